This is an optimization exercise on Yosys and OpenROAD, whose aim is small area, a short achievable clock period and few clock cycles, not a production implementation. The RTL was checked by simulation tests, not by an equivalence proof against the original design. Order is by start time. A run may have started before the one above it ended, and the first run may already hold edits. The series may have gaps, and a smaller design here may also do less where the tests do not look. Power is estimated from default activity; no workload was simulated.

==> flow/config.mk <==
export PLATFORM = sky130hd
export DESIGN_NAME = interval_task_timer_table
export DESIGN_NICKNAME = interval_task_timer_table
export VERILOG_FILES = /design/flow/design.v
export SDC_FILE = /design/flow/constraint.sdc
export NUM_CORES = 4
export LEC_CHECK = 0
export CAP_MARGIN = 20
export CORE_MARGIN = 2
export CORE_UTILIZATION = 40
export SLEW_MARGIN = 20
==> flow/constraint.sdc <==
create_clock -name core_clock -period 8.0 [get_ports {clk}]
set_input_delay 1.6000 -clock core_clock [delete_from_list [all_inputs] [get_ports {clk}]]
set_output_delay 1.6000 -clock core_clock [all_outputs]
set_load 0.01 [all_outputs]
==> flow/design.v <==
`timescale 1ns / 1ps
package itt_pkg;
	localparam int SLOTS    = 8;
	localparam int IDX_W    = (SLOTS > 1) ? $clog2(SLOTS) : 1;
	localparam int CNT_W    = $clog2(SLOTS + 1);
	localparam int TICK_W   = 32;
	localparam int PERIOD_W = 32;
	localparam int TPM_W    = 16;
	localparam int NEED_W   = PERIOD_W + TPM_W;
	localparam int TIDX_W   = 3;
	localparam int DATA_W   = 32;
	localparam int PADDR_W  = 3;
	localparam logic [PADDR_W-3:0] REG_TICKS_PER_MS = '0;
	localparam logic [TPM_W-1:0]   TPM_RESET        = 16'd1;
	localparam logic CMD_CREATE = 1'b0;
	localparam logic CMD_UPDATE = 1'b1;
endpackage
`timescale 1ns / 1ps
module itt_ram #(
	parameter int WIDTH = 32,
	parameter int DEPTH = 8
) (
	input  logic                                    clk,
	input  logic                                    we,
	input  logic [((DEPTH > 1) ? $clog2(DEPTH) : 1)-1:0] waddr,
	input  logic [WIDTH-1:0]                        wdata,
	input  logic [((DEPTH > 1) ? $clog2(DEPTH) : 1)-1:0] raddr,
	output logic [WIDTH-1:0]                        rdata
);
	logic [WIDTH-1:0] mem [DEPTH];
	always_ff @(posedge clk) begin
		if (we) begin
			mem[waddr] <= wdata;
		end
		rdata <= mem[raddr];
	end
endmodule
`timescale 1ns / 1ps
import itt_pkg::*;
module interval_task_timer_table (
	input  logic               clk,
	input  logic               arst_n,
	input  logic               item_valid,
	output logic               item_ready,
	input  logic               item_cmd,
	input  logic [TICK_W-1:0]  item_now_ticks,
	input  logic [PERIOD_W-1:0] item_period_ms,
	input  logic               item_periodic,
	output logic               result_valid,
	input  logic               result_ready,
	output logic [TIDX_W-1:0]  result_task_index,
	output logic               result_accepted,
	output logic               result_fired,
	output logic               result_last,
	input  logic               psel,
	input  logic               penable,
	input  logic               pwrite,
	input  logic [PADDR_W-1:0] paddr,
	input  logic [DATA_W-1:0]  pwdata,
	output logic [DATA_W-1:0]  prdata,
	output logic               pready
);
	typedef enum logic [1:0] {
		ST_IDLE,
		ST_SCAN,
		ST_EMIT,
		ST_RESP
	} state_t;
	state_t              state_q;
	logic [TPM_W-1:0]    tpm_q;
	logic [CNT_W-1:0]    count_q;
	logic [TICK_W-1:0]   now_q;
	logic [SLOTS-1:0]    active_q;
	logic [SLOTS-1:0]    fire_q;
	logic [CNT_W-1:0]    fire_cnt_q;
	logic [CNT_W-1:0]    rd_cnt_q;
	logic [CNT_W-1:0]    em_cnt_q;
	logic [IDX_W-1:0]    resp_idx_q;
	logic                resp_acc_q;
	logic                v_s1;
	logic [IDX_W-1:0]    idx_s1;
	logic                v_s2;
	logic [IDX_W-1:0]    idx_s2;
	logic [NEED_W-1:0]   need_s2;
	logic [TICK_W-1:0]   elapsed_s2;
	logic                periodic_s2;
	logic                out_valid_q;
	logic [TIDX_W-1:0]   out_index_q;
	logic                out_acc_q;
	logic                out_fired_q;
	logic                out_last_q;
	logic                accept;
	logic                is_create;
	logic                create_ok;
	logic [IDX_W-1:0]    slot_new;
	logic                rd_go;
	logic [IDX_W-1:0]    raddr;
	logic [TICK_W-1:0]   rd_start;
	logic [PERIOD_W:0]   rd_param;
	logic [NEED_W-1:0]   product;
	logic                hit;
	logic                scan_done;
	logic                out_free;
	logic [IDX_W-1:0]    em_idx;
	logic                em_bit;
	logic                start_we;
	logic [IDX_W-1:0]    start_waddr;
	logic [TICK_W-1:0]   start_wdata;
	logic                param_we;
	logic                cfg_wr;
	assign pready = 1'b1;
	assign cfg_wr = psel && penable && pwrite && paddr[PADDR_W-1:2] == REG_TICKS_PER_MS;
	assign prdata = (paddr[PADDR_W-1:2] == REG_TICKS_PER_MS) ?
		{{(DATA_W-TPM_W){1'b0}}, tpm_q} : '0;
	assign item_ready = state_q == ST_IDLE;
	assign accept     = item_valid && item_ready;
	assign is_create  = item_cmd == CMD_CREATE;
	assign create_ok  = count_q < CNT_W'(SLOTS);
	assign slot_new   = count_q[IDX_W-1:0];
	assign rd_go   = state_q == ST_SCAN && rd_cnt_q < count_q;
	assign raddr   = rd_cnt_q[IDX_W-1:0];
	assign product = rd_param[PERIOD_W-1:0] * tpm_q;
	assign hit     = v_s2 && active_q[idx_s2] &&
		{{TPM_W{1'b0}}, elapsed_s2} >= need_s2;
	assign scan_done = state_q == ST_SCAN && !rd_go && !v_s1 && !v_s2;
	assign out_free = !out_valid_q || result_ready;
	assign em_idx   = em_cnt_q[IDX_W-1:0];
	assign em_bit   = fire_q[em_idx];
	assign param_we = accept && is_create && create_ok;
	always_comb begin
		if (hit && periodic_s2) begin
			start_we    = 1'b1;
			start_waddr = idx_s2;
			start_wdata = now_q;
		end else begin
			start_we    = param_we;
			start_waddr = slot_new;
			start_wdata = item_now_ticks;
		end
	end
	itt_ram #(
		.WIDTH(TICK_W),
		.DEPTH(SLOTS)
	) u_start_ram (
		.clk  (clk),
		.we   (start_we),
		.waddr(start_waddr),
		.wdata(start_wdata),
		.raddr(raddr),
		.rdata(rd_start)
	);
	itt_ram #(
		.WIDTH(PERIOD_W + 1),
		.DEPTH(SLOTS)
	) u_param_ram (
		.clk  (clk),
		.we   (param_we),
		.waddr(slot_new),
		.wdata({item_periodic, item_period_ms}),
		.raddr(raddr),
		.rdata(rd_param)
	);
	always_ff @(posedge clk or negedge arst_n) begin
		if (!arst_n) begin
			state_q     <= ST_IDLE;
			tpm_q       <= TPM_RESET;
			count_q     <= '0;
			now_q       <= '0;
			active_q    <= '0;
			fire_q      <= '0;
			fire_cnt_q  <= '0;
			rd_cnt_q    <= '0;
			em_cnt_q    <= '0;
			resp_idx_q  <= '0;
			resp_acc_q  <= 1'b0;
			v_s1        <= 1'b0;
			idx_s1      <= '0;
			v_s2        <= 1'b0;
			idx_s2      <= '0;
			need_s2     <= '0;
			elapsed_s2  <= '0;
			periodic_s2 <= 1'b0;
			out_valid_q <= 1'b0;
			out_index_q <= '0;
			out_acc_q   <= 1'b0;
			out_fired_q <= 1'b0;
			out_last_q  <= 1'b0;
		end else begin
			if (cfg_wr) begin
				tpm_q <= pwdata[TPM_W-1:0];
			end
			if (out_valid_q && result_ready) begin
				out_valid_q <= 1'b0;
			end
			v_s1        <= rd_go;
			idx_s1      <= raddr;
			v_s2        <= v_s1;
			idx_s2      <= idx_s1;
			need_s2     <= product;
			elapsed_s2  <= now_q - rd_start;
			periodic_s2 <= rd_param[PERIOD_W];
			if (hit) begin
				fire_q[idx_s2] <= 1'b1;
				fire_cnt_q     <= fire_cnt_q + 1'b1;
				if (!periodic_s2) begin
					active_q[idx_s2] <= 1'b0;
				end
			end
			case (state_q)
				ST_IDLE: begin
					if (accept) begin
						now_q <= item_now_ticks;
						if (is_create) begin
							if (create_ok) begin
								active_q[slot_new] <= 1'b1;
								count_q            <= count_q + 1'b1;
								resp_idx_q         <= slot_new;
								resp_acc_q         <= 1'b1;
							end else begin
								resp_idx_q <= '0;
								resp_acc_q <= 1'b0;
							end
							state_q <= ST_RESP;
						end else begin
							rd_cnt_q   <= '0;
							fire_q     <= '0;
							fire_cnt_q <= '0;
							state_q    <= ST_SCAN;
						end
					end
				end
				ST_SCAN: begin
					if (rd_go) begin
						rd_cnt_q <= rd_cnt_q + 1'b1;
					end
					if (scan_done) begin
						if (fire_cnt_q == '0) begin
							resp_idx_q <= '0;
							resp_acc_q <= 1'b0;
							state_q    <= ST_RESP;
						end else begin
							em_cnt_q <= '0;
							state_q  <= ST_EMIT;
						end
					end
				end
				ST_EMIT: begin
					if (!em_bit) begin
						em_cnt_q <= em_cnt_q + 1'b1;
					end else if (out_free) begin
						out_valid_q <= 1'b1;
						out_index_q <= TIDX_W'(em_idx);
						out_acc_q   <= 1'b0;
						out_fired_q <= 1'b1;
						out_last_q  <= fire_cnt_q == CNT_W'(1);
						fire_cnt_q  <= fire_cnt_q - 1'b1;
						em_cnt_q    <= em_cnt_q + 1'b1;
						if (fire_cnt_q == CNT_W'(1)) begin
							state_q <= ST_IDLE;
						end
					end
				end
				ST_RESP: begin
					if (out_free) begin
						out_valid_q <= 1'b1;
						out_index_q <= TIDX_W'(resp_idx_q);
						out_acc_q   <= resp_acc_q;
						out_fired_q <= 1'b0;
						out_last_q  <= 1'b1;
						state_q     <= ST_IDLE;
					end
				end
				default: begin
					state_q <= ST_IDLE;
				end
			endcase
		end
	end
	assign result_valid      = out_valid_q;
	assign result_task_index = out_index_q;
	assign result_accepted   = out_acc_q;
	assign result_fired      = out_fired_q;
	assign result_last       = out_last_q;
endmodule
==> flow/run.sh <==
#!/bin/bash
# synth_recipe.tcl (not shown) runs the flow's synth.tcl, then flattens the netlist and writes it again
# the make line also repeats each setting of config.mk as NAME=value (left out here)
make -C /OpenROAD-flow-scripts/flow DESIGN_CONFIG=/design/flow/config.mk WORK_HOME=/design/flow/orfs CLKGATE_MAP_FILE= SYNTH_SCRIPT=/design/flow/synth_recipe.tcl finish
==> out/results.ini, run 1 <==
[setup_path]
crit_chain = nand2_1 -> fa_1 -> fa_1 -> fa_1 -> inv_1 -> fa_1 -> fa_1 -> inv_1 -> fa_1 -> inv_1 -> ha_1 -> nand4_1 -> or3_1 -> or2_2 -> o211ai_2 -> a41oi_2 -> o21ai_0 -> nand4b_1 -> o311ai_1
slowest_stage = dfrtp_1
slowest_delay_ns = 1.11
cp-end-kind = flip-flop
worstSetupPathType = flip-flop to flip-flop
critPathBufInv = 3
required_ns = 8.52
crit_path_frequent_cell = fa_1
arrival_ns = 7.77
critPathTopFamily = adder cells
cp_max_fo = 25
start_kind = flip-flop

[drt]
postRouteWirelength_um = 106000
wl_per_cell_um = 19.9
first_iter_violations = 1885
drc = 0
drt_pre_antenna_iters = 7
route.vias.total = 27000
antenna_left = 0
vias_per_cell = 5.10

[floorplanning]
start_util_pct = 40.2
fp.dieH_um = 345
die_area_um2 = 119000
core_area_um2 = 116000
rows = 125
ios = 149
die_x_um = 345

[global_routing]
grt_antenna_before_repair = 3
grt_overflow_total = 0
grt_usage_pct = 18.5
grt_first_pass_wirelength_um = 169000
grt_max_degree = 105
grt_pass1_vias = 29000

[place]
numPortBuffers = 113
hpwl_um = 73800
dpl_cell_area_um2 = 49500
globalplace.congestion = 0.861

[timing]
slew-limit-headroom_pct = 22.2
drv_slew = 0
tightest_slew_ns = 1.17
finalCritPeriodShare_pct = 90.7
fin_tns_setup_ns = 0
fin_crit_ns = 7.26
setup_viol = 0
hold_viol_final = 0
max_freq_mhz = 138
finClkSkew_ns = 0.0587
rsz0062_at_grt = no

[clock_network]
cts-resized-gates = 0
hold_buffers = 0
clock_latency_ns = 0.69
root_buffer = clkbuf_16
post_cts_buffers = 0
clkTransAtPathRegs_ns = 0.06
cts-htree-levels = 3
cts_buffers = 86
cts_num_sinks = 766
clockBufferDepth = 3
cts_tree = built

[final_layout]
flow.area_growth_from_synthesis_pct = 12.6
drive_above_1_share_pct = 13.8
antennaDiodeCount = 0
seq_area_um2 = 21500
multi_input_area_um2 = 22500
fin_area_um2 = 52400
fin_nets = 4427
nFillCells = 10500

[synth]
synth-edff-count = 520
synthTopCellsByCount = 530 x inv_1, 520 x edfxtp_1, 419 x fa_1, 384 x nand2_1, 218 x and2_1
syn-cell-area_um2 = 46500
postSynth.asyncResetShare_pct = 23.6
netlist_instances = 3586
yosys.cell_types.count = 83
seq_area_frac_synth_pct = 46.1
synth_area_leaders = edfxtp_1 34%, fa_1 18%, dfrtp_1 9.7%
avgSynthCellArea_um2 = 13.0
ys_seq_elements = 766
yosysWarnings = 3
yosysTopAreaCell = edfxtp_1
synth_top_area_share_pct = 33.6
synth_most_common_cell = inv_1
synth_ff_type = edfxtp_1

[status]
status = finished clean

[hold_path]
hold_class = flip-flop to flip-flop

[flow_run]
cap_violations = 0

-- cell usage in the layout, fill, tap and decap left out, types with 14 or more instances in the layout --
cell | synthesis | routed
a21o_1 | 59 | 57
a21oi_1 | 89 | 89
a31oi_1 | 14 | 14
and2_1 | 218 | 217
buf_4 | 20 | 69
clkbuf_1 | 124 | 19
clkbuf_16 | 0 | 88
clkdlybuf4s50_1 | 0 | 112
conb_1 | 2 | 17
dfrtp_1 | 180 | 177
dfxtp_1 | 65 | 65
edfxtp_1 | 520 | 520
fa_1 | 419 | 419
ha_1 | 199 | 199
inv_1 | 530 | 529
mux2_2 | 144 | 144
mux4_2 | 134 | 134
nand2_1 | 384 | 384
nand3_1 | 25 | 25
nand4_1 | 20 | 20
nor2_1 | 71 | 66
nor2b_1 | 26 | 26
nor3_1 | 21 | 19
o21ai_0 | 53 | 52
xnor2_1 | 51 | 51
xor2_1 | 23 | 23
-- worst register-to-register path: stages, from the launching register on --
cell and delay, ns:
dfrtp_1 1.11, nand2_1 0.23, fa_1 0.57, fa_1 0.50
fa_1 0.56, inv_1 0.06, fa_1 0.45, fa_1 0.52
inv_1 0.06, fa_1 0.48, inv_1 0.05, ha_1 0.41
nand4_1 0.26, or3_1 0.39, or2_2 0.29, o211ai_2 0.25
a41oi_2 0.22, o21ai_0 0.41, nand4b_1 0.14, o311ai_1 0.11
-- cell families after synthesis --
kind of cell / count (synthesis) / share of synthesized area (%)
other cells: 2 / 0.0161
buf+inv: 702 / 5.88
simple gates: 819 / 8.52
compound gates: 320 / 4.56
mux: 285 / 10.1
xor+xnor: 74 / 1.39
flops: 766 / 46.1
fa+ha+maj: 618 / 23.4
-- cell type report --
type	count	share of cell area, %
clock buffers	114	4.52
clock inverters	43	0.977
inverters	530	3.80
multi-input cells	2133	42.9
flip-flops and latches	766	41.0
well taps	1524	3.64
repair buffers	184	3.23
-- worst paths after layout --
path,start,to,slack (ns),cells after the start
min in group asynchronous,arst_n,need_s2[27],1.00,1
max in group asynchronous,arst_n,rd_cnt_q[0],5.65,2
min,u_param_ram.rdata[32],periodic_s2,0.34,0
min reg2reg,u_param_ram.rdata[32],periodic_s2,0.34,0
max reg2reg,tpm_q[1],need_s2[40],0.74,19
max,tpm_q[1],need_s2[40],0.74,19
-- stage by stage --
step	std cells	hold slack [ns]	utilization, %	setup slack (ns)
6_report	5294	0.342	45.3	0.745
5_1_grt	5294	0.346	45.3	0.448
4_1_cts	5294	0.342	45.3	0.796
3_5_place_dp	5137	0.334	42.8	0.919
3_3_place_gp	5137	0.332	42.8	0.924
2_1_floorplan	3601	0.316	-	1.89
-- state kept, by name, indices dropped and copies added, names as in the netlist, 2 cells and up --
signal,count
idx_s1,3
idx_s2,3
now_q,32
u_param_ram.mem,264
count_q,4
u_param_ram.rdata,33
need_s2,48
fire_cnt_q,4
state_q,2
active_q,8
em_cnt_q,3
out_index_q,3
fire_q,8
rd_cnt_q,4
u_start_ram.rdata,32
elapsed_s2,32
resp_idx_q,3
tpm_q,16
u_start_ram.mem,256
-- per-layer routing --
metal  part of all wire [%]  vias up  wire length (um)  track usage, %
met1                     44    14100             46900            25.3
met4                    2.3        2              2400            4.90
li1                       -    12200                 -               -
met2                     49      562             51900            31.2
met3                    4.1      139              4350            2.20
met5                  0.012        -                13               0
Testbench counts, summed over its fixed seeds: cycles 40,770.
Power of run 1 is not shown: default switching activity piles up to over one toggle a cycle in this logic, so the estimate is an artifact.
==> run 2: changes to the inputs <==
==> flow/design.v (replaced) <==
`timescale 1ns / 1ps
package itt_pkg;
	localparam int SLOTS    = 8;
	localparam int IDX_W    = (SLOTS > 1) ? $clog2(SLOTS) : 1;
	localparam int CNT_W    = $clog2(SLOTS + 1);
	localparam int TICK_W   = 32;
	localparam int PERIOD_W = 32;
	localparam int TPM_W    = 16;
	localparam int NEED_W   = PERIOD_W + TPM_W;
	localparam int TIDX_W   = 3;
	localparam int DATA_W   = 32;
	localparam int PADDR_W  = 3;
	localparam logic [PADDR_W-3:0] REG_TICKS_PER_MS = '0;
	localparam logic [TPM_W-1:0]   TPM_RESET        = 16'd1;
	localparam logic CMD_CREATE = 1'b0;
	localparam logic CMD_UPDATE = 1'b1;
endpackage
`timescale 1ns / 1ps
module itt_ram #(
	parameter int WIDTH = 32,
	parameter int DEPTH = 8
) (
	input  logic                                    clk,
	input  logic                                    we,
	input  logic [((DEPTH > 1) ? $clog2(DEPTH) : 1)-1:0] waddr,
	input  logic [WIDTH-1:0]                        wdata,
	input  logic [((DEPTH > 1) ? $clog2(DEPTH) : 1)-1:0] raddr,
	output logic [WIDTH-1:0]                        rdata
);
	logic [WIDTH-1:0] mem [DEPTH];
	always_ff @(posedge clk) begin
		if (we) begin
			mem[waddr] <= wdata;
		end
		rdata <= mem[raddr];
	end
endmodule
`timescale 1ns / 1ps
import itt_pkg::*;
module interval_task_timer_table (
	input  logic               clk,
	input  logic               arst_n,
	input  logic               item_valid,
	output logic               item_ready,
	input  logic               item_cmd,
	input  logic [TICK_W-1:0]  item_now_ticks,
	input  logic [PERIOD_W-1:0] item_period_ms,
	input  logic               item_periodic,
	output logic               result_valid,
	input  logic               result_ready,
	output logic [TIDX_W-1:0]  result_task_index,
	output logic               result_accepted,
	output logic               result_fired,
	output logic               result_last,
	input  logic               psel,
	input  logic               penable,
	input  logic               pwrite,
	input  logic [PADDR_W-1:0] paddr,
	input  logic [DATA_W-1:0]  pwdata,
	output logic [DATA_W-1:0]  prdata,
	output logic               pready
);
	localparam int MK  = 4;                   
	localparam int MCH = PERIOD_W / MK;       
	localparam int MCW = $clog2(MCH);
	logic [TPM_W-1:0] tpm_q;
	logic             cfg_wr;
	assign pready = 1'b1;
	assign cfg_wr = psel && penable && pwrite && paddr[PADDR_W-1:2] == REG_TICKS_PER_MS;
	assign prdata = (paddr[PADDR_W-1:2] == REG_TICKS_PER_MS) ?
		{{(DATA_W-TPM_W){1'b0}}, tpm_q} : '0;
	logic [TICK_W-1:0]   start_q    [SLOTS];
	logic [PERIOD_W-1:0] period_q   [SLOTS];
	logic [TICK_W:0]     need_q     [SLOTS];
	logic [SLOTS-1:0]    periodic_q;
	logic [SLOTS-1:0]    active_q;
	logic [CNT_W-1:0]    count_q;
	logic                a_v;
	logic                a_cmd;
	logic [TICK_W-1:0]   a_now;
	logic [PERIOD_W-1:0] a_per;
	logic                a_periodic;
	logic                g_v;
	logic [SLOTS-1:0]    g_mask;
	logic [IDX_W-1:0]    g_idx;
	logic                g_acc;
	logic [1:0]          q_cnt;
	logic [5:0]          q0, q1;
	logic [CNT_W-1:0]    m_done;      
	logic                m_busy;      
	logic [MCW-1:0]      m_ch;        
	logic [TICK_W-1:0]   m_acc;
	logic                m_sat;
	logic [SLOTS-1:0]    fire;
	logic                create_ok;
	logic                g_emit;
	logic                g_fin;
	logic                exec;
	logic                need_ok;
	assign create_ok = count_q < CNT_W'(SLOTS);
	assign need_ok   = m_done == count_q;
	always_comb begin
		for (int i = 0; i < SLOTS; i++) begin
			logic [TICK_W-1:0] el;
			el = a_now - start_q[i];
			fire[i] = active_q[i] && ({1'b0, el} >= need_q[i]);
		end
	end
	assign g_emit = g_v && q_cnt != 2'd2;
	assign g_fin  = g_emit && (g_mask & (g_mask - 1'b1)) == '0;
	assign exec   = a_v && (!g_v || g_fin) && (a_cmd == CMD_CREATE || need_ok);
	assign item_ready = !a_v || exec;
	logic [SLOTS-1:0] g_low;
	logic [IDX_W-1:0] g_low_idx;
	logic [5:0]       g_beat;
	assign g_low = g_mask & (~g_mask + 1'b1);
	always_comb begin
		g_low_idx = '0;
		for (int i = 0; i < SLOTS; i++) begin
			if (g_low[i]) g_low_idx |= IDX_W'(i);
		end
		if (g_mask != '0)
			g_beat = {TIDX_W'(g_low_idx), 1'b0, 1'b1, g_fin};
		else
			g_beat = {TIDX_W'(g_idx), g_acc, 1'b0, 1'b1};
	end
	logic [PERIOD_W-1:0]  m_per;
	logic [MK-1:0]        m_chunk;
	logic [TPM_W+MK-1:0]  m_pp;
	logic [TICK_W+MK:0]   m_sum;
	logic [MCW-1:0]       m_top;      
	logic                 m_nsat;
	assign m_per   = period_q[m_done[IDX_W-1:0]];
	always_comb begin
		m_top = '0;
		for (int c = 0; c < MCH; c++) begin
			if (m_per[c*MK +: MK] != '0) m_top = MCW'(c);
		end
	end
	assign m_chunk = m_per[m_ch*MK +: MK];
	assign m_pp    = tpm_q * m_chunk;
	assign m_sum   = {1'b0, m_acc, {MK{1'b0}}} + {{(TICK_W+1-TPM_W){1'b0}}, m_pp};
	assign m_nsat  = m_sat || m_sum[TICK_W+MK:TICK_W] != '0;
	always_ff @(posedge clk or negedge arst_n) begin
		if (!arst_n) begin
			tpm_q    <= TPM_RESET;
			m_done   <= '0;
			m_busy   <= 1'b0;
			m_ch     <= '0;
			m_acc    <= '0;
			m_sat    <= 1'b0;
		end else begin
			if (cfg_wr) begin
				tpm_q  <= pwdata[TPM_W-1:0];
				m_done <= '0;
				m_busy <= 1'b0;
			end else if (!m_busy) begin
				if (m_done != count_q) begin
					m_busy <= 1'b1;
					m_ch   <= m_top;
					m_acc  <= '0;
					m_sat  <= 1'b0;
				end
			end else begin
				m_acc <= m_sum[TICK_W-1:0];
				m_sat <= m_nsat;
				m_ch  <= m_ch - 1'b1;
				if (m_ch == '0) begin
					m_busy <= 1'b0;
					m_done <= m_done + 1'b1;
				end
			end
		end
	end
	always_ff @(posedge clk) begin
		if (m_busy && m_ch == '0 && !cfg_wr) begin
			need_q[m_done[IDX_W-1:0]] <= {m_nsat, m_sum[TICK_W-1:0]};
		end
	end
	always_ff @(posedge clk) begin
		for (int i = 0; i < SLOTS; i++) begin
			if (exec && ((a_cmd == CMD_CREATE && count_q == CNT_W'(i)) ||
			             (a_cmd != CMD_CREATE && fire[i] && periodic_q[i]))) begin
				start_q[i] <= a_now;
			end
			if (exec && a_cmd == CMD_CREATE && count_q == CNT_W'(i)) begin
				period_q[i]   <= a_per;
				periodic_q[i] <= a_periodic;
			end
		end
	end
	always_ff @(posedge clk or negedge arst_n) begin
		if (!arst_n) begin
			count_q  <= '0;
			active_q <= '0;
		end else if (exec) begin
			if (a_cmd == CMD_CREATE) begin
				if (create_ok) begin
					active_q[count_q[IDX_W-1:0]] <= 1'b1;
					count_q <= count_q + 1'b1;
				end
			end else begin
				active_q <= active_q & ~(fire & ~periodic_q);
			end
		end
	end
	always_ff @(posedge clk) begin
		if (item_valid && item_ready) begin
			a_cmd      <= item_cmd;
			a_now      <= item_now_ticks;
			a_per      <= item_period_ms;
			a_periodic <= item_periodic;
		end
	end
	always_ff @(posedge clk or negedge arst_n) begin
		if (!arst_n) begin
			a_v <= 1'b0;
		end else if (item_ready) begin
			a_v <= item_valid;
		end
	end
	always_ff @(posedge clk or negedge arst_n) begin
		if (!arst_n) begin
			g_v    <= 1'b0;
			g_mask <= '0;
			g_idx  <= '0;
			g_acc  <= 1'b0;
		end else begin
			if (exec) begin
				g_v <= 1'b1;
				if (a_cmd == CMD_CREATE) begin
					g_mask <= '0;
					g_idx  <= create_ok ? count_q[IDX_W-1:0] : '0;
					g_acc  <= create_ok;
				end else begin
					g_mask <= fire;
					g_idx  <= '0;
					g_acc  <= 1'b0;
				end
			end else if (g_emit) begin
				g_mask <= g_mask & ~g_low;
				if (g_fin) g_v <= 1'b0;
			end
		end
	end
	logic q_pop;
	assign q_pop = q_cnt != 2'd0 && result_ready;
	always_ff @(posedge clk or negedge arst_n) begin
		if (!arst_n) begin
			q_cnt <= 2'd0;
		end else begin
			q_cnt <= q_cnt - {1'b0, q_pop} + {1'b0, g_emit};
		end
	end
	always_ff @(posedge clk) begin
		if (q_cnt == 2'd0 || (q_cnt == 2'd1 && q_pop)) begin
			if (g_emit) q0 <= g_beat;
		end else if (q_pop) begin
			q0 <= q1;
		end
		if (g_emit && (q_cnt - {1'b0, q_pop}) == 2'd1) begin
			q1 <= g_beat;
		end
	end
	assign result_valid      = q_cnt != 2'd0;
	assign result_task_index = q0[5:3];
	assign result_accepted   = q0[2];
	assign result_fired      = q0[1];
	assign result_last       = q0[0];
endmodule
==> run 2 against run 1 <==
Against the previous run: register-to-register slack got worse by 0.26 ns; area after synthesis rose by 16%; clock skew fell by 0.031 ns; clock-buffer cell count rose by 11; still clean; synthesized cell count rose by 30%; global-route usage fell by 0.41 points; setup slack got worse by 0.26 ns; die area rose by 16%.
==> out/results.ini, run 2 <==
[setup_path]
start_kind = flip-flop
cp-end-kind = flip-flop
slowest_stage = fa_1
cp_max_fo = 30
slowest_delay_ns = 0.58
critPathTopFamily = compound AO/OA/AOI/OAI gates
critPathBufInv = 5
required_ns = 8.44
arrival_ns = 7.95
worstSetupPathType = flip-flop to flip-flop

[place]
numPortBuffers = 113
globalplace.congestion = 0.882
hpwl_um = 91000

[timing]
slew-limit-headroom_pct = 26.4
tightest_slew_ns = 1.10
fin_crit_ns = 7.51
rsz0062_at_grt = no
setup_viol = 0
hold_viol_final = 0
max_freq_mhz = 133
fin_tns_setup_ns = 0
finClkSkew_ns = 0.0280
finalCritPeriodShare_pct = 93.9
drv_slew = 0

[synth]
synth_ff_type = edfxtp_1
synthTopCellsByCount = 862 x edfxtp_1, 648 x inv_1, 548 x ha_1, 276 x a21oi_1, 243 x nand2_1
postSynth.asyncResetShare_pct = 8.98
synth-edff-count = 862
synth_top_area_share_pct = 47.9
synth_most_common_cell = edfxtp_1
avgSynthCellArea_um2 = 11.6
netlist_instances = 4648
synth_area_leaders = edfxtp_1 48%, ha_1 13%, inv_1 4.5%
yosys.cell_types.count = 97
seq_area_frac_synth_pct = 51.9
yosysWarnings = 3
syn-cell-area_um2 = 54000
yosysTopAreaCell = edfxtp_1
ys_seq_elements = 947

[floorplanning]
start_util_pct = 40.4
fp.dieH_um = 371
die_x_um = 371
rows = 134
die_area_um2 = 138000
core_area_um2 = 134000
ios = 149

[drt]
drc = 0
vias_per_cell = 5.22
antenna_left = 0
route.vias.total = 35300
wl_per_cell_um = 18.5
first_iter_violations = 2275
drt_pre_antenna_iters = 7
postRouteWirelength_um = 125000

[hold_path]
hold_class = flip-flop to flip-flop

[clock_network]
cts_tree = built
cts-htree-levels = 3
clockBufferDepth = 3
root_buffer = clkbuf_16
post_cts_buffers = 0
clock_latency_ns = 0.73
cts_buffers = 106
cts_num_sinks = 947
clkTransAtPathRegs_ns = 0.06

[global_routing]
grt_pass1_vias = 35900
grt_first_pass_wirelength_um = 194000
grt_antenna_before_repair = 0
grt_max_degree = 65
grt_usage_pct = 18.1
grt_overflow_total = 0

[flow_run]
cap_violations = 0

[final_layout]
fin_nets = 5616
final_common_cell = edfxtp_1
flow.area_growth_from_synthesis_pct = 14.0
largest_reg_flops = 264
final_cell_mix = 862 x edfxtp_1, 648 x inv_1, 548 x ha_1
drive_above_1_share_pct = 7.99

[status]
status = finished clean

-- run 2: cell count changes in the layout (fill, tap and decap cells not counted), moves of 168 or more --
cell,previous run,this run
and2_1,217,8
ha_1,199,548
a21oi_1,89,275
nor2_1,66,234
fa_1,419,51
edfxtp_1,520,862
-- run 2: kinds of logic (layout without fill, tap and decap cells) --
group                    after synthesis  in the layout  synth area share [%]
multiplexers                          67             67                  1.56
AND/OR/NAND/NOR                      972            972                  8.97
AO/OA/AOI/OAI                       1058           1058                  13.4
XOR/XNOR                             258            258                  4.19
flip-flops                           947            947                  51.9
buffers and inverters                743           1073                  5.40
adder cells (fa/ha/maj)              601            601                  14.6
other                                  2             18                0.0139
-- run 2: worst register-to-register path, delay by kind of cell (launching register included) --
kind / cells / cell delay [ns]
AOI/OAI and AO/OA: 11 / 2.57
adders and majority gates: 6 / 2.29
buffers and inverters: 5 / 0.92
muxes: 2 / 0.80
DFF: 1 / 0.47
and+or+nand+nor: 2 / 0.18
-- run 2: worst paths after layout --
| check | cells after the start | startpoint | slack [ns] | end |
|---|---|---|---|---|
| worst min-delay path | 2 | m_ch[1] | 0.48 | m_ch[1] |
| min in group asynchronous | 1 | arst_n | 0.81 | q_cnt[1] |
| worst max-delay path | 26 | m_done[0] | 0.49 | need_q[3][32] |
| max in group asynchronous | 2 | arst_n | 5.95 | tpm_q[10] |
| worst min register to register | 2 | m_ch[1] | 0.48 | m_ch[1] |
| worst max register to register | 26 | m_done[0] | 0.49 | need_q[3][32] |
-- run 2: area by class of cell --
cell class	instances	area [um^2]
clock inverters	67	711
fillers	12100	72100
multi-input cells	2973	23300
repair buffers	231	2140
clock buffers	125	2720
inverters	650	2440
flip-flops and latches	947	28000
diodes	1	2.50
well taps	1768	2210
-- run 2: what timing repair did --
| action | CTS | global route |
|---|---|---|
| gates resized for setup | 0 | 3 |
| hold buffers | 0 | 0 |
| endpoints found under the hold margin | 0 | 0 |
| endpoints found under the setup margin | 0 | 21 |
-- run 2: stage by stage --
stage / hold slack, ns / instances / utilization [%] / setup WS (ns) / cell area, um^2
after floorplan: 0.441 / 4663 / - / 0.889 / 54000
after global placement: 0.462 / 6567 / 43.4 / 0.161 / 58000
after detailed placement: 0.478 / 6567 / 43.4 / 0.0942 / 58000
after CTS: 0.491 / 6759 / 46.0 / 0.0228 / 61400
after global routing: 0.514 / 6761 / 46.0 / 0.0648 / 61500
final: 0.485 / 6762 / 46.0 / 0.487 / 61500
-- run 2: routing by layer --
| metal | global-route usage, % | wire length (um) | vias to the layer above |
|---|---|---|---|
| li1 | - | - | 17400 |
| met1 | 23.0 | 55900 | 17000 |
| met2 | 30.6 | 59100 | 659 |
| met3 | 2.77 | 4860 | 245 |
| met4 | 7.39 | 5030 | 0 |
| met5 | 0 | 0 | - |
Testbench counts for the RTL of run 2, summed over its fixed seeds: cycles 5,482.
Power of run 2 is not shown: the default activity estimate is doubtful for this run.
==> run 3: changes to the inputs <==
--- a/flow/design.v
+++ b/flow/design.v
@@ -87,7 +87,6 @@
 	logic [1:0]          q_cnt;
 	logic [5:0]          q0, q1;
+	logic [CNT_W-1:0]    m_issue;     
 	logic [CNT_W-1:0]    m_done;      
-	logic                m_busy;      
-	logic [MCW-1:0]      m_ch;        
 	logic [TICK_W-1:0]   m_acc;
 	logic                m_sat;
@@ -102,7 +101,14 @@
 	always_comb begin
 		for (int i = 0; i < SLOTS; i++) begin
-			logic [TICK_W-1:0] el;
-			el = a_now - start_q[i];
-			fire[i] = active_q[i] && ({1'b0, el} >= need_q[i]);
+			logic [TICK_W-1:0] cs_s, cs_c;
+			logic [TICK_W+1:0] sum;
+			logic              wrap;
+			cs_s = a_now ^ ~start_q[i] ^ ~need_q[i][TICK_W-1:0];
+			cs_c = (a_now & ~start_q[i]) | (a_now & ~need_q[i][TICK_W-1:0]) |
+				(~start_q[i] & ~need_q[i][TICK_W-1:0]);
+			sum  = {2'b0, cs_s} + {1'b0, cs_c, 1'b1} + 34'd1;
+			wrap = a_now < start_q[i];
+			fire[i] = active_q[i] && !need_q[i][TICK_W] &&
+				(sum[TICK_W+1] || (wrap && sum[TICK_W]));
 		end
 	end
@@ -125,54 +131,81 @@
 			g_beat = {TIDX_W'(g_idx), g_acc, 1'b0, 1'b1};
 	end
-	logic [PERIOD_W-1:0]  m_per;
-	logic [MK-1:0]        m_chunk;
-	logic [TPM_W+MK-1:0]  m_pp;
+	logic [PERIOD_W-1:0]  m_ld;
+	logic [MCW-1:0]       m_top;
+	logic                 l_v;         
+	logic                 l_first;
+	logic [PERIOD_W-1:0]  l_per;
+	logic [MCW-1:0]       l_ch;
+	logic [MK-1:0]        l_chunk;
+	logic                 l_go;        
+	logic                 p_v;
+	logic                 p_first;
+	logic                 p_last;
+	logic [TPM_W+MK-1:0]  p_pp;
 	logic [TICK_W+MK:0]   m_sum;
-	logic [MCW-1:0]       m_top;      
 	logic                 m_nsat;
-	assign m_per   = period_q[m_done[IDX_W-1:0]];
+	logic [MCW-1:0]       l_chn;
+	assign m_ld = period_q[m_issue[IDX_W-1:0]];
 	always_comb begin
 		m_top = '0;
 		for (int c = 0; c < MCH; c++) begin
-			if (m_per[c*MK +: MK] != '0) m_top = MCW'(c);
-		end
-	end
-	assign m_chunk = m_per[m_ch*MK +: MK];
-	assign m_pp    = tpm_q * m_chunk;
-	assign m_sum   = {1'b0, m_acc, {MK{1'b0}}} + {{(TICK_W+1-TPM_W){1'b0}}, m_pp};
-	assign m_nsat  = m_sat || m_sum[TICK_W+MK:TICK_W] != '0;
-	always_ff @(posedge clk or negedge arst_n) begin
-		if (!arst_n) begin
-			tpm_q    <= TPM_RESET;
-			m_done   <= '0;
-			m_busy   <= 1'b0;
-			m_ch     <= '0;
-			m_acc    <= '0;
-			m_sat    <= 1'b0;
+			if (m_ld[c*MK +: MK] != '0) m_top = MCW'(c);
+		end
+	end
+	assign l_chn  = l_ch - 1'b1;
+	assign l_go   = m_issue != count_q && (!l_v || l_ch == '0);
+	assign m_sum  = (p_first ? '0 : {1'b0, m_acc, {MK{1'b0}}}) +
+		{{(TICK_W+1-TPM_W){1'b0}}, p_pp};
+	assign m_nsat = (!p_first && m_sat) || m_sum[TICK_W+MK:TICK_W] != '0;
+	always_ff @(posedge clk) begin
+		if (l_go) begin
+			l_per   <= m_ld;
+			l_ch    <= m_top;
+			l_chunk <= m_ld[m_top*MK +: MK];
+		end else if (l_v) begin
+			l_ch    <= l_chn;
+			l_chunk <= l_per[l_chn*MK +: MK];
+		end
+		if (l_v) begin
+			p_pp    <= tpm_q * l_chunk;
+			p_first <= l_first;
+			p_last  <= l_ch == '0;
+		end
+		if (p_v) begin
+			m_acc <= m_sum[TICK_W-1:0];
+			m_sat <= m_nsat;
+		end
+	end
+	always_ff @(posedge clk or negedge arst_n) begin
+		if (!arst_n) begin
+			tpm_q   <= TPM_RESET;
+			m_issue <= '0;
+			m_done  <= '0;
+			l_v     <= 1'b0;
+			l_first <= 1'b0;
+			p_v     <= 1'b0;
+		end else if (cfg_wr) begin
+			tpm_q   <= pwdata[TPM_W-1:0];
+			m_issue <= '0;
+			m_done  <= '0;
+			l_v     <= 1'b0;
+			p_v     <= 1'b0;
 		end else begin
-			if (cfg_wr) begin
-				tpm_q  <= pwdata[TPM_W-1:0];
-				m_done <= '0;
-				m_busy <= 1'b0;
-			end else if (!m_busy) begin
-				if (m_done != count_q) begin
-					m_busy <= 1'b1;
-					m_ch   <= m_top;
-					m_acc  <= '0;
-					m_sat  <= 1'b0;
-				end
+			p_v <= l_v;
+			if (l_go) begin
+				l_v     <= 1'b1;
+				l_first <= 1'b1;
+				m_issue <= m_issue + 1'b1;
 			end else begin
-				m_acc <= m_sum[TICK_W-1:0];
-				m_sat <= m_nsat;
-				m_ch  <= m_ch - 1'b1;
-				if (m_ch == '0) begin
-					m_busy <= 1'b0;
-					m_done <= m_done + 1'b1;
-				end
-			end
-		end
-	end
-	always_ff @(posedge clk) begin
-		if (m_busy && m_ch == '0 && !cfg_wr) begin
+				l_first <= 1'b0;
+				if (l_v && l_ch == '0) l_v <= 1'b0;
+			end
+			if (p_v && p_last) begin
+				m_done <= m_done + 1'b1;
+			end
+		end
+	end
+	always_ff @(posedge clk) begin
+		if (p_v && p_last && !cfg_wr) begin
 			need_q[m_done[IDX_W-1:0]] <= {m_nsat, m_sum[TICK_W-1:0]};
 		end
--- a/flow/config.mk
+++ b/flow/config.mk
@@ -9,3 +9,4 @@
 export CORE_MARGIN = 2
 export CORE_UTILIZATION = 40
+export SETUP_SLACK_MARGIN = 4.0
 export SLEW_MARGIN = 20
==> run 3 against run 2 <==
Against the previous run: synthesized cell count fell by 13%; hold slack worse by 0.014 ns; clock skew grew 0.034 ns; final cell count down 5.8%; critical path type is now flip-flop to output port.
==> out/results.ini, run 3 <==
[final_layout]
fin_area_um2 = 65900
nFillCells = 11600
final_common_cell = edfxtp_1
fin_nets = 5423
final_cell_mix = 956 x edfxtp_1, 580 x inv_1, 525 x ha_1
seq_area_um2 = 30100
antennaDiodeCount = 0
largest_reg_flops = 264
multi_input_area_um2 = 23400
flow.area_growth_from_synthesis_pct = 20.4
final_core_util_pct = 48.6
drive_above_1_share_pct = 15.2

[timing]
rsz0062_at_grt = yes
fin_tns_setup_ns = 0
max_freq_mhz = 232
finalCritPeriodShare_pct = 53.8
finClkSkew_ns = 0.0622
slew-limit-headroom_pct = 25.0
tightest_slew_ns = 1.13
hold_viol_final = 0
drv_slew = 0
setup_viol = 0
fin_ws_ns = 3.70
fin_crit_ns = 4.30

[floorplanning]
die_area_um2 = 140000
start_util_pct = 40.4
core_area_um2 = 136000
rows = 135
fp.dieH_um = 374
ios = 149
die_x_um = 374

[clock_network]
clockBufferDepth = 3
cts_buffers = 111
clock_latency_ns = 0.75
cts_tree = built
clkTransAtPathRegs_ns = 0.06
root_buffer = clkbuf_16
cts-htree-levels = 3
cts_num_sinks = 1011

[global_routing]
grt_antenna_before_repair = 3
grt_first_pass_wirelength_um = 203000
grt_max_degree = 56
grt_usage_pct = 18.8
grt_overflow_total = 0
grt_pass1_vias = 34700

[synth]
yosys.cell_types.count = 89
synth_top_area_share_pct = 52.4
synth-edff-count = 956
synth_ff_type = edfxtp_1
synth_most_common_cell = edfxtp_1
yosysWarnings = 3
ys_seq_elements = 1011
postSynth.asyncResetShare_pct = 5.44
synthTopCellsByCount = 956 x edfxtp_1, 581 x inv_1, 545 x ha_1, 277 x fa_1, 207 x nand2_1
syn-cell-area_um2 = 54800
seq_area_frac_synth_pct = 54.9
netlist_instances = 4045
yosysTopAreaCell = edfxtp_1
synth_area_leaders = edfxtp_1 52%, ha_1 12%, fa_1 10%
avgSynthCellArea_um2 = 13.5

[drt]
vias_per_cell = 5.28
postRouteWirelength_um = 135000
drc = 0
wl_per_cell_um = 21.2
drt_pre_antenna_iters = 7
route.vias.total = 33700
antenna_left = 0
first_iter_violations = 2160

[power_and_ir_drop]
power_frac_clock_pct = 22.9
p_leak_nw = 26.8
switching_share_pct = 37.2
power.switching_w = 0.00858
power_density_nw_per_um2 = 350
power.internal_w = 0.0145
seqPwrFrac_pct = 34.9
pwr-share-comb_pct = 42.2
max-vdd-ir-drop_mv = 0.249

[setup_path]
arrival_ns = 2.70
cp_max_fo = 6
slowest_stage = or4_4
critPathTopFamily = simple AND/OR/NAND/NOR gates
start_kind = flip-flop
slowest_delay_ns = 0.57
crit_chain = or4_4 -> o41ai_2 -> nand3_1 -> o21ai_2 -> o211ai_1 -> nand2_1 -> buf_6
required_ns = 6.40
worstSetupPathType = flip-flop to output port
critPathBufInv = 1
cp-end-kind = output port

[place]
hpwl_um = 87800
numPortBuffers = 113
dpl_cell_area_um2 = 58600
globalplace.congestion = 0.853
place_ws_ns = 2.37

[flow_run]
cap_violations = 0

[hold_path]
hold_class = flip-flop to flip-flop

[status]
status = finished clean

[run 3: cell count changes after synthesis, sizes merged, moves of 30 or more]
| cell | change |
|---|---|
| a21o | -75 |
| a21oi | -115 |
| and3 | -37 |
| dfrtp | -30 |
| edfxtp | +94 |
| fa | +226 |
| inv | -66 |
| nand2 | -36 |
| nand2b | -40 |
| nor2 | -108 |
| nor2b | -72 |
| o21ai | -65 |
| xnor2 | -158 |
| xor2 | -40 |
[run 3: path summary, 6_finish.rpt]
| path | from | endpoint | depth (start not counted) | slack [ns] |
|---|---|---|---|---|
| setup reg to reg | a_now[6] | start_q[7][31] | 14 | 3.85 |
| hold / removal | l_first | p_first | 0 | 0.47 |
| max in group asynchronous | arst_n | m_issue[2] | 2 | 6.29 |
| setup / recovery | g_mask[0] | item_ready | 7 | 3.70 |
| hold reg to reg | l_first | p_first | 0 | 0.47 |
| min in group asynchronous | arst_n | q_cnt[1] | 2 | 1.02 |
[run 3: layer usage]
layer	wire, um	vias to the layer above	GRT usage (%)	share of wire (%)
li1	-	15700	-	-
met3	6110	208	2.32	4.5
met4	3990	0	6.11	2.9
met5	0	-	0	0
met2	67600	757	33.1	50
met1	57500	17000	24.1	43
[run 3: cell families after synthesis]
family                     Yosys count  share of synthesized area, %
adders and majority gates          830                          22.7
muxes                               44                          1.06
other                                2                        0.0137
DFF                               1011                          54.9
and+or+nand+nor                    707                          6.41
AOI/OAI and AO/OA                  725                          9.10
buffers and inverters              666                          4.81
xor gates and xnor gates            60                         0.959
[run 3: repair_timing]
item	CTS	global route
cloned	16	14
hold buffers	0	0
endpoints found under the setup margin	623	258
gates resized for setup	193	144
setup buffers	104	69
pin swaps	75	110
[run 3: power groups by stage]
stage	Clock (W)	Sequential, W	Combinational, W
3_5_place_dp	0	0.00830	0.00821
5_1_grt	0.00558	0.00814	0.0108
2_1_floorplan	0	0.00819	0.00523
4_1_cts	0.00539	0.00805	0.00904
3_3_place_gp	0	0.00828	0.00803
6_report	0.00528	0.00805	0.00975
[run 3: cell type report]
| cell class | count | share of cell area (%) |
|---|---|---|
| clock buffer | 141 | 4.51 |
| clock inverter | 69 | 1.26 |
| inverter | 583 | 3.33 |
| multi-input combinational | 2393 | 35.5 |
| sequential | 1011 | 45.6 |
| tap | 1781 | 3.38 |
| timing repair buffer | 393 | 6.41 |
[run 3: stage by stage]
stage	hold WS (ns)	instances	power, W
2_1_floorplan	0.425	4060	0.0134
3_3_place_gp	0.434	5955	0.0163
3_5_place_dp	0.459	5955	0.0165
4_1_cts	0.472	6285	0.0225
5_1_grt	0.478	6371	0.0245
6_report	0.470	6371	0.0231
Testbench counts for the RTL of run 3, summed over its fixed seeds: cycles 5,434.
==> run 4: changes to the inputs <==
--- a/flow/config.mk
+++ b/flow/config.mk
@@ -9,4 +9,4 @@
 export CORE_MARGIN = 2
 export CORE_UTILIZATION = 40
-export SETUP_SLACK_MARGIN = 4.0
+export SETUP_SLACK_MARGIN = 5.0
 export SLEW_MARGIN = 20
==> run 4 against run 3 <==
Against the previous run: design area increased by 7.2%; sequential power rose by 0.6%; via count up 4.0%; die area did not move; critical path depth unchanged; largest cell class unchanged.
==> out/results.ini, run 4 <==
[synth]
yosysWarnings = 3
syn-cell-area_um2 = 54800
synth_most_common_cell = edfxtp_1
avgSynthCellArea_um2 = 13.5
netlist_instances = 4045
yosysTopAreaCell = edfxtp_1
synthTopCellsByCount = 956 x edfxtp_1, 581 x inv_1, 545 x ha_1, 277 x fa_1, 207 x nand2_1
synth-edff-count = 956
synth_top_area_share_pct = 52.4
seq_area_frac_synth_pct = 54.9
synth_area_leaders = edfxtp_1 52%, ha_1 12%, fa_1 10%
ys_seq_elements = 1011
postSynth.asyncResetShare_pct = 5.44
yosys.cell_types.count = 89
synth_ff_type = edfxtp_1

[final_layout]
final_cell_mix = 956 x edfxtp_1, 570 x inv_1, 505 x ha_1
final_common_cell = edfxtp_1
flow.area_growth_from_synthesis_pct = 29.1
largest_reg_flops = 264
drive_above_1_share_pct = 22.7
nFillCells = 10900
fin_area_um2 = 70700
fin_nets = 5609

[status]
status = finished clean

[global_routing]
grt_usage_pct = 21.2
grt_pass1_vias = 36100
grt_overflow_total = 0
grt_antenna_before_repair = 3
grt_max_degree = 56
grt_first_pass_wirelength_um = 223000

[hold_path]
min_delay_path_depth = 0
hold_class = flip-flop to flip-flop
min_to = p_first
min_from = l_first

[power_and_ir_drop]
seqPwrFrac_pct = 31.8
power.internal_w = 0.0158
power.switching_w = 0.00967
p_leak_nw = 28.6
total_power_w = 0.0255
pwr-share-comb_pct = 48.1
power_density_nw_per_um2 = 360
switching_share_pct = 37.9
power_frac_clock_pct = 20.1
max-vdd-ir-drop_mv = 0.282

[drt]
vias_per_cell = 5.34
antenna_left = 0
postRouteWirelength_um = 152000
wl_per_cell_um = 23.2
first_iter_violations = 2641
drt_pre_antenna_iters = 5
drc = 0
route.vias.total = 35000

[floorplanning]
ios = 149
rows = 135
fp.dieH_um = 374
start_util_pct = 40.4
die_area_um2 = 140000
die_x_um = 374
core_area_um2 = 136000

[timing]
fin_tns_setup_ns = 0
rsz0062_at_grt = yes
hold_viol_final = 0
tightest_slew_ns = 0.946
finalCritPeriodShare_pct = 54.5
fin_ws_ns = 3.64
max_freq_mhz = 229
hold_ws_ns = 0.453
fin_crit_ns = 4.36
setup_viol = 0
finClkSkew_ns = 0.0822
drv_slew = 0
slew-limit-headroom_pct = 36.9

[clock_network]
root_buffer = clkbuf_16
clkTransAtPathRegs_ns = 0.06
cts_tree = built
cts-htree-levels = 3
clock_latency_ns = 0.79
clockBufferDepth = 3
cts_buffers = 110
cts_num_sinks = 1011

[setup_path]
critPathBufInv = 1
r2r_slack_ns = 3.85
startpoint = g_mask[3]
r2r_start = a_now[14]
cp-end-kind = output port
arrival_ns = 2.76
slowest_stage = or4_4
slowest_delay_ns = 0.59
reg2reg_depth = 15
worstSetupPathType = flip-flop to output port
crit_chain = or4_4 -> o41ai_4 -> nand3_2 -> o21ai_2 -> o211ai_1 -> nand2_1 -> buf_2
start_kind = flip-flop
r2r-end = start_q[2][24]
required_ns = 6.40
critPathTopFamily = simple AND/OR/NAND/NOR gates
cp_max_fo = 6

[place]
hpwl_um = 87500
place_ws_ns = 2.49
numPortBuffers = 113
globalplace.congestion = 0.849
dpl_cell_area_um2 = 58900

[flow_run]
cap_violations = 0

==> run 4: cell counts after synthesis <==
No cell type changed its count.
==> run 4: worst max path at each step <==
stage	to	slack [ns]	cells after the start
CTS	item_ready	3.54	7
detailed placement	l_chunk[2]	2.49	12
global placement	l_chunk[2]	2.55	12
floorplan	start_q[6][0]	3.66	11
finish	item_ready	3.64	7
global route	item_ready	3.48	7
==> run 4: logic make-up after synthesis <==
group	synth area share, %
and+or+nand+nor	6.41
DFF	54.9
other	0.0137
buffers and inverters	4.81
muxes	1.06
AOI/OAI and AO/OA	9.10
xor gates and xnor gates	0.959
adders and majority gates	22.7
==> run 4: repair_timing <==
action,CTS,global route
pin swaps,182,118
hold buffers,0,0
resized for setup,633,182
endpoints found under the setup margin,1136,843
setup buffers,255,80
cloned,59,15
==> run 4: final cells by class <==
type	count	area [um^2]	share of cell area, %
inverters	583	2220	3.14
diodes	1	2.50	0.00354
clock inverters	74	810	1.15
well taps	1781	2230	3.15
clock buffers	128	2820	3.99
repair buffers	570	7350	10.4
flip-flops and latches	1011	30100	42.6
repair inverters	3	22.5	0.0319
multi-input cells	2400	25200	35.6
==> run 4: power by group through the flow <==
stage	registers, W	logic (W)	clock network, W
after floorplan	0.00819	0.00543	0
after global placement	0.00824	0.00811	0
after detailed placement	0.00826	0.00831	0
after CTS	0.00808	0.0112	0.00521
after global routing	0.00819	0.0133	0.00542
final	0.00810	0.0123	0.00513
==> run 4: through the flow <==
stage               util, %  cells
CTS                    50.7   6454
global placement       43.4   5938
floorplan                 -   4060
detailed placement     43.4   5938
global route           52.1   6550
finish                 52.1   6551
==> run 4: worst register-to-register path, delay by kind of cell, from the launching register on <==
| kind | cells | cell delay (ns) |
|---|---|---|
| AOI/OAI and AO/OA | 5 | 0.99 |
| adders and majority gates | 3 | 1.19 |
| buffers and inverters | 5 | 0.74 |
| DFF | 1 | 0.52 |
| and+or+nand+nor | 2 | 0.36 |
==> run 4: metal layers <==
layer	global-route usage (%)	wire [um]	share of wire [%]	vias up
met5	0	0	0	-
met4	7.00	5660	3.7	0
met3	3.13	8000	5.3	263
met2	37.0	75200	50	988
met1	27.0	63000	41	17700
li1	-	-	-	16100
==> run 5: changes to the inputs <==
--- a/flow/design.v
+++ b/flow/design.v
@@ -70,7 +70,7 @@
 	assign prdata = (paddr[PADDR_W-1:2] == REG_TICKS_PER_MS) ?
 		{{(DATA_W-TPM_W){1'b0}}, tpm_q} : '0;
-	logic [TICK_W-1:0]   start_q    [SLOTS];
+	logic [TICK_W-1:0]   start_n_q  [SLOTS];    
 	logic [PERIOD_W-1:0] period_q   [SLOTS];
-	logic [TICK_W:0]     need_q     [SLOTS];
+	logic [TICK_W:0]     need_n_q   [SLOTS];    
 	logic [SLOTS-1:0]    periodic_q;
 	logic [SLOTS-1:0]    active_q;
@@ -83,42 +83,48 @@
 	logic                g_v;
 	logic [SLOTS-1:0]    g_mask;
+	logic                g_le1;       
 	logic [IDX_W-1:0]    g_idx;
 	logic                g_acc;
-	logic [1:0]          q_cnt;
+	logic                qv0, qv1;
 	logic [5:0]          q0, q1;
 	logic [CNT_W-1:0]    m_issue;     
 	logic [CNT_W-1:0]    m_done;      
+	logic                need_ok;     
 	logic [TICK_W-1:0]   m_acc;
 	logic                m_sat;
 	logic [SLOTS-1:0]    fire;
 	logic                create_ok;
+	logic                is_create;
 	logic                g_emit;
 	logic                g_fin;
 	logic                exec;
-	logic                need_ok;
+	logic                do_create;
 	assign create_ok = count_q < CNT_W'(SLOTS);
-	assign need_ok   = m_done == count_q;
+	assign is_create = a_cmd == CMD_CREATE;
 	always_comb begin
 		for (int i = 0; i < SLOTS; i++) begin
 			logic [TICK_W-1:0] cs_s, cs_c;
-			logic [TICK_W+1:0] sum;
-			logic              wrap;
-			cs_s = a_now ^ ~start_q[i] ^ ~need_q[i][TICK_W-1:0];
-			cs_c = (a_now & ~start_q[i]) | (a_now & ~need_q[i][TICK_W-1:0]) |
-				(~start_q[i] & ~need_q[i][TICK_W-1:0]);
-			sum  = {2'b0, cs_s} + {1'b0, cs_c, 1'b1} + 34'd1;
-			wrap = a_now < start_q[i];
-			fire[i] = active_q[i] && !need_q[i][TICK_W] &&
-				(sum[TICK_W+1] || (wrap && sum[TICK_W]));
+			logic [TICK_W+2:0] y;
+			logic [TICK_W:0]   w;
+			cs_s = a_now ^ start_n_q[i] ^ need_n_q[i][TICK_W-1:0];
+			cs_c = (a_now & start_n_q[i]) | (a_now & need_n_q[i][TICK_W-1:0]) |
+				(start_n_q[i] & need_n_q[i][TICK_W-1:0]);
+			y = {2'b0, cs_s, 1'b1} + {1'b0, cs_c, 2'b11};
+			w = {1'b0, a_now} + {1'b0, start_n_q[i]} + 33'd1;
+			fire[i] = active_q[i] && need_n_q[i][TICK_W] &&
+				(y[TICK_W+2] || (!w[TICK_W] && y[TICK_W+1]));
 		end
 	end
-	assign g_emit = g_v && q_cnt != 2'd2;
-	assign g_fin  = g_emit && (g_mask & (g_mask - 1'b1)) == '0;
-	assign exec   = a_v && (!g_v || g_fin) && (a_cmd == CMD_CREATE || need_ok);
+	assign g_emit    = g_v && !(qv0 && qv1);
+	assign g_fin     = g_emit && g_le1;
+	assign exec      = a_v && (!g_v || g_fin) && (is_create || need_ok);
+	assign do_create = exec && is_create && create_ok;
 	assign item_ready = !a_v || exec;
 	logic [SLOTS-1:0] g_low;
+	logic [SLOTS-1:0] g_rest;
 	logic [IDX_W-1:0] g_low_idx;
 	logic [5:0]       g_beat;
-	assign g_low = g_mask & (~g_mask + 1'b1);
+	assign g_low  = g_mask & (~g_mask + 1'b1);
+	assign g_rest = g_mask & ~g_low;
 	always_comb begin
 		g_low_idx = '0;
@@ -127,5 +133,5 @@
 		end
 		if (g_mask != '0)
-			g_beat = {TIDX_W'(g_low_idx), 1'b0, 1'b1, g_fin};
+			g_beat = {TIDX_W'(g_low_idx), 1'b0, 1'b1, g_le1};
 		else
 			g_beat = {TIDX_W'(g_idx), g_acc, 1'b0, 1'b1};
@@ -142,8 +148,12 @@
 	logic                 p_first;
 	logic                 p_last;
-	logic [TPM_W+MK-1:0]  p_pp;
-	logic [TICK_W+MK:0]   m_sum;
+	logic [TPM_W+MK-1:0]  p_ps, p_pc;
+	logic [TICK_W:0]      m_sum;
 	logic                 m_nsat;
 	logic [MCW-1:0]       l_chn;
+	logic                 m_wr;        
+	logic                 w_v;         
+	logic [CNT_W-1:0]     m_done_nx;
+	logic [CNT_W-1:0]     count_nx;
 	assign m_ld = period_q[m_issue[IDX_W-1:0]];
 	always_comb begin
@@ -155,7 +165,23 @@
 	assign l_chn  = l_ch - 1'b1;
 	assign l_go   = m_issue != count_q && (!l_v || l_ch == '0);
-	assign m_sum  = (p_first ? '0 : {1'b0, m_acc, {MK{1'b0}}}) +
-		{{(TICK_W+1-TPM_W){1'b0}}, p_pp};
-	assign m_nsat = (!p_first && m_sat) || m_sum[TICK_W+MK:TICK_W] != '0;
+	assign m_sum  = {1'b0, (p_first ? '0 : m_acc[TICK_W-MK-1:0]), {MK{1'b0}}} +
+		{{(TICK_W-TPM_W-MK+1){1'b0}}, p_ps} + {{(TICK_W-TPM_W-MK+1){1'b0}}, p_pc};
+	assign m_nsat = (!p_first && (m_sat || m_acc[TICK_W-1:TICK_W-MK] != '0)) ||
+		m_sum[TICK_W];
+	assign m_wr   = w_v;
+	localparam int PW = TPM_W + MK;
+	logic [PW-1:0] r0, r1, r2, r3, s1, c1, s2, c2, m_ps, m_pc;
+	always_comb begin
+		r0 = PW'(l_chunk[0] ? tpm_q : '0);
+		r1 = PW'(l_chunk[1] ? tpm_q : '0) << 1;
+		r2 = PW'(l_chunk[2] ? tpm_q : '0) << 2;
+		r3 = PW'(l_chunk[3] ? tpm_q : '0) << 3;
+		s1 = r0 ^ r1 ^ r2;
+		c1 = ((r0 & r1) | (r0 & r2) | (r1 & r2)) << 1;
+		s2 = s1 ^ c1 ^ r3;
+		c2 = ((s1 & c1) | (s1 & r3) | (c1 & r3)) << 1;
+		m_ps = s2;
+		m_pc = c2;
+	end
 	always_ff @(posedge clk) begin
 		if (l_go) begin
@@ -168,5 +194,6 @@
 		end
 		if (l_v) begin
-			p_pp    <= tpm_q * l_chunk;
+			p_ps    <= m_ps;
+			p_pc    <= m_pc;
 			p_first <= l_first;
 			p_last  <= l_ch == '0;
@@ -177,4 +204,6 @@
 		end
 	end
+	assign m_done_nx = cfg_wr ? '0 : m_done + CNT_W'(m_wr);
+	assign count_nx  = count_q + CNT_W'(do_create);
 	always_ff @(posedge clk or negedge arst_n) begin
 		if (!arst_n) begin
@@ -182,40 +211,44 @@
 			m_issue <= '0;
 			m_done  <= '0;
+			need_ok <= 1'b1;
 			l_v     <= 1'b0;
 			l_first <= 1'b0;
 			p_v     <= 1'b0;
-		end else if (cfg_wr) begin
-			tpm_q   <= pwdata[TPM_W-1:0];
-			m_issue <= '0;
-			m_done  <= '0;
-			l_v     <= 1'b0;
-			p_v     <= 1'b0;
+			w_v     <= 1'b0;
 		end else begin
-			p_v <= l_v;
-			if (l_go) begin
-				l_v     <= 1'b1;
-				l_first <= 1'b1;
-				m_issue <= m_issue + 1'b1;
+			m_done  <= m_done_nx;
+			need_ok <= m_done_nx == count_nx;
+			if (cfg_wr) begin
+				tpm_q   <= pwdata[TPM_W-1:0];
+				m_issue <= '0;
+				l_v     <= 1'b0;
+				p_v     <= 1'b0;
+				w_v     <= 1'b0;
 			end else begin
-				l_first <= 1'b0;
-				if (l_v && l_ch == '0) l_v <= 1'b0;
-			end
-			if (p_v && p_last) begin
-				m_done <= m_done + 1'b1;
+				p_v <= l_v;
+				w_v <= p_v && p_last;
+				if (l_go) begin
+					l_v     <= 1'b1;
+					l_first <= 1'b1;
+					m_issue <= m_issue + 1'b1;
+				end else begin
+					l_first <= 1'b0;
+					if (l_v && l_ch == '0) l_v <= 1'b0;
+				end
 			end
 		end
 	end
 	always_ff @(posedge clk) begin
-		if (p_v && p_last && !cfg_wr) begin
-			need_q[m_done[IDX_W-1:0]] <= {m_nsat, m_sum[TICK_W-1:0]};
+		if (m_wr) begin
+			need_n_q[m_done[IDX_W-1:0]] <= ~{m_sat, m_acc};
 		end
 	end
 	always_ff @(posedge clk) begin
 		for (int i = 0; i < SLOTS; i++) begin
-			if (exec && ((a_cmd == CMD_CREATE && count_q == CNT_W'(i)) ||
-			             (a_cmd != CMD_CREATE && fire[i] && periodic_q[i]))) begin
-				start_q[i] <= a_now;
+			if ((do_create && count_q == CNT_W'(i)) ||
+			    (exec && !is_create && fire[i] && periodic_q[i])) begin
+				start_n_q[i] <= ~a_now;
 			end
-			if (exec && a_cmd == CMD_CREATE && count_q == CNT_W'(i)) begin
+			if (do_create && count_q == CNT_W'(i)) begin
 				period_q[i]   <= a_per;
 				periodic_q[i] <= a_periodic;
@@ -227,11 +260,9 @@
 			count_q  <= '0;
 			active_q <= '0;
-		end else if (exec) begin
-			if (a_cmd == CMD_CREATE) begin
-				if (create_ok) begin
-					active_q[count_q[IDX_W-1:0]] <= 1'b1;
-					count_q <= count_q + 1'b1;
-				end
-			end else begin
+		end else begin
+			count_q <= count_nx;
+			if (do_create) begin
+				active_q[count_q[IDX_W-1:0]] <= 1'b1;
+			end else if (exec && !is_create) begin
 				active_q <= active_q & ~(fire & ~periodic_q);
 			end
@@ -257,4 +288,5 @@
 			g_v    <= 1'b0;
 			g_mask <= '0;
+			g_le1  <= 1'b1;
 			g_idx  <= '0;
 			g_acc  <= 1'b0;
@@ -262,15 +294,18 @@
 			if (exec) begin
 				g_v <= 1'b1;
-				if (a_cmd == CMD_CREATE) begin
+				if (is_create) begin
 					g_mask <= '0;
+					g_le1  <= 1'b1;
 					g_idx  <= create_ok ? count_q[IDX_W-1:0] : '0;
 					g_acc  <= create_ok;
 				end else begin
 					g_mask <= fire;
+					g_le1  <= (fire & (fire - 1'b1)) == '0;
 					g_idx  <= '0;
 					g_acc  <= 1'b0;
 				end
 			end else if (g_emit) begin
-				g_mask <= g_mask & ~g_low;
+				g_mask <= g_rest;
+				g_le1  <= (g_rest & (g_rest - 1'b1)) == '0;
 				if (g_fin) g_v <= 1'b0;
 			end
@@ -278,23 +313,27 @@
 	end
 	logic q_pop;
-	assign q_pop = q_cnt != 2'd0 && result_ready;
+	assign q_pop = qv0 && result_ready;
 	always_ff @(posedge clk or negedge arst_n) begin
 		if (!arst_n) begin
-			q_cnt <= 2'd0;
+			qv0 <= 1'b0;
+			qv1 <= 1'b0;
 		end else begin
-			q_cnt <= q_cnt - {1'b0, q_pop} + {1'b0, g_emit};
+			if (!qv0 || q_pop) begin
+				qv0 <= qv1 || g_emit;
+				qv1 <= qv1 && g_emit;
+			end else begin
+				qv1 <= qv1 || g_emit;
+			end
 		end
 	end
 	always_ff @(posedge clk) begin
-		if (q_cnt == 2'd0 || (q_cnt == 2'd1 && q_pop)) begin
-			if (g_emit) q0 <= g_beat;
-		end else if (q_pop) begin
-			q0 <= q1;
+		if (!qv0 || q_pop) begin
+			q0 <= qv1 ? q1 : g_beat;
 		end
-		if (g_emit && (q_cnt - {1'b0, q_pop}) == 2'd1) begin
+		if (g_emit && (qv1 || (qv0 && !q_pop))) begin
 			q1 <= g_beat;
 		end
 	end
-	assign result_valid      = q_cnt != 2'd0;
+	assign result_valid      = qv0;
 	assign result_task_index = q0[5:3];
 	assign result_accepted   = q0[2];
--- a/flow/config.mk
+++ b/flow/config.mk
@@ -9,4 +9,4 @@
 export CORE_MARGIN = 2
 export CORE_UTILIZATION = 40
-export SETUP_SLACK_MARGIN = 5.0
+export SETUP_SLACK_MARGIN = 4.0
 export SLEW_MARGIN = 20
==> run 5 against run 4 <==
Against the previous run: combinational power decreased by 33%; critical endpoint is now l_chunk[1]; register-to-register slack got worse by 0.04 ns; die area decreased by 2.8%; still clean on timing, DRC and antenna; critical path type is now flip-flop to flip-flop.
==> out/results.ini, run 5 <==
[final_layout]
final_common_cell = edfxtp_1
drive_above_1_share_pct = 13.9
largest_reg_flops = 264
flow.area_growth_from_synthesis_pct = 18.7
final_cell_mix = 971 x edfxtp_1, 512 x ha_1, 290 x fa_1
nFillCells = 11300
seq_area_um2 = 30600
multi_input_area_um2 = 22800
fin_nets = 4849

[drt]
antenna_left = 0
vias_per_cell = 5.55
drc = 0
wl_per_cell_um = 23.8
route.vias.total = 32000
postRouteWirelength_um = 138000
drt_pre_antenna_iters = 6
first_iter_violations = 2584

[setup_path]
worstSetupPathType = flip-flop to flip-flop
arrival_ns = 4.66
slowest_stage = or4_1
cp_max_fo = 6
required_ns = 8.47
slowest_delay_ns = 0.57
critPathBufInv = 4
start_kind = flip-flop
crit_chain = ha_4 -> ha_4 -> buf_12 -> or4_4 -> or2_4 -> buf_12 -> nor2_4 -> a41oi_4 -> or4_1 -> a31o_1 -> a31oi_4 -> buf_6 -> buf_16 -> mux2i_1 -> o22ai_1 -> a211o_1
cp-end-kind = flip-flop
crit_cells = 16
reg2reg_depth = 16
critPathTopFamily = simple AND/OR/NAND/NOR gates

[timing]
finClkSkew_ns = 0.0359
setup_viol = 0
hold_ws_ns = 0.421
slew-limit-headroom_pct = 27.9
rsz0062_at_grt = yes
fin_tns_setup_ns = 0
fin_crit_ns = 4.19
tightest_slew_ns = 1.08
drv_slew = 0
max_freq_mhz = 239
finalCritPeriodShare_pct = 52.4
hold_viol_final = 0

[status]
status = finished clean

[clock_network]
cts_buffers = 111
cts-htree-levels = 3
root_buffer = clkbuf_16
cts_tree = built
cts_num_sinks = 1029
clock_latency_ns = 0.75
clkTransAtPathRegs_ns = 0.06
clockBufferDepth = 3
hold_buffers = 0

[synth]
postSynth.asyncResetShare_pct = 5.64
ys_seq_elements = 1029
syn-cell-area_um2 = 53200
synth_area_leaders = edfxtp_1 55%, ha_1 12%, fa_1 11%
synth_ff_type = edfxtp_1
seq_area_frac_synth_pct = 57.5
yosys.cell_types.count = 84
avgSynthCellArea_um2 = 15.0
synth-edff-count = 971
netlist_instances = 3544
synth_most_common_cell = edfxtp_1
yosysTopAreaCell = edfxtp_1
synthTopCellsByCount = 971 x edfxtp_1, 524 x ha_1, 293 x fa_1, 192 x nand2_1, 185 x a21oi_1
yosysWarnings = 3
synth_top_area_share_pct = 54.8

[global_routing]
grt_pass1_vias = 33200
grt_max_degree = 58
grt_antenna_before_repair = 4
grt_first_pass_wirelength_um = 204000
grt_overflow_total = 0
grt_usage_pct = 20.0

[place]
globalplace.congestion = 0.903
hpwl_um = 90800
numPortBuffers = 113

[power_and_ir_drop]
p_leak_nw = 23.7
total_power_w = 0.0212
power_density_nw_per_um2 = 336
max-vdd-ir-drop_mv = 0.211

[floorplanning]
die_area_um2 = 136000
die_x_um = 369
core_area_um2 = 132000
fp.dieH_um = 369
rows = 133
ios = 149
start_util_pct = 40.4

[hold_path]
min_delay_path_depth = 0
hold_class = flip-flop to flip-flop

[flow_run]
cap_violations = 0

## run 5: area by class of cell
cell class / count / share of cell area [%]
Clock inverter: 71 / 1.15
Antenna cell: 1 / 0.00396
Sequential cell: 1029 / 48.5
Inverter: 112 / 0.689
Tap cell: 1755 / 3.48
Multi-Input combinational cell: 2346 / 36.1
Clock buffer: 134 / 4.62
Timing Repair Buffer: 324 / 5.51
## run 5: metal layers
metal	vias up	part of all wire [%]	track usage [%]
li1	14500	-	-
met5	-	0.012	0
met1	16400	42	26.2
met2	849	49	33.9
met3	227	5.0	3.14
met4	2	3.6	6.89
## run 5: worst paths after layout
kind | from | endpoint | slack (ns)
max in group asynchronous | arst_n | m_issue[2] | 6.31
worst min-delay path | p_ps[0] | m_acc[0] | 0.42
worst min register to register | p_ps[0] | m_acc[0] | 0.42
worst max-delay path | m_issue[1] | l_chunk[1] | 3.81
worst max register to register | m_issue[1] | l_chunk[1] | 3.81
min in group asynchronous | arst_n | tpm_q[1] | 0.65
## run 5: power breakdown
group          total (W)  switching [W]  internal, W
Clock            0.00518        0.00217      0.00301
Sequential       0.00784       0.000546      0.00730
Combinational    0.00818        0.00483      0.00335
## run 5: cells by family after synthesis
group / after synthesis / share of synthesized area (%)
compound gates: 709 / 9.12
simple gates: 716 / 6.78
flops: 1029 / 57.5
other cells: 2 / 0.0141
xor+xnor: 29 / 0.477
mux: 39 / 0.973
fa+ha+maj: 825 / 23.5
buf+inv: 195 / 1.60
## run 5: through the flow
| step | instance area [um^2] | worst slack (ns) | instances | utilization [%] |
|---|---|---|---|---|
| 3_5_place_dp | 56800 | 2.39 | 5408 | 43.1 |
| 6_report | 63200 | 3.81 | 5772 | 47.9 |
| 2_1_floorplan | 53300 | 4.03 | 3559 | - |
| 4_1_cts | 62000 | 3.84 | 5687 | 47.1 |
| 3_3_place_gp | 56700 | 2.47 | 5407 | 43.0 |
| 5_1_grt | 63200 | 3.74 | 5771 | 47.9 |
## run 5: what timing repair did
action	4_1_cts	5_1_grt
endpoints found under the setup margin	303	240
setup buffers	56	76
pin swaps	40	55
gates resized for setup	172	91
cloned	18	7
## run 5: worst reg2reg max path: cells and delay by family (launching register included)
kind                     cells  cell delay (ns)
multiplexers                 1             0.19
flip-flops                   1             0.45
AND/OR/NAND/NOR              4             1.49
AO/OA/AOI/OAI                5             0.88
adder cells (fa/ha/maj)      2             0.36
buffers and inverters        4             0.55
Testbench counts for the RTL of run 5, summed over its fixed seeds: cycles 5,442.
==> run 6: changes to the inputs <==
--- a/flow/config.mk
+++ b/flow/config.mk
@@ -9,4 +9,4 @@
 export CORE_MARGIN = 2
 export CORE_UTILIZATION = 40
-export SETUP_SLACK_MARGIN = 4.0
+export SETUP_SLACK_MARGIN = 4.6
 export SLEW_MARGIN = 20
==> run 6 against run 5 <==
Against the previous run: still clean; sequential share of layout area is 2.4 points lower; clock power is 3% higher; non-clock buffer count is 137 higher; clock-buffer cell count is 2 higher; largest cell class unchanged; largest power group unchanged.
==> out/results.ini, run 6 <==
[status]
status = finished clean

[final_layout]
final_cell_mix = 971 x edfxtp_1, 478 x ha_1, 282 x fa_1
seq_area_um2 = 30600
multi_input_area_um2 = 24100
final_cells = 5919
flow.area_growth_from_synthesis_pct = 24.9
drive_above_1_share_pct = 21.8
final_common_cell = edfxtp_1
fin_nets = 4992
nFillCells = 10900
largest_reg_flops = 264

[clock_network]
root_buffer = clkbuf_16
cts_tree = built
cts_num_sinks = 1029
clock_latency_ns = 0.73
cts_buffers = 111
clockBufferDepth = 3
clkTransAtPathRegs_ns = 0.06
cts-htree-levels = 3

[setup_path]
r2r-end = l_chunk[2]
reg2reg_depth = 16
r2r_slack_ns = 3.76
cp_max_fo = 6
arrival_ns = 4.68
start_kind = flip-flop
worstSetupPathType = flip-flop to flip-flop
required_ns = 8.45
r2r_start = m_issue[0]
cp-end-kind = flip-flop

[global_routing]
grt_first_pass_wirelength_um = 217000
grt_max_degree = 59
grt_usage_pct = 21.6
grt_antenna_before_repair = 2
grt_overflow_total = 0
grt_pass1_vias = 34300

[drt]
vias_per_cell = 5.61
antenna_left = 0
postRouteWirelength_um = 149000
drc = 0
route.vias.total = 33200
drt_pre_antenna_iters = 6
first_iter_violations = 2631
wl_per_cell_um = 25.1

[synth]
syn-cell-area_um2 = 53200
postSynth.asyncResetShare_pct = 5.64
yosysTopAreaCell = edfxtp_1
yosys.cell_types.count = 84
synthTopCellsByCount = 971 x edfxtp_1, 524 x ha_1, 293 x fa_1, 192 x nand2_1, 185 x a21oi_1
ys_seq_elements = 1029
synth_area_leaders = edfxtp_1 55%, ha_1 12%, fa_1 11%
avgSynthCellArea_um2 = 15.0
yosysWarnings = 3
netlist_instances = 3544
synth-edff-count = 971
synth_most_common_cell = edfxtp_1
seq_area_frac_synth_pct = 57.5
synth_top_area_share_pct = 54.8
synth_ff_type = edfxtp_1

[timing]
finClkSkew_ns = 0.0357
drv_slew = 0
setup_viol = 0
hold_viol_final = 0
rsz0062_at_grt = yes
fin_tns_setup_ns = 0
tightest_slew_ns = 1.15
finalCritPeriodShare_pct = 53.0
slew-limit-headroom_pct = 23.0
fin_crit_ns = 4.24
max_freq_mhz = 236

[hold_path]
min_from = p_ps[2]
hold_class = flip-flop to flip-flop
min_delay_path_depth = 0
min_to = m_acc[2]

[floorplanning]
rows = 133
start_util_pct = 40.4
ios = 149
fp.dieH_um = 369
core_area_um2 = 132000
die_x_um = 369
die_area_um2 = 136000

[place]
dp.cells = 5401
hpwl_um = 91600
globalplace.congestion = 0.863
numPortBuffers = 113

[flow_run]
cap_violations = 0

[power_and_ir_drop]
power_density_nw_per_um2 = 340
seqPwrFrac_pct = 34.9
power_frac_clock_pct = 23.6
power.internal_w = 0.0144
switching_share_pct = 36.1
power.switching_w = 0.00814
max-vdd-ir-drop_mv = 0.241
pwr-share-comb_pct = 41.4
p_leak_nw = 24.9

## run 6: changes by cell type in the layout (fill, tap and decap cells not counted), sizes merged
cell         previous run  this run
clkinv                 51        48
a31o                   16        18
clkbuf                141       138
dlygate4sd2            16         0
clkinvlp                8        17
bufbuf                  7         6
or2                     8         9
buf                   200       359
a21o                   75        78
bufinv                 13        15
inv                   111       105
## run 6: what timing repair did
action                                 CTS  global route
setup buffers                          209            63
setup endpoints to repair              315           316
pin swaps                              159           117
hold buffers                             0             0
gates resized for setup                436           196
gates cloned                            30             3
endpoints found under the hold margin    0             0
## run 6: area by class of cell
class / count / share of cell area, %
clock buffer: 136 / 4.52
tap: 1755 / 3.30
multi-input combinational: 2352 / 36.3
timing repair buffer: 461 / 8.01
clock inverter: 73 / 1.15
antenna: 1 / 0.00376
sequential: 1029 / 46.1
inverter: 112 / 0.691
## run 6: through the flow
step | utilization (%) | cell area [um^2] | total power [W] | worst slack, ns | hold WS [ns]
2_1_floorplan | - | 53700 | 0.0126 | 4.16 | 0.400
6_report | 50.4 | 66500 | 0.0226 | 3.76 | 0.423
3_5_place_dp | 43.2 | 57000 | 0.0151 | 2.89 | 0.410
3_3_place_gp | 43.2 | 57000 | 0.0149 | 2.91 | 0.403
5_1_grt | 50.4 | 66500 | 0.0238 | 3.68 | 0.437
4_1_cts | 49.2 | 64900 | 0.0218 | 3.82 | 0.427
## run 6: worst max-delay path, stage by stage, from the launching register on
cell     delay, ns
dfrtp_2       0.46
ha_4          0.20
ha_4          0.17
buf_12        0.12
or4_4         0.51
or2_4         0.30
buf_8         0.15
nor2_4        0.09
a41oi_4       0.06
or4_1         0.55
a31o_1        0.24
a31oi_4       0.25
buf_12        0.14
buf_16        0.12
mux2i_4       0.24
o22ai_2       0.10
a211o_1       0.24
## run 6: routing by layer
layer	routed length (um)	GRT usage [%]	vias to the layer above	share of wire, %
li1	-	-	14900	-
met1	61300	27.8	17100	41
met2	71800	35.8	1003	48
met3	9670	4.65	259	6.5
met4	5770	8.25	4	3.9
met5	34	0	-	0.023
## run 6: worst max-delay path by stage
stage / from / endpoint / slack (ns)
2_1_floorplan: m_issue[1] / l_chunk[0] / 4.16
3_3_place_gp: m_issue[1] / l_chunk[1] / 2.91
3_5_place_dp: m_issue[1] / l_chunk[1] / 2.89
4_1_cts: m_issue[0] / l_chunk[1] / 3.82
5_1_grt: m_issue[0] / l_chunk[2] / 3.68
6_report: m_issue[0] / l_chunk[2] / 3.76
## run 6: kinds of logic after synthesis
family                     synth area share (%)
DFF                                        57.5
adders and majority gates                  23.5
and+or+nand+nor                            6.78
AOI/OAI and AO/OA                          9.12
buffers and inverters                      1.60
muxes                                     0.973
xor gates and xnor gates                  0.477
other                                    0.0141
## run 6: power by group through the flow
| stage | combinational [W] | clock, W | sequential (W) |
|---|---|---|---|
| floorplan | 0.00474 | 0 | 0.00791 |
| global route | 0.0102 | 0.00562 | 0.00798 |
| finish | 0.00936 | 0.00534 | 0.00788 |
| detailed placement | 0.00708 | 0 | 0.00798 |
| CTS | 0.00852 | 0.00541 | 0.00788 |
| global placement | 0.00695 | 0 | 0.00795 |
==> run 7: changes to the inputs <==
--- a/flow/design.v
+++ b/flow/design.v
@@ -79,6 +79,4 @@
 	logic                a_cmd;
 	logic [TICK_W-1:0]   a_now;
-	logic [PERIOD_W-1:0] a_per;
-	logic                a_periodic;
 	logic                g_v;
 	logic [SLOTS-1:0]    g_mask;
@@ -250,7 +248,8 @@
 				start_n_q[i] <= ~a_now;
 			end
-			if (do_create && count_q == CNT_W'(i)) begin
-				period_q[i]   <= a_per;
-				periodic_q[i] <= a_periodic;
+			if (item_valid && item_ready && item_cmd == CMD_CREATE &&
+			    count_nx == CNT_W'(i)) begin
+				period_q[i]   <= item_period_ms;
+				periodic_q[i] <= item_periodic;
 			end
 		end
@@ -273,6 +272,4 @@
 			a_cmd      <= item_cmd;
 			a_now      <= item_now_ticks;
-			a_per      <= item_period_ms;
-			a_periodic <= item_periodic;
 		end
 	end
--- a/flow/config.mk
+++ b/flow/config.mk
@@ -9,4 +9,6 @@
 export CORE_MARGIN = 2
 export CORE_UTILIZATION = 40
-export SETUP_SLACK_MARGIN = 4.6
+export CTS_BUF_LIST = sky130_fd_sc_hd__clkbuf_8
+export CTS_CLUSTER_SIZE = 30
+export SETUP_SLACK_MARGIN = 4.0
 export SLEW_MARGIN = 20
==> run 7 against run 6 <==
Against the previous run: clock skew rose by 0.012 ns; non-clock buffer count down 107; core utilization is 2.0 points lower; first-iteration DRC count increased by 0.91%; clock power is 17% lower; clock-buffer cell count up 41; register-to-register slack gained 0.098 ns; final cell count shrank 0.39%; setup slack better by 0.098 ns; hold slack worse by 0.0012 ns; via count shrank 2.0%; area after synthesis is 1.6% lower; critical path type unchanged; largest cell class unchanged.
==> out/results.ini, run 7 <==
[place]
dp.cells = 5395
globalplace.congestion = 0.860
hpwl_um = 91800
numPortBuffers = 113
dpl_cell_area_um2 = 55900

[clock_network]
cts_num_sinks = 996
root_buffer = clkbuf_8
clkTransAtPathRegs_ns = 0.06
cts-htree-levels = 4
clockBufferDepth = 3
clock_latency_ns = 0.89
cts_buffers = 170
cts_tree = built

[timing]
slew-limit-headroom_pct = 36.0
fin_tns_setup_ns = 0
finClkSkew_ns = 0.0477
finalCritPeriodShare_pct = 51.7
fin_crit_ns = 4.14
tightest_slew_ns = 0.952
hold_viol_final = 0
max_freq_mhz = 242
hold_ws_ns = 0.422
setup_viol = 0
rsz0062_at_grt = yes
drv_slew = 0

[final_layout]
fin_nets = 4938
flow.area_growth_from_synthesis_pct = 19.9
final_core_util_pct = 48.4
final_common_cell = edfxtp_1
fin_area_um2 = 62800
drive_above_1_share_pct = 17.1
largest_reg_flops = 264
final_cells = 5896
final_cell_mix = 938 x edfxtp_1, 500 x ha_1, 288 x fa_1

[power_and_ir_drop]
max-vdd-ir-drop_mv = 0.175
power_density_nw_per_um2 = 324
p_leak_nw = 23.7

[synth]
yosys.cell_types.count = 87
synth-edff-count = 938
synth_top_area_share_pct = 53.8
yosysTopAreaCell = edfxtp_1
avgSynthCellArea_um2 = 14.8
netlist_instances = 3544
syn-cell-area_um2 = 52300
seq_area_frac_synth_pct = 56.6
synth_ff_type = edfxtp_1
ys_seq_elements = 996
yosysWarnings = 3
synth_most_common_cell = edfxtp_1
synth_area_leaders = edfxtp_1 54%, ha_1 13%, fa_1 11%
postSynth.asyncResetShare_pct = 5.82
synthTopCellsByCount = 938 x edfxtp_1, 525 x ha_1, 293 x fa_1, 194 x a21oi_1, 194 x nand2_1

[setup_path]
r2r_slack_ns = 3.86
arrival_ns = 4.72
cp_max_fo = 8
slowest_stage = fa_1
critPathBufInv = 4
reg2reg_depth = 14
slowest_delay_ns = 0.45
r2r-end = start_n_q[6][4]
worstSetupPathType = flip-flop to flip-flop
required_ns = 8.58
critPathTopFamily = adder cells
r2r_start = a_now[18]
crit_cells = 14
start_kind = flip-flop
cp-endpoint = start_n_q[6][4]
cp-end-kind = flip-flop
crit_chain = buf_4 -> buf_6 -> buf_12 -> fa_1 -> ha_1 -> and3_4 -> o2111ai_4 -> o41ai_2 -> a21o_1 -> a21oi_2 -> maj3_2 -> nor2_4 -> a32o_4 -> clkbuf_16
startpoint = a_now[18]

[flow_run]
cap_violations = 0

[floorplanning]
core_area_um2 = 130000
rows = 132
start_util_pct = 40.4
fp.dieH_um = 366
die_area_um2 = 134000
ios = 149
die_x_um = 366

[global_routing]
grt_overflow_total = 0
grt_max_degree = 59
grt_first_pass_wirelength_um = 206000
grt_antenna_before_repair = 9
grt_pass1_vias = 33700
grt_usage_pct = 20.6

[drt]
route.vias.total = 32600
postRouteWirelength_um = 142000
vias_per_cell = 5.52
antenna_left = 0
wl_per_cell_um = 24.1
drc = 0
drt_pre_antenna_iters = 8
first_iter_violations = 2655

[hold_path]
min_delay_path_depth = 0
hold_class = flip-flop to flip-flop
min_from = p_ps[2]

[status]
status = finished clean

## run 7: cell types whose count changed after synthesis, sizes merged, moves of 9 or more
cell    before  now
a21oi      185  194
and2        78   69
edfxtp     971  938
inv        111  125
nor2       153  188
o21ai      119   92
or4         13    3
## run 7: worst min-delay path by stage
stage and to:
3_3_place_gp m_acc[1], 4_1_cts m_acc[1], 6_report m_acc[2], 2_1_floorplan m_acc[0]
5_1_grt m_acc[1], 3_5_place_dp m_acc[1]
## run 7: cell families (layout without fill, tap and decap cells)
kind of cell	count (synthesis)	count (layout)	synth area share [%]
xor+xnor	37	37	0.619
other cells	2	21	0.0143
flops	996	996	56.6
fa+ha+maj	827	827	23.9
compound gates	709	717	9.38
mux	41	41	1.05
simple gates	725	725	6.78
buf+inv	207	790	1.64
## run 7: layer usage
metal / part of all wire (%) / up-vias / track usage (%)
met3: 6.3 / 261 / 4.25
met5: 0.051 / - / 0
li1: - / 14700 / -
met4: 3.5 / 10 / 7.50
met1: 41 / 16600 / 26.3
met2: 49 / 988 / 34.6
## run 7: metrics by stage
stage                     total power [W]  worst slack, ns
after floorplan                    0.0122             3.91
after global placement             0.0146             2.48
after detailed placement           0.0147             2.49
after CTS                          0.0199             3.76
after global routing               0.0216             3.78
final                              0.0203             3.86
## run 7: timing repair
action / 4_1_cts / 5_1_grt
setup buffers: 98 / 67
hold endpoints to repair: 0 / 0
resized for setup: 196 / 144
hold buffers: 0 / 0
setup endpoints to repair: 437 / 415
gates cloned: 13 / 6
pin swaps: 66 / 112
## run 7: worst register-to-register path, stage by stage (launching register included)
cell,delay (ns)
edfxtp_1,0.43
buf_4,0.17
buf_6,0.13
buf_12,0.14
fa_1,0.45
ha_1,0.31
and3_4,0.22
o2111ai_4,0.12
o41ai_2,0.32
a21o_1,0.27
a21oi_2,0.10
maj3_2,0.39
nor2_4,0.27
a32o_4,0.30
clkbuf_16,0.21
## run 7: where the power goes
group / switching [W] / total (W) / internal (W)
clock network: 0.00215 / 0.00444 / 0.00229
registers: 0.000526 / 0.00754 / 0.00702
logic: 0.00502 / 0.00835 / 0.00333
total: 0.00769 / 0.0203 / 0.0126
## run 7: area by class of cell
type / count / area, um^2
Fill cell: 11100 / 66900
Sequential cell: 996 / 29600
Multi-Input combinational cell: 2364 / 23300
Timing Repair Buffer: 354 / 3880
Clock buffer: 177 / 2440
Tap cell: 1742 / 2180
Clock inverter: 133 / 783
Inverter: 126 / 500
Antenna cell: 4 / 10.0
Testbench counts for the RTL of run 7, summed over its fixed seeds: cycles 5,442.
==> run 8: changes to the inputs <==
--- a/flow/config.mk
+++ b/flow/config.mk
@@ -8,7 +8,6 @@
 export CAP_MARGIN = 20
 export CORE_MARGIN = 2
-export CORE_UTILIZATION = 40
-export CTS_BUF_LIST = sky130_fd_sc_hd__clkbuf_8
-export CTS_CLUSTER_SIZE = 30
+export CORE_UTILIZATION = 60
+export PLACE_DENSITY = 0.72
 export SETUP_SLACK_MARGIN = 4.0
 export SLEW_MARGIN = 20
==> run 8 against run 7 <==
Against the previous run: still clean on timing, DRC and antenna; design area fell by 2.1%; flip-flop and latch count did not move; setup slack improved by 0.0040 ns; clock power rose by 9.2%; clock skew rose by 0.010 ns; sequential share of layout area rose by 1.0 points; via count rose by 2.4%; hold slack got worse by 0.0061 ns; clock-buffer cell count fell by 46; fmax barely moved; critical path depth did not move; global-route usage rose by 12 points; critical endpoint is now start_n_q[7][13]; largest power group unchanged.
==> out/results.ini, run 8 <==
[status]
status = finished clean

[clock_network]
clockBufferDepth = 3
cts_num_sinks = 996
cts_tree = built
cts_buffers = 104
root_buffer = clkbuf_16
clkTransAtPathRegs_ns = 0.06
cts-htree-levels = 3
clock_latency_ns = 0.72
hold_buffers = 0

[timing]
slew-limit-headroom_pct = 32.0
hold_viol_final = 0
finalCritPeriodShare_pct = 51.7
tightest_slew_ns = 1.02
fin_tns_setup_ns = 0
max_freq_mhz = 242
fin_ws_ns = 3.86
fin_crit_ns = 4.14
rsz0062_at_grt = yes
drv_slew = 0
finClkSkew_ns = 0.0579
setup_viol = 0

[synth]
yosysWarnings = 3
postSynth.asyncResetShare_pct = 5.82
ys_seq_elements = 996
synth_ff_type = edfxtp_1
avgSynthCellArea_um2 = 14.8
netlist_instances = 3544
seq_area_frac_synth_pct = 56.6
synth_most_common_cell = edfxtp_1
yosys.cell_types.count = 87
synth-edff-count = 938
syn-cell-area_um2 = 52300
synth_area_leaders = edfxtp_1 54%, ha_1 13%, fa_1 11%
synthTopCellsByCount = 938 x edfxtp_1, 525 x ha_1, 293 x fa_1, 194 x a21oi_1, 194 x nand2_1
synth_top_area_share_pct = 53.8
yosysTopAreaCell = edfxtp_1

[floorplanning]
rows = 108
die_x_um = 299
ios = 149
fp.dieH_um = 299
core_area_um2 = 86600
start_util_pct = 60.4
die_area_um2 = 89600

[drt]
vias_per_cell = 6.49
drt_pre_antenna_iters = 7
antenna_left = 0
first_iter_violations = 3496
drc = 0
postRouteWirelength_um = 147000
route.vias.total = 33300
wl_per_cell_um = 28.5

[final_layout]
largest_reg_flops = 264
nFillCells = 5609
final_cell_mix = 938 x edfxtp_1, 520 x ha_1, 290 x fa_1
fin_nets = 4825
final_cells = 5137
drive_above_1_share_pct = 14.0
final_common_cell = edfxtp_1
flow.area_growth_from_synthesis_pct = 17.3

[power_and_ir_drop]
power_density_nw_per_um2 = 345
p_leak_nw = 23.2
max-vdd-ir-drop_mv = 0.254

[global_routing]
grt_max_degree = 59
grt_pass1_vias = 34800
grt_usage_pct = 32.8
grt_antenna_before_repair = 7
grt_first_pass_wirelength_um = 215000
grt_overflow_total = 0

[place]
globalplace.congestion = 0.951
numPortBuffers = 113
hpwl_um = 94700
place_ws_ns = 2.48
dp.cells = 4813

[setup_path]
reg2reg_depth = 14
required_ns = 8.36
arrival_ns = 4.50
cp-end-kind = flip-flop
start_kind = flip-flop
crit_chain = buf_4 -> buf_12 -> fa_1 -> ha_1 -> nand3_1 -> o221ai_2 -> a221oi_2 -> o31ai_2 -> o211ai_1 -> o22ai_2 -> nor2b_1 -> a32o_2 -> buf_4 -> buf_12
cp_max_fo = 16
worstSetupPathType = flip-flop to flip-flop
slowest_stage = fa_1
slowest_delay_ns = 0.48

[hold_path]
min_delay_path_depth = 0
hold_class = flip-flop to flip-flop

[flow_run]
cap_violations = 0

## run 8: cell count changes in the layout (fill, tap and decap cells not counted), moves of 6 or more
cell / previous run / this run
clkinv_2: 26 / 12
clkbuf_8: 177 / 1
buf_12: 44 / 33
buf_4: 148 / 120
clkbuf_16: 4 / 107
a41oi_2: 2 / 8
inv_1: 181 / 116
o21ai_2: 10 / 4
ha_4: 23 / 4
clkbuf_1: 0 / 26
ha_1: 500 / 520
## run 8: routing by layer
layer	global-route usage (%)	vias up	wire, um
met4	15.3	4	7710
met3	6.31	386	12200
li1	-	14400	-
met1	43.5	16900	56800
met5	0	-	23
met2	52.8	1659	69900
## run 8: area by class of cell
cell class | count | area (um^2) | area share [%]
clock buffer | 131 | 2710 | 4.42
multi-input combinational | 2365 | 23100 | 37.6
timing repair buffer | 306 | 3320 | 5.41
inverter | 126 | 507 | 0.825
antenna | 1 | 2.50 | 0.00407
clock inverter | 57 | 681 | 1.11
sequential | 996 | 29600 | 48.2
tap | 1155 | 1450 | 2.35
## run 8: final timing paths
kind                            startpoint                to  slack [ns]
worst max-delay path             a_now[21]  start_n_q[7][13]        3.86
worst min-delay path               p_ps[0]          m_acc[0]        0.42
worst max register to register   a_now[21]  start_n_q[7][13]        3.86
worst min register to register     p_ps[0]          m_acc[0]        0.42
max in group asynchronous           arst_n        m_issue[2]        6.35
min in group asynchronous           arst_n          tpm_q[5]        1.05
## run 8: repair_timing
action / CTS / global route
setup buffers: 74 / 40
resized for setup: 204 / 94
pin swaps: 52 / 53
hold endpoints to repair: 0 / 0
cloned: 15 / 4
endpoints found under the setup margin: 470 / 365
## run 8: power by group
group / switching (W) / total (W) / leakage, nW / internal, W
Combinational: 0.00543 / 0.00883 / 12.3 / 0.00340
Clock: 0.00208 / 0.00485 / 1.63 / 0.00277
Sequential: 0.000529 / 0.00755 / 9.33 / 0.00702
## run 8: worst max-delay path: cells and delay by family (launching register included)
kind	cells	cell delay (ns)
buffers and inverters	4	0.64
AND/OR/NAND/NOR	2	0.40
flip-flops	1	0.39
AO/OA/AOI/OAI	6	1.53
adder cells (fa/ha/maj)	2	0.81
## run 8: kinds of logic (layout without fill, tap and decap cells)
group	count (synthesis)	count (layout)	synth area share [%]
xor+xnor	37	37	0.619
fa+ha+maj	827	827	23.9
buf+inv	207	620	1.64
other cells	2	18	0.0143
mux	41	41	1.05
compound gates	709	716	9.38
flops	996	996	56.6
simple gates	725	727	6.78
## run 8: metrics by stage
stage	util, %	area, um^2	total power (W)	hold slack (ns)
after floorplan	-	52400	0.0122	0.400
after global placement	63.8	55200	0.0146	0.405
after detailed placement	63.8	55200	0.0150	0.411
after CTS	69.8	60500	0.0207	0.424
after global routing	70.9	61400	0.0222	0.431
final	70.9	61400	0.0212	0.416
==> run 9: changes to the inputs <==
--- a/flow/design.v
+++ b/flow/design.v
@@ -72,4 +72,5 @@
 	logic [TICK_W-1:0]   start_n_q  [SLOTS];    
 	logic [PERIOD_W-1:0] period_q   [SLOTS];
+	logic [2:0]          top_q      [SLOTS];    
 	logic [TICK_W:0]     need_n_q   [SLOTS];    
 	logic [SLOTS-1:0]    periodic_q;
@@ -154,9 +155,11 @@
 	logic [CNT_W-1:0]     m_done_nx;
 	logic [CNT_W-1:0]     count_nx;
-	assign m_ld = period_q[m_issue[IDX_W-1:0]];
+	assign m_ld  = period_q[m_issue[IDX_W-1:0]];
+	assign m_top = top_q[m_issue[IDX_W-1:0]];
+	logic [MCW-1:0] in_top;
 	always_comb begin
-		m_top = '0;
+		in_top = '0;
 		for (int c = 0; c < MCH; c++) begin
-			if (m_ld[c*MK +: MK] != '0) m_top = MCW'(c);
+			if (item_period_ms[c*MK +: MK] != '0) in_top = MCW'(c);
 		end
 	end
@@ -251,4 +254,5 @@
 			    count_nx == CNT_W'(i)) begin
 				period_q[i]   <= item_period_ms;
+				top_q[i]      <= in_top;
 				periodic_q[i] <= item_periodic;
 			end
--- a/flow/config.mk
+++ b/flow/config.mk
@@ -8,6 +8,7 @@
 export CAP_MARGIN = 20
 export CORE_MARGIN = 2
-export CORE_UTILIZATION = 60
-export PLACE_DENSITY = 0.72
-export SETUP_SLACK_MARGIN = 4.0
+export CORE_UTILIZATION = 40
+export CTS_BUF_LIST = sky130_fd_sc_hd__clkbuf_8
+export CTS_CLUSTER_SIZE = 30
+export SETUP_SLACK_MARGIN = 4.1
 export SLEW_MARGIN = 20
==> run 9 against run 8 <==
Against the previous run: critical path depth shrank 1; power fell by 5.8%; final cell count grew 16%; still clean; critical endpoint is now start_n_q[2][2]; largest cell class unchanged; setup slack improved by 0.0035 ns; first-iteration DRC count is 9.0% lower; largest power group unchanged.
==> out/results.ini, run 9 <==
[drt]
postRouteWirelength_um = 148000
wl_per_cell_um = 24.9
route.vias.total = 32900
antenna_left = 0
drt_pre_antenna_iters = 6
first_iter_violations = 3182
vias_per_cell = 5.54
drc = 0

[final_layout]
fin_area_um2 = 63500
final_cells = 5940
drive_above_1_share_pct = 17.0
final_cell_mix = 962 x edfxtp_1, 505 x ha_1, 289 x fa_1
final_common_cell = edfxtp_1
fin_nets = 4955
flow.area_growth_from_synthesis_pct = 19.2
largest_reg_flops = 264

[synth]
netlist_instances = 3586
yosysTopAreaCell = edfxtp_1
seq_area_frac_synth_pct = 57.0
synth-edff-count = 962
ys_seq_elements = 1020
yosysWarnings = 4
avgSynthCellArea_um2 = 14.9
yosys.cell_types.count = 83
synth_top_area_share_pct = 54.2
synth_most_common_cell = edfxtp_1
synth_ff_type = edfxtp_1
syn-cell-area_um2 = 53300
synthTopCellsByCount = 962 x edfxtp_1, 524 x ha_1, 293 x fa_1, 232 x nand2_1, 193 x a21oi_1
synth_area_leaders = edfxtp_1 54%, ha_1 12%, fa_1 11%
postSynth.asyncResetShare_pct = 5.69

[setup_path]
r2r_start = a_now[14]
startpoint = a_now[14]
reg2reg_depth = 13
cp_max_fo = 8
cp-end-kind = flip-flop
start_kind = flip-flop
worstSetupPathType = flip-flop to flip-flop
arrival_ns = 4.74
required_ns = 8.61

[global_routing]
grt_overflow_total = 0
met1_usage_pct = 29.8
grt_max_degree = 59
grt_antenna_before_repair = 8
grt_first_pass_wirelength_um = 217000
use_met3_pct = 3.74
grt_usage_pct = 21.8
use_met2_pct = 34.8
busiest_layer = met2
grt_pass1_vias = 33900

[place]
hpwl_um = 96200
dp.cells = 5458
place_ws_ns = 2.57
dpl_cell_area_um2 = 57000
globalplace.congestion = 0.890
numPortBuffers = 113

[clock_network]
cts_buffers = 176
cts_num_sinks = 1020
clkTransAtPathRegs_ns = 0.06
cts-htree-levels = 4
clockBufferDepth = 3
clock_latency_ns = 0.96
root_buffer = clkbuf_8
cts_tree = built
hold_buffers = 0

[timing]
slew-limit-headroom_pct = 32.1
finalCritPeriodShare_pct = 51.7
rsz0062_at_grt = yes
max_freq_mhz = 242
hold_viol_final = 0
tightest_slew_ns = 1.01
fin_ws_ns = 3.87
finClkSkew_ns = 0.0765
fin_crit_ns = 4.13
setup_viol = 0
fin_tns_setup_ns = 0
drv_slew = 0

[power_and_ir_drop]
power.switching_w = 0.00757
power.internal_w = 0.0124
power_frac_clock_pct = 23.5
max-vdd-ir-drop_mv = 0.201
pwr-share-comb_pct = 38.6
seqPwrFrac_pct = 38.0
p_leak_nw = 24.0
total_power_w = 0.0200
power_density_nw_per_um2 = 315
switching_share_pct = 37.9

[floorplanning]
start_util_pct = 40.4
die_x_um = 369
die_area_um2 = 136000
fp.dieH_um = 369
ios = 149
rows = 133
core_area_um2 = 132000

[hold_path]
hold_class = flip-flop to flip-flop
min_from = p_ps[0]
min_delay_path_depth = 0

[status]
status = finished clean

[flow_run]
cap_violations = 0

[run 9: changes by cell type after synthesis, sizes merged, moves of 9 or more]
cell    previous run  this run
a222oi            44        35
a41oi             16        34
nor2             188       176
nand2            194       233
o21ai             92       103
nor2b             25        37
a31oi             18         6
a221oi            29        16
edfxtp           938       962
inv              125       109
mux2              25        74
[run 9: kinds of logic after synthesis]
| family | share of synthesized area, % |
|---|---|
| flops | 57.0 |
| fa+ha+maj | 23.6 |
| simple gates | 6.96 |
| compound gates | 8.28 |
| buf+inv | 1.52 |
| mux | 2.08 |
| xor+xnor | 0.625 |
| other cells | 0.0141 |
[run 9: final timing paths]
path / endpoint / slack [ns]
worst max-delay path: start_n_q[2][2] / 3.87
worst min-delay path: m_acc[0] / 0.41
worst max register to register: start_n_q[2][2] / 3.87
worst min register to register: m_acc[0] / 0.41
max in group asynchronous: qv0 / 6.52
min in group asynchronous: tpm_q[13] / 0.79
[run 9: power groups by stage]
| stage | logic (W) | clock network (W) | registers (W) |
|---|---|---|---|
| final | 0.00771 | 0.00469 | 0.00759 |
| after global routing | 0.00850 | 0.00501 | 0.00767 |
| after CTS | 0.00747 | 0.00478 | 0.00759 |
| after detailed placement | 0.00683 | 0 | 0.00771 |
| after global placement | 0.00671 | 0 | 0.00769 |
| after floorplan | 0.00432 | 0 | 0.00767 |
[run 9: cell type report]
class,instances,area [um^2]
multi-input combinational,2396,23400
tap,1755,2200
clock buffer,183,2520
fill,11400,68300
clock inverter,144,922
inverter,109,428
sequential,1020,30300
timing repair buffer,327,3660
antenna,6,15.0
[run 9: routing by layer]
| layer | routed length, um | share of wire (%) |
|---|---|---|
| met5 | 33 | 0.022 |
| met4 | 4890 | 3.3 |
| met1 | 64200 | 43 |
| met3 | 9340 | 6.3 |
| met2 | 69500 | 47 |
[run 9: critical path: stages (launching register included)]
cell and delay, ns:
edfxtp_1 0.44, buf_6 0.18, fa_1 0.48, ha_4 0.29
and3_4 0.19, nand4_1 0.21, a2111oi_4 0.53, nor3_4 0.15
o31ai_2 0.21, maj3_2 0.29, and2_4 0.16, a32o_2 0.35
buf_6 0.17, buf_16 0.16
[run 9: stage by stage]
stage	util [%]	hold slack [ns]
floorplan	-	0.400
global placement	43.2	0.401
detailed placement	43.3	0.406
CTS	47.4	0.414
global route	48.1	0.427
finish	48.2	0.409
[run 9: what timing repair did]
item,CTS,global route
resized for setup,229,93
setup endpoints to repair,558,314
pin swaps,78,83
setup buffers,90,42
cloned,14,3
Testbench counts for the RTL of run 9, summed over its fixed seeds: cycles 5,442.
==> run 10: changes to the inputs <==
--- a/flow/design.v
+++ b/flow/design.v
@@ -72,5 +72,4 @@
 	logic [TICK_W-1:0]   start_n_q  [SLOTS];    
 	logic [PERIOD_W-1:0] period_q   [SLOTS];
-	logic [2:0]          top_q      [SLOTS];    
 	logic [TICK_W:0]     need_n_q   [SLOTS];    
 	logic [SLOTS-1:0]    periodic_q;
@@ -155,11 +154,9 @@
 	logic [CNT_W-1:0]     m_done_nx;
 	logic [CNT_W-1:0]     count_nx;
-	assign m_ld  = period_q[m_issue[IDX_W-1:0]];
-	assign m_top = top_q[m_issue[IDX_W-1:0]];
-	logic [MCW-1:0] in_top;
+	assign m_ld = period_q[m_issue[IDX_W-1:0]];
 	always_comb begin
-		in_top = '0;
+		m_top = '0;
 		for (int c = 0; c < MCH; c++) begin
-			if (item_period_ms[c*MK +: MK] != '0) in_top = MCW'(c);
+			if (m_ld[c*MK +: MK] != '0) m_top = MCW'(c);
 		end
 	end
@@ -254,5 +251,4 @@
 			    count_nx == CNT_W'(i)) begin
 				period_q[i]   <= item_period_ms;
-				top_q[i]      <= in_top;
 				periodic_q[i] <= item_periodic;
 			end
--- a/flow/config.mk
+++ b/flow/config.mk
@@ -10,5 +10,4 @@
 export CORE_UTILIZATION = 40
 export CTS_BUF_LIST = sky130_fd_sc_hd__clkbuf_8
-export CTS_CLUSTER_SIZE = 30
-export SETUP_SLACK_MARGIN = 4.1
+export SETUP_SLACK_MARGIN = 3.85
 export SLEW_MARGIN = 20
==> run 10 against run 9 <==
Against the previous run: still clean; hold slack better by 0.0081 ns; clock-buffer cell count is 2 lower; critical path depth increased by 1; die area shrank 1.7%; register-to-register slack better by 0.03 ns; via count shrank 2.8%; largest power group unchanged; highest routed layer unchanged.
==> out/results.ini, run 10 <==
[global_routing]
grt_overflow_total = 0
grt_first_pass_wirelength_um = 205000
busiest_layer = met2
use_met3_pct = 3.87
grt_pass1_vias = 33500
grt_max_degree = 59
grt_antenna_before_repair = 10
met1_usage_pct = 26.5
grt_usage_pct = 20.4
use_met2_pct = 34.0

[place]
globalplace.congestion = 0.882
place_ws_ns = 2.47
numPortBuffers = 113
hpwl_um = 92000
dp.cells = 5397

[timing]
tightest_slew_ns = 1.14
finalCritPeriodShare_pct = 51.3
max_freq_mhz = 243
setup_viol = 0
hold_viol_final = 0
rsz0062_at_grt = yes
slew-limit-headroom_pct = 24.1
fin_crit_ns = 4.11
drv_slew = 0
finClkSkew_ns = 0.0419
fin_ws_ns = 3.89
fin_tns_setup_ns = 0
hold_ws_ns = 0.417

[power_and_ir_drop]
power.switching_w = 0.00739
power_density_nw_per_um2 = 321
seqPwrFrac_pct = 38.3
total_power_w = 0.0197
max-vdd-ir-drop_mv = 0.167
switching_share_pct = 37.6
pwr-share-comb_pct = 39.4
power.internal_w = 0.0123
power_frac_clock_pct = 22.2
p_leak_nw = 23.2

[final_layout]
final_cells = 5842
final_common_cell = edfxtp_1
fin_nets = 4879
largest_reg_flops = 264
final_cell_mix = 938 x edfxtp_1, 520 x ha_1, 292 x fa_1
drive_above_1_share_pct = 14.1
flow.area_growth_from_synthesis_pct = 17.0

[floorplanning]
start_util_pct = 40.4
core_area_um2 = 130000
rows = 132
die_x_um = 366
ios = 149
die_area_um2 = 134000
fp.dieH_um = 366

[hold_path]
min_from = p_ps[0]
hold_class = flip-flop to flip-flop

[drt]
wl_per_cell_um = 23.4
drc = 0
antenna_left = 0
route.vias.total = 32000
first_iter_violations = 2361
postRouteWirelength_um = 137000
vias_per_cell = 5.47
drt_pre_antenna_iters = 8

[synth]
yosysWarnings = 3
postSynth.asyncResetShare_pct = 5.82
synth_area_leaders = edfxtp_1 54%, ha_1 13%, fa_1 11%
ys_seq_elements = 996
synth_ff_type = edfxtp_1
avgSynthCellArea_um2 = 14.8
synth-edff-count = 938
netlist_instances = 3544
yosysTopAreaCell = edfxtp_1
yosys.cell_types.count = 87
seq_area_frac_synth_pct = 56.6
synth_top_area_share_pct = 53.8
synthTopCellsByCount = 938 x edfxtp_1, 525 x ha_1, 293 x fa_1, 194 x a21oi_1, 194 x nand2_1
synth_most_common_cell = edfxtp_1
syn-cell-area_um2 = 52300

[setup_path]
r2r_start = a_now[15]
critPathBufInv = 3
critPathTopFamily = adder cells
start_kind = flip-flop
worstSetupPathType = flip-flop to flip-flop
slowest_delay_ns = 0.54
slowest_stage = fa_1
crit_chain = buf_8 -> fa_1 -> ha_1 -> nand3_2 -> nor3_2 -> o21ai_0 -> o21ai_2 -> a31oi_1 -> maj3_2 -> or2_4 -> nor2_4 -> a32o_4 -> buf_12 -> buf_16
required_ns = 8.59
arrival_ns = 4.69
startpoint = a_now[15]
cp-end-kind = flip-flop
cp_max_fo = 17

[status]
status = finished clean

[clock_network]
cts-htree-levels = 4
cts_tree = built
clockBufferDepth = 3
root_buffer = clkbuf_8
clock_latency_ns = 0.88
cts_num_sinks = 996
cts_buffers = 171
clkTransAtPathRegs_ns = 0.05
hold_buffers = 0

[flow_run]
cap_violations = 0

## run 10: cell count changes in the layout (fill, tap and decap cells not counted), sizes merged, moves of 11 or more
cell | previous run | this run
nand2 | 234 | 194
a41oi | 34 | 16
clkdlybuf4s50 | 94 | 107
nor2b | 37 | 25
buf | 210 | 180
nor2 | 176 | 188
a31oi | 6 | 18
mux2 | 74 | 25
o21ai | 103 | 92
a221oi | 16 | 29
edfxtp | 962 | 938
clkinv | 59 | 71
dlygate4sd2 | 15 | 1
## run 10: logic make-up (layout without fill, tap and decap cells)
| family | Yosys count | count (layout) | synth area share [%] |
|---|---|---|---|
| flops | 996 | 996 | 56.6 |
| fa+ha+maj | 827 | 827 | 23.9 |
| compound gates | 709 | 718 | 9.38 |
| mux | 41 | 41 | 1.05 |
| simple gates | 725 | 726 | 6.78 |
| other cells | 2 | 24 | 0.0143 |
| xor+xnor | 37 | 37 | 0.619 |
| buf+inv | 207 | 731 | 1.64 |
## run 10: repair_timing
| item | in CTS | in global routing |
|---|---|---|
| cloned | 10 | 2 |
| endpoints found under the setup margin | 347 | 235 |
| gates resized for setup | 118 | 58 |
| pin swaps | 26 | 40 |
| setup buffers | 71 | 40 |
## run 10: layout make-up
| cell class | count | area [um^2] |
|---|---|---|
| Sequential cell | 996 | 29600 |
| Inverter | 126 | 490 |
| Tap cell | 1742 | 2180 |
| Antenna cell | 7 | 17.5 |
| Clock inverter | 132 | 701 |
| Timing Repair Buffer | 292 | 2990 |
| Multi-Input combinational cell | 2366 | 22700 |
| Clock buffer | 181 | 2490 |
| Fill cell | 11400 | 68400 |
## run 10: worst paths after layout
check	endpoint	slack [ns]	cells past startpoint
min in group asynchronous	tpm_q[11]	0.85	1
max in group asynchronous	qv1	6.49	1
worst min register to register	m_acc[0]	0.42	0
worst max register to register	start_n_q[5][1]	3.89	14
worst max-delay path	start_n_q[5][1]	3.89	14
worst min-delay path	m_acc[0]	0.42	0
## run 10: stage by stage
stage | utilization (%) | area (um^2)
finish | 47.2 | 61200
global route | 47.2 | 61200
CTS | 46.7 | 60500
detailed placement | 43.1 | 55900
global placement | 43.1 | 55900
floorplan | - | 52400
## run 10: power groups by stage
stage	Clock, W	Combinational [W]	Sequential (W)
after detailed placement	0	0.00701	0.00768
after floorplan	0	0.00465	0.00758
final	0.00437	0.00775	0.00753
after global routing	0.00471	0.00863	0.00762
after CTS	0.00448	0.00756	0.00753
after global placement	0	0.00690	0.00766
## run 10: per-layer routing
| layer | wire [um] | vias to the layer above |
|---|---|---|
| li1 | - | 14600 |
| met1 | 57500 | 16300 |
| met2 | 66300 | 875 |
| met3 | 7850 | 260 |
| met4 | 4970 | 8 |
| met5 | 57 | - |
## run 10: worst register-to-register path, cell delays in order, from the launching register on
cell	delay, ns
edfxtp_1	0.40
buf_8	0.19
fa_1	0.55
ha_1	0.35
nand3_2	0.11
nor3_2	0.18
o21ai_0	0.12
o21ai_2	0.35
a31oi_1	0.17
maj3_2	0.43
or2_4	0.29
nor2_4	0.12
a32o_4	0.27
buf_12	0.17
buf_16	0.14
Testbench counts for the RTL of run 10, summed over its fixed seeds: cycles 5,442.
==> run 11: changes to the inputs <==
--- a/flow/config.mk
+++ b/flow/config.mk
@@ -6,8 +6,9 @@
 export NUM_CORES = 4
 export LEC_CHECK = 0
+export ABC_AREA = 1
 export CAP_MARGIN = 20
 export CORE_MARGIN = 2
 export CORE_UTILIZATION = 40
 export CTS_BUF_LIST = sky130_fd_sc_hd__clkbuf_8
-export SETUP_SLACK_MARGIN = 3.85
+export SETUP_SLACK_MARGIN = 3.9
 export SLEW_MARGIN = 20
==> run 11 against run 10 <==
Against the previous run: hold slack about the same; clock skew down 0.0016 ns; setup slack better by 0.047 ns; critical path depth down 11; critical path type is now primary input to output port; largest cell class unchanged.
==> out/results.ini, run 11 <==
[setup_path]
r2r-end = start_n_q[3][8]
r2r_start = a_now[31]
arrival_ns = 2.46
cp_max_fo = 17
slowest_stage = clkdlybuf4s50_1
reg2reg_depth = 17
startpoint = paddr[2]
crit_chain = buf_4 -> nor2_1 -> clkdlybuf4s50_1
r2r_slack_ns = 4.09
start_kind = primary input
cp-end-kind = output port
required_ns = 6.40
critPathBufInv = 2
worstSetupPathType = primary input to output port
slowest_delay_ns = 0.54
critPathTopFamily = buffers and inverters

[timing]
slew-limit-headroom_pct = 31.1
rsz0062_at_grt = yes
drv_slew = 0
tightest_slew_ns = 1.02
fin_crit_ns = 4.06
finClkSkew_ns = 0.0403
finalCritPeriodShare_pct = 50.8
max_freq_mhz = 246
hold_viol_final = 0
setup_viol = 0
fin_tns_setup_ns = 0

[hold_path]
hold_class = flip-flop to flip-flop
min_delay_path_depth = 0
min_from = p_ps[0]
min_to = m_acc[0]

[drt]
route.vias.total = 32500
first_iter_violations = 2281
vias_per_cell = 5.08
postRouteWirelength_um = 128000
wl_per_cell_um = 20.0
drc = 0
drt_pre_antenna_iters = 5
antenna_left = 0

[global_routing]
grt_usage_pct = 19.0
grt_overflow_total = 0
grt_pass1_vias = 34000
busiest_layer = met2
grt_max_degree = 59
grt_first_pass_wirelength_um = 194000
grt_antenna_before_repair = 11
use_met3_pct = 3.55
use_met2_pct = 31.9
met1_usage_pct = 24.4

[synth]
synth_xor_area_share_pct = 0.613
yosysWarnings = 3
yosys.cell_types.count = 55
synth_top_area_share_pct = 53.3
synth_most_common_cell = edfxtp_1
netlist_instances = 4161
avgSynthCellArea_um2 = 12.7
syn-cell-area_um2 = 52900
ys_seq_elements = 996
postSynth.asyncResetShare_pct = 5.82
synth_ff_type = edfxtp_1
synth_compound_gate_area_share_pct = 6.51
synth_fa_ha_area_share_pct = 23.5
yosysTopAreaCell = edfxtp_1
seq_area_frac_synth_pct = 56.0
synthMuxAreaShare_pct = 0
synth_comb_area_leader = adder cells
synthTopCellsByCount = 938 x edfxtp_1, 697 x nand2_1, 525 x ha_1, 390 x inv_1, 304 x a21oi_1
yosys.area_share.simple_pct = 9.79
synth_area_leaders = edfxtp_1 53%, ha_1 12%, fa_1 11%
synth-edff-count = 938

[clock_network]
cts_tree = built
root_buffer = clkbuf_8
cts_buffers = 174
clock_latency_ns = 0.88
clkTransAtPathRegs_ns = 0.06
hold_buffers = 0
cts_num_sinks = 996
clockBufferDepth = 3
cts-htree-levels = 4

[status]
status = finished clean

[final_layout]
drive_above_1_share_pct = 8.78
final_common_cell = edfxtp_1
final_cells = 6394
fin_nets = 5420
nFillCells = 11700
flow.area_growth_from_synthesis_pct = 14.6
final_cell_mix = 938 x edfxtp_1, 692 x nand2_1, 523 x ha_1
largest_reg_flops = 264

[floorplanning]
rows = 133
die_area_um2 = 135000
core_area_um2 = 131000
fp.dieH_um = 368
start_util_pct = 40.3
die_x_um = 368
ios = 149

[power_and_ir_drop]
p_leak_nw = 24.6
power_density_nw_per_um2 = 325
seqPwrFrac_pct = 38.5
power.switching_w = 0.00768
max-vdd-ir-drop_mv = 0.196
power_frac_clock_pct = 21.8
power.internal_w = 0.0120
switching_share_pct = 39.0
pwr-share-comb_pct = 39.7

[place]
hpwl_um = 88800
globalplace.congestion = 0.838
numPortBuffers = 113
dp.cells = 6037

[flow_run]
cap_violations = 0

## run 11: metrics by stage
stage	hold slack, ns	utilization (%)	power, W	setup slack (ns)	instance area, um^2
finish	0.417	46.1	0.0197	3.94	60600
global route	0.424	46.1	0.0212	3.86	60600
CTS	0.416	45.8	0.0197	3.87	60100
detailed placement	0.406	43.2	0.0152	2.92	56700
global placement	0.405	43.2	0.0150	2.93	56700
floorplan	0.400	-	0.0126	3.46	53100
## run 11: metal layers
metal,vias up,wire length [um],share of wire [%]
met4,12,4290,3.4
met2,747,62000,49
met1,16000,54500,43
met5,-,81,0.063
li1,15500,-,-
met3,259,6880,5.4
## run 11: power by group through the flow
stage	combinational [W]	clock [W]	sequential [W]
floorplan	0.00487	0	0.00775
finish	0.00782	0.00429	0.00759
global route	0.00893	0.00463	0.00767
global placement	0.00732	0	0.00768
detailed placement	0.00754	0	0.00770
CTS	0.00771	0.00441	0.00760
## run 11: repair_timing
item,4_1_cts,5_1_grt
setup buffers,11,19
pin swaps,3,8
gates resized for setup,50,57
hold endpoints to repair,0,0
setup endpoints to repair,289,281
cloned,0,6
## run 11: cells by family (layout without fill, tap and decap cells)
| group | Yosys count | after routing |
|---|---|---|
| DFF | 996 | 996 |
| AOI/OAI and AO/OA | 606 | 606 |
| adders and majority gates | 818 | 818 |
| other | 2 | 21 |
| buffers and inverters | 472 | 931 |
| and+or+nand+nor | 1230 | 1230 |
| xor gates and xnor gates | 37 | 37 |
## run 11: area by class of cell
class | instances | area (um^2) | share of cell area, %
diodes | 4 | 10.0 | 0.0165
repair buffers | 222 | 2220 | 3.66
flip-flops and latches | 996 | 29600 | 48.9
inverters | 392 | 1510 | 2.48
clock buffers | 179 | 2460 | 4.07
multi-input cells | 2708 | 21900 | 36.1
clock inverters | 138 | 679 | 1.12
well taps | 1755 | 2200 | 3.62
## run 11: worst max path at each step
| stage | end | slack (ns) | cells past startpoint |
|---|---|---|---|
| global placement | l_chunk[1] | 2.93 | 22 |
| global route | l_chunk[0] | 3.86 | 22 |
| floorplan | start_n_q[2][0] | 3.46 | 9 |
| CTS | item_ready | 3.87 | 8 |
| finish | prdata[2] | 3.94 | 3 |
| detailed placement | l_chunk[1] | 2.92 | 22 |
## run 11: worst reg2reg max path, stage by stage, from the launching register on
cell       delay, ns
edfxtp_1        0.37
buf_6           0.20
fa_1            0.54
ha_1            0.31
nand2_1         0.09
nor2_2          0.15
nand4_1         0.10
buf_4           0.16
nor4_2          0.13
nand2_1         0.09
nand2_1         0.11
nor2_1          0.06
o21ai_2         0.33
nand2_2         0.13
inv_1           0.13
nand3_1         0.13
o21ai_4         0.28
clkbuf_16       0.30
==> run 12: changes to the inputs <==
--- a/flow/design.v
+++ b/flow/design.v
@@ -72,4 +72,5 @@
 	logic [TICK_W-1:0]   start_n_q  [SLOTS];    
 	logic [PERIOD_W-1:0] period_q   [SLOTS];
+	logic [2:0]          top_q      [SLOTS];    
 	logic [TICK_W:0]     need_n_q   [SLOTS];    
 	logic [SLOTS-1:0]    periodic_q;
@@ -135,12 +136,12 @@
 			g_beat = {TIDX_W'(g_idx), g_acc, 1'b0, 1'b1};
 	end
-	logic [PERIOD_W-1:0]  m_ld;
-	logic [MCW-1:0]       m_top;
-	logic                 l_v;         
-	logic                 l_first;
-	logic [PERIOD_W-1:0]  l_per;
-	logic [MCW-1:0]       l_ch;
-	logic [MK-1:0]        l_chunk;
+	logic [MCW-1:0]       l_ch;        
+	logic                 l_first;     
+	logic [MCW-1:0]       l_ci;        
 	logic                 l_go;        
+	logic                 c_v;         
+	logic                 c_first;
+	logic                 c_last;
+	logic [MK-1:0]        l_chunk;
 	logic                 p_v;
 	logic                 p_first;
@@ -149,18 +150,19 @@
 	logic [TICK_W:0]      m_sum;
 	logic                 m_nsat;
-	logic [MCW-1:0]       l_chn;
 	logic                 m_wr;        
 	logic                 w_v;         
 	logic [CNT_W-1:0]     m_done_nx;
 	logic [CNT_W-1:0]     count_nx;
-	assign m_ld = period_q[m_issue[IDX_W-1:0]];
+	logic [PERIOD_W-1:0]  m_ld;
+	assign m_ld  = period_q[m_issue[IDX_W-1:0]];
+	assign l_ci  = l_first ? top_q[m_issue[IDX_W-1:0]] : l_ch;
+	assign l_go  = m_issue != count_q;
+	logic [MCW-1:0] in_top;
 	always_comb begin
-		m_top = '0;
+		in_top = '0;
 		for (int c = 0; c < MCH; c++) begin
-			if (m_ld[c*MK +: MK] != '0) m_top = MCW'(c);
+			if (item_period_ms[c*MK +: MK] != '0) in_top = MCW'(c);
 		end
 	end
-	assign l_chn  = l_ch - 1'b1;
-	assign l_go   = m_issue != count_q && (!l_v || l_ch == '0);
 	assign m_sum  = {1'b0, (p_first ? '0 : m_acc[TICK_W-MK-1:0]), {MK{1'b0}}} +
 		{{(TICK_W-TPM_W-MK+1){1'b0}}, p_ps} + {{(TICK_W-TPM_W-MK+1){1'b0}}, p_pc};
@@ -184,16 +186,14 @@
 	always_ff @(posedge clk) begin
 		if (l_go) begin
-			l_per   <= m_ld;
-			l_ch    <= m_top;
-			l_chunk <= m_ld[m_top*MK +: MK];
-		end else if (l_v) begin
-			l_ch    <= l_chn;
-			l_chunk <= l_per[l_chn*MK +: MK];
+			l_chunk <= m_ld[l_ci*MK +: MK];
+			c_first <= l_first;
+			c_last  <= l_ci == '0;
+			l_ch    <= l_ci - 1'b1;
 		end
-		if (l_v) begin
+		if (c_v) begin
 			p_ps    <= m_ps;
 			p_pc    <= m_pc;
-			p_first <= l_first;
-			p_last  <= l_ch == '0;
+			p_first <= c_first;
+			p_last  <= c_last;
 		end
 		if (p_v) begin
@@ -210,6 +210,6 @@
 			m_done  <= '0;
 			need_ok <= 1'b1;
-			l_v     <= 1'b0;
-			l_first <= 1'b0;
+			l_first <= 1'b1;
+			c_v     <= 1'b0;
 			p_v     <= 1'b0;
 			w_v     <= 1'b0;
@@ -220,17 +220,15 @@
 				tpm_q   <= pwdata[TPM_W-1:0];
 				m_issue <= '0;
-				l_v     <= 1'b0;
+				l_first <= 1'b1;
+				c_v     <= 1'b0;
 				p_v     <= 1'b0;
 				w_v     <= 1'b0;
 			end else begin
-				p_v <= l_v;
+				c_v <= l_go;
+				p_v <= c_v;
 				w_v <= p_v && p_last;
 				if (l_go) begin
-					l_v     <= 1'b1;
-					l_first <= 1'b1;
-					m_issue <= m_issue + 1'b1;
-				end else begin
-					l_first <= 1'b0;
-					if (l_v && l_ch == '0) l_v <= 1'b0;
+					l_first <= l_ci == '0;
+					if (l_ci == '0) m_issue <= m_issue + 1'b1;
 				end
 			end
@@ -251,4 +249,5 @@
 			    count_nx == CNT_W'(i)) begin
 				period_q[i]   <= item_period_ms;
+				top_q[i]      <= in_top;
 				periodic_q[i] <= item_periodic;
 			end
--- a/flow/config.mk
+++ b/flow/config.mk
@@ -11,4 +11,4 @@
 export CORE_UTILIZATION = 40
 export CTS_BUF_LIST = sky130_fd_sc_hd__clkbuf_8
-export SETUP_SLACK_MARGIN = 3.9
+export SETUP_SLACK_MARGIN = 4.0
 export SLEW_MARGIN = 20
==> run 12 against run 11 <==
Against the previous run: die area decreased by 0.99%; register-to-register slack improved by 0.03 ns; clock skew decreased by 0.00086 ns; hold slack improved by 0.0044 ns; fmax increased by 4.6%; area after synthesis decreased by 1.0%; setup slack improved by 0.18 ns; sequential share of layout area about the same; design area decreased by 0.68%; critical path type is now flip-flop to flip-flop; critical endpoint is now start_n_q[7][18]; largest cell class unchanged.
==> out/results.ini, run 12 <==
[timing]
fin_tns_setup_ns = 0
rsz0062_at_grt = yes
fin_crit_ns = 3.88
finClkSkew_ns = 0.0395
max_freq_mhz = 258
slew-limit-headroom_pct = 37.3
finalCritPeriodShare_pct = 48.5
hold_viol_final = 0
tightest_slew_ns = 0.939
drv_slew = 0
setup_viol = 0

[flow_run]
cap_violations = 0

[final_layout]
final_common_cell = edfxtp_1
multi_input_area_um2 = 21700
fin_nets = 5267
largest_reg_flops = 264
nFillCells = 11600
final_core_util_pct = 46.4
drive_above_1_share_pct = 9.79
flow.area_growth_from_synthesis_pct = 15.0
seq_area_um2 = 29400
final_cell_mix = 932 x edfxtp_1, 667 x nand2_1, 524 x ha_1

[power_and_ir_drop]
power_density_nw_per_um2 = 323
total_power_w = 0.0194
p_leak_nw = 24.0
max-vdd-ir-drop_mv = 0.187

[place]
hpwl_um = 88700
numPortBuffers = 113
globalplace.congestion = 0.868

[floorplanning]
ios = 149
fp.dieH_um = 366
core_area_um2 = 130000
rows = 132
die_area_um2 = 134000
die_x_um = 366
start_util_pct = 40.4

[global_routing]
grt_antenna_before_repair = 6
grt_overflow_total = 0
grt_pass1_vias = 33300
grt_max_degree = 59
grt_first_pass_wirelength_um = 200000
grt_usage_pct = 19.8

[synth]
synth_ff_type = edfxtp_1
synth_most_common_cell = edfxtp_1
yosysTopAreaCell = edfxtp_1
ys_seq_elements = 990
synthTopCellsByCount = 932 x edfxtp_1, 673 x nand2_1, 524 x ha_1, 335 x inv_1, 301 x a21oi_1
postSynth.asyncResetShare_pct = 5.86
netlist_instances = 4013
yosys.cell_types.count = 65
yosysWarnings = 4
synth_area_leaders = edfxtp_1 53%, ha_1 13%, fa_1 11%
seq_area_frac_synth_pct = 56.2
synth_top_area_share_pct = 53.5
avgSynthCellArea_um2 = 13.0
synth-edff-count = 932
syn-cell-area_um2 = 52300

[drt]
drt_pre_antenna_iters = 5
antenna_left = 0
drc = 0
vias_per_cell = 5.15
first_iter_violations = 2265
postRouteWirelength_um = 133000
wl_per_cell_um = 21.3
route.vias.total = 32000

[setup_path]
cp-endpoint = start_n_q[7][18]
r2r_start = a_now[30]
start_kind = flip-flop
reg2reg_depth = 15
cp-end-kind = flip-flop
worstSetupPathType = flip-flop to flip-flop
r2r-end = start_n_q[7][18]
required_ns = 8.54
arrival_ns = 4.42
cp_max_fo = 16
r2r_slack_ns = 4.12
startpoint = a_now[30]

[clock_network]
hold_buffers = 0
cts_num_sinks = 990
cts_tree = built
cts_buffers = 173
clkTransAtPathRegs_ns = 0.06
clockBufferDepth = 3
cts-htree-levels = 4
clock_latency_ns = 0.88
root_buffer = clkbuf_8

[hold_path]
min_delay_path_depth = 0
min_from = p_ps[2]
hold_class = flip-flop to flip-flop

[status]
status = finished clean

## run 12: cell types whose count changed in the layout (fill, tap and decap cells not counted), sizes merged, moves of 16 or more
| cell | delta |
|---|---|
| dlygate4sd2 | +16 |
| inv | -65 |
| a22o | +22 |
| nand2 | -19 |
| nand3 | -86 |
| nor2 | -35 |
## run 12: stage by stage
step                      cell area, um^2  setup WS (ns)  std cells  hold WS [ns]
after detailed placement            56100           3.07       5873         0.409
after global routing                60200           3.96       6225         0.423
after floorplan                     52600           3.71       4028         0.400
final                               60200           4.12       6225         0.421
after global placement              56100           3.10       5873         0.405
after CTS                           59700           3.90       6199         0.420
## run 12: cells by family (layout without fill, tap and decap cells)
family	Yosys count	in the layout	synth area share (%)
xor gates and xnor gates	36	36	0.602
AOI/OAI and AO/OA	662	662	7.52
DFF	990	990	56.2
and+or+nand+nor	1089	1089	8.70
other	2	18	0.0143
adders and majority gates	817	817	23.7
buffers and inverters	417	871	3.19
## run 12: area by class of cell
type / instances / area share [%]
flip-flops and latches: 990 / 48.9
multi-input cells: 2621 / 36.1
well taps: 1742 / 3.62
clock buffers: 182 / 4.16
inverters: 342 / 2.18
repair buffers: 214 / 3.56
clock inverters: 133 / 1.48
diodes: 1 / 0.00416
## run 12: worst min path at each step
stage / endpoint / slack, ns
2_1_floorplan: m_acc[0] / 0.40
3_3_place_gp: p_first / 0.40
3_5_place_dp: m_acc[1] / 0.41
4_1_cts: m_acc[2] / 0.42
5_1_grt: m_acc[2] / 0.42
6_report: m_acc[2] / 0.42
## run 12: power by group
| part | leakage [nW] | total, W | internal, W | switching (W) |
|---|---|---|---|---|
| Clock | 1.89 | 0.00463 | 0.00247 | 0.00216 |
| Combinational | 12.8 | 0.00741 | 0.00257 | 0.00484 |
| Sequential | 9.23 | 0.00738 | 0.00695 | 0.000427 |
| Total | 24.0 | 0.0194 | 0.0120 | 0.00743 |
## run 12: critical path, stage by stage (launching register included)
cell and delay [ns]:
edfxtp_1 0.48, buf_12 0.19, fa_1 0.47, ha_1 0.29
nand2_1 0.11, nor2_4 0.16, nand4_1 0.21, nor4_2 0.31
nand2_1 0.17, nand3_4 0.13, nor2_1 0.06, o21ai_2 0.24
nand3_4 0.15, o22ai_4 0.19, buf_12 0.17, buf_16 0.17
## run 12: what timing repair did
item                                    in CTS  in global routing
endpoints found under the hold margin        0                  0
pin swaps                                    3                 13
gates cloned                                 1                  5
endpoints found under the setup margin     284                273
gates resized for setup                     51                 50
setup buffers                               10                 20
## run 12: routing by layer
metal	wire length, um	global-route usage [%]	vias up
met5	13	0	-
met2	64200	33.2	887
met3	7620	3.46	229
li1	-	-	15100
met1	56800	25.8	15800
met4	3970	6.92	2
Testbench counts for the RTL of run 12, summed over its fixed seeds: cycles 5,442.
==> run 13: changes to the inputs <==
==> flow/flow/run.sh (new file) <==
#!/bin/bash
set -euo pipefail
bash standard.sh MATCH_CELL_FOOTPRINT=0 finish > flow.log 2>&1
==> flow/standard.sh (new file) <==
#!/bin/bash
# synth_recipe.tcl (not shown) runs the flow's synth.tcl, then flattens the netlist and writes it again
# the make line also repeats each setting of config.mk as NAME=value (left out here)
make -C /OpenROAD-flow-scripts/flow DESIGN_CONFIG=/design/flow/config.mk WORK_HOME=/design/flow/orfs CLKGATE_MAP_FILE= SYNTH_SCRIPT=/design/flow/synth_recipe.tcl "${@:-finish}"
removed: flow/run.sh
==> run 13 against run 12 <==
Against the previous run: largest cell class unchanged; design area decreased by 0.18%; clock-buffer cell count increased by 1; still clean; hold slack worse by 0.0024 ns; combinational power barely moved.
==> out/results.ini, run 13 <==
[timing]
max_freq_mhz = 257
fin_ws_ns = 4.11
fin_tns_setup_ns = 0
finalCritPeriodShare_pct = 48.6
drv_slew = 0
finClkSkew_ns = 0.0596
hold_viol_final = 0
rsz0062_at_grt = yes
tightest_slew_ns = 0.938
hold_ws_ns = 0.419
slew-limit-headroom_pct = 37.2
fin_crit_ns = 3.89
setup_viol = 0

[clock_network]
cts_num_sinks = 990
cts_tree = built
clockBufferDepth = 3
cts_buffers = 173
cts-htree-levels = 4
clock_latency_ns = 0.89
clkTransAtPathRegs_ns = 0.06
root_buffer = clkbuf_8

[drt]
drt_pre_antenna_iters = 7
met2WireLength_um = 64500
dr_wl_met3_um = 7460
drc = 0
wl_per_cell_um = 21.6
postRouteWirelength_um = 134000
antenna_left = 0
wl_met1_um = 57500
dr.max_layer_used = met5
first_iter_violations = 2333
vias_per_cell = 5.14
route.vias.total = 31900

[setup_path]
r2r_slack_ns = 4.11
r2r_start = a_now[31]
arrival_ns = 4.43
startpoint = a_now[31]
required_ns = 8.54
start_kind = flip-flop
worstSetupPathType = flip-flop to flip-flop
cp-end-kind = flip-flop
cp_max_fo = 17

[global_routing]
grt_first_pass_wirelength_um = 199000
grt_pass1_vias = 33000
grt_overflow_total = 0
grt_antenna_before_repair = 10
grt_usage_pct = 19.7
grt_max_degree = 59

[floorplanning]
die_area_um2 = 134000
start_util_pct = 40.4
ios = 149
rows = 132
fp.dieH_um = 366
core_area_um2 = 130000
die_x_um = 366

[place]
place_ws_ns = 3.07
hpwl_um = 88600
dp.cells = 5871
globalplace.congestion = 0.848
dpl_cell_area_um2 = 56100
numPortBuffers = 113

[synth]
yosysWarnings = 4
seq_area_frac_synth_pct = 56.2
synth_ff_type = edfxtp_1
syn-cell-area_um2 = 52300
ys_seq_elements = 990
synth_area_leaders = edfxtp_1 53%, ha_1 13%, fa_1 11%
yosysTopAreaCell = edfxtp_1
postSynth.asyncResetShare_pct = 5.86
yosys.cell_types.count = 65
synth_most_common_cell = edfxtp_1
synthTopCellsByCount = 932 x edfxtp_1, 673 x nand2_1, 524 x ha_1, 335 x inv_1, 301 x a21oi_1
avgSynthCellArea_um2 = 13.0
synth-edff-count = 932
synth_top_area_share_pct = 53.5
netlist_instances = 4013

[final_layout]
final_cell_mix = 932 x edfxtp_1, 667 x nand2_1, 524 x ha_1
final_cells = 6201
drive_above_1_share_pct = 9.38
flow.area_growth_from_synthesis_pct = 14.8
final_common_cell = edfxtp_1
largest_reg_flops = 264
fin_nets = 5252
fin_area_um2 = 60100

[power_and_ir_drop]
p_leak_nw = 24.1
max-vdd-ir-drop_mv = 0.188
power_density_nw_per_um2 = 322

[hold_path]
hold_class = flip-flop to flip-flop
min_from = c_first

[status]
status = finished clean

[flow_run]
cap_violations = 0

==> run 13: cell count changes in the layout (fill, tap and decap cells not counted), sizes merged <==
cell,before,now
buf,99,81
bufinv,11,5
clkbuf,186,190
clkinv,61,36
clkinvlp,10,3
diode,1,3
dlygate4sd2,16,0
dlymetal6s2s,1,17
inv,393,419
==> run 13: stage by stage <==
stage | util [%] | power (W)
2_1_floorplan | - | 0.0123
3_3_place_gp | 43.3 | 0.0146
3_5_place_dp | 43.3 | 0.0148
4_1_cts | 46.0 | 0.0194
5_1_grt | 46.3 | 0.0207
6_report | 46.3 | 0.0193
==> run 13: cell families after synthesis <==
group	count (synthesis)	share of synthesized area, %
and+or+nand+nor	1089	8.70
DFF	990	56.2
adders and majority gates	817	23.7
AOI/OAI and AO/OA	662	7.52
buffers and inverters	417	3.19
xor gates and xnor gates	36	0.602
other	2	0.0143
==> run 13: what timing repair did <==
item,4_1_cts,5_1_grt
setup endpoints to repair,309,274
setup buffers,7,5
cloned,1,9
resized for setup,51,46
pin swaps,1,4
hold buffers,0,0
==> run 13: cell type report <==
class                           instances  area [um^2]
Timing Repair Buffer                  199         2130
Antenna cell                            3         7.51
Clock buffer                          183         2520
Fill cell                           11600        69600
Multi-Input combinational cell       2621        21700
Sequential cell                       990        29400
Inverter                              342         1300
Tap cell                             1742         2180
Clock inverter                        121          796
==> run 13: final timing paths <==
check                                  end  depth (start not counted)
min                                p_first                          0
max                        start_n_q[7][0]                         15
min in group asynchronous        g_mask[3]                          2
max reg2reg                start_n_q[7][0]                         15
min reg2reg                        p_first                          0
max in group asynchronous              p_v                          2
==> run 13: per-layer routing <==
metal	up-vias	track usage, %
met1	15700	26.1
met5	-	0
met4	4	7.19
met2	870	32.8
li1	15100	-
met3	230	3.12
==> run 13: power breakdown <==
group	internal (W)	switching, W
combinational	0.00255	0.00484
sequential	0.00695	0.000455
clock	0.00232	0.00221
==> run 13: worst max-delay path, cell delays in order (launching register included) <==
cell	delay, ns
edfxtp_1	0.38
buf_6	0.21
fa_1	0.50
ha_1	0.31
nand2_1	0.10
nor2_2	0.18
nand4_1	0.29
nor4_2	0.24
nand2_1	0.17
nand3_2	0.16
nor2_1	0.07
o21ai_2	0.19
nand3_2	0.20
o22ai_4	0.23
buf_12	0.15
buf_12	0.17
==> run 14: changes to the inputs <==
==> flow/run.sh (new file) <==
#!/bin/bash
# synth_recipe.tcl (not shown) runs the flow's synth.tcl, then flattens the netlist and writes it again
# the make line also repeats each setting of config.mk as NAME=value (left out here)
make -C /OpenROAD-flow-scripts/flow DESIGN_CONFIG=/design/flow/config.mk WORK_HOME=/design/flow/orfs CLKGATE_MAP_FILE= SYNTH_SCRIPT=/design/flow/synth_recipe.tcl finish
--- a/flow/config.mk
+++ b/flow/config.mk
@@ -9,6 +9,7 @@
 export CAP_MARGIN = 20
 export CORE_MARGIN = 2
-export CORE_UTILIZATION = 40
+export CORE_UTILIZATION = 55
 export CTS_BUF_LIST = sky130_fd_sc_hd__clkbuf_8
-export SETUP_SLACK_MARGIN = 4.0
+export PLACE_DENSITY = 0.7
+export SETUP_SLACK_MARGIN = 4.3
 export SLEW_MARGIN = 20
removed: flow/flow/run.sh
removed: flow/standard.sh
==> run 14 against run 13 <==
Against the previous run: now fails the layout checks on antenna rules; via count is 5.4% higher; core utilization grew 18 points; synthesized cell count unchanged; combinational power grew 8.4%; non-clock buffer count increased by 100; flip-flop and latch count did not move; sequential power is essentially flat; critical endpoint is now start_n_q[4][27].
==> out/results.ini, run 14 <==
[power_and_ir_drop]
p_leak_nw = 24.5
max-vdd-ir-drop_mv = 0.212
power_frac_clock_pct = 21.6
power.internal_w = 0.0119
pwr-share-comb_pct = 40.8
power_density_nw_per_um2 = 323
power.switching_w = 0.00773
switching_share_pct = 39.4
seqPwrFrac_pct = 37.6

[setup_path]
crit_chain = buf_12 -> buf_4 -> ha_1 -> nand2_1 -> nor4_1 -> and3_1 -> a21oi_2 -> a21oi_4 -> nor2_4 -> nand3_1 -> o21ai_4 -> buf_12 -> buf_12
slowest_stage = nor4_1
worstSetupPathType = flip-flop to flip-flop
startpoint = a_now[27]
r2r-end = start_n_q[4][27]
r2r_start = a_now[27]
arrival_ns = 4.32
start_kind = flip-flop
cp_max_fo = 8
slowest_delay_ns = 0.76
cp-endpoint = start_n_q[4][27]
reg2reg_depth = 13
crit_path_frequent_cell = buf_12
required_ns = 8.58
r2r_slack_ns = 4.26
cp-end-kind = flip-flop

[clock_network]
cts_tree = built
root_buffer = clkbuf_8
cts_buffers = 165
cts-htree-levels = 4
cts_num_sinks = 990
clock_latency_ns = 0.87
clockBufferDepth = 3
clkTransAtPathRegs_ns = 0.06

[synth]
yosys.cell_types.count = 65
yosysTopAreaCell = edfxtp_1
seq_area_frac_synth_pct = 56.2
synth_most_common_cell = edfxtp_1
yosysWarnings = 4
postSynth.asyncResetShare_pct = 5.86
synth_ff_type = edfxtp_1
synth_area_leaders = edfxtp_1 53%, ha_1 13%, fa_1 11%
synthTopCellsByCount = 932 x edfxtp_1, 673 x nand2_1, 524 x ha_1, 335 x inv_1, 301 x a21oi_1
netlist_instances = 4013
avgSynthCellArea_um2 = 13.0
synth-edff-count = 932
synth_top_area_share_pct = 53.5
ys_seq_elements = 990
syn-cell-area_um2 = 52300

[place]
dpl_cell_area_um2 = 55500
globalplace.congestion = 0.875
numPortBuffers = 113
hpwl_um = 89000

[global_routing]
grt_first_pass_wirelength_um = 197000
grt_usage_pct = 26.9
grt_antenna_before_repair = 6
grt_overflow_total = 0
grt_max_degree = 59
grt_pass1_vias = 34000

[final_layout]
fin_area_um2 = 60800
final_cell_mix = 932 x edfxtp_1, 654 x nand2_1, 517 x ha_1
flow.area_growth_from_synthesis_pct = 16.1
fin_nets = 5345
drive_above_1_share_pct = 12.9
largest_reg_flops = 264
final_common_cell = edfxtp_1

[timing]
setup_viol = 0
drv_slew = 0
fin_tns_setup_ns = 0
rsz0062_at_grt = yes
hold_viol_final = 0
fin_crit_ns = 3.74
finClkSkew_ns = 0.0561
finalCritPeriodShare_pct = 46.8
tightest_slew_ns = 1.09
slew-limit-headroom_pct = 26.9
max_freq_mhz = 267

[floorplanning]
start_util_pct = 55.3
die_x_um = 313
fp.dieH_um = 313
die_area_um2 = 97700
core_area_um2 = 94700
rows = 113
ios = 149

[drt]
antenna_left = 1
route.vias.total = 33600
wl_met1_um = 55800
dr_wl_met3_um = 11100
met2WireLength_um = 63600
first_iter_violations = 3067
postRouteWirelength_um = 135000
wl_per_cell_um = 23.2
vias_per_cell = 5.78
drt_pre_antenna_iters = 6
dr.max_layer_used = met5
drc = 0

[flow_run]
cap_violations = 0

[status]
status = complete, but fails checks
so_faults = antenna rules

[hold_path]
hold_class = flip-flop to flip-flop

==> run 14: cell counts after synthesis <==
Identical to the previous run, type by type.
==> run 14: final cells by class <==
class | instances | area, um^2
Tap cell | 1265 | 1580
Antenna cell | 6 | 15.0
Multi-Input combinational cell | 2622 | 22100
Timing Repair Buffer | 299 | 3230
Clock inverter | 119 | 707
Inverter | 342 | 1330
Fill cell | 7036 | 34000
Clock buffer | 172 | 2370
Sequential cell | 990 | 29400
==> run 14: what timing repair did <==
action,CTS,global route
pin swaps,15,61
endpoints found under the setup margin,326,360
setup buffers,24,71
resized for setup,120,136
hold buffers,0,0
cloned,3,23
==> run 14: worst max-delay path: cells and delay by family, from the launching register on <==
kind / cells / cell delay (ns)
AND/OR/NAND/NOR: 5 / 1.45
buffers and inverters: 4 / 0.68
flip-flops: 1 / 0.42
AO/OA/AOI/OAI: 3 / 0.59
adder cells (fa/ha/maj): 1 / 0.31
==> run 14: layer usage <==
| layer | vias to the layer above | GRT usage [%] |
|---|---|---|
| met5 | - | 0 |
| met4 | 6 | 8.13 |
| met3 | 251 | 5.51 |
| met2 | 1346 | 42.8 |
| met1 | 16800 | 37.6 |
| li1 | 15200 | - |
==> run 14: cells by family after synthesis <==
logic type,count (synthesis),share of synthesized area (%)
xor+xnor,36,0.602
fa+ha+maj,817,23.7
compound gates,662,7.52
buf+inv,417,3.19
other cells,2,0.0143
flops,990,56.2
simple gates,1089,8.70
==> run 14: metrics by stage <==
step | power, W | hold WS (ns) | instances | setup slack, ns | util, %
after detailed placement | 0.0148 | 0.409 | 5397 | 2.95 | 58.6
after global routing | 0.0209 | 0.432 | 5810 | 4.18 | 64.1
final | 0.0196 | 0.423 | 5815 | 4.26 | 64.1
after floorplan | 0.0123 | 0.400 | 4028 | 3.77 | -
after global placement | 0.0145 | 0.403 | 5397 | 3.01 | 58.6
after CTS | 0.0192 | 0.424 | 5715 | 4.21 | 62.5
==> run 14: worst min-delay path by stage <==
stage | startpoint | endpoint | slack, ns | cells after the start
CTS | p_ps[2] | m_acc[2] | 0.42 | 0
global route | p_ps[1] | m_acc[1] | 0.43 | 0
global placement | p_ps[0] | m_acc[0] | 0.40 | 0
detailed placement | p_ps[0] | m_acc[0] | 0.41 | 0
floorplan | p_ps[0] | m_acc[0] | 0.40 | 0
finish | p_ps[2] | m_acc[2] | 0.42 | 0
==> run 14: power by group through the flow <==
stage | clock (W) | combinational, W | sequential (W)
after floorplan | 0 | 0.00470 | 0.00755
after global placement | 0 | 0.00706 | 0.00747
after detailed placement | 0 | 0.00730 | 0.00750
after CTS | 0.00428 | 0.00755 | 0.00737
after global routing | 0.00450 | 0.00893 | 0.00746
final | 0.00423 | 0.00801 | 0.00739
==> run 15: changes to the inputs <==
--- a/flow/config.mk
+++ b/flow/config.mk
@@ -9,7 +9,8 @@
 export CAP_MARGIN = 20
 export CORE_MARGIN = 2
-export CORE_UTILIZATION = 55
-export CTS_BUF_LIST = sky130_fd_sc_hd__clkbuf_8
-export PLACE_DENSITY = 0.7
-export SETUP_SLACK_MARGIN = 4.3
+export CORE_UTILIZATION = 40
+export CTS_BUF_LIST = sky130_fd_sc_hd__clkbuf_16
+export CTS_CLUSTER_DIAMETER = 80
+export CTS_CLUSTER_SIZE = 30
+export SETUP_SLACK_MARGIN = 4.0
 export SLEW_MARGIN = 20
==> run 15 against run 14 <==
Against the previous run: now clean on timing, DRC and antenna; global-route usage decreased by 7.6 points; sequential share of layout area increased by 1.6 points; sequential power about the same; register-to-register slack got worse by 0.20 ns; critical path depth increased by 3; final cell count increased by 3.2%; combinational power decreased by 7.1%; critical endpoint is now start_n_q[5][28].
==> out/results.ini, run 15 <==
[drt]
wl_per_cell_um = 22.0
antenna_left = 0
vias_per_cell = 5.24
first_iter_violations = 2239
drc = 0
postRouteWirelength_um = 132000
drt_pre_antenna_iters = 5
route.vias.total = 31400

[place]
hpwl_um = 88700
globalplace.congestion = 0.868
numPortBuffers = 113

[timing]
rsz0062_at_grt = yes
hold_viol_final = 0
drv_slew = 0
finalCritPeriodShare_pct = 49.2
fin_tns_setup_ns = 0
tightest_slew_ns = 0.963
max_freq_mhz = 254
setup_viol = 0
slew-limit-headroom_pct = 35.7
hold_ws_ns = 0.428
fin_crit_ns = 3.94
finClkSkew_ns = 0.0506

[floorplanning]
rows = 132
die_x_um = 366
fp.dieH_um = 366
ios = 149
die_area_um2 = 134000
start_util_pct = 40.4
core_area_um2 = 130000

[clock_network]
cts_tree = built
clkTransAtPathRegs_ns = 0.10
cts_buffers = 55
clock_latency_ns = 0.71
hold_buffers = 0
cts-htree-levels = 2
root_buffer = clkbuf_16
clockBufferDepth = 3
cts_num_sinks = 990

[power_and_ir_drop]
p_leak_nw = 23.0
pwr-share-comb_pct = 40.9
max-vdd-ir-drop_mv = 0.182
switching_share_pct = 39.8
power_frac_clock_pct = 18.7
power.switching_w = 0.00724
total_power_w = 0.0182
power.internal_w = 0.0109
seqPwrFrac_pct = 40.5
power_density_nw_per_um2 = 309

[global_routing]
grt_max_degree = 59
grt_usage_pct = 19.3
grt_first_pass_wirelength_um = 197000
grt_overflow_total = 0
grt_antenna_before_repair = 4
grt_pass1_vias = 32200

[final_layout]
final_cell_mix = 932 x edfxtp_1, 667 x nand2_1, 524 x ha_1
fin_nets = 5143
antennaDiodeCount = 0
largest_reg_flops = 264
drive_above_1_share_pct = 7.09
flow.area_growth_from_synthesis_pct = 12.3
final_common_cell = edfxtp_1

[setup_path]
arrival_ns = 4.34
required_ns = 8.40
crit_path_frequent_cell = nand2_1
slowest_delay_ns = 0.49
cp_max_fo = 17
crit_chain = buf_12 -> fa_1 -> ha_1 -> nand2_1 -> nor2_4 -> nand4_1 -> nor2_1 -> nand2_1 -> nand2_1 -> nand2_1 -> inv_1 -> a21oi_1 -> nor2_2 -> nand3_1 -> o21ai_4 -> clkbuf_16
startpoint = a_now[31]
cp-end-kind = flip-flop
worstSetupPathType = flip-flop to flip-flop
crit_cells = 16
reg2reg_depth = 16
slowest_stage = fa_1
r2r_start = a_now[31]
start_kind = flip-flop
critPathTopFamily = simple AND/OR/NAND/NOR gates
critPathBufInv = 3

[synth]
yosysWarnings = 4
ys_seq_elements = 990
postSynth.asyncResetShare_pct = 5.86
synth_area_leaders = edfxtp_1 53%, ha_1 13%, fa_1 11%
synth-edff-count = 932
yosysTopAreaCell = edfxtp_1
yosys.cell_types.count = 65
syn-cell-area_um2 = 52300
netlist_instances = 4013
synth_most_common_cell = edfxtp_1
synth_ff_type = edfxtp_1
synth_top_area_share_pct = 53.5
seq_area_frac_synth_pct = 56.2
avgSynthCellArea_um2 = 13.0
synthTopCellsByCount = 932 x edfxtp_1, 673 x nand2_1, 524 x ha_1, 335 x inv_1, 301 x a21oi_1

[flow_run]
cap_violations = 0

[hold_path]
hold_class = flip-flop to flip-flop
min_from = p_ps[1]
min_delay_path_depth = 0

[status]
status = finished clean

[run 15: worst paths after layout]
| check | endpoint | slack [ns] |
|---|---|---|
| max | start_n_q[5][28] | 4.06 |
| min | m_acc[1] | 0.43 |
| max reg2reg | start_n_q[5][28] | 4.06 |
| min reg2reg | m_acc[1] | 0.43 |
| max in group asynchronous | tpm_q[10] | 6.28 |
| min in group asynchronous | g_mask[1] | 1.07 |
[run 15: logic make-up after synthesis]
kind of cell | share of synthesized area (%)
AO/OA/AOI/OAI | 7.52
adder cells (fa/ha/maj) | 23.7
flip-flops | 56.2
other | 0.0143
XOR/XNOR | 0.602
AND/OR/NAND/NOR | 8.70
buffers and inverters | 3.19
[run 15: layout make-up]
cell class                      instances  area [um^2]
Clock inverter                         45          574
Fill cell                           11600        70900
Clock buffer                           55         1380
Inverter                              342         1310
Multi-Input combinational cell       2621        21700
Tap cell                             1742         2180
Sequential cell                       990        29400
Timing Repair Buffer                  208         2180
[run 15: power by group through the flow]
stage          sequential [W]  combinational (W)  clock [W]
2_1_floorplan         0.00756            0.00469          0
3_3_place_gp          0.00748            0.00710          0
3_5_place_dp          0.00750            0.00728          0
4_1_cts               0.00736            0.00740    0.00347
5_1_grt               0.00744            0.00845    0.00363
6_report              0.00736            0.00744    0.00339
[run 15: routing by layer]
metal / wire length (um) / share of wire (%) / GRT usage [%]
met1: 57300 / 43 / 25.8
met2: 64300 / 49 / 33.0
met3: 6840 / 5.2 / 2.37
met5: 16 / 0.012 / 0
met4: 3720 / 2.8 / 5.11
[run 15: per-stage QoR]
| step | util (%) | cell area, um^2 | std cells | worst slack, ns |
|---|---|---|---|---|
| after floorplan | - | 52600 | 4028 | 3.71 |
| after detailed placement | 43.3 | 56100 | 5873 | 3.07 |
| after global placement | 43.3 | 56100 | 5873 | 3.10 |
| final | 45.3 | 58800 | 6003 | 4.06 |
| after CTS | 45.0 | 58300 | 5987 | 4.01 |
| after global routing | 45.3 | 58800 | 6003 | 3.92 |
[run 15: worst register-to-register path: cells and delay by family (launching register included)]
kind / cells / cell delay, ns
AND/OR/NAND/NOR: 9 / 1.51
buffers and inverters: 3 / 0.58
AO/OA/AOI/OAI: 2 / 0.33
flip-flops: 1 / 0.42
adder cells (fa/ha/maj): 2 / 0.81
[run 15: timing repair]
item,in CTS,in global routing
hold endpoints to repair,0,0
pin swaps,1,12
setup buffers,13,4
endpoints found under the setup margin,284,270
resized for setup,49,55
cloned,1,12
==> run 16: changes to the inputs <==
--- a/flow/config.mk
+++ b/flow/config.mk
@@ -11,6 +11,6 @@
 export CORE_UTILIZATION = 40
 export CTS_BUF_LIST = sky130_fd_sc_hd__clkbuf_16
-export CTS_CLUSTER_DIAMETER = 80
-export CTS_CLUSTER_SIZE = 30
-export SETUP_SLACK_MARGIN = 4.0
+export CTS_CLUSTER_DIAMETER = 70
+export CTS_CLUSTER_SIZE = 25
+export SETUP_SLACK_MARGIN = 4.3
 export SLEW_MARGIN = 20
==> run 16 against run 15 <==
Against the previous run: fmax increased by 4.4%; core utilization increased by 1.8 points; clock-buffer cell count increased by 26; still clean; area after synthesis unchanged; design area increased by 4.0%; synthesized cell count unchanged; clock power increased by 25%.
==> out/results.ini, run 16 <==
[final_layout]
fin_area_um2 = 61100
drive_above_1_share_pct = 11.9
fin_nets = 5248
final_cells = 6130
flow.area_growth_from_synthesis_pct = 16.8
largest_reg_flops = 264
final_cell_mix = 932 x edfxtp_1, 652 x nand2_1, 511 x ha_1
final_common_cell = edfxtp_1

[floorplanning]
fp.dieH_um = 366
rows = 132
ios = 149
die_x_um = 366
core_area_um2 = 130000
die_area_um2 = 134000
start_util_pct = 40.4

[timing]
setup_viol = 0
finClkSkew_ns = 0.0535
fin_crit_ns = 3.77
drv_slew = 0
hold_viol_final = 0
hold_ws_ns = 0.422
fin_tns_setup_ns = 0
tightest_slew_ns = 0.928
slew-limit-headroom_pct = 38.1
finalCritPeriodShare_pct = 47.1
max_freq_mhz = 265
rsz0062_at_grt = yes

[status]
status = finished clean

[global_routing]
grt_usage_pct = 20.1
grt_overflow_total = 0
grt_pass1_vias = 32600
grt_max_degree = 59
grt_antenna_before_repair = 6
grt_first_pass_wirelength_um = 203000

[drt]
drt_pre_antenna_iters = 5
dr.max_layer_used = met5
drc = 0
dr_wl_met3_um = 7560
antenna_left = 0
postRouteWirelength_um = 140000
wl_per_cell_um = 22.8
wl_met1_um = 60100
vias_per_cell = 5.27
first_iter_violations = 2663
route.vias.total = 32300
met2WireLength_um = 66600

[setup_path]
crit_path_frequent_cell = a21oi_2
arrival_ns = 4.14
cp-end-kind = flip-flop
slowest_delay_ns = 0.48
slowest_stage = fa_1
required_ns = 8.37
worstSetupPathType = flip-flop to flip-flop
crit_chain = buf_12 -> buf_4 -> fa_1 -> ha_4 -> nand2_4 -> nor3b_4 -> nand4_1 -> nor2_2 -> nand2_2 -> a21oi_2 -> a21oi_2 -> nor2_4 -> nand3_2 -> o21ai_4 -> clkbuf_16
critPathBufInv = 3
cp_max_fo = 8
start_kind = flip-flop
critPathTopFamily = simple AND/OR/NAND/NOR gates

[synth]
synthTopCellsByCount = 932 x edfxtp_1, 673 x nand2_1, 524 x ha_1, 335 x inv_1, 301 x a21oi_1
yosys.cell_types.count = 65
yosysTopAreaCell = edfxtp_1
netlist_instances = 4013
yosysWarnings = 4
synth_ff_type = edfxtp_1
syn-cell-area_um2 = 52300
ys_seq_elements = 990
avgSynthCellArea_um2 = 13.0
synth-edff-count = 932
synth_area_leaders = edfxtp_1 53%, ha_1 13%, fa_1 11%
seq_area_frac_synth_pct = 56.2
synth_most_common_cell = edfxtp_1
synth_top_area_share_pct = 53.5
postSynth.asyncResetShare_pct = 5.86

[place]
numPortBuffers = 113
dpl_cell_area_um2 = 56100
globalplace.congestion = 0.841
dp.cells = 5872
hpwl_um = 89400

[flow_run]
cap_violations = 0

[clock_network]
cts_buffers = 77
clockBufferDepth = 3
clkTransAtPathRegs_ns = 0.09
clock_latency_ns = 0.70
cts_tree = built
cts_num_sinks = 990
cts-htree-levels = 3
root_buffer = clkbuf_16

[power_and_ir_drop]
total_power_w = 0.0197
p_leak_nw = 24.0
max-vdd-ir-drop_mv = 0.210
power_density_nw_per_um2 = 322

[hold_path]
hold_class = flip-flop to flip-flop

-- run 16: cell count changes in the layout (fill, tap and decap cells not counted), moves of 12 or more --
cell / previous run / this run
dlygate4sd2_1: 16 / 0
buf_4: 63 / 107
inv_6: 5 / 17
nor2_2: 10 / 27
buf_12: 9 / 24
ha_4: 0 / 13
nor2_1: 174 / 152
clkbuf_16: 64 / 97
nand2_1: 667 / 652
ha_1: 524 / 511
-- run 16: timing repair --
item	CTS	global route
hold buffers	0	0
pin swaps	9	79
setup buffers	23	63
resized for setup	145	141
endpoints found under the setup margin	342	385
hold endpoints to repair	0	0
gates cloned	8	20
-- run 16: worst paths after layout --
path	start	end	slack [ns]	cells after the start
worst max-delay path	a_now[29]	start_n_q[0][25]	4.23	15
worst min-delay path	c_last	p_last	0.42	0
worst max register to register	a_now[29]	start_n_q[0][25]	4.23	15
worst min register to register	c_last	p_last	0.42	0
max in group asynchronous	arst_n	p_v	6.30	1
min in group asynchronous	arst_n	g_mask[2]	1.01	1
-- run 16: per-stage QoR --
| stage | worst slack [ns] | util (%) |
|---|---|---|
| final | 4.23 | 47.1 |
| after global routing | 4.10 | 47.1 |
| after CTS | 4.07 | 46.0 |
| after detailed placement | 2.92 | 43.3 |
| after global placement | 2.96 | 43.3 |
| after floorplan | 3.77 | - |
-- run 16: layer usage --
metal	global-route usage, %	up-vias
met5	0	-
met4	7.59	8
met3	2.68	221
met2	33.2	874
met1	27.2	16200
li1	-	15000
-- run 16: where the power goes --
part           internal [W]  switching (W)  total [W]
clock               0.00209        0.00216    0.00425
combinational       0.00287        0.00514    0.00801
sequential          0.00694       0.000468    0.00740
total                0.0119        0.00776     0.0197
-- run 16: area by class of cell --
type	count	area, um^2
Fill cell	11300	68500
Sequential cell	990	29400
Multi-Input combinational cell	2622	22100
Timing Repair Buffer	290	3240
Tap cell	1742	2180
Clock buffer	81	2030
Inverter	342	1340
Clock inverter	62	756
Antenna cell	1	2.50
-- run 16: cells by family (layout without fill, tap and decap cells) --
logic type / Yosys count / in the layout / synth area share [%]
simple gates: 1089 / 1090 / 8.70
flops: 990 / 990 / 56.2
fa+ha+maj: 817 / 817 / 23.7
buf+inv: 417 / 775 / 3.19
other cells: 2 / 18 / 0.0143
compound gates: 662 / 662 / 7.52
xor+xnor: 36 / 36 / 0.602
==> run 17: changes to the inputs <==
--- a/flow/config.mk
+++ b/flow/config.mk
@@ -13,4 +13,4 @@
 export CTS_CLUSTER_DIAMETER = 70
 export CTS_CLUSTER_SIZE = 25
-export SETUP_SLACK_MARGIN = 4.3
+export SETUP_SLACK_MARGIN = 4.5
 export SLEW_MARGIN = 20
==> run 17 against run 16 <==
Against the previous run: largest power group unchanged; sequential power barely moved; power rose by 1.7%; still clean; flip-flop and latch count did not move; register-to-register slack improved by 0.13 ns; critical path type unchanged; routed wire length rose by 0.23%; clock-buffer cell count fell by 3; critical path depth fell by 1.
==> out/results.ini, run 17 <==
[timing]
setup_viol = 0
tightest_slew_ns = 0.903
drv_slew = 0
hold_viol_final = 0
rsz0062_at_grt = yes
finalCritPeriodShare_pct = 45.6
fin_tns_setup_ns = 0
finClkSkew_ns = 0.0713
slew-limit-headroom_pct = 39.7
fin_crit_ns = 3.64
max_freq_mhz = 274

[place]
numPortBuffers = 113
globalplace.congestion = 0.842
hpwl_um = 89900

[clock_network]
clockBufferDepth = 3
cts_num_sinks = 990
clock_latency_ns = 0.70
clkTransAtPathRegs_ns = 0.09
cts-htree-levels = 3
cts_tree = built
root_buffer = clkbuf_16
cts_buffers = 76

[global_routing]
grt_antenna_before_repair = 11
grt_first_pass_wirelength_um = 208000
grt_usage_pct = 20.8
grt_pass1_vias = 33200
grt_overflow_total = 0
grt_max_degree = 59

[final_layout]
final_common_cell = edfxtp_1
multi_input_area_um2 = 22400
drive_above_1_share_pct = 13.8
final_cell_mix = 932 x edfxtp_1, 644 x nand2_1, 512 x ha_1
fin_nets = 5294
final_core_util_pct = 47.8
seq_area_um2 = 29400
flow.area_growth_from_synthesis_pct = 18.5
largest_reg_flops = 264
nFillCells = 11300

[power_and_ir_drop]
pwr-share-comb_pct = 42.1
seqPwrFrac_pct = 37.1
power.switching_w = 0.00790
max-vdd-ir-drop_mv = 0.200
p_leak_nw = 24.3
power.internal_w = 0.0121
power_density_nw_per_um2 = 322
switching_share_pct = 39.5
power_frac_clock_pct = 20.9

[setup_path]
critPathTopFamily = simple AND/OR/NAND/NOR gates
crit_path_frequent_cell = a21oi_4
r2r_slack_ns = 4.36
cp-end-kind = flip-flop
start_kind = flip-flop
cp_max_fo = 15
crit_chain = buf_12 -> fa_1 -> ha_1 -> nand2_1 -> nor3b_2 -> nand4_1 -> a21oi_2 -> nor2_2 -> a21oi_4 -> a21oi_4 -> nor2_4 -> nand3_2 -> o21ai_4 -> clkbuf_16
required_ns = 8.38
worstSetupPathType = flip-flop to flip-flop
arrival_ns = 4.03
critPathBufInv = 2
slowest_delay_ns = 0.48
slowest_stage = fa_1

[synth]
syn-cell-area_um2 = 52300
synth_ff_type = edfxtp_1
synth_area_leaders = edfxtp_1 53%, ha_1 13%, fa_1 11%
avgSynthCellArea_um2 = 13.0
netlist_instances = 4013
synth-edff-count = 932
postSynth.asyncResetShare_pct = 5.86
yosysWarnings = 4
synth_top_area_share_pct = 53.5
ys_seq_elements = 990
synthTopCellsByCount = 932 x edfxtp_1, 673 x nand2_1, 524 x ha_1, 335 x inv_1, 301 x a21oi_1
synth_most_common_cell = edfxtp_1
seq_area_frac_synth_pct = 56.2
yosys.cell_types.count = 65
yosysTopAreaCell = edfxtp_1

[flow_run]
cap_violations = 0

[drt]
route.vias.total = 32400
antenna_left = 0
first_iter_violations = 2508
drc = 0
vias_per_cell = 5.25
drt_pre_antenna_iters = 5
wl_per_cell_um = 22.7
postRouteWirelength_um = 140000

[hold_path]
hold_class = flip-flop to flip-flop

[floorplanning]
rows = 132
start_util_pct = 40.4
die_x_um = 366
core_area_um2 = 130000
fp.dieH_um = 366
ios = 149
die_area_um2 = 134000

[status]
status = finished clean

-- run 17: metrics by stage --
| stage | cells | worst slack (ns) | area (um^2) | total power [W] | hold WS [ns] |
|---|---|---|---|---|---|
| after detailed placement | 5875 | 3.31 | 56200 | 0.0149 | 0.406 |
| after floorplan | 4028 | 3.77 | 52700 | 0.0123 | 0.400 |
| final | 6173 | 4.36 | 62000 | 0.0200 | 0.425 |
| after CTS | 6114 | 4.32 | 61000 | 0.0196 | 0.427 |
| after global placement | 5875 | 3.35 | 56200 | 0.0147 | 0.401 |
| after global routing | 6172 | 4.23 | 62000 | 0.0213 | 0.444 |
-- run 17: cell type report --
cell class              count  area share (%)
clock buffers              78            3.15
multi-input cells        2622            36.1
flip-flops and latches    990            47.5
repair buffers            337            6.34
diodes                      1         0.00403
clock inverters            61            1.23
inverters                 342            2.18
well taps                1742            3.51
-- run 17: cells by family after synthesis --
group,Yosys count,share of synthesized area (%)
other,2,0.0143
adder cells (fa/ha/maj),817,23.7
buffers and inverters,417,3.19
flip-flops,990,56.2
XOR/XNOR,36,0.602
AND/OR/NAND/NOR,1089,8.70
AO/OA/AOI/OAI,662,7.52
-- run 17: timing repair --
item,CTS,global route
endpoints found under the hold margin,0,0
pin swaps,64,72
hold buffers,0,0
setup endpoints to repair,473,481
resized for setup,280,129
setup buffers,76,54
cloned,24,4
-- run 17: layer usage --
| layer | wire length (um) | global-route usage [%] | vias to the layer above |
|---|---|---|---|
| li1 | - | - | 15100 |
| met1 | 58600 | 27.3 | 16200 |
| met2 | 69100 | 35.4 | 892 |
| met3 | 8210 | 3.18 | 199 |
| met4 | 4390 | 6.36 | 16 |
| met5 | 111 | 0 | - |
-- run 17: worst paths after layout --
| path | start | to | cells after the start |
|---|---|---|---|
| setup / recovery | a_now[29] | start_n_q[0][26] | 14 |
| hold / removal | p_ps[0] | m_acc[0] | 0 |
| setup reg to reg | a_now[29] | start_n_q[0][26] | 14 |
| hold reg to reg | p_ps[0] | m_acc[0] | 0 |
| max in group asynchronous | arst_n | p_v | 2 |
| min in group asynchronous | arst_n | g_mask[7] | 2 |
-- run 17: power groups by stage --
stage / Sequential, W / Combinational, W / Clock [W]
after floorplan: 0.00755 / 0.00472 / 0
after global placement: 0.00753 / 0.00716 / 0
after detailed placement: 0.00755 / 0.00735 / 0
after CTS: 0.00741 / 0.00799 / 0.00424
after global routing: 0.00750 / 0.00942 / 0.00441
final: 0.00741 / 0.00841 / 0.00417
==> run 18: changes to the inputs <==
==> flow/flow/run.sh (new file) <==
#!/bin/bash
set -euo pipefail
bash standard.sh MATCH_CELL_FOOTPRINT=0 finish > flow.log 2>&1
==> flow/standard.sh (new file) <==
#!/bin/bash
# synth_recipe.tcl (not shown) runs the flow's synth.tcl, then flattens the netlist and writes it again
# the make line also repeats each setting of config.mk as NAME=value (left out here)
make -C /OpenROAD-flow-scripts/flow DESIGN_CONFIG=/design/flow/config.mk WORK_HOME=/design/flow/orfs CLKGATE_MAP_FILE= SYNTH_SCRIPT=/design/flow/synth_recipe.tcl "${@:-finish}"
removed: flow/run.sh
==> run 18 against run 17 <==
Against the previous run: setup slack got worse by 0.12 ns; clock-buffer cell count fell by 3; final cell count rose by 0.86%; non-clock buffer count is 55 higher; global-route usage is 0.20 points higher; design area up 2.1%; flip-flop and latch count is the same; largest cell class unchanged; largest power group unchanged.
==> out/results.ini, run 18 <==
[status]
status = finished clean

[timing]
hold_ws_ns = 0.418
rsz0062_at_grt = yes
tightest_slew_ns = 0.776
max_freq_mhz = 265
hold_viol_final = 0
setup_viol = 0
finClkSkew_ns = 0.0572
drv_slew = 0
fin_tns_setup_ns = 0
finalCritPeriodShare_pct = 47.1
fin_crit_ns = 3.77
slew-limit-headroom_pct = 48.2

[setup_path]
crit_cells = 5
start_kind = primary input
cp-end-kind = output port
critPathBufInv = 4
required_ns = 6.40
critPathTopFamily = buffers and inverters
r2r_start = a_now[30]
cp-endpoint = prdata[7]
r2r_slack_ns = 4.35
crit_chain = buf_6 -> buf_12 -> clkbuf_16 -> nor2_4 -> buf_6
worstSetupPathType = primary input to output port
reg2reg_depth = 16
r2r-end = start_n_q[7][16]
cp_max_fo = 4
slowest_stage = clkbuf_16
crit_path_frequent_cell = buf_6
slowest_delay_ns = 0.15
arrival_ns = 2.17
startpoint = paddr[2]

[power_and_ir_drop]
power.switching_w = 0.00812
seqPwrFrac_pct = 36.2
pwr-share-comb_pct = 43.5
power_density_nw_per_um2 = 323
power_frac_clock_pct = 20.3
max-vdd-ir-drop_mv = 0.197
p_leak_nw = 24.8
power.internal_w = 0.0124
switching_share_pct = 39.7

[floorplanning]
die_x_um = 366
start_util_pct = 40.4
fp.dieH_um = 366
core_area_um2 = 130000
rows = 132
die_area_um2 = 134000
ios = 149

[clock_network]
hold_buffers = 0
cts_buffers = 75
cts_tree = built
clock_latency_ns = 0.70
clkTransAtPathRegs_ns = 0.10
cts-htree-levels = 3
root_buffer = clkbuf_16
clockBufferDepth = 3
cts_num_sinks = 990

[synth]
synth_area_leaders = edfxtp_1 53%, ha_1 13%, fa_1 11%
syn-cell-area_um2 = 52300
ys_seq_elements = 990
yosys.cell_types.count = 65
netlist_instances = 4013
postSynth.asyncResetShare_pct = 5.86
synth_ff_type = edfxtp_1
avgSynthCellArea_um2 = 13.0
yosysTopAreaCell = edfxtp_1
synthTopCellsByCount = 932 x edfxtp_1, 673 x nand2_1, 524 x ha_1, 335 x inv_1, 301 x a21oi_1
synth_most_common_cell = edfxtp_1
yosysWarnings = 4
synth_top_area_share_pct = 53.5
seq_area_frac_synth_pct = 56.2
synth-edff-count = 932

[final_layout]
fin_area_um2 = 63300
largest_reg_flops = 264
fin_nets = 5348
final_cell_mix = 932 x edfxtp_1, 616 x nand2_1, 481 x ha_1
nFillCells = 11100
flow.area_growth_from_synthesis_pct = 21.0
drive_above_1_share_pct = 16.9
final_common_cell = edfxtp_1

[drt]
drc = 0
route.vias.total = 33200
drt_pre_antenna_iters = 5
postRouteWirelength_um = 144000
wl_per_cell_um = 23.2
antenna_left = 0
vias_per_cell = 5.32
first_iter_violations = 2887

[hold_path]
hold_class = flip-flop to flip-flop

[place]
globalplace.congestion = 0.849
hpwl_um = 89400
dpl_cell_area_um2 = 56200
numPortBuffers = 113

[global_routing]
grt_antenna_before_repair = 9
grt_max_degree = 43
grt_overflow_total = 0
grt_pass1_vias = 33500
grt_usage_pct = 21.0
grt_first_pass_wirelength_um = 210000

[flow_run]
cap_violations = 0

-- run 18: cell counts after synthesis --
Identical to the previous run, type by type.
-- run 18: cells by family after synthesis --
family,share of synthesized area (%)
AND/OR/NAND/NOR,8.70
flip-flops,56.2
adder cells (fa/ha/maj),23.7
AO/OA/AOI/OAI,7.52
buffers and inverters,3.19
XOR/XNOR,0.602
other,0.0143
-- run 18: how the worst min path moves through the flow --
stage               endpoint  slack [ns]  startpoint  depth (start not counted)
floorplan           m_acc[0]        0.40     p_ps[0]                          0
global placement     p_first        0.40     c_first                          0
detailed placement  m_acc[0]        0.41     p_ps[0]                          0
CTS                 m_acc[2]        0.42     p_ps[2]                          0
global route        m_acc[2]        0.43     p_ps[2]                          0
finish              m_acc[2]        0.42     p_ps[2]                          0
-- run 18: through the flow --
| stage | util, % | power (W) | std cells | worst slack (ns) |
|---|---|---|---|---|
| global route | 48.9 | 0.0218 | 6224 | 4.19 |
| detailed placement | 43.4 | 0.0148 | 5875 | 3.29 |
| global placement | 43.4 | 0.0146 | 5875 | 3.34 |
| finish | 48.9 | 0.0205 | 6226 | 4.23 |
| floorplan | - | 0.0123 | 4028 | 3.77 |
| CTS | 47.4 | 0.0198 | 6143 | 4.21 |
-- run 18: layout make-up --
class,count,area [um^2],area share (%)
timing repair buffer,392,4490,7.09
sequential,990,29400,46.5
clock inverter,61,782,1.23
inverter,342,1360,2.14
tap,1742,2180,3.44
multi-input combinational,2622,23200,36.6
antenna,2,5.00,0.00790
clock buffer,75,1880,2.96
-- run 18: power by group through the flow --
stage	clock (W)	sequential, W	combinational, W
final	0.00416	0.00742	0.00891
after global routing	0.00439	0.00751	0.00989
after CTS	0.00423	0.00741	0.00811
after detailed placement	0	0.00753	0.00732
after global placement	0	0.00751	0.00713
after floorplan	0	0.00755	0.00472
-- run 18: layer usage --
| metal | global-route usage, % | vias up | share of wire (%) | wire length, um |
|---|---|---|---|---|
| met4 | 7.55 | 12 | 3.4 | 4860 |
| li1 | - | 15200 | - | - |
| met1 | 27.9 | 16700 | 42 | 60300 |
| met2 | 35.0 | 966 | 49 | 70500 |
| met5 | 0 | - | 0.052 | 75 |
| met3 | 2.80 | 237 | 5.9 | 8530 |
-- run 18: what timing repair did --
action / in CTS / in global routing
cloned: 28 / 9
resized for setup: 356 / 218
setup buffers: 104 / 71
pin swaps: 92 / 180
setup endpoints to repair: 596 / 579
hold endpoints to repair: 0 / 0
==> run 19: changes to the inputs <==
==> flow/run.sh (new file) <==
#!/bin/bash
# synth_recipe.tcl (not shown) runs the flow's synth.tcl, then flattens the netlist and writes it again
# the make line also repeats each setting of config.mk as NAME=value (left out here)
make -C /OpenROAD-flow-scripts/flow DESIGN_CONFIG=/design/flow/config.mk WORK_HOME=/design/flow/orfs CLKGATE_MAP_FILE= SYNTH_SCRIPT=/design/flow/synth_recipe.tcl finish
--- a/flow/config.mk
+++ b/flow/config.mk
@@ -13,4 +13,4 @@
 export CTS_CLUSTER_DIAMETER = 70
 export CTS_CLUSTER_SIZE = 25
-export SETUP_SLACK_MARGIN = 4.5
+export SETUP_SLACK_MARGIN = 4.8
 export SLEW_MARGIN = 20
removed: flow/flow/run.sh
removed: flow/standard.sh
==> run 19 against run 18 <==
Against the previous run: critical path type is now flip-flop to flip-flop; hold slack better by 0.0056 ns; first-iteration DRC count down 2.4%; largest cell class unchanged; design area up 0.67%; clock-buffer cell count up 4; clock power up 2%; global-route usage up 0.58 points; clock skew down 0.013 ns; flip-flop and latch count unchanged; combinational power up 5.8%; critical path depth up 14.
==> out/results.ini, run 19 <==
[final_layout]
flow.area_growth_from_synthesis_pct = 21.8
final_cell_mix = 932 x edfxtp_1, 627 x nand2_1, 485 x ha_1
drive_above_1_share_pct = 17.4
fin_nets = 5366
largest_reg_flops = 264
final_core_util_pct = 49.2
final_common_cell = edfxtp_1

[power_and_ir_drop]
p_leak_nw = 25.0
total_power_w = 0.0211
power_density_nw_per_um2 = 331
max-vdd-ir-drop_mv = 0.200

[timing]
rsz0062_at_grt = yes
hold_viol_final = 0
fin_ws_ns = 4.22
drv_slew = 0
fin_crit_ns = 3.78
fin_tns_setup_ns = 0
finalCritPeriodShare_pct = 47.2
max_freq_mhz = 265
setup_viol = 0
slew-limit-headroom_pct = 36.9
finClkSkew_ns = 0.0439
hold_ws_ns = 0.424
tightest_slew_ns = 0.946

[setup_path]
slowest_delay_ns = 0.48
critPathBufInv = 7
reg2reg_depth = 19
cp_max_fo = 8
crit_cells = 19
start_kind = flip-flop
slowest_stage = fa_1
cp-end-kind = flip-flop
critPathTopFamily = buffers and inverters
arrival_ns = 4.15
worstSetupPathType = flip-flop to flip-flop
crit_chain = buf_12 -> buf_6 -> buf_8 -> fa_1 -> ha_4 -> nand3_2 -> inv_2 -> nand2_2 -> inv_2 -> nand4_1 -> a21oi_2 -> nor2_2 -> a21oi_2 -> a21oi_4 -> nor2_4 -> nand3_2 -> o21ai_4 -> buf_12 -> buf_16
required_ns = 8.37

[synth]
postSynth.asyncResetShare_pct = 5.86
yosys.cell_types.count = 65
syn-cell-area_um2 = 52300
yosysWarnings = 4
synth_top_area_share_pct = 53.5
synth-edff-count = 932
netlist_instances = 4013
synth_most_common_cell = edfxtp_1
ys_seq_elements = 990
synthTopCellsByCount = 932 x edfxtp_1, 673 x nand2_1, 524 x ha_1, 335 x inv_1, 301 x a21oi_1
yosysTopAreaCell = edfxtp_1
avgSynthCellArea_um2 = 13.0
seq_area_frac_synth_pct = 56.2
synth_ff_type = edfxtp_1
synth_area_leaders = edfxtp_1 53%, ha_1 13%, fa_1 11%

[drt]
drt_pre_antenna_iters = 5
antenna_left = 0
drc = 0
vias_per_cell = 5.33
wl_per_cell_um = 23.5
first_iter_violations = 2818
route.vias.total = 33300
postRouteWirelength_um = 147000

[floorplanning]
start_util_pct = 40.4
die_area_um2 = 134000
rows = 132
core_area_um2 = 130000
die_x_um = 366
fp.dieH_um = 366
ios = 149

[clock_network]
clockBufferDepth = 3
cts_buffers = 78
clock_latency_ns = 0.69
hold_buffers = 0
cts_tree = built
cts-htree-levels = 3
cts_num_sinks = 990
clkTransAtPathRegs_ns = 0.08
root_buffer = clkbuf_16

[status]
status = finished clean

[global_routing]
grt_antenna_before_repair = 5
grt_pass1_vias = 33500
grt_first_pass_wirelength_um = 215000
grt_max_degree = 59
grt_overflow_total = 0
grt_usage_pct = 21.5

[place]
hpwl_um = 89100
numPortBuffers = 113
globalplace.congestion = 0.854
place_ws_ns = 3.48

[hold_path]
min_delay_path_depth = 0
hold_class = flip-flop to flip-flop

[flow_run]
cap_violations = 0

run 19: power breakdown:
part           switching, W  leakage [nW]  internal [W]  total, W
sequential         0.000469          9.23       0.00694   0.00741
clock               0.00221          1.35       0.00203   0.00424
combinational       0.00571          14.4       0.00372   0.00943
run 19: per-stage QoR:
step / cell area [um^2] / std cells
floorplan: 52900 / 4028
global placement: 56300 / 5875
detailed placement: 56300 / 5875
CTS: 62200 / 6171
global route: 63800 / 6245
finish: 63800 / 6247
run 19: area by class of cell:
class	count	area [um^2]
Multi-Input combinational cell	2622	23100
Fill cell	11100	65900
Timing Repair Buffer	406	4880
Inverter	342	1380
Clock inverter	63	772
Antenna cell	2	5.00
Clock buffer	79	1980
Tap cell	1742	2180
Timing Repair inverter	1	8.76
Sequential cell	990	29400
run 19: final timing paths:
path                            from                to  slack (ns)
max                        a_now[31]  start_n_q[4][18]        4.22
min                           c_last            p_last        0.42
max reg2reg                a_now[31]  start_n_q[4][18]        4.22
min reg2reg                   c_last            p_last        0.42
max in group asynchronous     arst_n        m_issue[2]        6.33
min in group asynchronous     arst_n         g_mask[7]        1.01
run 19: what timing repair did:
item,4_1_cts,5_1_grt
setup buffers,126,65
cloned,28,9
gates resized for setup,408,198
pin swaps,149,135
setup endpoints to repair,609,609
run 19: kinds of logic after synthesis:
logic type / count (synthesis) / share of synthesized area [%]
compound gates: 662 / 7.52
xor+xnor: 36 / 0.602
simple gates: 1089 / 8.70
other cells: 2 / 0.0143
buf+inv: 417 / 3.19
fa+ha+maj: 817 / 23.7
flops: 990 / 56.2
run 19: routing by layer:
metal,vias to the layer above,global-route usage [%],part of all wire (%)
li1,15300,-,-
met1,16700,28.7,42
met2,1046,35.9,48
met3,268,3.19,6.2
met4,8,7.55,3.7
met5,-,0,0.031
run 19: worst register-to-register path: stages (launching register included):
cell	delay [ns]
edfxtp_1	0.42
buf_12	0.16
buf_6	0.11
buf_8	0.11
fa_1	0.48
ha_4	0.30
nand3_2	0.06
inv_2	0.07
nand2_2	0.06
inv_2	0.07
nand4_1	0.22
a21oi_2	0.27
nor2_2	0.09
a21oi_2	0.18
a21oi_4	0.09
nor2_4	0.14
nand3_2	0.11
o21ai_4	0.19
buf_12	0.20
buf_16	0.16
==> run 20: changes to the inputs <==
--- a/flow/config.mk
+++ b/flow/config.mk
@@ -9,8 +9,8 @@
 export CAP_MARGIN = 20
 export CORE_MARGIN = 2
-export CORE_UTILIZATION = 40
+export CORE_UTILIZATION = 50
 export CTS_BUF_LIST = sky130_fd_sc_hd__clkbuf_16
 export CTS_CLUSTER_DIAMETER = 70
 export CTS_CLUSTER_SIZE = 25
-export SETUP_SLACK_MARGIN = 4.8
+export SETUP_SLACK_MARGIN = 4.5
 export SLEW_MARGIN = 20
==> run 20 against run 19 <==
Against the previous run: fmax is 2.9% higher; largest power group unchanged; design area is 3.2% lower; register-to-register slack better by 0.10 ns; final cell count is 7.0% lower; clock skew is 0.0053 ns higher; routed wire length is 6.1% lower.
==> out/results.ini, run 20 <==
[floorplanning]
die_area_um2 = 107000
fp.dieH_um = 328
core_area_um2 = 104000
ios = 149
die_x_um = 328
start_util_pct = 50.5
rows = 118

[synth]
avgSynthCellArea_um2 = 13.0
synth_top_area_share_pct = 53.5
ys_seq_elements = 990
postSynth.asyncResetShare_pct = 5.86
netlist_instances = 4013
synthMuxAreaShare_pct = 0
yosysTopAreaCell = edfxtp_1
synthTopCellsByCount = 932 x edfxtp_1, 673 x nand2_1, 524 x ha_1, 335 x inv_1, 301 x a21oi_1
yosys.cell_types.count = 65
synth_most_common_cell = edfxtp_1
yosys.area_share.simple_pct = 8.70
synth-edff-count = 932
synth_xor_area_share_pct = 0.602
synth_fa_ha_area_share_pct = 23.7
seq_area_frac_synth_pct = 56.2
syn-cell-area_um2 = 52300
synth_compound_gate_area_share_pct = 7.52
yosysWarnings = 4
synth_area_leaders = edfxtp_1 53%, ha_1 13%, fa_1 11%
synth_comb_area_leader = adder cells
synth_ff_type = edfxtp_1

[timing]
tightest_slew_ns = 0.896
fin_crit_ns = 3.67
fin_tns_setup_ns = 0
drv_slew = 0
slew-limit-headroom_pct = 40.3
finClkSkew_ns = 0.0491
max_freq_mhz = 272
hold_viol_final = 0
setup_viol = 0
rsz0062_at_grt = yes
finalCritPeriodShare_pct = 45.9

[clock_network]
clock_latency_ns = 0.69
cts_num_sinks = 990
cts_buffers = 69
clkTransAtPathRegs_ns = 0.09
clockBufferDepth = 3
cts-htree-levels = 3
root_buffer = clkbuf_16
cts_tree = built

[final_layout]
drive_above_1_share_pct = 14.2
antennaDiodeCount = 0
final_common_cell = edfxtp_1
largest_reg_flops = 264
multi_input_area_um2 = 22500
fin_nets = 5296
final_cell_mix = 932 x edfxtp_1, 642 x nand2_1, 507 x ha_1
seq_area_um2 = 29400
nFillCells = 8075
flow.area_growth_from_synthesis_pct = 18.0
fin_area_um2 = 61700
final_core_util_pct = 59.6

[drt]
route.vias.total = 32800
postRouteWirelength_um = 138000
drc = 0
wl_per_cell_um = 23.7
first_iter_violations = 2680
antenna_left = 0
drt_pre_antenna_iters = 5
vias_per_cell = 5.65

[global_routing]
grt_antenna_before_repair = 7
grt_pass1_vias = 32900
grt_usage_pct = 25.9
grt_max_degree = 59
grt_first_pass_wirelength_um = 205000
grt_overflow_total = 0

[power_and_ir_drop]
max-vdd-ir-drop_mv = 0.186
p_leak_nw = 24.3
power_density_nw_per_um2 = 320

[setup_path]
r2r_slack_ns = 4.33
worstSetupPathType = flip-flop to flip-flop
start_kind = flip-flop
slowest_stage = fa_1
crit_chain = buf_12 -> fa_1 -> ha_1 -> nand2_1 -> inv_1 -> o21ai_0 -> nand2_1 -> nand2_1 -> o211ai_1 -> a21oi_1 -> nand2_2 -> nor2_2 -> o21ai_4 -> nand2_2 -> nor2_4 -> nand2_2 -> o21ai_4 -> buf_12 -> buf_16
r2r_start = a_now[17]
required_ns = 8.38
cp-end-kind = flip-flop
reg2reg_depth = 19
critPathTopFamily = compound AO/OA/AOI/OAI gates
arrival_ns = 4.05
cp_max_fo = 17
r2r-end = start_n_q[6][18]
critPathBufInv = 4
slowest_delay_ns = 0.51

[hold_path]
min_to = m_acc[0]
min_delay_path_depth = 0
hold_class = flip-flop to flip-flop
min_from = p_ps[0]

[place]
hpwl_um = 90200
numPortBuffers = 113
dpl_cell_area_um2 = 55800
globalplace.congestion = 0.858

[flow_run]
cap_violations = 0

[status]
status = finished clean

run 20: cell counts after synthesis:
Identical to the previous run, type by type.
run 20: worst reg2reg max path, cell delays in order, from the launching register on:
cell,delay [ns]
edfxtp_1,0.43
buf_12,0.20
fa_1,0.53
ha_1,0.32
nand2_1,0.05
inv_1,0.04
o21ai_0,0.06
nand2_1,0.06
nand2_1,0.05
o211ai_1,0.29
a21oi_1,0.18
nand2_2,0.10
nor2_2,0.05
o21ai_4,0.26
nand2_2,0.14
nor2_4,0.13
nand2_2,0.08
o21ai_4,0.08
buf_12,0.18
buf_16,0.18
run 20: cells by family after synthesis:
logic type               Yosys count
AO/OA/AOI/OAI                    662
other                              2
buffers and inverters            417
flip-flops                       990
AND/OR/NAND/NOR                 1089
XOR/XNOR                          36
adder cells (fa/ha/maj)          817
run 20: stage by stage:
stage	power (W)	hold slack [ns]	setup WS, ns	instances
4_1_cts	0.0195	0.427	4.31	5768
3_3_place_gp	0.0147	0.405	3.38	5513
6_report	0.0198	0.429	4.33	5808
5_1_grt	0.0211	0.444	4.18	5808
2_1_floorplan	0.0123	0.400	3.77	4028
3_5_place_dp	0.0149	0.406	3.32	5513
run 20: area by class of cell:
class,count,share of cell area [%]
Sequential cell,990,47.7
Multi-Input combinational cell,2622,36.5
Timing Repair Buffer,346,6.80
Clock buffer,70,2.84
Tap cell,1380,2.80
Inverter,342,2.20
Clock inverter,58,1.18
run 20: how the worst max path moves through the flow:
stage	startpoint	depth (start not counted)	to	slack (ns)
global placement	item_valid	7	period_q[4][11]	3.38
detailed placement	item_valid	7	period_q[4][3]	3.32
finish	a_now[17]	19	start_n_q[6][18]	4.33
CTS	a_now[15]	15	start_n_q[7][19]	4.31
floorplan	item_valid	4	period_q[4][0]	3.77
global route	a_now[22]	17	start_n_q[6][18]	4.18
run 20: layer usage:
layer  global-route usage (%)  vias up  wire length (um)
met5                        0        -                23
met4                     7.28        4              3760
met3                     3.92      190              8750
met2                     41.8     1000             65100
met1                     36.8    16500             60300
li1                         -    15100                 -
run 20: what timing repair did:
action / CTS / global route
hold buffers: 0 / 0
setup endpoints to repair: 595 / 493
cloned: 25 / 3
resized for setup: 339 / 138
setup buffers: 102 / 37
pin swaps: 75 / 89
run 20: where the power goes:
group	switching [W]	internal, W	leakage, nW
logic	0.00533	0.00313	13.9
registers	0.000457	0.00694	9.23
clock network	0.00206	0.00184	1.22
total	0.00785	0.0119	24.3
==> run 21: changes to the inputs <==
--- a/flow/config.mk
+++ b/flow/config.mk
@@ -9,8 +9,8 @@
 export CAP_MARGIN = 20
 export CORE_MARGIN = 2
-export CORE_UTILIZATION = 50
+export CORE_UTILIZATION = 40
 export CTS_BUF_LIST = sky130_fd_sc_hd__clkbuf_16
 export CTS_CLUSTER_DIAMETER = 70
 export CTS_CLUSTER_SIZE = 25
-export SETUP_SLACK_MARGIN = 4.5
+export SETUP_SLACK_MARGIN = 4.6
 export SLEW_MARGIN = 20
==> run 21 against run 20 <==
Against the previous run: register-to-register slack worse by 0.05 ns; first-iteration DRC count fell by 4.8%; hold slack worse by 0.0038 ns; final cell count grew 7.8%; area after synthesis did not move; clock-buffer cell count is 9 higher; synthesized cell count unchanged; largest cell class unchanged.
==> out/results.ini, run 21 <==
[global_routing]
use_met3_pct = 3.08
grt_overflow_total = 0
met1_usage_pct = 28.6
grt_max_degree = 59
grt_first_pass_wirelength_um = 214000
grt_antenna_before_repair = 5
use_met2_pct = 35.7
grt_pass1_vias = 33400
busiest_layer = met2
grt_usage_pct = 21.5

[clock_network]
cts_tree = built
clock_latency_ns = 0.70
root_buffer = clkbuf_16
clkTransAtPathRegs_ns = 0.09
hold_buffers = 0
cts_buffers = 77
cts-htree-levels = 3
cts_num_sinks = 990
clockBufferDepth = 3

[synth]
seq_area_frac_synth_pct = 56.2
avgSynthCellArea_um2 = 13.0
synth-edff-count = 932
yosysWarnings = 4
netlist_instances = 4013
synth_most_common_cell = edfxtp_1
postSynth.asyncResetShare_pct = 5.86
synthTopCellsByCount = 932 x edfxtp_1, 673 x nand2_1, 524 x ha_1, 335 x inv_1, 301 x a21oi_1
synth_top_area_share_pct = 53.5
synth_area_leaders = edfxtp_1 53%, ha_1 13%, fa_1 11%
ys_seq_elements = 990
synth_ff_type = edfxtp_1
yosysTopAreaCell = edfxtp_1
yosys.cell_types.count = 65
syn-cell-area_um2 = 52300

[drt]
drt_pre_antenna_iters = 5
vias_per_cell = 5.30
antenna_left = 0
route.vias.total = 33200
first_iter_violations = 2551
postRouteWirelength_um = 148000
wl_per_cell_um = 23.7
drc = 0

[final_layout]
final_cell_mix = 932 x edfxtp_1, 617 x nand2_1, 494 x ha_1
drive_above_1_share_pct = 17.4
final_cells = 6261
fin_nets = 5380
fin_area_um2 = 63900
largest_reg_flops = 264
antennaDiodeCount = 0
final_common_cell = edfxtp_1
flow.area_growth_from_synthesis_pct = 22.0

[power_and_ir_drop]
power_density_nw_per_um2 = 327
max-vdd-ir-drop_mv = 0.316
total_power_w = 0.0209
p_leak_nw = 25.0

[timing]
slew-limit-headroom_pct = 42.6
drv_slew = 0
finalCritPeriodShare_pct = 46.5
setup_viol = 0
rsz0062_at_grt = yes
hold_viol_final = 0
max_freq_mhz = 269
finClkSkew_ns = 0.0430
tightest_slew_ns = 0.858
fin_tns_setup_ns = 0
fin_crit_ns = 3.72

[place]
globalplace.congestion = 0.847
dp.cells = 5874
hpwl_um = 91600
numPortBuffers = 113
dpl_cell_area_um2 = 56200

[floorplanning]
ios = 149
rows = 132
core_area_um2 = 130000
die_x_um = 366
die_area_um2 = 134000
start_util_pct = 40.4
fp.dieH_um = 366

[setup_path]
start_kind = flip-flop
required_ns = 8.40
worstSetupPathType = flip-flop to flip-flop
cp_max_fo = 8
cp-end-kind = flip-flop
arrival_ns = 4.12

[status]
status = finished clean

[hold_path]
hold_class = flip-flop to flip-flop

[flow_run]
cap_violations = 0

-- run 21: cell counts after synthesis --
No cell type changed its count.
-- run 21: area by class of cell --
cell class	instances	area (um^2)
timing repair buffer	421	5090
timing repair inverter	1	8.76
fill	11100	65800
inverter	342	1370
clock buffer	79	1980
sequential	990	29400
multi-input combinational	2622	23000
tap	1742	2180
clock inverter	64	756
-- run 21: repair_timing --
item,in CTS,in global routing
endpoints found under the hold margin,0,0
pin swaps,101,143
setup buffers,96,106
gates cloned,28,14
setup endpoints to repair,602,570
gates resized for setup,363,219
-- run 21: kinds of logic (layout without fill, tap and decap cells) --
kind of cell	Yosys count	in the layout	synth area share, %
AND/OR/NAND/NOR	1089	1090	8.70
flip-flops	990	990	56.2
adder cells (fa/ha/maj)	817	817	23.7
AO/OA/AOI/OAI	662	662	7.52
buffers and inverters	417	907	3.19
XOR/XNOR	36	36	0.602
other	2	17	0.0143
-- run 21: worst paths after layout --
kind | cells past startpoint | end | slack (ns) | from
hold / removal | 0 | m_acc[0] | 0.42 | p_ps[0]
setup reg to reg | 17 | start_n_q[3][18] | 4.28 | a_now[29]
setup / recovery | 17 | start_n_q[3][18] | 4.28 | a_now[29]
min in group asynchronous | 2 | qv1 | 1.05 | arst_n
max in group asynchronous | 2 | m_issue[2] | 6.31 | arst_n
hold reg to reg | 0 | m_acc[0] | 0.42 | p_ps[0]
-- run 21: per-stage QoR --
step                      hold slack (ns)  worst slack [ns]  utilization, %
after floorplan                     0.400              3.77               -
final                               0.425              4.28            49.3
after detailed placement            0.405              2.92            43.4
after global placement              0.404              2.97            43.4
after CTS                           0.425              4.27            47.6
after global routing                0.452              4.13            49.3
-- run 21: metal layers --
layer / wire [um] / vias up
li1: - / 15300
met1: 61900 / 16700
met2: 71300 / 913
met3: 8100 / 237
met4: 6720 / 4
met5: 28 / -
-- run 21: critical path, stage by stage, from the launching register on --
cell	delay [ns]
edfxtp_1	0.44
buf_12	0.18
buf_4	0.14
fa_1	0.50
ha_1	0.32
nand2_1	0.09
nor2_4	0.12
nand4_1	0.24
a21oi_4	0.27
nor2_2	0.10
a21oi_2	0.19
a21oi_2	0.05
nor2_2	0.17
nand3_2	0.10
o21ai_4	0.11
buf_12	0.16
buf_12	0.11
buf_16	0.12
-- run 21: where the power goes --
| part | switching, W | internal, W |
|---|---|---|
| clock | 0.00216 | 0.00204 |
| sequential | 0.000466 | 0.00694 |
| combinational | 0.00571 | 0.00360 |
==> run 22: changes to the inputs <==
--- a/flow/config.mk
+++ b/flow/config.mk
@@ -13,4 +13,5 @@
 export CTS_CLUSTER_DIAMETER = 70
 export CTS_CLUSTER_SIZE = 25
-export SETUP_SLACK_MARGIN = 4.6
+export SETUP_SLACK_MARGIN = 4.5
 export SLEW_MARGIN = 20
+export TNS_END_PERCENT = 20
==> run 22 against run 21 <==
Against the previous run: via count is 2.6% lower; sequential share of layout area is 2.1 points higher; setup slack worse by 0.026 ns; critical path depth is 3 lower; critical path type unchanged.
==> out/results.ini, run 22 <==
[status]
status = finished clean

[timing]
fin_tns_setup_ns = 0
hold_ws_ns = 0.415
max_freq_mhz = 267
setup_viol = 0
hold_viol_final = 0
rsz0062_at_grt = yes
finalCritPeriodShare_pct = 46.9
finClkSkew_ns = 0.0412
tightest_slew_ns = 0.922
fin_crit_ns = 3.75
slew-limit-headroom_pct = 38.0
drv_slew = 0

[floorplanning]
rows = 132
core_area_um2 = 130000
die_x_um = 366
fp.dieH_um = 366
start_util_pct = 40.4
ios = 149
die_area_um2 = 134000

[power_and_ir_drop]
max-vdd-ir-drop_mv = 0.257
power_density_nw_per_um2 = 320
pwr-share-comb_pct = 41.1
power_frac_clock_pct = 21.2
power.switching_w = 0.00770
power.internal_w = 0.0118
p_leak_nw = 24.0
seqPwrFrac_pct = 37.8
switching_share_pct = 39.4

[synth]
yosys.area_share.simple_pct = 8.70
synth_compound_gate_area_share_pct = 7.52
synth_xor_area_share_pct = 0.602
yosys.cell_types.count = 65
yosysWarnings = 4
synthMuxAreaShare_pct = 0
synth_comb_area_leader = adder cells
synth_area_leaders = edfxtp_1 53%, ha_1 13%, fa_1 11%
ys_seq_elements = 990
synth_fa_ha_area_share_pct = 23.7
postSynth.asyncResetShare_pct = 5.86
synth-edff-count = 932
avgSynthCellArea_um2 = 13.0
synth_ff_type = edfxtp_1
synthTopCellsByCount = 932 x edfxtp_1, 673 x nand2_1, 524 x ha_1, 335 x inv_1, 301 x a21oi_1
yosysTopAreaCell = edfxtp_1
netlist_instances = 4013
synth_top_area_share_pct = 53.5
syn-cell-area_um2 = 52300
synth_most_common_cell = edfxtp_1
seq_area_frac_synth_pct = 56.2

[global_routing]
grt_usage_pct = 20.2
grt_max_degree = 59
grt_antenna_before_repair = 5
grt_first_pass_wirelength_um = 202000
grt_pass1_vias = 32700
grt_overflow_total = 0

[flow_run]
cap_violations = 0

[setup_path]
worstSetupPathType = flip-flop to flip-flop
cp-end-kind = flip-flop
required_ns = 8.39
r2r_slack_ns = 4.25
cp_max_fo = 16
arrival_ns = 4.14
start_kind = flip-flop

[final_layout]
nFillCells = 11400
fin_area_um2 = 61100
largest_reg_flops = 264
flow.area_growth_from_synthesis_pct = 16.7
final_core_util_pct = 47.1
fin_nets = 5260
final_cells = 6143
final_cell_mix = 932 x edfxtp_1, 652 x nand2_1, 520 x ha_1
final_common_cell = edfxtp_1
drive_above_1_share_pct = 11.7

[place]
dpl_cell_area_um2 = 56100
numPortBuffers = 113
globalplace.congestion = 0.862
dp.cells = 5875
hpwl_um = 89500

[clock_network]
clockBufferDepth = 3
hold_buffers = 0
clkTransAtPathRegs_ns = 0.09
cts-htree-levels = 3
cts_num_sinks = 990
cts_tree = built
root_buffer = clkbuf_16
clock_latency_ns = 0.71
cts_buffers = 77

[drt]
first_iter_violations = 2744
route.vias.total = 32300
drt_pre_antenna_iters = 7
vias_per_cell = 5.26
antenna_left = 0
drc = 0
postRouteWirelength_um = 138000
wl_per_cell_um = 22.5

[hold_path]
hold_class = flip-flop to flip-flop

run 22: cell types whose count changed in the layout (fill, tap and decap cells not counted), moves of 26 or more:
cell / previous run / this run
nor2_1: 128 / 157
nand2_1: 617 / 652
buf_4: 166 / 116
buf_6: 63 / 28
ha_1: 494 / 520
run 22: worst max-delay path, cell delays in order (launching register included):
cell	delay [ns]
edfxtp_1	0.50
buf_12	0.20
fa_1	0.48
ha_1	0.29
nand2_1	0.07
nor2_1	0.24
nand4_1	0.20
a21oi_2	0.21
nor2_1	0.08
a21oi_1	0.19
a21oi_1	0.11
nor2_2	0.19
nand3_1	0.15
o21ai_4	0.13
bufbuf_16	0.37
run 22: cell families after synthesis:
family          after synthesis
simple gates               1089
flops                       990
fa+ha+maj                   817
compound gates              662
buf+inv                     417
xor+xnor                     36
other cells                   2
run 22: layout make-up:
cell class                      instances  area [um^2]  share of cell area (%)
Sequential cell                       990        29400                    48.2
Multi-Input combinational cell       2622        22100                    36.1
Timing Repair Buffer                  302         3360                    5.51
Tap cell                             1742         2180                    3.57
Clock buffer                           80         2000                    3.28
Inverter                              342         1350                    2.21
Clock inverter                         63          686                    1.12
Antenna cell                            2         5.00                 0.00819
run 22: worst paths after layout:
kind                            from          endpoint  cells past startpoint
min reg2reg                  c_first           p_first                      0
max reg2reg                a_now[30]  start_n_q[3][17]                     14
max                        a_now[30]  start_n_q[3][17]                     14
min in group asynchronous     arst_n               qv1                      2
min                          c_first           p_first                      0
max in group asynchronous     arst_n        m_issue[2]                      2
run 22: power groups by stage:
stage | combinational [W] | sequential (W) | clock (W)
detailed placement | 0.00728 | 0.00753 | 0
finish | 0.00803 | 0.00738 | 0.00414
CTS | 0.00769 | 0.00737 | 0.00422
global route | 0.00905 | 0.00746 | 0.00441
floorplan | 0.00469 | 0.00756 | 0
global placement | 0.00709 | 0.00751 | 0
run 22: repair_timing:
item	in CTS	in global routing
cloned	11	12
pin swaps	43	24
setup buffers	68	32
hold endpoints to repair	0	0
endpoints found under the setup margin	498	584
resized for setup	205	101
run 22: layer usage:
| metal | GRT usage [%] | share of wire (%) |
|---|---|---|
| met1 | 26.7 | 42 |
| met4 | 7.14 | 3.7 |
| met3 | 3.64 | 6.2 |
| met5 | 0 | 0.047 |
| met2 | 33.2 | 48 |
run 22: through the flow:
step | total power [W] | worst slack [ns]
3_5_place_dp | 0.0148 | 3.07
2_1_floorplan | 0.0123 | 3.77
4_1_cts | 0.0193 | 4.21
6_report | 0.0195 | 4.25
5_1_grt | 0.0209 | 4.12
3_3_place_gp | 0.0146 | 3.13
==> run 23: changes to the inputs <==
--- a/flow/config.mk
+++ b/flow/config.mk
@@ -15,3 +15,3 @@
 export SETUP_SLACK_MARGIN = 4.5
 export SLEW_MARGIN = 20
-export TNS_END_PERCENT = 20
+export TNS_END_PERCENT = 5
==> run 23 against run 22 <==
Against the previous run: final cell count barely moved; highest routed layer unchanged; routed wire length barely moved; register-to-register slack better by 0.05 ns; hold slack better by 0.011 ns; die area unchanged; synthesized cell count is the same; via count barely moved; fmax up 0.32%; flip-flop and latch count unchanged; setup slack improved by 0.012 ns.
==> out/results.ini, run 23 <==
[drt]
vias_per_cell = 5.26
antenna_left = 0
drc = 0
drt_pre_antenna_iters = 5
postRouteWirelength_um = 138000
first_iter_violations = 2805
wl_per_cell_um = 22.6
route.vias.total = 32300

[power_and_ir_drop]
pwr-share-comb_pct = 40.2
max-vdd-ir-drop_mv = 0.220
p_leak_nw = 24.1
power.internal_w = 0.0120
power_frac_clock_pct = 22.6
power.switching_w = 0.00780
seqPwrFrac_pct = 37.2
switching_share_pct = 39.3
power_density_nw_per_um2 = 323

[setup_path]
cp-end-kind = output port
r2r_slack_ns = 4.30
r2r_start = a_now[31]
cp_max_fo = 5
arrival_ns = 2.14
slowest_stage = clkdlybuf4s15_1
start_kind = primary input
slowest_delay_ns = 0.27
worstSetupPathType = primary input to output port
crit_chain = buf_16 -> nor2_1 -> clkdlybuf4s15_1
startpoint = paddr[2]
required_ns = 6.40

[final_layout]
largest_reg_flops = 264
fin_nets = 5252
drive_above_1_share_pct = 12.2
flow.area_growth_from_synthesis_pct = 17.4
final_cells = 6138
final_common_cell = edfxtp_1
final_cell_mix = 932 x edfxtp_1, 652 x nand2_1, 515 x ha_1
fin_area_um2 = 61500

[global_routing]
busiest_layer = met2
grt_pass1_vias = 32800
grt_antenna_before_repair = 3
grt_first_pass_wirelength_um = 203000
met1_usage_pct = 27.0
use_met3_pct = 2.50
use_met2_pct = 33.7
grt_usage_pct = 20.1
grt_overflow_total = 0
grt_max_degree = 59

[hold_path]
hold_class = flip-flop to flip-flop
min_from = c_first

[clock_network]
clock_latency_ns = 0.70
root_buffer = clkbuf_16
cts-htree-levels = 3
cts_buffers = 80
clkTransAtPathRegs_ns = 0.08
clockBufferDepth = 3
cts_tree = built
hold_buffers = 0
cts_num_sinks = 990

[synth]
netlist_instances = 4013
syn-cell-area_um2 = 52300
synth_top_area_share_pct = 53.5
synth_area_leaders = edfxtp_1 53%, ha_1 13%, fa_1 11%
yosysWarnings = 4
ys_seq_elements = 990
avgSynthCellArea_um2 = 13.0
synth_most_common_cell = edfxtp_1
synthTopCellsByCount = 932 x edfxtp_1, 673 x nand2_1, 524 x ha_1, 335 x inv_1, 301 x a21oi_1
seq_area_frac_synth_pct = 56.2
synth_ff_type = edfxtp_1
postSynth.asyncResetShare_pct = 5.86
yosysTopAreaCell = edfxtp_1
yosys.cell_types.count = 65
synth-edff-count = 932

[floorplanning]
die_area_um2 = 134000
start_util_pct = 40.4
ios = 149
die_x_um = 366
rows = 132
fp.dieH_um = 366
core_area_um2 = 130000

[timing]
fin_tns_setup_ns = 0
finalCritPeriodShare_pct = 46.7
finClkSkew_ns = 0.0427
drv_slew = 0
max_freq_mhz = 268
tightest_slew_ns = 0.912
setup_viol = 0
rsz0062_at_grt = yes
fin_ws_ns = 4.26
slew-limit-headroom_pct = 39.1
hold_viol_final = 0
fin_crit_ns = 3.74

[place]
numPortBuffers = 113
globalplace.congestion = 0.850
place_ws_ns = 3.06
dp.cells = 5875
hpwl_um = 88400
dpl_cell_area_um2 = 56100

[status]
status = finished clean

[flow_run]
cap_violations = 0

==> run 23: cell counts after synthesis <==
Identical to the previous run, type by type.
==> run 23: stage by stage <==
| stage | hold WS (ns) | total power, W | util, % |
|---|---|---|---|
| floorplan | 0.400 | 0.0123 | - |
| global placement | 0.403 | 0.0146 | 43.3 |
| detailed placement | 0.406 | 0.0148 | 43.3 |
| CTS | 0.426 | 0.0195 | 46.5 |
| global route | 0.434 | 0.0212 | 47.4 |
| finish | 0.426 | 0.0198 | 47.4 |
==> run 23: layout make-up <==
class / count / area, um^2
fillers: 11300 / 68200
inverters: 342 / 1340
flip-flops and latches: 990 / 29400
multi-input cells: 2622 / 22200
clock buffers: 80 / 2000
repair buffers: 291 / 3300
clock inverters: 70 / 1010
well taps: 1742 / 2180
diodes: 1 / 2.50
==> run 23: power groups by stage <==
stage,registers (W),clock network [W],logic [W]
2_1_floorplan,0.00756,0,0.00469
3_3_place_gp,0.00748,0,0.00713
3_5_place_dp,0.00750,0,0.00728
4_1_cts,0.00737,0.00458,0.00757
5_1_grt,0.00746,0.00475,0.00899
6_report,0.00738,0.00449,0.00798
==> run 23: worst paths after layout <==
check / end / cells after the start
worst max-delay path: prdata[1] / 3
worst min-delay path: p_first / 0
worst max register to register: start_n_q[7][26] / 17
worst min register to register: p_first / 0
max in group asynchronous: m_issue[2] / 2
min in group asynchronous: g_mask[3] / 2
==> run 23: critical path, delay by kind of cell <==
kind,cells,cell delay [ns]
simple gates,1,0.12
buf+inv,2,0.40
==> run 23: logic make-up after synthesis <==
group | after synthesis | synth area share, %
adder cells (fa/ha/maj) | 817 | 23.7
buffers and inverters | 417 | 3.19
AO/OA/AOI/OAI | 662 | 7.52
AND/OR/NAND/NOR | 1089 | 8.70
XOR/XNOR | 36 | 0.602
other | 2 | 0.0143
flip-flops | 990 | 56.2
==> run 23: per-layer routing <==
metal	part of all wire (%)	wire length, um
met4	3.2	4430
met3	5.0	6880
met5	0.017	24
met1	43	59900
met2	49	67200
==> run 23: timing repair <==
| action | 4_1_cts | 5_1_grt |
|---|---|---|
| setup buffers | 47 | 38 |
| pin swaps | 39 | 59 |
| endpoints found under the setup margin | 491 | 550 |
| gates cloned | 12 | 15 |
| gates resized for setup | 203 | 130 |
==> run 24: changes to the inputs <==
--- a/flow/config.mk
+++ b/flow/config.mk
@@ -13,5 +13,5 @@
 export CTS_CLUSTER_DIAMETER = 70
 export CTS_CLUSTER_SIZE = 25
-export SETUP_SLACK_MARGIN = 4.5
+export SETUP_SLACK_MARGIN = 4.4
 export SLEW_MARGIN = 20
 export TNS_END_PERCENT = 5
==> run 24 against run 23 <==
Against the previous run: critical path depth grew 14; clock skew increased by 0.00081 ns; combinational power down 2%; design area down 0.68%; fmax grew 1.5%; routed wire length is 1.0% lower; hold slack about the same; first-iteration DRC count down 3.2%; via count shrank 0.55%; core utilization is 0.32 points lower; sequential share of layout area grew 0.33 points; power fell by 0.82%; critical path type is now flip-flop to flip-flop; highest routed layer unchanged.
==> out/results.ini, run 24 <==
[floorplanning]
rows = 132
die_area_um2 = 134000
fp.dieH_um = 366
core_area_um2 = 130000
start_util_pct = 40.4
die_x_um = 366
ios = 149

[clock_network]
cts_buffers = 80
cts_num_sinks = 990
clkTransAtPathRegs_ns = 0.08
root_buffer = clkbuf_16
cts_tree = built
hold_buffers = 0
clock_latency_ns = 0.70
cts-htree-levels = 3
clockBufferDepth = 3

[drt]
antenna_left = 0
wl_per_cell_um = 22.4
postRouteWirelength_um = 137000
route.vias.total = 32100
drc = 0
first_iter_violations = 2715
drt_pre_antenna_iters = 5
vias_per_cell = 5.25

[synth]
synth-edff-count = 932
postSynth.asyncResetShare_pct = 5.86
netlist_instances = 4013
synth_area_leaders = edfxtp_1 53%, ha_1 13%, fa_1 11%
yosysTopAreaCell = edfxtp_1
seq_area_frac_synth_pct = 56.2
synth_top_area_share_pct = 53.5
syn-cell-area_um2 = 52300
ys_seq_elements = 990
yosys.cell_types.count = 65
synth_ff_type = edfxtp_1
synth_most_common_cell = edfxtp_1
yosysWarnings = 4
synthTopCellsByCount = 932 x edfxtp_1, 673 x nand2_1, 524 x ha_1, 335 x inv_1, 301 x a21oi_1
avgSynthCellArea_um2 = 13.0

[place]
numPortBuffers = 113
place_ws_ns = 3.06
hpwl_um = 88400
globalplace.congestion = 0.850
dpl_cell_area_um2 = 56100

[power_and_ir_drop]
total_power_w = 0.0197
p_leak_nw = 23.9
power_density_nw_per_um2 = 322
max-vdd-ir-drop_mv = 0.217

[final_layout]
fin_area_um2 = 61000
final_common_cell = edfxtp_1
final_cell_mix = 932 x edfxtp_1, 653 x nand2_1, 515 x ha_1
largest_reg_flops = 264
antennaDiodeCount = 0
fin_nets = 5229
flow.area_growth_from_synthesis_pct = 16.6
drive_above_1_share_pct = 11.5

[setup_path]
slowest_delay_ns = 0.49
slowest_stage = fa_1
cp-end-kind = flip-flop
arrival_ns = 4.06
crit_chain = buf_12 -> fa_1 -> ha_1 -> nand2_1 -> nor2_4 -> nand4_1 -> buf_4 -> a21oi_4 -> nor2_1 -> nand3_2 -> nor2_1 -> o21ai_2 -> nand3_4 -> o22ai_4 -> buf_12 -> buf_12 -> buf_16
cp_max_fo = 8
crit_path_frequent_cell = buf_12
worstSetupPathType = flip-flop to flip-flop
critPathTopFamily = buffers and inverters
critPathBufInv = 5
required_ns = 8.38
start_kind = flip-flop

[timing]
tightest_slew_ns = 0.906
rsz0062_at_grt = yes
setup_viol = 0
finalCritPeriodShare_pct = 46.0
drv_slew = 0
hold_viol_final = 0
fin_crit_ns = 3.68
finClkSkew_ns = 0.0435
slew-limit-headroom_pct = 39.4
fin_ws_ns = 4.32
max_freq_mhz = 272
fin_tns_setup_ns = 0

[hold_path]
hold_class = flip-flop to flip-flop

[global_routing]
grt_pass1_vias = 32600
grt_usage_pct = 19.9
grt_antenna_before_repair = 3
grt_overflow_total = 0
grt_max_degree = 59
grt_first_pass_wirelength_um = 202000

[status]
status = finished clean

[flow_run]
cap_violations = 0

==> run 24: per-stage QoR <==
| stage | instances | util, % | hold WS, ns |
|---|---|---|---|
| CTS | 6070 | 46.3 | 0.426 |
| floorplan | 4028 | - | 0.400 |
| detailed placement | 5875 | 43.3 | 0.406 |
| finish | 6114 | 47.1 | 0.426 |
| global placement | 5875 | 43.3 | 0.403 |
| global route | 6114 | 47.1 | 0.434 |
==> run 24: worst paths after layout <==
check,from,end,slack (ns),cells past startpoint
worst min-delay path,c_first,p_first,0.43,0
max in group asynchronous,arst_n,m_issue[2],6.29,2
worst max register to register,a_now[29],start_n_q[7][26],4.32,17
worst min register to register,c_first,p_first,0.43,0
min in group asynchronous,arst_n,g_mask[3],1.07,2
worst max-delay path,a_now[29],start_n_q[7][26],4.32,17
==> run 24: cells by family (layout without fill, tap and decap cells) <==
logic type | Yosys count | after routing | synth area share [%]
simple gates | 1089 | 1090 | 8.70
compound gates | 662 | 662 | 7.52
fa+ha+maj | 817 | 817 | 23.7
flops | 990 | 990 | 56.2
xor+xnor | 36 | 36 | 0.602
other cells | 2 | 17 | 0.0143
buf+inv | 417 | 760 | 3.19
==> run 24: final cells by class <==
class | count | area, um^2
Tap cell | 1742 | 2180
Sequential cell | 990 | 29400
Inverter | 342 | 1340
Timing Repair Buffer | 268 | 2970
Clock inverter | 70 | 1010
Multi-Input combinational cell | 2622 | 22100
Clock buffer | 80 | 2000
Fill cell | 11300 | 68600
==> run 24: worst reg2reg max path, delay by kind of cell, from the launching register on <==
kind	cells	cell delay (ns)
AOI/OAI and AO/OA	3	0.52
adders and majority gates	2	0.80
and+or+nand+nor	7	0.81
DFF	1	0.43
buffers and inverters	5	0.82
==> run 24: power breakdown <==
group | switching, W | internal (W)
logic | 0.00504 | 0.00278
clock network | 0.00225 | 0.00223
registers | 0.000440 | 0.00694
==> run 24: what timing repair did <==
item                                    4_1_cts  5_1_grt
endpoints found under the setup margin      451      508
cloned                                       10       13
pin swaps                                    23       60
gates resized for setup                     170      126
setup buffers                                35       31
==> run 24: per-layer routing <==
layer  vias to the layer above  GRT usage [%]  share of wire [%]
met5                         -              0              0.018
met4                         4           6.65                3.2
met3                       181           2.48                5.1
met2                       865           33.4                 48
met1                     16100           26.9                 43
li1                      15000              -                  -
==> run 25: changes to the inputs <==
--- a/flow/config.mk
+++ b/flow/config.mk
@@ -11,7 +11,7 @@
 export CORE_UTILIZATION = 40
 export CTS_BUF_LIST = sky130_fd_sc_hd__clkbuf_16
-export CTS_CLUSTER_DIAMETER = 70
-export CTS_CLUSTER_SIZE = 25
-export SETUP_SLACK_MARGIN = 4.4
+export CTS_CLUSTER_DIAMETER = 80
+export CTS_CLUSTER_SIZE = 30
+export SETUP_SLACK_MARGIN = 4.5
 export SLEW_MARGIN = 20
 export TNS_END_PERCENT = 5
==> run 25 against run 24 <==
Against the previous run: clock skew decreased by 0.0020 ns; first-iteration DRC count increased by 1.6%; synthesized cell count unchanged; register-to-register slack improved by 0.02 ns; clock-buffer cell count decreased by 21; critical path depth decreased by 13; sequential share of layout area decreased by 0.22 points; via count increased by 0.72%; critical endpoint is now prdata[14]; area after synthesis unchanged; die area unchanged; core utilization increased by 0.22 points; still clean; fmax increased by 0.39%.
==> out/results.ini, run 25 <==
[final_layout]
flow.area_growth_from_synthesis_pct = 17.1
fin_nets = 5266
nFillCells = 11300
seq_area_um2 = 29400
largest_reg_flops = 264
final_common_cell = edfxtp_1
drive_above_1_share_pct = 13.0
final_cell_mix = 932 x edfxtp_1, 639 x nand2_1, 509 x ha_1
multi_input_area_um2 = 22400

[setup_path]
worstSetupPathType = primary input to output port
crit_chain = buf_16 -> buf_4 -> nor2_4 -> buf_6
critPathTopFamily = buffers and inverters
critPathBufInv = 3
arrival_ns = 2.07
r2r-end = start_n_q[7][24]
slowest_delay_ns = 0.14
cp_max_fo = 5
slowest_stage = buf_4
cp-end-kind = output port
required_ns = 6.40
r2r_slack_ns = 4.34
reg2reg_depth = 16
start_kind = primary input
r2r_start = a_now[31]

[synth]
synthTopCellsByCount = 932 x edfxtp_1, 673 x nand2_1, 524 x ha_1, 335 x inv_1, 301 x a21oi_1
netlist_instances = 4013
synth_ff_type = edfxtp_1
yosysTopAreaCell = edfxtp_1
synth_area_leaders = edfxtp_1 53%, ha_1 13%, fa_1 11%
ys_seq_elements = 990
synth_most_common_cell = edfxtp_1
avgSynthCellArea_um2 = 13.0
yosysWarnings = 4
synth-edff-count = 932
postSynth.asyncResetShare_pct = 5.86
yosys.cell_types.count = 65
syn-cell-area_um2 = 52300
synth_top_area_share_pct = 53.5
seq_area_frac_synth_pct = 56.2

[timing]
tightest_slew_ns = 0.895
rsz0062_at_grt = yes
finClkSkew_ns = 0.0415
setup_viol = 0
fin_crit_ns = 3.67
slew-limit-headroom_pct = 40.3
max_freq_mhz = 273
fin_tns_setup_ns = 0
finalCritPeriodShare_pct = 45.8
hold_viol_final = 0
drv_slew = 0
hold_ws_ns = 0.432

[power_and_ir_drop]
max-vdd-ir-drop_mv = 0.184
power.internal_w = 0.0116
switching_share_pct = 39.8
seqPwrFrac_pct = 38.3
p_leak_nw = 24.0
power.switching_w = 0.00767
power_frac_clock_pct = 18.9
total_power_w = 0.0193
power_density_nw_per_um2 = 314
pwr-share-comb_pct = 42.8

[floorplanning]
fp.dieH_um = 366
die_area_um2 = 134000
die_x_um = 366
rows = 132
start_util_pct = 40.4
core_area_um2 = 130000
ios = 149

[clock_network]
cts_tree = built
root_buffer = clkbuf_16
clockBufferDepth = 3
hold_buffers = 0
clkTransAtPathRegs_ns = 0.11
clock_latency_ns = 0.71
cts_buffers = 58
cts_num_sinks = 990
cts-htree-levels = 2

[global_routing]
grt_antenna_before_repair = 4
grt_first_pass_wirelength_um = 202000
grt_usage_pct = 20.0
grt_max_degree = 59
grt_overflow_total = 0
grt_pass1_vias = 32300

[status]
status = finished clean

[place]
hpwl_um = 88400
numPortBuffers = 113
globalplace.congestion = 0.850

[hold_path]
min_delay_path_depth = 0
hold_class = flip-flop to flip-flop
min_to = p_first
min_from = c_first

[drt]
route.vias.total = 32300
antenna_left = 0
postRouteWirelength_um = 139000
drt_pre_antenna_iters = 8
wl_per_cell_um = 22.7
vias_per_cell = 5.27
drc = 0
first_iter_violations = 2759

[flow_run]
cap_violations = 0

==> run 25: worst register-to-register path, stage by stage (launching register included) <==
cell and delay [ns]:
edfxtp_1 0.44, buf_12 0.18, fa_1 0.50, ha_4 0.31
nand2_4 0.06, nor2_4 0.14, nand4_1 0.24, buf_4 0.24
a21oi_4 0.16, nor2_2 0.06, nand3_2 0.12, nor2_1 0.06
o21ai_2 0.22, nand3_4 0.11, o22ai_4 0.14, buf_12 0.18
clkbuf_16 0.20
==> run 25: layout make-up <==
| type | instances | area share [%] |
|---|---|---|
| multi-input combinational | 2622 | 36.6 |
| antenna | 2 | 0.00816 |
| clock buffer | 59 | 2.41 |
| clock inverter | 49 | 1.16 |
| inverter | 342 | 2.19 |
| tap | 1742 | 3.55 |
| timing repair buffer | 327 | 6.08 |
| sequential | 990 | 48.0 |
==> run 25: worst max-delay path by stage <==
stage | start | to | slack [ns] | depth (start not counted)
3_5_place_dp | paddr[2] | prdata[1] | 3.06 | 3
4_1_cts | a_now[29] | start_n_q[7][17] | 4.26 | 15
6_report | paddr[2] | prdata[14] | 4.33 | 4
3_3_place_gp | paddr[2] | prdata[2] | 3.11 | 3
5_1_grt | a_now[21] | start_n_q[5][24] | 4.26 | 18
2_1_floorplan | item_valid | period_q[0][0] | 3.76 | 4
==> run 25: metrics by stage <==
step                cell area (um^2)  util [%]  setup WS (ns)  std cells
finish                         61300      47.3           4.33       6133
global route                   61300      47.3           4.26       6132
CTS                            59600      46.0           4.26       6042
detailed placement             56100      43.3           3.06       5875
global placement               56100      43.3           3.11       5875
floorplan                      52600         -           3.76       4028
==> run 25: repair_timing <==
item | CTS | global route
setup buffers | 46 | 72
pin swaps | 42 | 112
gates cloned | 13 | 17
gates resized for setup | 216 | 186
endpoints found under the setup margin | 479 | 549
==> run 25: cell families after synthesis <==
family / count (synthesis) / share of synthesized area (%)
xor gates and xnor gates: 36 / 0.602
other: 2 / 0.0143
buffers and inverters: 417 / 3.19
AOI/OAI and AO/OA: 662 / 7.52
adders and majority gates: 817 / 23.7
and+or+nand+nor: 1089 / 8.70
DFF: 990 / 56.2
==> run 25: metal layers <==
metal / wire, um / track usage, % / up-vias
li1: - / - / 15000
met1: 59200 / 27.1 / 16300
met2: 67800 / 33.6 / 875
met3: 7240 / 2.00 / 187
met4: 4920 / 6.63 / 2
met5: 15 / 0 / -
==> run 25: power groups by stage <==
stage	Clock [W]	Sequential [W]	Combinational (W)
final	0.00364	0.00738	0.00823
after global routing	0.00388	0.00746	0.00924
after floorplan	0	0.00756	0.00469
after CTS	0.00372	0.00737	0.00762
after detailed placement	0	0.00750	0.00728
after global placement	0	0.00748	0.00713

[re-timing with driven ports]
The flow's constraints put no driver on any port. The routed layouts listed below were extracted and timed again, unchanged, in two steps. Step 1: set_driving_cell puts a clkbuf_16 on clk and a buf_2 on each other input, an assumption about the parent block. Step 2 adds t to the input delays and takes it off the output delays; t is the mean of the earliest and latest rising clock arrival at the registers after step 1. Input paths then give back, and output paths get back, about the clock's delay inside the block. a / b / c = ideal / step 1 / step 2; a / b = the first two.
| run | t (ns) | slack for setup (ns) | latest minus earliest clock arrival (ns) | worst register clock-pin slew, ns |
|---|---|---|---|---|
| run 1 | 0.722 | 0.745 / 0.745 / 0.745 | 0.061 / 0.061 | 0.06 / 0.06 |
| run 2 | 0.787 | 0.487 / 0.487 / 0.487 | 0.030 / 0.030 | 0.06 / 0.06 |
| run 3 | 0.795 | 3.696 / 3.621 / 3.369 | 0.068 / 0.068 | 0.07 / 0.07 |
| run 4 | 0.821 | 3.640 / 3.572 / 3.851 | 0.089 / 0.089 | 0.07 / 0.07 |
| run 5 | 0.799 | 3.809 / 3.809 / 3.809 | 0.038 / 0.037 | 0.07 / 0.07 |
| run 6 | 0.781 | 3.762 / 3.762 / 3.762 | 0.042 / 0.042 | 0.07 / 0.07 |
| run 7 | 0.939 | 3.860 / 3.860 / 3.860 | 0.049 / 0.049 | 0.07 / 0.07 |
| run 8 | 0.764 | 3.864 / 3.864 / 3.864 | 0.065 / 0.065 | 0.06 / 0.06 |
| run 9 | 0.994 | 3.868 / 3.868 / 3.415 | 0.076 / 0.077 | 0.07 / 0.07 |
| run 10 | 0.929 | 3.893 / 3.883 / 3.883 | 0.042 / 0.042 | 0.07 / 0.07 |
| run 11 | 0.930 | 3.940 / 3.918 / 3.918 | 0.045 / 0.044 | 0.07 / 0.07 |
| run 12 | 0.927 | 4.119 / 4.119 / 4.119 | 0.041 / 0.042 | 0.07 / 0.07 |
| run 13 | 0.928 | 4.109 / 4.109 / 3.911 | 0.061 / 0.061 | 0.07 / 0.07 |
| run 14 | 0.915 | 4.260 / 4.260 / 3.717 | 0.056 / 0.056 | 0.07 / 0.07 |
| run 15 | 0.761 | 4.063 / 4.063 / 4.063 | 0.056 / 0.056 | 0.12 / 0.12 |
| run 16 | 0.738 | 4.229 / 4.229 / 4.101 | 0.054 / 0.053 | 0.10 / 0.10 |
| run 17 | 0.738 | 4.356 / 4.232 / 4.140 | 0.071 / 0.071 | 0.10 / 0.10 |
| run 18 | 0.746 | 4.231 / 4.201 / 4.084 | 0.059 / 0.059 | 0.10 / 0.10 |
| run 19 | 0.746 | 4.224 / 4.223 / 4.223 | 0.044 / 0.044 | 0.09 / 0.09 |
| run 20 | 0.742 | 4.329 / 4.300 / 3.872 | 0.050 / 0.049 | 0.10 / 0.10 |
| run 21 | 0.748 | 4.277 / 4.250 / 3.969 | 0.048 / 0.048 | 0.09 / 0.09 |
| run 22 | 0.758 | 4.251 / 4.172 / 4.142 | 0.041 / 0.041 | 0.10 / 0.10 |
| run 23 | 0.754 | 4.263 / 4.070 / 4.070 | 0.043 / 0.043 | 0.10 / 0.10 |
| run 24 | 0.756 | 4.320 / 4.297 / 4.149 | 0.043 / 0.044 | 0.10 / 0.10 |
| run 25 | 0.767 | 4.334 / 4.118 / 4.118 | 0.044 / 0.044 | 0.11 / 0.11 |
The setup slack of run 14, which loses most, moves by 0.000 ns with the drivers and by -0.543 ns with both steps.
